This design comes from an exercise in tuning for small area, a short achievable clock period and few clock cycles per item on the open sky130 flow, not from production work. At most, simulation tests tie the RTL to the original design; equivalence was not proved. The runs stand in the order in which they began. Some may have run side by side, so a run need not build on the results above it, and the first need not be the original design. Not every run is shown, and edits may drop behaviour that the tests do not exercise. For runs 1, 2, 5 to 13 and 15 to 17, only the layout was checked, not whether the RTL still works. Power figures rest on the tool's default switching activity, not on a simulated workload.

## run.sh

```bash
#!/bin/bash
# synth_recipe.tcl (not shown) runs the flow's synth.tcl, then flattens the netlist and writes it again
# the make line also repeats each setting of config.mk as NAME=value (left out here)
make -C /OpenROAD-flow-scripts/flow DESIGN_CONFIG=/design/flow/config.mk WORK_HOME=/design/flow/orfs CLKGATE_MAP_FILE= SYNTH_SCRIPT=/design/flow/synth_recipe.tcl finish
```

## config.mk

```make
export PLATFORM = sky130hd
export DESIGN_NAME = rnn_step_top
export DESIGN_NICKNAME = rnn_step_top
export VERILOG_FILES = /design/flow/design.v
export SDC_FILE = /design/flow/constraint.sdc
export NUM_CORES = 4
export LEC_CHECK = 0
export CAP_MARGIN = 20
export CORE_MARGIN = 2
export CORE_UTILIZATION = 40
export SLEW_MARGIN = 20
```

## constraint.sdc

```tcl
create_clock -name core_clock -period 10.0 [get_ports {clk}]
set_input_delay 2.0000 -clock core_clock [delete_from_list [all_inputs] [get_ports {clk}]]
set_output_delay 2.0000 -clock core_clock [all_outputs]
set_load 0.01 [all_outputs]
```

## design.v

```verilog
`default_nettype none
package rnn_pkg;
    typedef logic signed [16-1:0] word_t;           
    function automatic logic [16-1:0] mul_q(input logic [16-1:0] a,
                                                 input logic [16-1:0] b);
        logic signed [2*16-1:0] prod;
        prod = $signed(a) * $signed(b);
        mul_q = prod[8 +: 16];
    endfunction
endpackage
`default_nettype wire
`default_nettype none
module rnn_step_top (
    input  logic                            clk,
    input  logic                            reset,
    input  logic                            execute,
    input  logic [7-1:0]             token,
    output logic [27-1:0]              mem_a_addr,
    output logic                            mem_a_read,
    input  logic [16-1:0]              mem_a_data,
    input  logic                            mem_a_valid,
    output logic [27-1:0]              mem_b_addr,
    output logic                            mem_b_read,
    input  logic [16-1:0]              mem_b_data,
    input  logic                            mem_b_valid,
    output logic [8*16-1:0] hidden_state,
    output logic                            done
);
    localparam logic [15:0] ONE_Q = 16'h0100;      
    logic       busy;
    logic       start;
    logic [6:0] token_q;
    logic       done_q;
    logic       finish;
    assign start = !busy && execute;
    assign done = done_q;
    logic       a_ph;
    logic [1:0] a_k;
    logic [3:0] a_s;
    logic       a_fin;
    logic       a_rd;
    logic [8:0] a_addr;
    logic       a_last;
    logic       a_n_ph;
    logic [1:0] a_n_k;
    logic [3:0] a_n_s;
    logic [8:0] a_n_addr;
    assign a_last = a_ph && (a_s[2:0] == 3'd7);
    always_comb
    begin
        a_n_ph = a_ph;
        a_n_k = a_k;
        a_n_s = a_s + 4'd1;
        if (!a_ph && a_s == 4'd8)
        begin
            a_n_s = 4'd0;
            a_n_k = a_k + 2'd1;
            if (a_k == 2'd3)
                a_n_ph = 1'b1;
        end
        if (!a_n_ph)
        begin
            if (a_n_s == 4'd0)
                a_n_addr = {token_q, a_n_k};
            else
                a_n_addr = 9'(300 + {a_n_s, a_n_k});
        end
        else
            a_n_addr = 9'(400 + a_n_s[2:0]);
    end
    always_ff @(posedge clk)
    begin
        if (reset)
        begin
            a_rd <= 1'b0;
            a_fin <= 1'b0;
        end
        else if (start)
        begin
            a_rd <= 1'b1;
            a_fin <= 1'b0;
        end
        else
        begin
            a_rd <= busy && mem_a_valid && !a_last;
            if (busy && mem_a_valid && a_last)
                a_fin <= 1'b1;
        end
    end
    always_ff @(posedge clk)
    begin
        if (start)
        begin
            a_ph <= 1'b0;
            a_k <= 2'd0;
            a_s <= 4'd0;
        end
        else if (mem_a_valid)
        begin
            a_ph <= a_n_ph;
            a_k <= a_n_k;
            a_s <= a_n_s;
        end
        a_addr <= busy ? a_n_addr : {token, 2'b00};
    end
    assign mem_a_read = a_rd;
    assign mem_a_addr = 27'(a_addr);
    logic [6:0] b_i;
    logic       b_fin;
    logic       b_rd;
    logic [8:0] b_addr;
    logic       b_last;
    logic [6:0] b_n_i;
    assign b_last = (b_i == 7'd71);
    assign b_n_i = b_i + 7'd1;
    always_ff @(posedge clk)
    begin
        if (reset)
        begin
            b_rd <= 1'b0;
            b_fin <= 1'b0;
        end
        else if (start)
        begin
            b_rd <= 1'b1;
            b_fin <= 1'b0;
        end
        else
        begin
            b_rd <= busy && mem_b_valid && !b_last;
            if (busy && mem_b_valid && b_last)
                b_fin <= 1'b1;
        end
    end
    always_ff @(posedge clk)
    begin
        if (start)
            b_i <= 7'd0;
        else if (mem_b_valid)
            b_i <= b_n_i;
        if (!busy)
            b_addr <= 9'd336;
        else if (b_n_i[6])
            b_addr <= 9'(344 + b_n_i);
        else
            b_addr <= 9'(336 + b_n_i);
    end
    assign mem_b_read = b_rd;
    assign mem_b_addr = 27'(b_addr);
    logic [15:0] e_q;
    logic [15:0] a_hold;
    logic        a_hold_v;
    logic        a_hold_bias;
    logic [2:0]  a_hold_row;
    logic        a_mul;           
    logic        a_bias;
    logic [2:0]  a_row;
    logic        b_bias;
    logic [2:0]  b_row;
    logic [15:0] b_h;
    assign a_mul = busy && mem_a_valid && (a_ph || a_s != 4'd0);
    assign a_bias = a_ph;
    assign a_row = a_ph ? a_s[2:0] : 3'(a_s - 4'd1);
    assign b_bias = b_i[6];
    assign b_row = b_i[6] ? b_i[2:0] : b_i[5:3];
    assign b_h = hidden_state[b_i[2:0]*16 +: 16];
    logic        p1_v;
    logic [2:0]  p1_row;
    logic [15:0] p1_x;
    logic [7:0]  p1_neg;
    logic [7:0]  p1_one;
    logic [7:0]  p1_two;
    logic        sel_v;
    logic [2:0]  sel_row;
    logic [15:0] sel_x;
    logic [15:0] sel_y;
    logic [16:0] y_ext;
    always_comb
    begin
        if (busy && mem_b_valid)
        begin
            sel_v = 1'b1;
            sel_row = b_row;
            sel_x = mem_b_data;
            sel_y = b_bias ? ONE_Q : b_h;
        end
        else if (a_hold_v)
        begin
            sel_v = 1'b1;
            sel_row = a_hold_row;
            sel_x = a_hold;
            sel_y = a_hold_bias ? ONE_Q : e_q;
        end
        else
        begin
            sel_v = a_mul;
            sel_row = a_row;
            sel_x = mem_a_data;
            sel_y = a_bias ? ONE_Q : e_q;
        end
        y_ext = {sel_y, 1'b0};
    end
    always_ff @(posedge clk)
    begin
        if (reset || start)
        begin
            p1_v <= 1'b0;
            a_hold_v <= 1'b0;
        end
        else
        begin
            p1_v <= sel_v;
            a_hold_v <= a_mul && mem_b_valid;
        end
    end
    always_ff @(posedge clk)
    begin
        if (mem_a_valid && !a_ph && a_s == 4'd0)
            e_q <= mem_a_data;
        if (mem_a_valid)
        begin
            a_hold <= mem_a_data;
            a_hold_bias <= a_bias;
            a_hold_row <= a_row;
        end
        p1_row <= sel_row;
        p1_x <= sel_x;
        for (int i = 0; i < 8; i++)
        begin
            p1_neg[i] <= y_ext[2*i+2];
            p1_one[i] <= y_ext[2*i+1] ^ y_ext[2*i];
            p1_two[i] <= (y_ext[2*i+2] & ~y_ext[2*i+1] & ~y_ext[2*i])
                       | (~y_ext[2*i+2] & y_ext[2*i+1] & y_ext[2*i]);
        end
    end
    logic [23:0] row_pp [0:8];
    logic [17:0] m_sel  [0:7];
    logic [17:0] v_pp   [0:7];
    logic [17:0] x_ext;
    assign x_ext = {{2{p1_x[15]}}, p1_x};
    always_comb
    begin
        for (int i = 0; i < 8; i++)
        begin
            m_sel[i] = ({18{p1_one[i]}} & x_ext) | ({18{p1_two[i]}} & {x_ext[16:0], 1'b0});
            v_pp[i] = m_sel[i] ^ {18{p1_neg[i]}};
        end
        for (int i = 0; i < 9; i++)
            row_pp[i] = 24'd0;
        for (int i = 0; i < 4; i++)
            row_pp[i][2*i +: 18] = {~v_pp[i][17], v_pp[i][16:0]};
        for (int i = 4; i < 8; i++)
            for (int b = 2*i; b < 24; b++)
                row_pp[i][b] = v_pp[i][b-2*i];
        for (int i = 0; i < 7; i++)
            row_pp[i+1][2*i] = p1_neg[i];
        row_pp[8] = 24'h560000;
        row_pp[8][14] = p1_neg[7];
    end
    function automatic logic [47:0] csa(input logic [23:0] a, input logic [23:0] b,
                                        input logic [23:0] c);
        logic [23:0] s;
        logic [23:0] k;
        s = a ^ b ^ c;
        k = (a & b) | (a & c) | (b & c);
        csa = {s, k[22:0], 1'b0};
    endfunction
    logic [23:0] t1s, t1c, t2s, t2c, t3s, t3c, t4s, t4c, t5s, t5c, t6s, t6c, t7s, t7c;
    always_comb
    begin
        {t1s, t1c} = csa(row_pp[0], row_pp[1], row_pp[2]);
        {t2s, t2c} = csa(row_pp[3], row_pp[4], row_pp[5]);
        {t3s, t3c} = csa(row_pp[6], row_pp[7], row_pp[8]);
        {t4s, t4c} = csa(t1s, t1c, t2s);
        {t5s, t5c} = csa(t2c, t3s, t3c);
        {t6s, t6c} = csa(t4s, t4c, t5s);
        {t7s, t7c} = csa(t6s, t6c, t5c);
    end
    logic        p2_v;
    logic [2:0]  p2_row;
    logic [23:0] p2_s;
    logic [23:0] p2_c;
    always_ff @(posedge clk)
    begin
        if (reset || start)
            p2_v <= 1'b0;
        else
            p2_v <= p1_v;
        p2_row <= p1_row;
        p2_s <= t7s;
        p2_c <= t7c;
    end
    logic [15:0] acc [0:7];
    logic [7:0]  touched;
    logic [15:0] acc_old;
    logic [8:0]  lo_sum;
    logic [15:0] c3s;
    logic [15:0] c3c;
    logic [15:0] acc_new;
    always_comb
    begin
        acc_old = touched[p2_row] ? acc[p2_row] : 16'd0;
        lo_sum = {1'b0, p2_s[7:0]} + {1'b0, p2_c[7:0]};
        c3s = acc_old ^ p2_s[23:8] ^ p2_c[23:8];
        c3c = (acc_old & p2_s[23:8]) | (acc_old & p2_c[23:8]) | (p2_s[23:8] & p2_c[23:8]);
        acc_new = c3s + {c3c[14:0], lo_sum[8]};
    end
    always_ff @(posedge clk)
    begin
        if (reset || start)
            touched <= 8'd0;
        else if (p2_v)
            touched[p2_row] <= 1'b1;
        if (p2_v)
            acc[p2_row] <= acc_new;
    end
    assign finish = busy && !done_q && a_fin && b_fin && !a_hold_v && !p1_v && !p2_v;
    always_ff @(posedge clk)
    begin
        if (reset)
        begin
            busy <= 1'b0;
            done_q <= 1'b0;
            hidden_state <= '0;
        end
        else
        begin
            if (start)
                busy <= 1'b1;
            else if (done_q)
                busy <= 1'b0;
            done_q <= finish;
            if (finish)
                for (int r = 0; r < 8; r++)
                    hidden_state[r*16 +: 16] <= acc[r];
        end
    end
    always_ff @(posedge clk)
    begin
        if (start)
            token_q <= token;
    end
endmodule
`default_nettype wire
```

==> flow_metrics.tcl, run 1 <==
set metrics [dict create \
    place_area_sq_um 24580 \
    postLayoutCellArea_sq_um 26190 \
    routed_wl_mm 64.13 \
    pwr-share-comb_pct 39.6 \
    cts_resized 0 \
    die_x_um 240.5 \
    tritoncts "done" \
    die_area_sq_um 57840 \
    instances_no_fill 2960 \
    grt_pass1_wl_mm 98.35 \
    synthSimpleGateAreaFrac_pct 8.540 \
    place_hpwl_mm 44.99 \
    wire_per_inst_um 21.67 \
    setup_viol 0 \
    ctsLongestPathBuffers 3 \
    dp.cells 2872 \
    synthMuxAreaShare_pct 9.049 \
    cts_sinks 432 \
    ys_types 66 \
    ys_async_sr_fraction_pct 0 \
    io_pins 229 \
    core_sq_um 55200 \
    cp_slowest_stage_delay_ns 0.55 \
    cp_slowest_cell "buf_4" \
    synth_xor_area_share_pct 6.734 \
    critPathMaxFanout 42 \
    slew_viol_final 0 \
    final.setup_skew_ns 0.02829 \
    cts-buffers-inserted 47 \
    gp_congestion 0.8448 \
    p_switching_uw 2659 \
    ctsHoldBuffers 0 \
    leakagePower_uw 0.009605 \
    syn2layout_area_growth_pct 17.06 \
    pwr-share-clk_pct 25.0 \
    powerDensity_nw_per_um2 275.9 \
    cts_root_buf "clkbuf_16" \
    critical_path_required_ns 10.31 \
    cap_violations 0 \
    drt-vias-per-instance 5.313 \
    arrival_ns 4.84 \
    initial_core_util_pct 40.53 \
    overflow 0 \
    finalSetupTns_ns 0 \
    fmax_mhz 220.5 \
    cp_common_cell "fa_1" \
    clk_latency_ns 0.60 \
    seqCellArea_sq_um 10360 \
    ys_ff_latch 432 \
    syn_inst 2063 \
    die_y_um 240.5 \
    drc_errors 0 \
    ctsHtreeMaxLevel 2 \
    drt-pass1-iter-count 6 \
    io_buffer_count 191 \
    grt_start_max_net_pins 99 \
    critPathKind "reg2reg" \
    p_int_uw 4566 \
    period_share_pct 45.36 \
    antenna_cells 0 \
    synth_fa_ha_area_share_pct 11.73 \
    drtAntennaViolNets 0 \
    sw_frac_of_total_pct 36.81 \
    drive_gt1_share_pct 8.092 \
    final_nets 2370 \
    fill_cells 5016 \
    synth-edff-count 171 \
    slew_headroom_pct 27.65 \
    num_rows 86 \
    synth_area_sq_um 22370 \
    cts_setup_buffers 0 \
    antenna_found_initial 1 \
    dr_total_vias 15730 \
    rsz0062_at_grt "no" \
    cp_cell_sequence "buf_4 -> mux4_2 -> mux2i_4 -> a21o_1 -> fa_1 -> inv_1 -> ha_1 -> fa_1 -> a21oi_1 -> o221ai_1 -> nand3_1 -> a21boi_0 -> nor2_1 -> xnor2_1" \
    fin_crit_ns 4.536 \
    synth_warnings 4 \
    synth_compound_area_share_pct 10.65 \
    tightest_slew_ns 1.084 \
    multiInputGateArea_sq_um 10610 \
    gr-usage-all-layers_pct 22.43 \
    grt_pass1_vias 15850 \
    hp-class "reg2reg" \
    outcome "no timing/DRC/antenna violations" \
    ir_drop_uv 181.5 \
    cp-end-kind "flip-flop" \
    path_clk_slew_ns 0.06 \
    synth_area_per_cell_sq_um 10.84 \
    finalHoldViolations 0 \
    p_seq_share_pct 35.4 \
    startpoint_type "flip-flop" \
    synth_comb_area_leader "adder cells" \
    ys.flop_type "dfxtp_1" \
    yosysSeqAreaShare_pct 46.31 \
    drtIter0Drc 1276 \
]
placed cells by master (no fill, tap or decap), types with 5 or more instances in the layout:
cell             instances
fa_1                    92
a21o_1                  17
a31oi_1                 10
clkbuf_16               48
dfxtp_1                257
a211oi_1                 5
inv_6                    5
inv_1                  154
o21ai_2                 10
o22ai_1                  6
clkdlybuf4s50_1        190
nand3_1                  9
nand2b_1                11
mux4_2                  47
clkinv_1                 8
bufinv_16                5
o211ai_1                 7
a21oi_1                156
conb_1                  37
xnor2_1                109
buf_4                   24
ha_1                    61
xor2_1                  63
and2_1                  10
clkinv_2                 7
nor2_1                  54
edfxtp_1               171
nand2_1                354
nor2b_1                  6
mux4_1                  19
a22oi_1                108
o21ai_1                  7
clkinvlp_4               6
mux2i_1                 41
o21ai_0                 31
synth_stat cells, types with 3 or more instances:
master	count	area share (%)
nand2_1	354	5.9
dfxtp_1	261	23
edfxtp_1	171	23
a21oi_1	156	3.5
inv_1	154	2.6
xnor2_1	109	4.3
a22oi_1	108	3.6
clkbuf_1	98	1.6
fa_1	92	8.2
xor2_1	63	2.5
ha_1	61	3.4
nor2_1	54	0.91
mux4_2	47	4.7
buf_4	42	1.4
mux2i_1	41	1.8
buf_2	31	0.69
o21ai_0	31	0.69
mux4_1	19	2.2
a21o_1	17	0.57
buf_1	11	0.18
nand2b_1	11	0.31
a31oi_1	10	0.28
o21ai_2	10	0.39
and2_1	9	0.25
nand3_1	9	0.20
nor2b_1	7	0.20
o211ai_1	7	0.23
o21ai_1	7	0.16
o22ai_1	6	0.17
a211oi_1	5	0.17
nor3_1	5	0.11
buf_6	4	0.20
nand4_1	4	0.11
mux2_2	3	0.15
o21bai_1	3	0.10
o221ai_1	3	0.12
final timing paths:
path	slack, ns	start	cells past startpoint	to
hold / removal	0.35	p1_row[2]	0	p2_row[2]
hold reg to reg	0.35	p1_row[2]	0	p2_row[2]
setup / recovery	5.46	p2_row[2]	14	acc[6][10]
setup reg to reg	5.46	p2_row[2]	14	acc[6][10]
metal layers:
metal  share of wire (%)  vias up  GRT usage, %
met4                 2.3        0         5.665
met5                   0        -             0
li1                    -     7179             -
met2                  45      673         35.11
met1                  44     7785         31.28
met3                 8.4       89         5.293
cells by family (layout without fill, tap and decap cells):
group,count (synthesis),count (layout)
simple gates,468,468
flops,432,432
compound gates,378,378
buf+inv,345,459
xor+xnor,172,172
fa+ha+maj,155,155
mux,111,111
other cells,2,37
stage by stage:
| step | power, uW | hold WS [ns] | util [%] | setup WS, ns |
|---|---|---|---|---|
| final | 7225 | 0.3489 | 47.44 | 5.464 |
| after CTS | 7306 | 0.3510 | 47.44 | 5.449 |
| after detailed placement | 5434 | 0.3371 | 44.52 | 5.447 |
| after global routing | 7757 | 0.3580 | 47.44 | 5.181 |
| after global placement | 5407 | 0.3423 | 44.52 | 5.565 |
| after floorplan | 4542 | 0.3096 | - | 6.166 |
area by class of cell:
| class | instances | area share (%) |
|---|---|---|
| timing repair buffer | 214 | 7.950 |
| tap | 748 | 3.574 |
| clock inverter | 36 | 1.467 |
| clock buffer | 52 | 4.682 |
| sequential | 432 | 39.58 |
| multi-input combinational | 1321 | 40.50 |
| inverter | 157 | 2.250 |
power groups by stage:
stage | Sequential, uW | Combinational [uW] | Clock, uW
2_1_floorplan | 2450 | 2100 | 0
3_3_place_gp | 2600 | 2810 | 0
6_report | 2560 | 2860 | 1810
4_1_cts | 2560 | 2910 | 1830
3_5_place_dp | 2600 | 2840 | 0
5_1_grt | 2580 | 3280 | 1900
critical path, delay by kind of cell, from the launching register on:
kind,cells,cell delay [ns]
multiplexers,2,0.94
AO/OA/AOI/OAI,4,0.82
adder cells (fa/ha/maj),3,0.82
buffers and inverters,2,0.62
XOR/XNOR,1,0.52
flip-flops,1,0.31
AND/OR/NAND/NOR,2,0.20
sequential cells by signal, summed over array words and instances (netlist names), 4 cells and up:
register      flops
p2_s             20
e_q              16
p1_one            8
token_q           7
p1_x             16
p1_two            8
b_addr            8
hidden_state    128
a_s               4
acc             128
touched           8
b_i               7
a_addr            9
p2_c             19
a_hold           16
p1_neg            8
==> run 2: changes to the inputs <==
==> flow/run.sh (new file) <==
#!/bin/bash
# Standard layout, with small port buffers and timing repair aimed below the clock period.
set -euo pipefail
extra=(
  "BUFFER_PORTS_ARGS=-buffer_cell sky130_fd_sc_hd__buf_2"
  "SETUP_SLACK_MARGIN=6.8"
  "ABC_CLOCK_PERIOD_IN_PS=3200"
)
bash standard.sh "${extra[@]}" finish > standard.log 2>&1
==> standard.sh (new file) <==
#!/bin/bash
# synth_recipe.tcl (not shown) runs the flow's synth.tcl, then flattens the netlist and writes it again
# the make line also repeats each setting of config.mk as NAME=value (left out here)
make -C /OpenROAD-flow-scripts/flow DESIGN_CONFIG=/design/flow/config.mk WORK_HOME=/design/flow/orfs CLKGATE_MAP_FILE= SYNTH_SCRIPT=/design/flow/synth_recipe.tcl "${@:-finish}"
removed: run.sh
==> flow_metrics.tcl, run 2 <==
set metrics [dict create \
    outcome "no timing/DRC/antenna violations" \
    ctsHtreeMaxLevel 2 \
    drtAntennaViolNets 0 \
    die_area_sq_um 57840 \
    grt_pass1_wl_mm 98.26 \
    synth_most_common_cell "nand2_1" \
    hold_depth 0 \
    finalHoldViolations 0 \
    critical_path_required_ns 10.32 \
    antenna_found_initial 5 \
    top_regs "acc: 128 flops, hidden_state: 128 flops, p2_s: 20 flops" \
    drt-vias-per-instance 5.353 \
    rsz0062_at_grt "yes" \
    place_hpwl_mm 44.43 \
    fmax_mhz 264.4 \
    syn2layout_area_growth_pct 18.43 \
    leakagePower_uw 0.01038 \
    initial_core_util_pct 40.53 \
    critPathMaxFanout 10 \
    reg2reg_depth 15 \
    core_sq_um 55200 \
    gp_congestion 0.8901 \
    synth_top_area_cell "dfxtp_1" \
    layout_commonest_cell "nand2_1" \
    ys_ff_latch 432 \
    routed_wl_mm 64.84 \
    finalSetupTns_ns 0 \
    setup_viol 0 \
    cp-end-kind "flip-flop" \
    grt_start_max_net_pins 103 \
    ys.flop_type "dfxtp_1" \
    ff2ff_setup_slack_ns 6.22 \
    syn_inst 2063 \
    place_area_sq_um 23790 \
    tightest_slew_ns 1.066 \
    ir_drop_uv 165.0 \
    num_rows 86 \
    wire_per_inst_um 21.49 \
    tritoncts "done" \
    clk_latency_ns 0.59 \
    path_clk_slew_ns 0.06 \
    yosysTopAreaCellShare_pct 23.36 \
    synth_common_cells "nand2_1 (354), dfxtp_1 (261), edfxtp_1 (171)" \
    cts_root_buf "clkbuf_16" \
    die_x_um 240.5 \
    ctsHoldBuffers 0 \
    slew_viol_final 0 \
    io_buffer_count 191 \
    period_share_pct 37.83 \
    fin_crit_ns 3.783 \
    post-route-util_pct 48.00 \
    postLayoutCellArea_sq_um 26490 \
    gr-usage-all-layers_pct 22.35 \
    grt_pass1_vias 15950 \
    multiInputGateArea_sq_um 11110 \
    synth_warnings 4 \
    ctsLongestPathBuffers 3 \
    startpoint_type "flip-flop" \
    drive_gt1_share_pct 24.03 \
    yosysSeqAreaShare_pct 46.31 \
    cap_violations 0 \
    overflow 0 \
    critPathKind "reg2reg" \
    cts-buffers-inserted 47 \
    die_y_um 240.5 \
    synth-edff-count 171 \
    powerDensity_nw_per_um2 296.3 \
    final_cell_mix "nand2_1 (349), dfxtp_1 (208), buf_2 (190), edfxtp_1 (171), inv_1 (149)" \
    ys_async_sr_fraction_pct 0 \
    drt-pass1-iter-count 6 \
    dr_total_vias 16150 \
    netlist_top_cells_area "dfxtp_1 (23%), edfxtp_1 (23%), fa_1 (8.2%)" \
    drtIter0Drc 1665 \
    fill_cells 5011 \
    ys_types 66 \
    hp-class "reg2reg" \
    slew_headroom_pct 28.95 \
    final.setup_skew_ns 0.01879 \
    final_nets 2422 \
    drc_errors 0 \
    synth_area_sq_um 22370 \
    synth_area_per_cell_sq_um 10.84 \
    io_pins 229 \
    seqCellArea_sq_um 10510 \
    arrival_ns 4.10 \
    cts_sinks 432 \
]
-- run 2: cell counts after synthesis --
Identical to the previous run, type by type.
-- run 2: layer usage --
layer	up-vias	routed length (um)	global-route usage, %
met1	8039	28790	32.58
met5	-	0	0
met4	0	1592	6.286
met2	707	29410	33.94
met3	101	5057	4.087
li1	7303	-	-
-- run 2: area by class of cell --
type / count / area share [%]
multi-input cells: 1321 / 41.92
flip-flops and latches: 432 / 39.66
repair buffers: 266 / 6.630
clock buffers: 58 / 4.826
well taps: 748 / 3.532
inverters: 157 / 2.253
clock inverters: 30 / 1.129
diodes: 5 / 0.04723
-- run 2: kinds of logic (layout without fill, tap and decap cells) --
family | after synthesis | in the layout | share of synthesized area [%]
AND/OR/NAND/NOR | 468 | 468 | 8.540
AO/OA/AOI/OAI | 378 | 378 | 10.65
buffers and inverters | 345 | 511 | 6.946
XOR/XNOR | 172 | 172 | 6.734
adder cells (fa/ha/maj) | 155 | 155 | 11.73
other | 2 | 42 | 0.03357
multiplexers | 111 | 111 | 9.049
flip-flops | 432 | 432 | 46.31
-- run 2: worst paths after layout --
path / end / from
max reg2reg: acc[6][10] / p2_row[1]
min: p2_row[1] / p1_row[1]
min reg2reg: p2_row[1] / p1_row[1]
max: acc[6][10] / p2_row[1]
-- run 2: where the power goes --
part           internal [uW]  switching (uW)
logic                   1560            1980
clock network           1040             738
registers               2370             163
-- run 2: timing repair --
item                                    CTS  global route
setup buffers                            26            25
cloned                                    3             0
gates resized for setup                  84            66
pin swaps                                15            21
hold endpoints to repair                  0             0
endpoints found under the setup margin  181           149
-- run 2: per-stage QoR --
step	cells	worst slack (ns)	power [uW]	hold WS (ns)
global route	3017	6.109	8400	0.3292
global placement	2870	5.726	5511	0.3420
floorplan	2098	6.668	4687	0.3095
detailed placement	2870	5.589	5529	0.3183
CTS	2987	6.385	7679	0.3175
finish	3017	6.217	7851	0.3229
-- run 2: worst max-delay path, stage by stage, from the launching register on --
cell and delay [ns]:
dfxtp_4 0.40, mux4_2 0.55, mux2i_4 0.18, buf_12 0.16, buf_4 0.12, a21o_1 0.10
fa_1 0.43, inv_2 0.09, ha_4 0.18, nand4_1 0.23, o221ai_4 0.34, nand3_1 0.13
a21boi_1 0.20, nor2_1 0.09, xnor2_2 0.13, buf_4 0.17
==> run 3: changes to the inputs <==
--- a/design.v
+++ b/design.v
@@ -172,32 +172,23 @@
     logic [7:0]  p1_two;
-    logic        sel_v;
-    logic [2:0]  sel_row;
-    logic [15:0] sel_x;
-    logic [15:0] sel_y;
-    logic [16:0] y_ext;
-    always_comb
-    begin
-        if (busy && mem_b_valid)
-        begin
-            sel_v = 1'b1;
-            sel_row = b_row;
-            sel_x = mem_b_data;
-            sel_y = b_bias ? ONE_Q : b_h;
-        end
-        else if (a_hold_v)
-        begin
-            sel_v = 1'b1;
-            sel_row = a_hold_row;
-            sel_x = a_hold;
-            sel_y = a_hold_bias ? ONE_Q : e_q;
-        end
-        else
+    function automatic logic [23:0] booth_enc(input logic [15:0] y);
+        logic [16:0] ye;
+        logic [7:0]  neg;
+        logic [7:0]  one;
+        logic [7:0]  two;
+        ye = {y, 1'b0};
+        for (int i = 0; i < 8; i++)
         begin
-            sel_v = a_mul;
-            sel_row = a_row;
-            sel_x = mem_a_data;
-            sel_y = a_bias ? ONE_Q : e_q;
+            neg[i] = ye[2*i+2];
+            one[i] = ye[2*i+1] ^ ye[2*i];
+            two[i] = (ye[2*i+2] & ~ye[2*i+1] & ~ye[2*i])
+                   | (~ye[2*i+2] & ye[2*i+1] & ye[2*i]);
         end
-        y_ext = {sel_y, 1'b0};
-    end
+        booth_enc = {neg, one, two};
+    endfunction
+    logic [23:0] enc_b;
+    logic [23:0] enc_a;
+    logic        a_sel_bias;
+    assign a_sel_bias = a_hold_v ? a_hold_bias : a_bias;
+    assign enc_b = booth_enc(b_bias ? ONE_Q : b_h);
+    assign enc_a = booth_enc(a_sel_bias ? ONE_Q : e_q);
     always_ff @(posedge clk)
@@ -211,3 +202,3 @@
         begin
-            p1_v <= sel_v;
+            p1_v <= (busy && mem_b_valid) || a_hold_v || a_mul;
             a_hold_v <= a_mul && mem_b_valid;
@@ -219,16 +210,16 @@
             e_q <= mem_a_data;
-        if (mem_a_valid)
+        a_hold <= mem_a_data;
+        a_hold_bias <= a_bias;
+        a_hold_row <= a_row;
+        if (busy && mem_b_valid)
         begin
-            a_hold <= mem_a_data;
-            a_hold_bias <= a_bias;
-            a_hold_row <= a_row;
+            p1_row <= b_row;
+            p1_x <= mem_b_data;
+            {p1_neg, p1_one, p1_two} <= enc_b;
         end
-        p1_row <= sel_row;
-        p1_x <= sel_x;
-        for (int i = 0; i < 8; i++)
+        else
         begin
-            p1_neg[i] <= y_ext[2*i+2];
-            p1_one[i] <= y_ext[2*i+1] ^ y_ext[2*i];
-            p1_two[i] <= (y_ext[2*i+2] & ~y_ext[2*i+1] & ~y_ext[2*i])
-                       | (~y_ext[2*i+2] & y_ext[2*i+1] & y_ext[2*i]);
+            p1_row <= a_hold_v ? a_hold_row : a_row;
+            p1_x <= a_hold_v ? a_hold : mem_a_data;
+            {p1_neg, p1_one, p1_two} <= enc_a;
         end
@@ -294,3 +285,3 @@
     logic [7:0]  touched;
-    logic [15:0] acc_old;
+    logic [15:0] acc_q;
     logic [8:0]  lo_sum;
@@ -301,6 +292,5 @@
     begin
-        acc_old = touched[p2_row] ? acc[p2_row] : 16'd0;
         lo_sum = {1'b0, p2_s[7:0]} + {1'b0, p2_c[7:0]};
-        c3s = acc_old ^ p2_s[23:8] ^ p2_c[23:8];
-        c3c = (acc_old & p2_s[23:8]) | (acc_old & p2_c[23:8]) | (p2_s[23:8] & p2_c[23:8]);
+        c3s = acc_q ^ p2_s[23:8] ^ p2_c[23:8];
+        c3c = (acc_q & p2_s[23:8]) | (acc_q & p2_c[23:8]) | (p2_s[23:8] & p2_c[23:8]);
         acc_new = c3s + {c3c[14:0], lo_sum[8]};
@@ -315,2 +305,8 @@
             acc[p2_row] <= acc_new;
+        if (p2_v && p2_row == p1_row)
+            acc_q <= acc_new;
+        else if (touched[p1_row])
+            acc_q <= acc[p1_row];
+        else
+            acc_q <= 16'd0;
     end
==> run.sh (new file) <==
#!/bin/bash
# synth_recipe.tcl (not shown) runs the flow's synth.tcl, then flattens the netlist and writes it again
# the make line also repeats each setting of config.mk as NAME=value (left out here)
make -C /OpenROAD-flow-scripts/flow DESIGN_CONFIG=/design/flow/config.mk WORK_HOME=/design/flow/orfs CLKGATE_MAP_FILE= SYNTH_SCRIPT=/design/flow/synth_recipe.tcl finish
removed: flow/run.sh
removed: standard.sh
==> flow_metrics.tcl, run 3 <==
set metrics [dict create \
    rsz0062_at_grt "no" \
    hp-class "reg2reg" \
    powerDensity_nw_per_um2 309.2 \
    cts_root_buf "clkbuf_16" \
    routed_wl_mm 62.92 \
    cp_slowest_stage_delay_ns 0.60 \
    ys_types 72 \
    io_buffer_count 191 \
    cts_setup_buffers 0 \
    netlist_top_cells_area "dfxtp_1 (26%), edfxtp_1 (20%), fa_1 (8.1%)" \
    outcome "no timing/DRC/antenna violations" \
    slew_viol_final 0 \
    ir_drop_uv 232.2 \
    endpoint "hidden_state[92]" \
    finalHoldViolations 0 \
    synth_most_common_cell "nand2_1" \
    ctsHtreeMaxLevel 2 \
    holdWs_ns 0.4669 \
    ys_async_sr_fraction_pct 0 \
    timing.rr.start "p1_x[3]" \
    dr_total_vias 16220 \
    pwr-share-comb_pct 44.0 \
    synth_top_area_cell "dfxtp_1" \
    p_switching_uw 3256 \
    grt_pass1_vias 16100 \
    tritoncts "done" \
    synth_area_per_cell_sq_um 10.89 \
    syn2layout_area_growth_pct 16.71 \
    clk_latency_ns 0.60 \
    cp_num_buf_inv 1 \
    grt_pass1_wl_mm 97.22 \
    startpoint_type "flip-flop" \
    instances_no_fill 2997 \
    gr-usage-all-layers_pct 21.18 \
    final_cell_mix "nand2_1 (319), dfxtp_1 (294), clkdlybuf4s50_1 (190), a21oi_1 (165), edfxtp_1 (151)" \
    top_regs "acc: 128 flops, hidden_state: 128 flops, p2_s: 20 flops" \
    cts_resized 0 \
    p_int_uw 4978 \
    drt-vias-per-instance 5.411 \
    syn_inst 2094 \
    period_share_pct 36.83 \
    drtAntennaViolNets 0 \
    post-route-util_pct 47.22 \
    setup_viol 0 \
    yosysSeqAreaShare_pct 45.94 \
    final.setup_skew_ns 0.02862 \
    antenna_cells 0 \
    sw_frac_of_total_pct 39.54 \
    drtIter0Drc 1416 \
    final_nets 2399 \
    arrival_ns 1.68 \
    place_hpwl_mm 43.74 \
    io_pins 229 \
    wire_per_inst_um 20.99 \
    synth-edff-count 151 \
    synth_area_sq_um 22810 \
    cts-buffers-inserted 47 \
    tightest_slew_ns 1.079 \
    layout_commonest_cell "nand2_1" \
    cap_violations 0 \
    reg2reg_depth 8 \
    ctsLongestPathBuffers 3 \
    leakagePower_uw 0.009730 \
    num_rows 87 \
    drt-pass1-iter-count 6 \
    ctsHoldBuffers 0 \
    synth_warnings 4 \
    critPathKind "reg2out" \
    place_area_sq_um 25090 \
    slew_headroom_pct 27.94 \
    cp_slowest_cell "clkdlybuf4s50_1" \
    ys_ff_latch 448 \
    dp.cells 2910 \
    die_area_sq_um 58960 \
    grt_start_max_net_pins 106 \
    cp-end-kind "output port" \
    cp_cell_sequence "clkdlybuf4s50_1" \
    cts_sinks 448 \
    gp_congestion 0.8625 \
    fin_crit_ns 3.683 \
    overflow 0 \
    postLayoutCellArea_sq_um 26630 \
    cp.depth 1 \
    yosysTopAreaCellShare_pct 26.06 \
    path_clk_slew_ns 0.06 \
    p_seq_share_pct 34.7 \
    die_y_um 242.8 \
    core_sq_um 56390 \
    synth_common_cells "nand2_1 (319), dfxtp_1 (297), a21oi_1 (165)" \
    ff2ff_setup_slack_ns 6.36 \
    cp-startpoint "hidden_state[92]" \
    antenna_found_initial 0 \
    pwr-share-clk_pct 21.3 \
    finalSetupTns_ns 0 \
    critPathMaxFanout 3 \
    r2r-end "p2_s[13]" \
    drive_gt1_share_pct 8.880 \
    ys.flop_type "dfxtp_1" \
    initial_core_util_pct 40.46 \
    die_x_um 242.8 \
    crit_family "buffers and inverters" \
    fmax_mhz 271.5 \
    critical_path_required_ns 8.00 \
    drc_errors 0 \
]
[run 3: worst reg2reg max path: stages (launching register included)]
cell     delay [ns]
dfxtp_1        0.94
a22oi_1        0.26
xnor2_1        0.21
fa_1           0.58
inv_1          0.06
fa_1           0.51
fa_1           0.50
inv_1          0.05
fa_1           0.42
[run 3: layout make-up]
type | count | area [sq um]
inverters | 112 | 420.4
clock buffers | 59 | 1301
well taps | 756 | 945.9
clock inverters | 28 | 229.0
fillers | 5258 | 29760
flip-flops and latches | 448 | 10480
repair buffers | 216 | 2108
multi-input cells | 1378 | 11140
[run 3: cell families after synthesis]
logic type	synth area share [%]
DFF	45.94
adders and majority gates	11.45
AOI/OAI and AO/OA	11.44
muxes	8.890
buffers and inverters	5.962
and+or+nand+nor	9.335
other	0.03292
xor gates and xnor gates	6.949
[run 3: power groups by stage]
stage          Clock [uW]  Combinational [uW]  Sequential, uW
6_report             1750                3630            2860
5_1_grt              1850                4140            2880
4_1_cts              1780                3660            2850
3_5_place_dp            0                3600            2890
3_3_place_gp            0                3520            2890
2_1_floorplan           0                2550            2730
[run 3: per-stage QoR]
stage	worst slack (ns)	total power (uW)
after global routing	6.197	8863
after global placement	5.921	6411
after detailed placement	5.846	6486
after floorplan	6.665	5280
after CTS	6.324	8288
final	6.317	8234
[run 3: worst min path at each step]
stage	start	end	slack (ns)	cells after the start
after floorplan	p1_row[0]	p2_row[0]	0.33	0
after CTS	touched[7]	touched[7]	0.47	2
after detailed placement	touched[7]	touched[7]	0.46	2
after global placement	touched[5]	touched[5]	0.45	2
after global routing	hidden_state[40]	hidden_state[40]	0.49	2
final	touched[7]	touched[7]	0.47	2
[run 3: per-layer routing]
metal  routed length [um]  GRT usage, %
met1                27420         29.65
met5                    0             0
met2                29450         33.69
met3                 4443         3.627
met4                 1604         6.243
Testbench counts for the RTL of run 3, summed over its fixed seeds: cycles 82,244, steps 320.
==> run 4: changes to the inputs <==
==> flow/run.sh (new file) <==
#!/bin/bash
# Standard layout, with small port buffers and timing repair aimed below the clock period.
set -euo pipefail
extra=(
  "BUFFER_PORTS_ARGS=-buffer_cell sky130_fd_sc_hd__buf_2"
  "SETUP_SLACK_MARGIN=6.8"
  "ABC_CLOCK_PERIOD_IN_PS=3200"
)
bash standard.sh "${extra[@]}" finish > standard.log 2>&1
==> standard.sh (new file) <==
#!/bin/bash
# synth_recipe.tcl (not shown) runs the flow's synth.tcl, then flattens the netlist and writes it again
# the make line also repeats each setting of config.mk as NAME=value (left out here)
make -C /OpenROAD-flow-scripts/flow DESIGN_CONFIG=/design/flow/config.mk WORK_HOME=/design/flow/orfs CLKGATE_MAP_FILE= SYNTH_SCRIPT=/design/flow/synth_recipe.tcl "${@:-finish}"
removed: run.sh
==> flow_metrics.tcl, run 4 <==
set metrics [dict create \
    outcome "no timing/DRC/antenna violations" \
    clk_latency_ns 0.60 \
    final.setup_skew_ns 0.01692 \
    critPathMaxFanout 3 \
    ctsLongestPathBuffers 3 \
    postLayoutCellArea_sq_um 26160 \
    tightest_slew_ns 1.074 \
    cts-buffers-inserted 48 \
    synthSimpleGateAreaFrac_pct 9.335 \
    drt-vias-per-instance 5.346 \
    ys_ff_latch 448 \
    io_buffer_count 191 \
    syn2layout_area_growth_pct 14.65 \
    fin_crit_ns 3.177 \
    overflow 0 \
    gp_congestion 0.8569 \
    die_y_um 242.8 \
    hp-class "reg2reg" \
    routed_wl_mm 61.66 \
    synth-edff-count 151 \
    instances_no_fill 3003 \
    slew_headroom_pct 28.16 \
    synth_most_common_cell "nand2_1" \
    wire_per_inst_um 20.53 \
    num_rows 87 \
    synth_warnings 4 \
    drtAntennaViolNets 0 \
    drc_errors 0 \
    ctsHoldBuffers 0 \
    tritoncts "done" \
    final_nets 2403 \
    io_pins 229 \
    synth_area_per_cell_sq_um 10.89 \
    synth_common_cells "nand2_1 (319), dfxtp_1 (297), a21oi_1 (165)" \
    grt_pass1_wl_mm 94.47 \
    drt-pass1-iter-count 5 \
    grt_pass1_vias 15850 \
    synthMuxAreaShare_pct 8.890 \
    dr_total_vias 16050 \
    critPathKind "reg2out" \
    cp_num_buf_inv 1 \
    drtIter0Drc 1181 \
    cts_root_buf "clkbuf_16" \
    core_sq_um 56390 \
    place_hpwl_mm 43.24 \
    cp_cell_sequence "buf_2" \
    arrival_ns 1.18 \
    leakagePower_uw 0.01015 \
    critical_path_required_ns 8.00 \
    path_clk_slew_ns 0.06 \
    die_area_sq_um 58960 \
    ys_types 72 \
    startpoint_type "flip-flop" \
    ctsHtreeMaxLevel 2 \
    dp.cells 2909 \
    yosysSeqAreaShare_pct 45.94 \
    synth_area_sq_um 22810 \
    finalHoldViolations 0 \
    yosysTopAreaCellShare_pct 26.06 \
    drive_gt1_share_pct 20.52 \
    cp_slowest_cell "dfxtp_1" \
    top_regs "acc: 128 flops, hidden_state: 128 flops, p2_s: 20 flops" \
    netlist_top_cells_area "dfxtp_1 (26%), edfxtp_1 (20%), fa_1 (8.1%)" \
    finalSetupTns_ns 0 \
    setup_viol 0 \
    cp-end-kind "output port" \
    period_share_pct 31.77 \
    fmax_mhz 314.8 \
    synth_xor_area_share_pct 6.949 \
    post-route-util_pct 46.39 \
    grt_start_max_net_pins 117 \
    cts_sinks 448 \
    cap_violations 0 \
    cp_slowest_stage_delay_ns 0.41 \
    synth_compound_area_share_pct 11.44 \
    slew_viol_final 0 \
    die_x_um 242.8 \
    powerDensity_nw_per_um2 330.2 \
    layout_commonest_cell "nand2_1" \
    antenna_cells 0 \
    syn_inst 2094 \
    antenna_found_initial 0 \
    crit_family "flip-flops" \
    initial_core_util_pct 40.46 \
    ir_drop_uv 320.4 \
    synth_fa_ha_area_share_pct 11.45 \
    synth_top_area_cell "dfxtp_1" \
    synth_comb_area_leader "adder cells" \
    final_cell_mix "nand2_1 (318), dfxtp_1 (235), buf_2 (188), a21oi_1 (164), edfxtp_1 (151)" \
    place_area_sq_um 24130 \
    gr-usage-all-layers_pct 20.56 \
    ys.flop_type "dfxtp_1" \
    ys_async_sr_fraction_pct 0 \
    rsz0062_at_grt "yes" \
]
[run 4: cell types whose count changed in the layout (fill, tap and decap cells not counted), sizes merged]
cell / previous run / this run
clkbuf: 59 / 63
clkdlybuf4s50: 190 / 0
buf: 26 / 219
clkinv: 17 / 16
bufinv: 2 / 6
clkinvlp: 4 / 1
inv: 117 / 116
[run 4: logic make-up (layout without fill, tap and decap cells)]
| family | Yosys count | after routing |
|---|---|---|
| other | 2 | 37 |
| flip-flops | 448 | 448 |
| adder cells (fa/ha/maj) | 154 | 154 |
| AO/OA/AOI/OAI | 404 | 404 |
| AND/OR/NAND/NOR | 486 | 486 |
| XOR/XNOR | 181 | 181 |
| buffers and inverters | 303 | 421 |
| multiplexers | 116 | 116 |
[run 4: repair_timing]
| action | 4_1_cts | 5_1_grt |
|---|---|---|
| endpoints found under the setup margin | 83 | 72 |
| gates resized for setup | 54 | 55 |
| endpoints found under the hold margin | 0 | 0 |
| setup buffers | 1 | 2 |
| pin swaps | 7 | 11 |
[run 4: where the power goes]
group	internal, uW	switching, uW	total [uW]
Sequential	2630	224	2860
Combinational	1530	2370	3910
Clock	1090	779	1870
[run 4: final timing paths]
check	start	end	slack [ns]	cells after the start
setup reg to reg	p2_c[12]	acc[3][15]	6.84	9
hold reg to reg	hidden_state[88]	hidden_state[88]	0.46	2
setup / recovery	hidden_state[60]	hidden_state[60]	6.82	1
hold / removal	hidden_state[88]	hidden_state[88]	0.46	2
[run 4: layout make-up]
class	instances	area, sq um
inverter	112	420.4
fill	5222	30230
timing repair buffer	219	1201
multi-input combinational	1378	11310
sequential	448	10620
clock buffer	63	1309
tap	756	945.9
clock inverter	27	355.3
[run 4: routing by layer]
layer	share of wire (%)	wire length (um)	track usage, %
met1	42	26140	27.91
met2	48	29760	33.76
met3	7.1	4388	3.748
met4	2.2	1368	5.648
met5	0	0	0
[run 4: worst register-to-register path, cell delays in order (launching register included)]
cell and delay [ns]:
dfxtp_1 0.38, fa_1 0.45, ha_1 0.37, a21o_1 0.22, a31o_2 0.24, o21a_1 0.23, o31ai_2 0.40, o21ai_0 0.23
xor2_2 0.18, buf_4 0.19
[run 4: through the flow]
stage	setup WS, ns	power [uW]	hold WS [ns]
after detailed placement	6.338	6501	0.4517
after floorplan	6.784	5281	0.3258
after global routing	6.700	9274	0.4909
after global placement	6.340	6363	0.4484
final	6.823	8636	0.4618
after CTS	6.800	8536	0.4642
==> run 5: changes to the inputs <==
--- a/design.v
+++ b/design.v
@@ -165,5 +165,10 @@
     assign b_row = b_i[6] ? b_i[2:0] : b_i[5:3];
-    assign b_h = hidden_state[b_i[2:0]*16 +: 16];
+    always_comb
+    begin
+        b_h = 16'd0;
+        for (int j = 0; j < 8; j++)
+            b_h = b_h | (hidden_state[j*16 +: 16] & {16{b_i[2:0] == 3'(j)}});
+    end
     logic        p1_v;
-    logic [2:0]  p1_row;
+    logic [7:0]  p1_row;         
     logic [15:0] p1_x;
@@ -215,3 +220,3 @@
         begin
-            p1_row <= b_row;
+            p1_row <= 8'(1) << b_row;
             p1_x <= mem_b_data;
@@ -221,3 +226,3 @@
         begin
-            p1_row <= a_hold_v ? a_hold_row : a_row;
+            p1_row <= 8'(1) << (a_hold_v ? a_hold_row : a_row);
             p1_x <= a_hold_v ? a_hold : mem_a_data;
@@ -270,3 +275,3 @@
     logic        p2_v;
-    logic [2:0]  p2_row;
+    logic [7:0]  p2_row;         
     logic [23:0] p2_s;
@@ -290,2 +295,9 @@
     logic [15:0] acc_new;
+    logic [15:0] acc_pick;
+    always_comb
+    begin
+        acc_pick = 16'd0;
+        for (int r = 0; r < 8; r++)
+            acc_pick = acc_pick | (acc[r] & {16{p1_row[r] & touched[r]}});
+    end
     always_comb
@@ -302,11 +314,10 @@
         else if (p2_v)
-            touched[p2_row] <= 1'b1;
-        if (p2_v)
-            acc[p2_row] <= acc_new;
-        if (p2_v && p2_row == p1_row)
+            touched <= touched | p2_row;
+        for (int r = 0; r < 8; r++)
+            if (p2_v && p2_row[r])
+                acc[r] <= acc_new;
+        if (p2_v && (p2_row & p1_row) != 8'd0)
             acc_q <= acc_new;
-        else if (touched[p1_row])
-            acc_q <= acc[p1_row];
         else
-            acc_q <= 16'd0;
+            acc_q <= acc_pick;
     end
==> flow_metrics.tcl, run 5 <==
set metrics [dict create \
    outcome "no timing/DRC/antenna violations" \
    drtIter0Drc 1727 \
    grt_start_max_net_pins 82 \
    synth_common_cells "nand2_1 (339), dfxtp_1 (307), a21oi_1 (182)" \
    place_area_sq_um 23650 \
    critPathMaxFanout 3 \
    core_sq_um 55200 \
    synth_area_per_cell_sq_um 10.21 \
    cts_root_buf "clkbuf_16" \
    synth_top_area_cell "dfxtp_1" \
    p_switching_uw 2903 \
    place_hpwl_mm 46.31 \
    synth_area_sq_um 22370 \
    gr-usage-all-layers_pct 22.41 \
    drtAntennaViolNets 0 \
    ctsLongestPathBuffers 3 \
    setup_viol 0 \
    critPathKind "reg2out" \
    final_nets 2499 \
    layout_commonest_cell "nand2_1" \
    cp_num_buf_inv 1 \
    drive_gt1_share_pct 16.74 \
    ctsHtreeMaxLevel 2 \
    initial_core_util_pct 40.52 \
    tightest_slew_ns 1.170 \
    synth_warnings 5 \
    cp_cell_sequence "buf_2" \
    finalSetupTns_ns 0 \
    syn2layout_area_growth_pct 14.61 \
    io_buffer_count 191 \
    routed_wl_mm 65.72 \
    path_clk_slew_ns 0.06 \
    postLayoutCellArea_sq_um 25630 \
    wire_per_inst_um 21.28 \
    startpoint_type "flip-flop" \
    grt_pass1_vias 16470 \
    num_rows 86 \
    p_seq_share_pct 34.6 \
    drt-vias-per-instance 5.535 \
    synth-edff-count 151 \
    netlist_top_cells_area "dfxtp_1 (27%), edfxtp_1 (20%), fa_1 (8.2%)" \
    tritoncts "done" \
    antenna_found_initial 3 \
    syn_inst 2190 \
    ys.flop_type "dfxtp_1" \
    clk_latency_ns 0.60 \
    die_x_um 240.5 \
    top_regs "acc: 128 flops, hidden_state: 128 flops, p2_s: 20 flops" \
    leakagePower_uw 0.01002 \
    cap_violations 0 \
    critical_path_required_ns 8.00 \
    sw_frac_of_total_pct 36.95 \
    io_pins 229 \
    powerDensity_nw_per_um2 306.5 \
    drc_errors 0 \
    die_area_sq_um 57820 \
    slew_headroom_pct 22.01 \
    drt-pass1-iter-count 6 \
    pwr-share-comb_pct 41.2 \
    hp-class "reg2reg" \
    cp-end-kind "output port" \
    die_y_um 240.5 \
    antenna_cells 0 \
    slew_viol_final 0 \
    final_cell_mix "nand2_1 (338), dfxtp_1 (254), buf_2 (187), a21oi_1 (180), a22oi_1 (176)" \
    synth_most_common_cell "nand2_1" \
    cts-buffers-inserted 50 \
    cp_slowest_stage_delay_ns 0.42 \
    cts_sinks 458 \
    dr_total_vias 17100 \
    grt_pass1_wl_mm 98.43 \
    rsz0062_at_grt "yes" \
    fmax_mhz 313.5 \
    finalHoldViolations 0 \
    cp_slowest_cell "dfxtp_1" \
    ys_ff_latch 458 \
    period_share_pct 31.90 \
    p_int_uw 4953 \
    yosysSeqAreaShare_pct 47.75 \
    final.setup_skew_ns 0.03054 \
    pwr-share-clk_pct 24.2 \
    gp_congestion 0.8916 \
    ys_async_sr_fraction_pct 0 \
    overflow 0 \
    yosysTopAreaCellShare_pct 27.48 \
    crit_family "flip-flops" \
    ys_types 67 \
    ir_drop_uv 184.7 \
    arrival_ns 1.19 \
    fin_crit_ns 3.190 \
]
-- run 5: cell types whose count changed in the layout (fill, tap and decap cells not counted), sizes merged, moves of 20 or more --
cell    before  now
mux4        66    0
nand2      319  339
a22oi      121  176
nor2        59   83
mux2i       47   27
a222oi       0   44
o21ai       62   28
-- run 5: per-layer routing --
layer | wire length (um) | track usage, % | vias up
met5 | 22 | 0 | -
met4 | 2328 | 8.206 | 4
met3 | 4760 | 3.398 | 128
met2 | 31420 | 37.04 | 726
met1 | 27190 | 29.75 | 8460
li1 | - | - | 7780
-- run 5: repair_timing --
item,in CTS,in global routing
endpoints found under the setup margin,159,72
gates cloned,0,0
setup buffers,3,7
resized for setup,52,44
hold buffers,0,0
pin swaps,2,10
-- run 5: final timing paths --
kind | cells past startpoint | startpoint | slack, ns | to
hold / removal | 0 | p1_row[5] | 0.37 | p2_row[5]
hold reg to reg | 0 | p1_row[5] | 0.37 | p2_row[5]
setup / recovery | 1 | hidden_state[70] | 6.81 | hidden_state[70]
setup reg to reg | 8 | p1_x[2] | 6.91 | p2_s[13]
-- run 5: cell type report --
| class | instances | area [sq um] |
|---|---|---|
| clock buffer | 72 | 1434 |
| inverter | 115 | 431.7 |
| timing repair buffer | 223 | 1214 |
| fill | 5155 | 29570 |
| multi-input combinational | 1453 | 10560 |
| tap | 748 | 935.9 |
| clock inverter | 20 | 264.0 |
| sequential | 458 | 10790 |
-- run 5: logic make-up after synthesis --
kind of cell / Yosys count / share of synthesized area [%]
AOI/OAI and AO/OA: 511 / 15.45
DFF: 458 / 47.75
and+or+nand+nor: 535 / 10.28
xor gates and xnor gates: 174 / 6.814
muxes: 40 / 1.863
other: 2 / 0.03358
buffers and inverters: 314 / 6.008
adders and majority gates: 156 / 11.79
-- run 5: through the flow --
step / utilization [%] / setup WS, ns / std cells / hold slack (ns) / total power (uW)
after floorplan: - / 6.785 / 2225 / 0.3443 / 4988
after global placement: 42.80 / 6.267 / 2983 / 0.3731 / 5816
after detailed placement: 42.84 / 6.232 / 2987 / 0.3640 / 5895
after CTS: 46.15 / 6.801 / 3082 / 0.3721 / 7855
after global routing: 46.44 / 6.758 / 3089 / 0.3744 / 8464
final: 46.44 / 6.810 / 3089 / 0.3732 / 7856
-- run 5: power groups by stage --
stage	clock [uW]	sequential, uW	combinational [uW]
2_1_floorplan	0	2610	2380
3_3_place_gp	0	2750	3070
3_5_place_dp	0	2750	3140
4_1_cts	1920	2720	3220
5_1_grt	2000	2740	3730
6_report	1900	2720	3240
==> run 6: changes to the inputs <==
--- a/config.mk
+++ b/config.mk
@@ -10,2 +10,4 @@
 export CORE_UTILIZATION = 40
+export CTS_CLUSTER_DIAMETER = 120
+export CTS_CLUSTER_SIZE = 26
 export SLEW_MARGIN = 20
==> flow_metrics.tcl, run 6 <==
set metrics [dict create \
    outcome "no timing/DRC/antenna violations" \
    cp-startpoint "hidden_state[70]" \
    finalSetupTns_ns 0 \
    gp_congestion 0.8916 \
    antenna_cells 0 \
    synth-edff-count 151 \
    synthMuxAreaShare_pct 1.863 \
    yosysSeqAreaShare_pct 47.75 \
    cts_root_buf "clkbuf_16" \
    instances_no_fill 3034 \
    tightest_slew_ns 1.215 \
    rsz0062_at_grt "yes" \
    synth_top_area_cell "dfxtp_1" \
    yosysTopAreaCellShare_pct 27.48 \
    synth_area_sq_um 22370 \
    synth_xor_area_share_pct 6.814 \
    gr-usage-all-layers_pct 22.03 \
    syn_inst 2190 \
    startpoint_type "flip-flop" \
    leakagePower_uw 0.009509 \
    synth_warnings 5 \
    setup_slack_ns 6.823 \
    synth_common_cells "nand2_1 (339), dfxtp_1 (307), a21oi_1 (182)" \
    dp.cells 2987 \
    slew_viol_final 0 \
    postLayoutCellArea_sq_um 24570 \
    synth_fa_ha_area_share_pct 11.79 \
    ctsHtreeMaxLevel 1 \
    ff2ff_setup_slack_ns 6.88 \
    grt_pass1_vias 16130 \
    cp_slowest_cell "dfxtp_1" \
    drtAntennaViolNets 0 \
    drive_gt1_share_pct 14.48 \
    min_from "p1_row[5]" \
    ys_types 67 \
    crit_family "flip-flops" \
    arrival_ns 1.18 \
    routed_wl_mm 64.79 \
    ctsHoldBuffers 0 \
    period_share_pct 31.77 \
    wire_per_inst_um 21.36 \
    fill_cells 5258 \
    drt-pass1-iter-count 9 \
    overflow 0 \
    cts_sinks 458 \
    synth_area_per_cell_sq_um 10.21 \
    critical_path_required_ns 8.00 \
    final_cell_mix "nand2_1 (338), dfxtp_1 (260), buf_2 (192), a21oi_1 (180), a22oi_1 (176)" \
    cp.depth 1 \
    setup_viol 0 \
    final_nets 2469 \
    top_regs "acc: 128 flops, hidden_state: 128 flops, p2_s: 20 flops" \
    ys.flop_type "dfxtp_1" \
    layout_commonest_cell "nand2_1" \
    netlist_top_cells_area "dfxtp_1 (27%), edfxtp_1 (20%), fa_1 (8.2%)" \
    ys_ff_latch 458 \
    reg2reg_depth 10 \
    cp_slowest_stage_delay_ns 0.44 \
    cp_num_buf_inv 1 \
    grt_start_max_net_pins 82 \
    hold_depth 0 \
    finalHoldViolations 0 \
    path_clk_slew_ns 0.11 \
    grt_pass1_wl_mm 97.30 \
    die_x_um 240.5 \
    syn2layout_area_growth_pct 9.868 \
    drtIter0Drc 1637 \
    synth_most_common_cell "nand2_1" \
    cp_cell_sequence "buf_2" \
    r2r-end "p2_s[23]" \
    slew_headroom_pct 19.00 \
    synth_compound_area_share_pct 15.45 \
    powerDensity_nw_per_um2 285.1 \
    place_area_sq_um 23650 \
    cap_violations 0 \
    cts-buffers-inserted 22 \
    place_hpwl_mm 46.31 \
    fin_crit_ns 3.177 \
    dpl_worst_slack_ns 6.232 \
    ir_drop_uv 156.2 \
    synth_comb_area_leader "compound AO/OA/AOI/OAI gates" \
    cp-end-kind "output port" \
    endpoint "hidden_state[70]" \
    antenna_found_initial 2 \
    timing.rr.start "p1_one[6]" \
    drc_errors 0 \
    drt-vias-per-instance 5.533 \
    synthSimpleGateAreaFrac_pct 10.28 \
    post-route-util_pct 44.51 \
    initial_core_util_pct 40.52 \
    critPathMaxFanout 3 \
    critPathKind "reg2out" \
    final.setup_skew_ns 0.02675 \
    ys_async_sr_fraction_pct 0 \
    die_y_um 240.5 \
    io_buffer_count 191 \
    ctsLongestPathBuffers 3 \
    fmax_mhz 314.8 \
    clk_latency_ns 0.57 \
    io_pins 229 \
    die_area_sq_um 57820 \
    tritoncts "done" \
    num_rows 86 \
    dr_total_vias 16790 \
    hp-class "reg2reg" \
    core_sq_um 55200 \
]
-- run 6: changes by cell type in the layout (fill, tap and decap cells not counted), sizes merged --
| cell | change |
|---|---|
| clkbuf | -37 |
| clkinv | -10 |
| bufinv | -5 |
| inv | -2 |
| clkinvlp | -1 |
-- run 6: area by class of cell --
type	count	area [sq um]	area share [%]
Sequential cell	458	10780	43.86
Multi-Input combinational cell	1453	10560	42.96
Timing Repair Buffer	221	1186	4.827
Tap cell	748	935.9	3.809
Clock buffer	37	649.4	2.643
Inverter	115	431.7	1.757
Clock inverter	2	36.28	0.1477
-- run 6: stage by stage --
step / power (uW) / hold slack [ns]
after floorplan: 4988 / 0.3443
after global placement: 5816 / 0.3731
after detailed placement: 5895 / 0.3640
after CTS: 7006 / 0.3784
after global routing: 7586 / 0.3812
final: 7006 / 0.3787
-- run 6: layer usage --
metal	share of wire (%)	vias up	global-route usage [%]
met3	6.9	89	2.687
met4	2.7	2	5.684
li1	-	7689	-
met5	0.017	-	0
met1	42	8323	29.85
met2	49	683	37.28
-- run 6: how the worst min path moves through the flow --
| stage | slack, ns | end |
|---|---|---|
| 5_1_grt | 0.38 | p2_row[5] |
| 3_5_place_dp | 0.36 | p2_row[5] |
| 6_report | 0.38 | p2_row[5] |
| 4_1_cts | 0.38 | p2_row[5] |
| 2_1_floorplan | 0.34 | p2_row[0] |
| 3_3_place_gp | 0.37 | p2_row[6] |
-- run 6: logic make-up after synthesis --
group	Yosys count
mux	40
simple gates	535
fa+ha+maj	156
compound gates	511
other cells	2
buf+inv	314
flops	458
xor+xnor	174
-- run 6: repair_timing --
item	in CTS	in global routing
pin swaps	2	5
endpoints found under the setup margin	152	98
setup buffers	3	5
resized for setup	44	34
-- run 6: report_power, final --
part | switching [uW] | internal, uW
clock network | 617 | 460
registers | 213 | 2500
logic | 1910 | 1310
==> run 7: changes to the inputs <==
--- a/flow/run.sh
+++ b/flow/run.sh
@@ -6,3 +6,3 @@
   "SETUP_SLACK_MARGIN=6.8"
-  "ABC_CLOCK_PERIOD_IN_PS=3200"
+  "ABC_AREA=1"
 )
--- a/config.mk
+++ b/config.mk
@@ -10,4 +10,2 @@
 export CORE_UTILIZATION = 40
-export CTS_CLUSTER_DIAMETER = 120
-export CTS_CLUSTER_SIZE = 26
 export SLEW_MARGIN = 20
==> flow_metrics.tcl, run 7 <==
set metrics [dict create \
    outcome "no timing/DRC/antenna violations" \
    core_sq_um 57810 \
    critical_path_required_ns 10.53 \
    slew_viol_final 0 \
    ctsLongestPathBuffers 3 \
    layout_commonest_cell "nand2_1" \
    antenna_found_initial 3 \
    grt_pass1_vias 19540 \
    netlist_top_cells_area "dfxtp_1 (26%), edfxtp_1 (19%), nand2_1 (8.4%)" \
    tritoncts "done" \
    drtAntennaViolNets 0 \
    grt_use_met3_pct 5.097 \
    grt_util_met2_pct 41.81 \
    hp-class "reg2reg" \
    finalSetupTns_ns 0 \
    syn_inst 2742 \
    wire_per_inst_um 21.90 \
    cts_sinks 458 \
    drc_errors 0 \
    synth-edff-count 151 \
    clk_latency_ns 0.64 \
    synth_top_area_cell "dfxtp_1" \
    holdWs_ns 0.3915 \
    busiest_layer "met2" \
    dp.cells 3569 \
    yosysSeqAreaShare_pct 45.64 \
    powerDensity_nw_per_um2 265.1 \
    setup_slack_ns 6.669 \
    ys_types 45 \
    drtIter0Drc 1975 \
    place_hpwl_mm 59.10 \
    cap_violations 0 \
    num_rows 88 \
    startpoint_type "flip-flop" \
    drive_gt1_share_pct 19.38 \
    cts_root_buf "clkbuf_16" \
    path_clk_slew_ns 0.06 \
    met1_usage_pct 35.43 \
    die_area_sq_um 60450 \
    drt-vias-per-instance 5.401 \
    synth_area_sq_um 23400 \
    initial_core_util_pct 40.48 \
    routed_wl_mm 82.16 \
    io_buffer_count 191 \
    ctsHoldBuffers 0 \
    final_cell_mix "nand2_1 (520), nor2_1 (312), inv_1 (270), dfxtp_1 (216), buf_2 (187)" \
    fill_cells 5560 \
    setup_viol 0 \
    antenna_cells 0 \
    yosysTopAreaCellShare_pct 26.27 \
    ir_drop_uv 156.9 \
    dr_total_vias 20270 \
    fmax_mhz 300.2 \
    gr-usage-all-layers_pct 26.49 \
    die_x_um 245.9 \
    synth_area_per_cell_sq_um 8.533 \
    cp-end-kind "flip-flop" \
    critPathMaxFanout 4 \
    tightest_slew_ns 1.182 \
    cts-buffers-inserted 50 \
    fin_crit_ns 3.331 \
    io_pins 229 \
    instances_no_fill 3752 \
    die_y_um 245.9 \
    period_share_pct 33.31 \
    drt-pass1-iter-count 8 \
    ys_async_sr_fraction_pct 0 \
    final_nets 3146 \
    top_regs "acc: 128 flops, hidden_state: 128 flops, p2_s: 20 flops" \
    arrival_ns 3.86 \
    synth_common_cells "nand2_1 (523), nor2_1 (315), dfxtp_1 (307)" \
    syn2layout_area_growth_pct 18.90 \
    rsz0062_at_grt "yes" \
    slew_headroom_pct 20.93 \
    gp_congestion 0.9420 \
    synth_warnings 5 \
    ys.flop_type "dfxtp_1" \
    grt_start_max_net_pins 129 \
    leakagePower_uw 0.01237 \
    final.setup_skew_ns 0.06809 \
    ys_ff_latch 458 \
    overflow 0 \
    dpl_worst_slack_ns 5.894 \
    finalHoldViolations 0 \
    critPathKind "reg2reg" \
    grt_pass1_wl_mm 119.7 \
    synth_most_common_cell "nand2_1" \
    ctsHtreeMaxLevel 2 \
]
[run 7: final timing paths]
check	cells past startpoint	slack, ns	startpoint	to
worst max-delay path	9	6.67	p1_x[12]	p2_s[13]
worst min-delay path	0	0.39	p1_row[5]	p2_row[5]
worst max register to register	9	6.67	p1_x[12]	p2_s[13]
worst min register to register	0	0.39	p1_row[5]	p2_row[5]
[run 7: cell families after synthesis]
logic type,share of synthesized area [%]
and+or+nand+nor,18.50
buffers and inverters,8.796
DFF,45.64
AOI/OAI and AO/OA,10.66
adders and majority gates,11.19
xor gates and xnor gates,5.128
other,0.03210
muxes,0.04812
[run 7: through the flow]
stage          instance area (sq um)  total power [uW]  utilization (%)
3_3_place_gp                   24660              5315            42.66
6_report                       27820              7374            48.13
4_1_cts                        27280              7304            47.19
2_1_floorplan                  23530              4325                -
5_1_grt                        27820              7836            48.13
3_5_place_dp                   24660              5366            42.66
[run 7: timing repair]
action,CTS,global route
cloned,6,0
resized for setup,153,99
setup endpoints to repair,157,122
pin swaps,12,37
setup buffers,70,15
[run 7: critical path, cell delays in order (launching register included)]
cell	delay, ns
dfxtp_2	0.39
clkinvlp_2	0.31
o22ai_1	0.25
xor2_1	0.21
fa_1	0.49
inv_2	0.08
fa_1	0.46
fa_1	0.51
inv_1	0.06
fa_2	0.54
[run 7: where the power goes]
part	switching, uW	internal [uW]
Clock	805	1070
Combinational	1910	1020
Sequential	149	2420
[run 7: layout make-up]
class | count | area, sq um | share of cell area, %
clock buffers | 65 | 1348 | 4.844
repair buffers | 288 | 1826 | 6.562
inverters | 313 | 1296 | 4.659
clock inverters | 26 | 311.5 | 1.120
flip-flops and latches | 458 | 10860 | 39.05
well taps | 765 | 957.2 | 3.441
multi-input cells | 1831 | 11180 | 40.18
repair inverters | 6 | 40.04 | 0.1439
[run 7: metal layers]
metal	wire length (um)	up-vias
met5	0	-
met4	3591	0
met3	7561	194
met2	37350	980
met1	33660	9809
li1	-	9283
==> run 8: changes to the inputs <==
--- a/flow/run.sh
+++ b/flow/run.sh
@@ -6,3 +6,3 @@
   "SETUP_SLACK_MARGIN=6.8"
-  "ABC_AREA=1"
+  "ABC_CLOCK_PERIOD_IN_PS=3200"
 )
--- a/config.mk
+++ b/config.mk
@@ -9,3 +9,3 @@
 export CORE_MARGIN = 2
-export CORE_UTILIZATION = 40
+export CORE_UTILIZATION = 60
 export SLEW_MARGIN = 20
==> flow_metrics.tcl, run 8 <==
set metrics [dict create \
    fmax_mhz 313.4 \
    tritoncts "done" \
    r2r-end "p2_s[23]" \
    whs_endpoint "p2_row[4]" \
    initial_core_util_pct 60.94 \
    final_cell_mix "nand2_1 (338), dfxtp_1 (258), buf_2 (192), a21oi_1 (180), a22oi_1 (176)" \
    rsz0062_at_grt "yes" \
    syn2layout_area_growth_pct 12.18 \
    drt-vias-per-instance 6.049 \
    grt_pass1_vias 16210 \
    synth_area_sq_um 22370 \
    num_rows 70 \
    dr_total_vias 16970 \
    antenna_cells 0 \
    startpoint_type "flip-flop" \
    fin_crit_ns 3.191 \
    synth_warnings 5 \
    critPathMaxFanout 3 \
    yosysTopAreaCellShare_pct 27.48 \
    timing.rr.start "p1_two[3]" \
    wire_per_inst_um 22.77 \
    cp_slowest_stage_delay_ns 0.45 \
    grt_pass1_wl_mm 95.88 \
    die_y_um 197.1 \
    layout_commonest_cell "nand2_1" \
    drtIter0Drc 2123 \
    drtAntennaViolNets 0 \
    finalSetupTns_ns 0 \
    syn_inst 2190 \
    final.setup_skew_ns 0.009845 \
    ctsHtreeMaxLevel 2 \
    cts-buffers-inserted 47 \
    ys.flop_type "dfxtp_1" \
    crit_family "flip-flops" \
    ff2ff_setup_slack_ns 6.92 \
    io_pins 229 \
    ys_ff_latch 458 \
    hold_depth 0 \
    ctsLongestPathBuffers 3 \
    top_regs "acc: 128 flops, hidden_state: 128 flops, p2_s: 20 flops" \
    critical_path_required_ns 8.00 \
    period_share_pct 31.91 \
    clk_latency_ns 0.56 \
    die_x_um 197.1 \
    drt-pass1-iter-count 9 \
    setup_viol 0 \
    reg2reg_depth 10 \
    holdWs_ns 0.3765 \
    synth_area_per_cell_sq_um 10.21 \
    synth_top_area_cell "dfxtp_1" \
    ir_drop_uv 194.0 \
    dp.cells 2711 \
    hp-class "reg2reg" \
    antenna_found_initial 0 \
    cp_cell_sequence "buf_2" \
    arrival_ns 1.19 \
    core_sq_um 36700 \
    cts_sinks 458 \
    slew_viol_final 0 \
    slew_headroom_pct 17.46 \
    cts_root_buf "clkbuf_16" \
    ys_async_sr_fraction_pct 0 \
    synth_most_common_cell "nand2_1" \
    postLayoutCellArea_sq_um 25090 \
    cp_slowest_cell "dfxtp_1" \
    tightest_slew_ns 1.238 \
    grt_start_max_net_pins 90 \
    io_buffer_count 191 \
    cp_num_buf_inv 1 \
    cp-end-kind "output port" \
    synth_common_cells "nand2_1 (339), dfxtp_1 (307), a21oi_1 (182)" \
    instances_no_fill 2805 \
    min_from "p1_row[4]" \
    outcome "no timing/DRC/antenna violations" \
    path_clk_slew_ns 0.06 \
    die_area_sq_um 38840 \
    final_nets 2498 \
    drive_gt1_share_pct 16.26 \
    overflow 0 \
    gr-usage-all-layers_pct 32.68 \
    drc_errors 0 \
    netlist_top_cells_area "dfxtp_1 (27%), edfxtp_1 (20%), fa_1 (8.2%)" \
    ys_types 67 \
    powerDensity_nw_per_um2 306.1 \
    critPathKind "reg2out" \
    synth-edff-count 151 \
    leakagePower_uw 0.009948 \
    gp_congestion 0.9123 \
    place_area_sq_um 23350 \
    routed_wl_mm 63.88 \
    cap_violations 0 \
    finalHoldViolations 0 \
    place_hpwl_mm 45.33 \
    yosysSeqAreaShare_pct 47.75 \
]
## run 8: timing repair
action / CTS / global route
hold buffers: 0 / 0
setup endpoints to repair: 148 / 68
gates resized for setup: 45 / 37
pin swaps: 2 / 7
setup buffers: 2 / 5
## run 8: layout make-up
class                   count  area [sq um]
fillers                  2918         11610
clock buffers              64          1333
clock inverters            22         162.7
inverters                 115         431.7
multi-input cells        1453         10560
flip-flops and latches    458         10790
well taps                 468         585.6
repair buffers            225          1224
## run 8: worst reg2reg max path, stage by stage (launching register included)
cell and delay [ns]:
dfxtp_2 0.51, a22oi_1 0.15, xor2_1 0.19, fa_1 0.42
fa_1 0.49, fa_1 0.45, xnor2_1 0.20, xnor2_1 0.15
xnor2_1 0.15, xnor2_1 0.17, xnor2_1 0.14
## run 8: worst max-delay path by stage
stage | cells after the start | slack [ns] | endpoint | startpoint
after global placement | 4 | 6.29 | p1_neg[2] | mem_b_valid
after detailed placement | 4 | 6.32 | p1_neg[2] | mem_b_valid
after floorplan | 12 | 6.79 | p2_s[23] | p1_one[4]
after global routing | 10 | 6.75 | p2_s[23] | p1_two[3]
final | 1 | 6.81 | hidden_state[125] | hidden_state[125]
after CTS | 1 | 6.80 | hidden_state[20] | hidden_state[20]
## run 8: routing by layer
layer	track usage, %	share of wire [%]
met1	44.79	39
met2	53.51	47
met3	5.054	9.9
met4	10.83	3.2
met5	0	0
## run 8: cell families after synthesis
family                     count (synthesis)  synth area share [%]
DFF                                      458                 47.75
muxes                                     40                 1.863
xor gates and xnor gates                 174                 6.814
buffers and inverters                    314                 6.008
other                                      2               0.03358
AOI/OAI and AO/OA                        511                 15.45
and+or+nand+nor                          535                 10.28
adders and majority gates                156                 11.79
## run 8: power by group
group | total (uW) | switching (uW) | internal [uW]
Combinational | 3260 | 1960 | 1310
Sequential | 2720 | 209 | 2510
Clock | 1700 | 717 | 983
## run 8: stage by stage
step                      power, uW  util [%]  setup WS [ns]
after floorplan                4988         -          6.785
after global placement         5806     63.47          6.292
after detailed placement       5920     63.62          6.323
after CTS                      7661     67.96          6.800
after global routing           8299     68.37          6.755
final                          7679     68.37          6.809
==> run 9: changes to the inputs <==
--- a/config.mk
+++ b/config.mk
@@ -10,2 +10,4 @@
 export CORE_UTILIZATION = 60
+export CTS_CLUSTER_DIAMETER = 120
+export CTS_CLUSTER_SIZE = 26
 export SLEW_MARGIN = 20
==> flow_metrics.tcl, run 9 <==
set metrics [dict create \
    ctsHoldBuffers 0 \
    top_regs "acc: 128 flops, hidden_state: 128 flops, p2_s: 20 flops" \
    drive_gt1_share_pct 14.73 \
    clk_latency_ns 0.56 \
    setup_viol 0 \
    outcome "no timing/DRC/antenna violations" \
    critPathMaxFanout 3 \
    drt-pass1-iter-count 9 \
    synth_area_per_cell_sq_um 10.21 \
    netlist_top_cells_area "dfxtp_1 (27%), edfxtp_1 (20%), fa_1 (8.2%)" \
    cp-startpoint "hidden_state[90]" \
    powerDensity_nw_per_um2 287.9 \
    core_sq_um 36700 \
    cp.depth 1 \
    routed_wl_mm 62.78 \
    min_from "p1_row[4]" \
    holdWs_ns 0.3749 \
    finalHoldViolations 0 \
    tightest_slew_ns 1.272 \
    overflow 0 \
    wire_per_inst_um 22.77 \
    ctsHtreeMaxLevel 1 \
    antenna_found_initial 0 \
    drc_errors 0 \
    fmax_mhz 312.7 \
    ir_drop_uv 189.2 \
    ys_types 67 \
    period_share_pct 31.98 \
    final.setup_skew_ns 0.02925 \
    ys_async_sr_fraction_pct 0 \
    drt-vias-per-instance 6.087 \
    layout_commonest_cell "nand2_1" \
    path_clk_slew_ns 0.10 \
    yosysTopAreaCellShare_pct 27.48 \
    gp_congestion 0.9123 \
    finalSetupTns_ns 0 \
    arrival_ns 1.20 \
    io_pins 229 \
    rsz0062_at_grt "yes" \
    grt_pass1_vias 15800 \
    dp.cells 2711 \
    critical_path_required_ns 8.00 \
    ys.flop_type "dfxtp_1" \
    cap_violations 0 \
    ctsLongestPathBuffers 3 \
    cp_num_buf_inv 1 \
    ys_ff_latch 458 \
    leakagePower_uw 0.009503 \
    cts_sinks 458 \
    syn2layout_area_growth_pct 8.084 \
    timing.rr.start "p1_x[15]" \
    tritoncts "done" \
    yosysSeqAreaShare_pct 47.75 \
    ff2ff_setup_slack_ns 6.82 \
    drtAntennaViolNets 0 \
    drtIter0Drc 1983 \
    grt_start_max_net_pins 90 \
    dr_total_vias 16780 \
    startpoint_type "flip-flop" \
    cp-end-kind "output port" \
    place_hpwl_mm 45.33 \
    synth_common_cells "nand2_1 (339), dfxtp_1 (307), a21oi_1 (182)" \
    slew_headroom_pct 15.17 \
    final_nets 2472 \
    synth_warnings 5 \
    instances_no_fill 2757 \
    die_area_sq_um 38840 \
    cts-buffers-inserted 21 \
    cp_slowest_stage_delay_ns 0.46 \
    cp_cell_sequence "buf_2" \
    cts_root_buf "clkbuf_16" \
    die_y_um 197.1 \
    synth-edff-count 151 \
    fin_crit_ns 3.198 \
    slew_viol_final 0 \
    post-route-util_pct 65.87 \
    num_rows 70 \
    final_cell_mix "nand2_1 (337), dfxtp_1 (258), buf_2 (192), a21oi_1 (180), a22oi_1 (176)" \
    cp_slowest_cell "dfxtp_1" \
    gr-usage-all-layers_pct 31.97 \
    reg2reg_depth 10 \
    grt_pass1_wl_mm 94.22 \
    synth_most_common_cell "nand2_1" \
    synth_area_sq_um 22370 \
    syn_inst 2190 \
    r2r-end "p2_s[23]" \
    crit_family "flip-flops" \
    initial_core_util_pct 60.94 \
    critPathKind "reg2out" \
    io_buffer_count 191 \
    die_x_um 197.1 \
    synth_top_area_cell "dfxtp_1" \
    hp-class "reg2reg" \
    endpoint "hidden_state[90]" \
]
## run 9: cell types whose count changed in the layout (fill, tap and decap cells not counted), moves of 2 or more
cell	change
bufinv_16	-2
dfxtp_4	-12
clkbuf_16	-28
dfxtp_2	+12
clkinv_4	-2
clkinv_1	-8
clkbuf_8	-5
clkinv_2	-8
clkinvlp_4	-2
clkbuf_1	+4
## run 9: power breakdown
group / total, uW / internal, uW / switching [uW]
combinational: 3270 / 1310 / 1960
clock: 979 / 405 / 574
sequential: 2710 / 2500 / 207
## run 9: area by class of cell
class / instances / area, sq um
Clock inverter: 2 / 20.02
Fill cell: 3054 / 12520
Antenna cell: 1 / 2.502
Sequential cell: 458 / 10760
Inverter: 115 / 431.7
Multi-Input combinational cell: 1453 / 10570
Clock buffer: 35 / 578.1
Timing Repair Buffer: 225 / 1224
Tap cell: 468 / 585.6
## run 9: repair_timing
item                       4_1_cts  5_1_grt
pin swaps                        2        7
gates resized for setup         45       27
setup buffers                    2        5
hold endpoints to repair         0        0
setup endpoints to repair      150       76
## run 9: kinds of logic (layout without fill, tap and decap cells)
logic type,after synthesis,after routing,synth area share (%)
buffers and inverters,314,377,6.008
AO/OA/AOI/OAI,511,511,15.45
flip-flops,458,458,47.75
AND/OR/NAND/NOR,535,535,10.28
other,2,38,0.03358
XOR/XNOR,174,174,6.814
multiplexers,40,40,1.863
adder cells (fa/ha/maj),156,156,11.79
## run 9: worst min-delay path by stage
stage / end / depth (start not counted)
after floorplan: p2_row[0] / 0
after global placement: p2_row[2] / 0
after detailed placement: p2_row[2] / 0
after CTS: p2_row[2] / 0
after global routing: p2_row[2] / 0
final: p2_row[4] / 0
## run 9: per-layer routing
layer  vias up  share of wire, %  GRT usage, %
met3       103               9.4         4.132
li1       7696                 -             -
met5         -                 0             0
met2       783                47         52.87
met4         0               3.5         9.524
met1      8200                40         44.34
## run 9: per-stage QoR
stage	cell area, sq um	setup slack [ns]	total power [uW]
after floorplan	22510	6.785	4988
after global placement	23290	6.292	5806
after detailed placement	23350	6.323	5920
after CTS	24040	6.757	6929
after global routing	24170	6.666	7561
final	24170	6.802	6960
==> run 10: changes to the inputs <==
--- a/config.mk
+++ b/config.mk
@@ -9,5 +9,5 @@
 export CORE_MARGIN = 2
-export CORE_UTILIZATION = 60
-export CTS_CLUSTER_DIAMETER = 120
-export CTS_CLUSTER_SIZE = 26
+export CORE_UTILIZATION = 40
+export CTS_CLUSTER_DIAMETER = 100
+export CTS_CLUSTER_SIZE = 30
 export SLEW_MARGIN = 20
==> flow_metrics.tcl, run 10 <==
set metrics [dict create \
    ctsHtreeMaxLevel 1 \
    dpl_worst_slack_ns 6.232 \
    critPathMaxFanout 3 \
    place_hpwl_mm 46.31 \
    syn2layout_area_growth_pct 10.02 \
    hp-class "reg2reg" \
    synth_most_common_cell "nand2_1" \
    outcome "no timing/DRC/antenna violations" \
    seqCellArea_sq_um 10800 \
    cts_sinks 458 \
    busiest_layer "met2" \
    fmax_mhz 314.2 \
    finalHoldViolations 0 \
    setup_slack_ns 6.817 \
    grt_util_met2_pct 37.02 \
    yosysSeqAreaShare_pct 47.75 \
    ys_types 67 \
    hold_depth 0 \
    ctsHoldBuffers 0 \
    cp_cell_sequence "buf_2" \
    dp.cells 2987 \
    power_uw 6987 \
    arrival_ns 1.18 \
    top_regs "acc: 128 flops, hidden_state: 128 flops, p2_s: 20 flops" \
    tightest_slew_ns 1.209 \
    synth_warnings 5 \
    cp_slowest_cell "dfxtp_1" \
    io_buffer_count 191 \
    final.setup_skew_ns 0.03949 \
    cp_num_buf_inv 1 \
    routed_wl_mm 64.56 \
    synth-edff-count 151 \
    path_clk_slew_ns 0.11 \
    tritoncts "done" \
    synth_common_cells "nand2_1 (339), dfxtp_1 (307), a21oi_1 (182)" \
    leakagePower_uw 0.009510 \
    critical_path_required_ns 8.00 \
    grt_start_max_net_pins 82 \
    cts-buffers-inserted 21 \
    slew_headroom_pct 19.43 \
    drtIter0Drc 1623 \
    cts_root_buf "clkbuf_16" \
    cp-startpoint "hidden_state[112]" \
    multiInputGateArea_sq_um 10560 \
    ys_ff_latch 458 \
    setup_viol 0 \
    r2r-end "p1_two[4]" \
    wire_per_inst_um 21.28 \
    drc_errors 0 \
    synth_area_sq_um 22370 \
    ff2ff_setup_slack_ns 6.89 \
    critPathKind "reg2out" \
    grt_use_met3_pct 2.560 \
    die_x_um 240.5 \
    drive_gt1_share_pct 14.80 \
    whs_endpoint "p2_row[7]" \
    core_sq_um 55200 \
    initial_core_util_pct 40.52 \
    timing.rr.start "b_i[0]" \
    num_rows 86 \
    drtAntennaViolNets 0 \
    cp_slowest_stage_delay_ns 0.45 \
    cp-end-kind "output port" \
    ys.flop_type "dfxtp_1" \
    synth_area_per_cell_sq_um 10.21 \
    startpoint_type "flip-flop" \
    slew_viol_final 0 \
    die_y_um 240.5 \
    final_cell_mix "nand2_1 (338), dfxtp_1 (256), buf_2 (188), a21oi_1 (180), a22oi_1 (176)" \
    dr_total_vias 16910 \
    layout_commonest_cell "nand2_1" \
    netlist_top_cells_area "dfxtp_1 (27%), edfxtp_1 (20%), fa_1 (8.2%)" \
    min_from "p1_row[7]" \
    antenna_found_initial 3 \
    instances_no_fill 3033 \
    ctsLongestPathBuffers 3 \
    grt_pass1_wl_mm 96.76 \
    syn_inst 2190 \
    crit_family "flip-flops" \
    met1_usage_pct 29.57 \
    gr-usage-all-layers_pct 21.88 \
    ir_drop_uv 196.7 \
    synth_top_area_cell "dfxtp_1" \
    overflow 0 \
    gp_congestion 0.8916 \
    period_share_pct 31.83 \
    drt-vias-per-instance 5.574 \
    cap_violations 0 \
    final_nets 2467 \
    io_pins 229 \
    die_area_sq_um 57820 \
    yosysTopAreaCellShare_pct 27.48 \
    fill_cells 5245 \
    drt-pass1-iter-count 6 \
    powerDensity_nw_per_um2 284.0 \
    rsz0062_at_grt "yes" \
    finalSetupTns_ns 0 \
    reg2reg_depth 10 \
    fin_crit_ns 3.183 \
    grt_pass1_vias 16150 \
    ys_async_sr_fraction_pct 0 \
    clk_latency_ns 0.58 \
]
## run 10: cell counts after synthesis
Identical to the previous run, type by type.
## run 10: power by group
part | leakage (uW) | total (uW) | internal, uW | switching, uW
sequential | 0.00390 | 2720 | 2510 | 212
clock | 0.000334 | 1070 | 444 | 627
combinational | 0.00528 | 3200 | 1300 | 1900
## run 10: layout make-up
class	count	area share [%]
Timing Repair Buffer	220	4.831
Inverter	115	1.754
Antenna cell	1	0.01017
Clock buffer	29	2.258
Tap cell	748	3.804
Clock inverter	9	0.5644
Multi-Input combinational cell	1453	42.90
Sequential cell	458	43.88
## run 10: kinds of logic after synthesis
logic type / Yosys count / share of synthesized area, %
AND/OR/NAND/NOR: 535 / 10.28
flip-flops: 458 / 47.75
XOR/XNOR: 174 / 6.814
other: 2 / 0.03358
buffers and inverters: 314 / 6.008
adder cells (fa/ha/maj): 156 / 11.79
multiplexers: 40 / 1.863
AO/OA/AOI/OAI: 511 / 15.45
## run 10: what timing repair did
item / in CTS / in global routing
setup endpoints to repair: 155 / 81
cloned: 0 / 0
pin swaps: 2 / 5
setup buffers: 3 / 4
resized for setup: 49 / 44
## run 10: worst max path at each step
| stage | endpoint | slack (ns) | cells past startpoint |
|---|---|---|---|
| 2_1_floorplan | p2_s[23] | 6.79 | 12 |
| 6_report | hidden_state[112] | 6.82 | 1 |
| 5_1_grt | p1_two[4] | 6.72 | 10 |
| 3_5_place_dp | a_hold_v | 6.23 | 4 |
| 4_1_cts | hidden_state[112] | 6.80 | 1 |
| 3_3_place_gp | a_hold_v | 6.27 | 4 |
## run 10: routing by layer
metal / vias to the layer above / part of all wire, %
met3: 101 / 6.9
li1: 7689 / -
met2: 732 / 49
met1: 8381 / 41
met5: - / 0.034
met4: 4 / 3.0
## run 10: stage by stage
step / hold slack [ns] / area, sq um / utilization (%)
5_1_grt: 0.3829 / 24610 / 44.58
3_5_place_dp: 0.3640 / 23650 / 42.84
4_1_cts: 0.3794 / 24470 / 44.32
6_report: 0.3813 / 24610 / 44.58
3_3_place_gp: 0.3731 / 23630 / 42.80
2_1_floorplan: 0.3443 / 22510 / -
==> run 11: changes to the inputs <==
--- a/flow/run.sh
+++ b/flow/run.sh
@@ -5,3 +5,3 @@
   "BUFFER_PORTS_ARGS=-buffer_cell sky130_fd_sc_hd__buf_2"
-  "SETUP_SLACK_MARGIN=6.8"
+  "SETUP_SLACK_MARGIN=7.0"
   "ABC_CLOCK_PERIOD_IN_PS=3200"
--- a/config.mk
+++ b/config.mk
@@ -10,4 +10,4 @@
 export CORE_UTILIZATION = 40
-export CTS_CLUSTER_DIAMETER = 100
-export CTS_CLUSTER_SIZE = 30
+export CTS_CLUSTER_DIAMETER = 120
+export CTS_CLUSTER_SIZE = 26
 export SLEW_MARGIN = 20
==> flow_metrics.tcl, run 11 <==
set metrics [dict create \
    dp.cells 2994 \
    num_rows 86 \
    gp_congestion 0.8840 \
    finalHoldViolations 0 \
    cts-buffers-inserted 21 \
    io_buffer_count 191 \
    p_switching_uw 2962 \
    syn2layout_area_growth_pct 24.15 \
    final_nets 2668 \
    tightest_slew_ns 1.166 \
    final.setup_skew_ns 0.02166 \
    critical_path_required_ns 10.44 \
    synth_compound_area_share_pct 15.45 \
    routed_wl_mm 70.04 \
    drtIter0Drc 1912 \
    die_x_um 240.5 \
    ir_drop_uv 197.1 \
    drt-pass1-iter-count 8 \
    startpoint_type "flip-flop" \
    drive_gt1_share_pct 30.85 \
    period_share_pct 30.73 \
    synth_fa_ha_area_share_pct 11.79 \
    die_area_sq_um 57820 \
    route.met3.wl_mm 5.427 \
    synth_warnings 5 \
    synth_area_per_cell_sq_um 10.21 \
    final_cell_mix "nand2_1 (336), buf_4 (214), a21oi_1 (180), edfxtp_1 (151), buf_6 (151)" \
    ctsHtreeMaxLevel 1 \
    synth_most_common_cell "nand2_1" \
    synthSimpleGateAreaFrac_pct 10.28 \
    synth_common_cells "nand2_1 (339), dfxtp_1 (307), a21oi_1 (182)" \
    die_y_um 240.5 \
    met2RoutedLength_mm 33.98 \
    setup_viol 0 \
    arrival_ns 3.52 \
    layout_commonest_cell "nand2_1" \
    synth_area_sq_um 22370 \
    cts_root_buf "clkbuf_16" \
    yosysSeqAreaShare_pct 47.75 \
    ys_async_sr_fraction_pct 0 \
    fin_crit_ns 3.073 \
    synth-edff-count 151 \
    cap_violations 0 \
    rsz0062_at_grt "yes" \
    antenna_found_initial 3 \
    core_sq_um 55200 \
    ctsHoldBuffers 0 \
    yosysTopAreaCellShare_pct 27.48 \
    pwr-share-comb_pct 50.2 \
    holdWs_ns 0.3849 \
    drtAntennaViolNets 0 \
    drt-vias-per-instance 5.531 \
    grt_pass1_wl_mm 104.3 \
    powerDensity_nw_per_um2 267.7 \
    cts_sinks 458 \
    syn_inst 2190 \
    cp-end-kind "flip-flop" \
    ys.flop_type "dfxtp_1" \
    gr-usage-all-layers_pct 23.59 \
    top_regs "acc: 128 flops, hidden_state: 128 flops, p2_s: 20 flops" \
    p_seq_share_pct 36.4 \
    synthMuxAreaShare_pct 1.863 \
    overflow 0 \
    ys_types 67 \
    instances_no_fill 3232 \
    netlist_top_cells_area "dfxtp_1 (27%), edfxtp_1 (20%), fa_1 (8.2%)" \
    drc_errors 0 \
    clk_latency_ns 0.57 \
    fmax_mhz 325.4 \
    tritoncts "done" \
    synth_xor_area_share_pct 6.814 \
    synth_top_area_cell "dfxtp_1" \
    grt_start_max_net_pins 97 \
    slew_headroom_pct 22.28 \
    wire_per_inst_um 21.67 \
    ys_ff_latch 458 \
    p_int_uw 4471 \
    leakagePower_uw 0.01082 \
    io_pins 229 \
    critPathKind "reg2reg" \
    outcome "no timing/DRC/antenna violations" \
    ctsLongestPathBuffers 3 \
    fill_cells 4947 \
    slew_viol_final 0 \
    wl_met1_mm 28.26 \
    path_clk_slew_ns 0.10 \
    dr_total_vias 17880 \
    maxUsedRoutingLayer "met5" \
    place_hpwl_mm 46.07 \
    finalSetupTns_ns 0 \
    sw_frac_of_total_pct 39.85 \
    grt_pass1_vias 17670 \
    hp-class "reg2reg" \
    pwr-share-clk_pct 13.5 \
    synth_comb_area_leader "compound AO/OA/AOI/OAI gates" \
    critPathMaxFanout 6 \
    initial_core_util_pct 40.52 \
]
-- run 11: cell counts after synthesis --
Identical to the previous run, type by type.
-- run 11: power groups by stage --
stage	clock network, uW	logic [uW]	registers (uW)
final	1000	3730	2700
after global routing	1080	4220	2720
after CTS	1020	3490	2700
after detailed placement	0	3300	2760
after global placement	0	3180	2750
after floorplan	0	2390	2610
-- run 11: worst max-delay path, stage by stage (launching register included) --
cell,delay (ns)
dfxtp_4,0.40
buf_8,0.15
a22oi_1,0.19
xnor2_1,0.13
fa_1,0.56
inv_1,0.06
fa_2,0.57
fa_1,0.42
inv_1,0.08
fa_1,0.39
-- run 11: cell type report --
type	instances	area, sq um	area share [%]
Sequential cell	458	11050	39.80
Clock buffer	34	584.3	2.104
Multi-Input combinational cell	1454	11050	39.80
Timing Repair Buffer	420	3687	13.28
Inverter	115	435.4	1.568
Antenna cell	1	2.502	0.009013
Tap cell	748	935.9	3.371
Clock inverter	2	17.52	0.06309
-- run 11: what timing repair did --
item | in CTS | in global routing
cloned | 0 | 1
hold endpoints to repair | 0 | 0
resized for setup | 421 | 118
setup endpoints to repair | 365 | 345
setup buffers | 159 | 41
pin swaps | 26 | 63
-- run 11: cells by family after synthesis --
kind of cell / count (synthesis)
AOI/OAI and AO/OA: 511
xor gates and xnor gates: 174
adders and majority gates: 156
buffers and inverters: 314
DFF: 458
muxes: 40
other: 2
and+or+nand+nor: 535
-- run 11: final timing paths --
kind | startpoint | end | slack (ns) | depth (start not counted)
max | p1_x[10] | p2_s[15] | 6.93 | 9
min | p1_row[1] | p2_row[1] | 0.38 | 0
max reg2reg | p1_x[10] | p2_s[15] | 6.93 | 9
min reg2reg | p1_row[1] | p2_row[1] | 0.38 | 0
-- run 11: stage by stage --
| step | utilization (%) | area (sq um) | setup slack [ns] | total power (uW) |
|---|---|---|---|---|
| 5_1_grt | 50.30 | 27770 | 6.821 | 8021 |
| 3_5_place_dp | 42.97 | 23720 | 6.179 | 6059 |
| 6_report | 50.30 | 27770 | 6.927 | 7433 |
| 2_1_floorplan | - | 22620 | 6.919 | 5002 |
| 3_3_place_gp | 42.97 | 23720 | 6.257 | 5935 |
| 4_1_cts | 48.78 | 26930 | 6.910 | 7204 |
-- run 11: routing by layer --
metal | GRT usage, % | up-vias
li1 | - | 8090
met1 | 30.79 | 8821
met2 | 39.76 | 822
met3 | 3.812 | 140
met4 | 7.886 | 4
met5 | 0 | -
==> run 12: changes to the inputs <==
--- a/flow/run.sh
+++ b/flow/run.sh
@@ -5,3 +5,3 @@
   "BUFFER_PORTS_ARGS=-buffer_cell sky130_fd_sc_hd__buf_2"
-  "SETUP_SLACK_MARGIN=7.0"
+  "SETUP_SLACK_MARGIN=6.8"
   "ABC_CLOCK_PERIOD_IN_PS=3200"
--- a/config.mk
+++ b/config.mk
@@ -10,4 +10,4 @@
 export CORE_UTILIZATION = 40
-export CTS_CLUSTER_DIAMETER = 120
-export CTS_CLUSTER_SIZE = 26
+export CTS_CLUSTER_DIAMETER = 90
+export CTS_CLUSTER_SIZE = 32
 export SLEW_MARGIN = 20
==> flow_metrics.tcl, run 12 <==
set metrics [dict create \
    drive_gt1_share_pct 16.06 \
    fin_crit_ns 3.182 \
    final_nets 2472 \
    cap_violations 0 \
    drtIter0Drc 1602 \
    netlist_top_cells_area "dfxtp_1 (27%), edfxtp_1 (20%), fa_1 (8.2%)" \
    ys.flop_type "dfxtp_1" \
    critical_path_required_ns 8.00 \
    synth_common_cells "nand2_1 (339), dfxtp_1 (307), a21oi_1 (182)" \
    tritoncts "done" \
    slew_viol_final 0 \
    antenna_found_initial 3 \
    cts-buffers-inserted 24 \
    synth_fa_ha_area_share_pct 11.79 \
    wire_per_inst_um 21.31 \
    met1_usage_pct 29.47 \
    outcome "no timing/DRC/antenna violations" \
    dpl_worst_slack_ns 6.232 \
    synth_warnings 5 \
    drt-vias-per-instance 5.527 \
    synthSimpleGateAreaFrac_pct 10.28 \
    die_y_um 240.5 \
    yosysTopAreaCellShare_pct 27.48 \
    cp-startpoint "hidden_state[4]" \
    dr_total_vias 16810 \
    synth_comb_area_leader "compound AO/OA/AOI/OAI gates" \
    cp_slowest_stage_delay_ns 0.42 \
    drtAntennaViolNets 0 \
    ir_drop_uv 197.2 \
    synth_most_common_cell "nand2_1" \
    crit_family "flip-flops" \
    ff2ff_setup_slack_ns 6.87 \
    gr-usage-all-layers_pct 21.98 \
    min_from "p1_row[6]" \
    timing.rr.start "p1_one[3]" \
    grt_pass1_wl_mm 97.24 \
    synth_top_area_cell "dfxtp_1" \
    synth-edff-count 151 \
    drc_errors 0 \
    top_regs "acc: 128 flops, hidden_state: 128 flops, p2_s: 20 flops" \
    cts_sinks 458 \
    grt_util_met2_pct 37.42 \
    overflow 0 \
    synth_area_sq_um 22370 \
    initial_core_util_pct 40.52 \
    syn2layout_area_growth_pct 11.18 \
    gp_congestion 0.8916 \
    ys_ff_latch 458 \
    period_share_pct 31.82 \
    tightest_slew_ns 1.189 \
    place_hpwl_mm 46.31 \
    hp-class "reg2reg" \
    cp-end-kind "output port" \
    finalHoldViolations 0 \
    grt_use_met3_pct 2.951 \
    ctsHtreeMaxLevel 1 \
    drt-pass1-iter-count 7 \
    synth_xor_area_share_pct 6.814 \
    synthMuxAreaShare_pct 1.863 \
    yosysSeqAreaShare_pct 47.75 \
    ys_types 67 \
    rsz0062_at_grt "yes" \
    ctsLongestPathBuffers 3 \
    setup_viol 0 \
    clk_latency_ns 0.60 \
    synth_compound_area_share_pct 15.45 \
    core_sq_um 55200 \
    busiest_layer "met2" \
    fmax_mhz 314.2 \
    cp_slowest_cell "dfxtp_1" \
    grt_start_max_net_pins 82 \
    startpoint_type "flip-flop" \
    num_rows 86 \
    cp_num_buf_inv 1 \
    cts_root_buf "clkbuf_16" \
    synth_area_per_cell_sq_um 10.21 \
    io_buffer_count 191 \
    ys_async_sr_fraction_pct 0 \
    final_cell_mix "nand2_1 (338), dfxtp_1 (236), buf_2 (183), a21oi_1 (180), a22oi_1 (176)" \
    die_area_sq_um 57820 \
    grt_pass1_vias 16180 \
    die_x_um 240.5 \
    path_clk_slew_ns 0.12 \
    critPathKind "reg2out" \
    finalSetupTns_ns 0 \
    layout_commonest_cell "nand2_1" \
    powerDensity_nw_per_um2 288.2 \
    arrival_ns 1.18 \
    io_pins 229 \
    power_uw 7168 \
    cp_cell_sequence "buf_2" \
    leakagePower_uw 0.009623 \
    syn_inst 2190 \
    routed_wl_mm 64.81 \
    critPathMaxFanout 3 \
    final.setup_skew_ns 0.04633 \
    setup_slack_ns 6.818 \
    ctsHoldBuffers 0 \
    slew_headroom_pct 20.76 \
]
[run 12: cell families (layout without fill, tap and decap cells)]
| logic type | Yosys count | in the layout |
|---|---|---|
| AOI/OAI and AO/OA | 511 | 511 |
| xor gates and xnor gates | 174 | 174 |
| adders and majority gates | 156 | 156 |
| buffers and inverters | 314 | 381 |
| DFF | 458 | 458 |
| muxes | 40 | 40 |
| other | 2 | 38 |
| and+or+nand+nor | 535 | 535 |
[run 12: power by group]
part           internal, uW  switching (uW)  total (uW)
sequential             2500             213        2720
clock                   514             707        1220
combinational          1310            1920        3230
[run 12: path summary, 6_finish.rpt]
path | end | cells after the start
max reg2reg | p2_s[23] | 10
max | hidden_state[4] | 1
min | p2_row[6] | 0
min reg2reg | p2_row[6] | 0
[run 12: what timing repair did]
action,CTS,global route
endpoints found under the setup margin,169,88
pin swaps,2,5
setup buffers,3,5
resized for setup,63,47
[run 12: per-stage QoR]
stage	hold slack [ns]	util [%]	instance area, sq um	std cells
after floorplan	0.3443	-	22510	2225
after global placement	0.3731	42.80	23630	2983
after detailed placement	0.3640	42.84	23650	2987
after CTS	0.3787	44.72	24690	3034
after global routing	0.3886	45.05	24870	3041
final	0.3818	45.05	24870	3041
[run 12: layout make-up]
| class | count | area, sq um |
|---|---|---|
| Fill cell | 5225 | 30330 |
| Clock inverter | 13 | 254.0 |
| Inverter | 115 | 431.7 |
| Antenna cell | 1 | 2.502 |
| Tap cell | 748 | 935.9 |
| Sequential cell | 458 | 10800 |
| Clock buffer | 31 | 648.1 |
| Multi-Input combinational cell | 1453 | 10560 |
| Timing Repair Buffer | 222 | 1236 |
[run 12: metal layers]
metal  vias up  share of wire, %  routed length, um
met5         -             0.019                 12
met4         2               2.8               1837
met3        98               7.1               4571
met2       670                49              31480
met1      8344                42              26910
li1       7695                 -                  -
==> run 13: changes to the inputs <==
--- a/design.v
+++ b/design.v
@@ -276,4 +276,7 @@
     logic [7:0]  p2_row;         
-    logic [23:0] p2_s;
-    logic [23:0] p2_c;
+    logic [15:0] p2_s;            
+    logic [15:0] p2_c;
+    logic        p2_cin;          
+    logic [8:0]  lo_sum;
+    assign lo_sum = {1'b0, t7s[7:0]} + {1'b0, t7c[7:0]};
     always_ff @(posedge clk)
@@ -285,4 +288,5 @@
         p2_row <= p1_row;
-        p2_s <= t7s;
-        p2_c <= t7c;
+        p2_s <= t7s[23:8];
+        p2_c <= t7c[23:8];
+        p2_cin <= lo_sum[8];
     end
@@ -291,3 +295,2 @@
     logic [15:0] acc_q;
-    logic [8:0]  lo_sum;
     logic [15:0] c3s;
@@ -304,6 +307,5 @@
     begin
-        lo_sum = {1'b0, p2_s[7:0]} + {1'b0, p2_c[7:0]};
-        c3s = acc_q ^ p2_s[23:8] ^ p2_c[23:8];
-        c3c = (acc_q & p2_s[23:8]) | (acc_q & p2_c[23:8]) | (p2_s[23:8] & p2_c[23:8]);
-        acc_new = c3s + {c3c[14:0], lo_sum[8]};
+        c3s = acc_q ^ p2_s ^ p2_c;
+        c3c = (acc_q & p2_s) | (acc_q & p2_c) | (p2_s & p2_c);
+        acc_new = c3s + {c3c[14:0], p2_cin};
     end
--- a/config.mk
+++ b/config.mk
@@ -10,4 +10,4 @@
 export CORE_UTILIZATION = 40
-export CTS_CLUSTER_DIAMETER = 90
-export CTS_CLUSTER_SIZE = 32
+export CTS_CLUSTER_DIAMETER = 120
+export CTS_CLUSTER_SIZE = 26
 export SLEW_MARGIN = 20
==> flow_metrics.tcl, run 13 <==
set metrics [dict create \
    gp_congestion 0.8706 \
    rsz0062_at_grt "yes" \
    grt_pass1_wl_mm 99.85 \
    yosysTopAreaCellShare_pct 27.36 \
    finalSetupTns_ns 0 \
    slew_headroom_pct 21.72 \
    synth_area_sq_um 22030 \
    synth_area_per_cell_sq_um 10.27 \
    core_sq_um 54770 \
    slew_viol_final 0 \
    tightest_slew_ns 1.174 \
    io_buffer_count 191 \
    initial_core_util_pct 40.22 \
    critical_path_required_ns 10.44 \
    finalHoldViolations 0 \
    cts_sinks 452 \
    layout_commonest_cell "nand2_1" \
    final_cell_mix "nand2_1 (325), dfxtp_1 (241), buf_2 (192), a21oi_1 (173), edfxtp_1 (151)" \
    startpoint_type "flip-flop" \
    fin_crit_ns 3.186 \
    ys_async_sr_fraction_pct 0 \
    die_y_um 238.7 \
    ff2ff_setup_slack_ns 6.81 \
    gr-usage-all-layers_pct 22.75 \
    final.setup_skew_ns 0.04233 \
    cts-buffers-inserted 22 \
    place_hpwl_mm 46.30 \
    cts_root_buf "clkbuf_16" \
    syn_inst 2145 \
    syn2layout_area_growth_pct 12.68 \
    synth_warnings 5 \
    hold_depth 0 \
    ys_ff_latch 452 \
    tritoncts "done" \
    period_share_pct 31.86 \
    die_area_sq_um 56960 \
    grt_pass1_vias 16510 \
    drive_gt1_share_pct 18.23 \
    grt_start_max_net_pins 94 \
    synth_common_cells "nand2_1 (326), dfxtp_1 (301), a21oi_1 (175)" \
    antenna_found_initial 3 \
    leakagePower_uw 0.009654 \
    power_uw 7354 \
    whs_endpoint "p2_row[4]" \
    yosysSeqAreaShare_pct 47.94 \
    routed_wl_mm 67.12 \
    netlist_top_cells_area "dfxtp_1 (27%), edfxtp_1 (21%), fa_1 (8.4%)" \
    synth_most_common_cell "nand2_1" \
    fmax_mhz 313.9 \
    cp-end-kind "flip-flop" \
    dr_total_vias 16960 \
    drc_errors 0 \
    outcome "no timing/DRC/antenna violations" \
    setup_viol 0 \
    clk_latency_ns 0.58 \
    top_regs "acc: 128 flops, hidden_state: 128 flops" \
    path_clk_slew_ns 0.11 \
    timing.rr.start "p1_two[0]" \
    hp-class "reg2reg" \
    io_pins 229 \
    antenna_cells 0 \
    wire_per_inst_um 22.35 \
    critPathKind "reg2reg" \
    ctsHtreeMaxLevel 1 \
    synth-edff-count 151 \
    ys.flop_type "dfxtp_1" \
    die_x_um 238.7 \
    cp-startpoint "p1_two[0]" \
    drt-pass1-iter-count 8 \
    arrival_ns 3.62 \
    drtAntennaViolNets 0 \
    overflow 0 \
    final_nets 2481 \
    synth_top_area_cell "dfxtp_1" \
    cap_violations 0 \
    drt-vias-per-instance 5.646 \
    ctsLongestPathBuffers 3 \
    r2r-end "p2_cin" \
    critPathMaxFanout 11 \
    drtIter0Drc 1876 \
    ys_types 63 \
    min_from "p1_row[4]" \
    powerDensity_nw_per_um2 296.3 \
    ir_drop_uv 231.2 \
    num_rows 86 \
    reg2reg_depth 11 \
]
## run 13: final cells by class
| class | instances | area (sq um) |
|---|---|---|
| Clock buffer | 36 | 624.3 |
| Fill cell | 5161 | 29950 |
| Sequential cell | 452 | 10720 |
| Timing Repair Buffer | 276 | 1625 |
| Inverter | 108 | 410.4 |
| Multi-Input combinational cell | 1423 | 10520 |
| Clock inverter | 4 | 48.80 |
| Tap cell | 704 | 880.8 |
## run 13: power by group
group / internal [uW] / leakage (uW) / switching [uW]
Combinational: 1450 / 0.00548 / 2160
Clock: 445 / 0.000320 / 621
Sequential: 2490 / 0.00386 / 188
Total: 4390 / 0.00965 / 2970
## run 13: worst max path at each step
stage | slack [ns] | cells after the start | end
floorplan | 6.81 | 13 | p2_cin
global placement | 5.37 | 7 | p1_two[2]
detailed placement | 5.80 | 7 | p1_two[4]
CTS | 6.79 | 1 | done
global route | 6.71 | 9 | acc_q[14]
finish | 6.81 | 11 | p2_cin
## run 13: metal layers
metal,vias to the layer above,part of all wire (%),GRT usage (%)
li1,7661,-,-
met1,8434,41,30.44
met2,738,48,38.09
met3,118,7.4,3.025
met4,4,3.2,7.481
met5,-,0.034,0
## run 13: stage by stage
stage / util (%) / instances / setup WS [ns] / hold WS, ns / instance area, sq um
finish: 45.32 / 3003 / 6.814 / 0.3675 / 24820
global route: 45.32 / 3003 / 6.714 / 0.3826 / 24820
CTS: 44.44 / 2968 / 6.788 / 0.3789 / 24340
detailed placement: 42.51 / 2899 / 5.802 / 0.3645 / 23280
global placement: 42.42 / 2892 / 5.368 / 0.3643 / 23230
floorplan: - / 2180 / 6.806 / 0.3443 / 22230
## run 13: repair_timing
| item | in CTS | in global routing |
|---|---|---|
| hold buffers | 0 | 0 |
| gates resized for setup | 79 | 57 |
| setup endpoints to repair | 163 | 161 |
| pin swaps | 7 | 18 |
| gates cloned | 1 | 0 |
| setup buffers | 28 | 34 |
## run 13: worst max-delay path, stage by stage, from the launching register on
cell and delay (ns):
dfxtp_4 0.47, a22oi_2 0.08, xnor2_1 0.15, fa_1 0.55, inv_1 0.05, fa_1 0.49
inv_1 0.05, fa_1 0.43, ha_1 0.31, ha_1 0.29, o21ai_1 0.09, nand2b_1 0.07
## run 13: cell families (layout without fill, tap and decap cells)
kind of cell / after synthesis / in the layout / share of synthesized area (%)
xor gates and xnor gates: 171 / 171 / 6.800
and+or+nand+nor: 523 / 524 / 10.13
muxes: 44 / 44 / 2.068
buffers and inverters: 306 / 424 / 5.902
adders and majority gates: 156 / 156 / 11.97
other: 2 / 37 / 0.03410
DFF: 452 / 452 / 47.94
AOI/OAI and AO/OA: 491 / 491 / 15.15
==> run 14: changes to the inputs <==
--- a/design.v
+++ b/design.v
@@ -12,2 +12,723 @@
 `default_nettype none
+module dot_path (
+    input  logic [15:0] x,
+    input  logic [7:0]  neg,
+    input  logic [7:0]  one,
+    input  logic [7:0]  two,
+    output logic [23:0] s,
+    output logic [23:0] c
+);
+    logic [17:0] x_ext;
+    assign x_ext = {{2{x[15]}}, x};
+    logic pp_0_0;
+    logic pp_0_1;
+    logic pp_0_2;
+    logic pp_0_3;
+    logic pp_0_4;
+    logic pp_0_5;
+    logic pp_0_6;
+    logic pp_0_7;
+    logic pp_0_8;
+    logic pp_0_9;
+    logic pp_0_10;
+    logic pp_0_11;
+    logic pp_0_12;
+    logic pp_0_13;
+    logic pp_0_14;
+    logic pp_0_15;
+    logic pp_0_16;
+    logic ppn_0;
+    logic pp_1_0;
+    logic pp_1_1;
+    logic pp_1_2;
+    logic pp_1_3;
+    logic pp_1_4;
+    logic pp_1_5;
+    logic pp_1_6;
+    logic pp_1_7;
+    logic pp_1_8;
+    logic pp_1_9;
+    logic pp_1_10;
+    logic pp_1_11;
+    logic pp_1_12;
+    logic pp_1_13;
+    logic pp_1_14;
+    logic pp_1_15;
+    logic pp_1_16;
+    logic ppn_1;
+    logic pp_2_0;
+    logic pp_2_1;
+    logic pp_2_2;
+    logic pp_2_3;
+    logic pp_2_4;
+    logic pp_2_5;
+    logic pp_2_6;
+    logic pp_2_7;
+    logic pp_2_8;
+    logic pp_2_9;
+    logic pp_2_10;
+    logic pp_2_11;
+    logic pp_2_12;
+    logic pp_2_13;
+    logic pp_2_14;
+    logic pp_2_15;
+    logic pp_2_16;
+    logic ppn_2;
+    logic pp_3_0;
+    logic pp_3_1;
+    logic pp_3_2;
+    logic pp_3_3;
+    logic pp_3_4;
+    logic pp_3_5;
+    logic pp_3_6;
+    logic pp_3_7;
+    logic pp_3_8;
+    logic pp_3_9;
+    logic pp_3_10;
+    logic pp_3_11;
+    logic pp_3_12;
+    logic pp_3_13;
+    logic pp_3_14;
+    logic pp_3_15;
+    logic pp_3_16;
+    logic ppn_3;
+    logic pp_4_0;
+    logic pp_4_1;
+    logic pp_4_2;
+    logic pp_4_3;
+    logic pp_4_4;
+    logic pp_4_5;
+    logic pp_4_6;
+    logic pp_4_7;
+    logic pp_4_8;
+    logic pp_4_9;
+    logic pp_4_10;
+    logic pp_4_11;
+    logic pp_4_12;
+    logic pp_4_13;
+    logic pp_4_14;
+    logic pp_4_15;
+    logic pp_5_0;
+    logic pp_5_1;
+    logic pp_5_2;
+    logic pp_5_3;
+    logic pp_5_4;
+    logic pp_5_5;
+    logic pp_5_6;
+    logic pp_5_7;
+    logic pp_5_8;
+    logic pp_5_9;
+    logic pp_5_10;
+    logic pp_5_11;
+    logic pp_5_12;
+    logic pp_5_13;
+    logic pp_6_0;
+    logic pp_6_1;
+    logic pp_6_2;
+    logic pp_6_3;
+    logic pp_6_4;
+    logic pp_6_5;
+    logic pp_6_6;
+    logic pp_6_7;
+    logic pp_6_8;
+    logic pp_6_9;
+    logic pp_6_10;
+    logic pp_6_11;
+    logic pp_7_0;
+    logic pp_7_1;
+    logic pp_7_2;
+    logic pp_7_3;
+    logic pp_7_4;
+    logic pp_7_5;
+    logic pp_7_6;
+    logic pp_7_7;
+    logic pp_7_8;
+    logic pp_7_9;
+    logic hs_0_0;
+    logic hc_0_0;
+    logic hs_0_1;
+    logic hc_0_1;
+    logic fs_0_2;
+    logic fc_0_2;
+    logic hs_0_3;
+    logic hc_0_3;
+    logic fs_0_4;
+    logic fc_0_4;
+    logic hs_0_5;
+    logic hc_0_5;
+    logic fs_0_6;
+    logic fc_0_6;
+    logic fs_0_7;
+    logic fc_0_7;
+    logic hs_0_8;
+    logic hc_0_8;
+    logic fs_0_9;
+    logic fc_0_9;
+    logic fs_0_10;
+    logic fc_0_10;
+    logic hs_0_11;
+    logic hc_0_11;
+    logic fs_0_12;
+    logic fc_0_12;
+    logic fs_0_13;
+    logic fc_0_13;
+    logic hs_0_14;
+    logic hc_0_14;
+    logic fs_0_15;
+    logic fc_0_15;
+    logic fs_0_16;
+    logic fc_0_16;
+    logic fs_0_17;
+    logic fc_0_17;
+    logic fs_0_18;
+    logic fc_0_18;
+    logic fs_0_19;
+    logic fc_0_19;
+    logic hs_0_20;
+    logic hc_0_20;
+    logic fs_0_21;
+    logic fc_0_21;
+    logic fs_0_22;
+    logic fc_0_22;
+    logic fs_0_23;
+    logic fc_0_23;
+    logic hs_0_24;
+    logic hc_0_24;
+    logic fs_0_25;
+    logic fc_0_25;
+    logic hs_0_26;
+    logic hc_0_26;
+    logic hs_1_27;
+    logic hc_1_27;
+    logic hs_1_28;
+    logic hc_1_28;
+    logic fs_1_29;
+    logic fc_1_29;
+    logic hs_1_30;
+    logic hc_1_30;
+    logic fs_1_31;
+    logic fc_1_31;
+    logic hs_1_32;
+    logic hc_1_32;
+    logic fs_1_33;
+    logic fc_1_33;
+    logic fs_1_34;
+    logic fc_1_34;
+    logic fs_1_35;
+    logic fc_1_35;
+    logic fs_1_36;
+    logic fc_1_36;
+    logic fs_1_37;
+    logic fc_1_37;
+    logic fs_1_38;
+    logic fc_1_38;
+    logic fs_1_39;
+    logic fc_1_39;
+    logic fs_1_40;
+    logic fc_1_40;
+    logic fs_1_41;
+    logic fc_1_41;
+    logic fs_1_42;
+    logic fc_1_42;
+    logic fs_1_43;
+    logic fc_1_43;
+    logic fs_1_44;
+    logic fc_1_44;
+    logic fs_1_45;
+    logic fc_1_45;
+    logic fs_1_46;
+    logic fc_1_46;
+    logic fs_1_47;
+    logic fc_1_47;
+    logic fs_1_48;
+    logic fc_1_48;
+    logic fs_1_49;
+    logic fc_1_49;
+    logic fs_1_50;
+    logic fc_1_50;
+    logic fs_1_51;
+    logic fc_1_51;
+    logic fs_1_52;
+    logic fc_1_52;
+    logic fs_1_53;
+    logic fc_1_53;
+    logic fs_1_54;
+    logic fc_1_54;
+    logic fs_1_55;
+    logic fc_1_55;
+    logic fs_1_56;
+    logic fc_1_56;
+    logic fs_1_57;
+    logic fc_1_57;
+    logic fs_1_58;
+    logic fc_1_58;
+    logic fs_1_59;
+    logic fc_1_59;
+    logic fs_1_60;
+    logic fc_1_60;
+    logic hs_2_61;
+    logic hc_2_61;
+    logic hs_2_62;
+    logic hc_2_62;
+    logic fs_2_63;
+    logic fc_2_63;
+    logic fs_2_64;
+    logic fc_2_64;
+    logic fs_2_65;
+    logic fc_2_65;
+    logic fs_2_66;
+    logic fc_2_66;
+    logic fs_2_67;
+    logic fc_2_67;
+    logic fs_2_68;
+    logic fc_2_68;
+    logic fs_2_69;
+    logic fc_2_69;
+    logic fs_2_70;
+    logic fc_2_70;
+    logic fs_2_71;
+    logic fc_2_71;
+    logic fs_2_72;
+    logic fc_2_72;
+    logic fs_2_73;
+    logic fc_2_73;
+    logic fs_2_74;
+    logic fc_2_74;
+    logic fs_2_75;
+    logic fc_2_75;
+    logic fs_2_76;
+    logic fc_2_76;
+    logic fs_2_77;
+    logic fc_2_77;
+    logic fs_2_78;
+    logic fc_2_78;
+    logic fs_2_79;
+    logic fc_2_79;
+    logic fs_2_80;
+    logic fc_2_80;
+    logic hs_3_81;
+    logic hc_3_81;
+    logic hs_3_82;
+    logic hc_3_82;
+    logic fs_3_83;
+    logic fc_3_83;
+    logic fs_3_84;
+    logic fc_3_84;
+    logic fs_3_85;
+    logic fc_3_85;
+    logic fs_3_86;
+    logic fc_3_86;
+    logic fs_3_87;
+    logic fc_3_87;
+    logic fs_3_88;
+    logic fc_3_88;
+    logic fs_3_89;
+    logic fc_3_89;
+    logic fs_3_90;
+    logic fc_3_90;
+    logic fs_3_91;
+    logic fc_3_91;
+    logic fs_3_92;
+    logic fc_3_92;
+    logic fs_3_93;
+    logic fc_3_93;
+    logic fs_3_94;
+    logic fc_3_94;
+    logic fs_3_95;
+    logic fc_3_95;
+    logic fs_3_96;
+    logic fc_3_96;
+    logic fs_3_97;
+    logic fc_3_97;
+    logic fs_3_98;
+    logic fc_3_98;
+    logic fs_3_99;
+    logic fc_3_99;
+    logic fs_3_100;
+    logic fc_3_100;
+    logic fs_3_101;
+    logic fc_3_101;
+    logic fs_3_102;
+    logic fc_3_102;
+    assign pp_0_0 = ((one[0] & x_ext[0]) | (two[0] & 1'b0)) ^ neg[0];
+    assign pp_0_1 = ((one[0] & x_ext[1]) | (two[0] & x_ext[0])) ^ neg[0];
+    assign pp_0_2 = ((one[0] & x_ext[2]) | (two[0] & x_ext[1])) ^ neg[0];
+    assign pp_0_3 = ((one[0] & x_ext[3]) | (two[0] & x_ext[2])) ^ neg[0];
+    assign pp_0_4 = ((one[0] & x_ext[4]) | (two[0] & x_ext[3])) ^ neg[0];
+    assign pp_0_5 = ((one[0] & x_ext[5]) | (two[0] & x_ext[4])) ^ neg[0];
+    assign pp_0_6 = ((one[0] & x_ext[6]) | (two[0] & x_ext[5])) ^ neg[0];
+    assign pp_0_7 = ((one[0] & x_ext[7]) | (two[0] & x_ext[6])) ^ neg[0];
+    assign pp_0_8 = ((one[0] & x_ext[8]) | (two[0] & x_ext[7])) ^ neg[0];
+    assign pp_0_9 = ((one[0] & x_ext[9]) | (two[0] & x_ext[8])) ^ neg[0];
+    assign pp_0_10 = ((one[0] & x_ext[10]) | (two[0] & x_ext[9])) ^ neg[0];
+    assign pp_0_11 = ((one[0] & x_ext[11]) | (two[0] & x_ext[10])) ^ neg[0];
+    assign pp_0_12 = ((one[0] & x_ext[12]) | (two[0] & x_ext[11])) ^ neg[0];
+    assign pp_0_13 = ((one[0] & x_ext[13]) | (two[0] & x_ext[12])) ^ neg[0];
+    assign pp_0_14 = ((one[0] & x_ext[14]) | (two[0] & x_ext[13])) ^ neg[0];
+    assign pp_0_15 = ((one[0] & x_ext[15]) | (two[0] & x_ext[14])) ^ neg[0];
+    assign pp_0_16 = ((one[0] & x_ext[16]) | (two[0] & x_ext[15])) ^ neg[0];
+    assign ppn_0 = ~(((one[0] & x_ext[17]) | (two[0] & x_ext[16])) ^ neg[0]);
+    assign pp_1_0 = ((one[1] & x_ext[0]) | (two[1] & 1'b0)) ^ neg[1];
+    assign pp_1_1 = ((one[1] & x_ext[1]) | (two[1] & x_ext[0])) ^ neg[1];
+    assign pp_1_2 = ((one[1] & x_ext[2]) | (two[1] & x_ext[1])) ^ neg[1];
+    assign pp_1_3 = ((one[1] & x_ext[3]) | (two[1] & x_ext[2])) ^ neg[1];
+    assign pp_1_4 = ((one[1] & x_ext[4]) | (two[1] & x_ext[3])) ^ neg[1];
+    assign pp_1_5 = ((one[1] & x_ext[5]) | (two[1] & x_ext[4])) ^ neg[1];
+    assign pp_1_6 = ((one[1] & x_ext[6]) | (two[1] & x_ext[5])) ^ neg[1];
+    assign pp_1_7 = ((one[1] & x_ext[7]) | (two[1] & x_ext[6])) ^ neg[1];
+    assign pp_1_8 = ((one[1] & x_ext[8]) | (two[1] & x_ext[7])) ^ neg[1];
+    assign pp_1_9 = ((one[1] & x_ext[9]) | (two[1] & x_ext[8])) ^ neg[1];
+    assign pp_1_10 = ((one[1] & x_ext[10]) | (two[1] & x_ext[9])) ^ neg[1];
+    assign pp_1_11 = ((one[1] & x_ext[11]) | (two[1] & x_ext[10])) ^ neg[1];
+    assign pp_1_12 = ((one[1] & x_ext[12]) | (two[1] & x_ext[11])) ^ neg[1];
+    assign pp_1_13 = ((one[1] & x_ext[13]) | (two[1] & x_ext[12])) ^ neg[1];
+    assign pp_1_14 = ((one[1] & x_ext[14]) | (two[1] & x_ext[13])) ^ neg[1];
+    assign pp_1_15 = ((one[1] & x_ext[15]) | (two[1] & x_ext[14])) ^ neg[1];
+    assign pp_1_16 = ((one[1] & x_ext[16]) | (two[1] & x_ext[15])) ^ neg[1];
+    assign ppn_1 = ~(((one[1] & x_ext[17]) | (two[1] & x_ext[16])) ^ neg[1]);
+    assign pp_2_0 = ((one[2] & x_ext[0]) | (two[2] & 1'b0)) ^ neg[2];
+    assign pp_2_1 = ((one[2] & x_ext[1]) | (two[2] & x_ext[0])) ^ neg[2];
+    assign pp_2_2 = ((one[2] & x_ext[2]) | (two[2] & x_ext[1])) ^ neg[2];
+    assign pp_2_3 = ((one[2] & x_ext[3]) | (two[2] & x_ext[2])) ^ neg[2];
+    assign pp_2_4 = ((one[2] & x_ext[4]) | (two[2] & x_ext[3])) ^ neg[2];
+    assign pp_2_5 = ((one[2] & x_ext[5]) | (two[2] & x_ext[4])) ^ neg[2];
+    assign pp_2_6 = ((one[2] & x_ext[6]) | (two[2] & x_ext[5])) ^ neg[2];
+    assign pp_2_7 = ((one[2] & x_ext[7]) | (two[2] & x_ext[6])) ^ neg[2];
+    assign pp_2_8 = ((one[2] & x_ext[8]) | (two[2] & x_ext[7])) ^ neg[2];
+    assign pp_2_9 = ((one[2] & x_ext[9]) | (two[2] & x_ext[8])) ^ neg[2];
+    assign pp_2_10 = ((one[2] & x_ext[10]) | (two[2] & x_ext[9])) ^ neg[2];
+    assign pp_2_11 = ((one[2] & x_ext[11]) | (two[2] & x_ext[10])) ^ neg[2];
+    assign pp_2_12 = ((one[2] & x_ext[12]) | (two[2] & x_ext[11])) ^ neg[2];
+    assign pp_2_13 = ((one[2] & x_ext[13]) | (two[2] & x_ext[12])) ^ neg[2];
+    assign pp_2_14 = ((one[2] & x_ext[14]) | (two[2] & x_ext[13])) ^ neg[2];
+    assign pp_2_15 = ((one[2] & x_ext[15]) | (two[2] & x_ext[14])) ^ neg[2];
+    assign pp_2_16 = ((one[2] & x_ext[16]) | (two[2] & x_ext[15])) ^ neg[2];
+    assign ppn_2 = ~(((one[2] & x_ext[17]) | (two[2] & x_ext[16])) ^ neg[2]);
+    assign pp_3_0 = ((one[3] & x_ext[0]) | (two[3] & 1'b0)) ^ neg[3];
+    assign pp_3_1 = ((one[3] & x_ext[1]) | (two[3] & x_ext[0])) ^ neg[3];
+    assign pp_3_2 = ((one[3] & x_ext[2]) | (two[3] & x_ext[1])) ^ neg[3];
+    assign pp_3_3 = ((one[3] & x_ext[3]) | (two[3] & x_ext[2])) ^ neg[3];
+    assign pp_3_4 = ((one[3] & x_ext[4]) | (two[3] & x_ext[3])) ^ neg[3];
+    assign pp_3_5 = ((one[3] & x_ext[5]) | (two[3] & x_ext[4])) ^ neg[3];
+    assign pp_3_6 = ((one[3] & x_ext[6]) | (two[3] & x_ext[5])) ^ neg[3];
+    assign pp_3_7 = ((one[3] & x_ext[7]) | (two[3] & x_ext[6])) ^ neg[3];
+    assign pp_3_8 = ((one[3] & x_ext[8]) | (two[3] & x_ext[7])) ^ neg[3];
+    assign pp_3_9 = ((one[3] & x_ext[9]) | (two[3] & x_ext[8])) ^ neg[3];
+    assign pp_3_10 = ((one[3] & x_ext[10]) | (two[3] & x_ext[9])) ^ neg[3];
+    assign pp_3_11 = ((one[3] & x_ext[11]) | (two[3] & x_ext[10])) ^ neg[3];
+    assign pp_3_12 = ((one[3] & x_ext[12]) | (two[3] & x_ext[11])) ^ neg[3];
+    assign pp_3_13 = ((one[3] & x_ext[13]) | (two[3] & x_ext[12])) ^ neg[3];
+    assign pp_3_14 = ((one[3] & x_ext[14]) | (two[3] & x_ext[13])) ^ neg[3];
+    assign pp_3_15 = ((one[3] & x_ext[15]) | (two[3] & x_ext[14])) ^ neg[3];
+    assign pp_3_16 = ((one[3] & x_ext[16]) | (two[3] & x_ext[15])) ^ neg[3];
+    assign ppn_3 = ~(((one[3] & x_ext[17]) | (two[3] & x_ext[16])) ^ neg[3]);
+    assign pp_4_0 = ((one[4] & x_ext[0]) | (two[4] & 1'b0)) ^ neg[4];
+    assign pp_4_1 = ((one[4] & x_ext[1]) | (two[4] & x_ext[0])) ^ neg[4];
+    assign pp_4_2 = ((one[4] & x_ext[2]) | (two[4] & x_ext[1])) ^ neg[4];
+    assign pp_4_3 = ((one[4] & x_ext[3]) | (two[4] & x_ext[2])) ^ neg[4];
+    assign pp_4_4 = ((one[4] & x_ext[4]) | (two[4] & x_ext[3])) ^ neg[4];
+    assign pp_4_5 = ((one[4] & x_ext[5]) | (two[4] & x_ext[4])) ^ neg[4];
+    assign pp_4_6 = ((one[4] & x_ext[6]) | (two[4] & x_ext[5])) ^ neg[4];
+    assign pp_4_7 = ((one[4] & x_ext[7]) | (two[4] & x_ext[6])) ^ neg[4];
+    assign pp_4_8 = ((one[4] & x_ext[8]) | (two[4] & x_ext[7])) ^ neg[4];
+    assign pp_4_9 = ((one[4] & x_ext[9]) | (two[4] & x_ext[8])) ^ neg[4];
+    assign pp_4_10 = ((one[4] & x_ext[10]) | (two[4] & x_ext[9])) ^ neg[4];
+    assign pp_4_11 = ((one[4] & x_ext[11]) | (two[4] & x_ext[10])) ^ neg[4];
+    assign pp_4_12 = ((one[4] & x_ext[12]) | (two[4] & x_ext[11])) ^ neg[4];
+    assign pp_4_13 = ((one[4] & x_ext[13]) | (two[4] & x_ext[12])) ^ neg[4];
+    assign pp_4_14 = ((one[4] & x_ext[14]) | (two[4] & x_ext[13])) ^ neg[4];
+    assign pp_4_15 = ((one[4] & x_ext[15]) | (two[4] & x_ext[14])) ^ neg[4];
+    assign pp_5_0 = ((one[5] & x_ext[0]) | (two[5] & 1'b0)) ^ neg[5];
+    assign pp_5_1 = ((one[5] & x_ext[1]) | (two[5] & x_ext[0])) ^ neg[5];
+    assign pp_5_2 = ((one[5] & x_ext[2]) | (two[5] & x_ext[1])) ^ neg[5];
+    assign pp_5_3 = ((one[5] & x_ext[3]) | (two[5] & x_ext[2])) ^ neg[5];
+    assign pp_5_4 = ((one[5] & x_ext[4]) | (two[5] & x_ext[3])) ^ neg[5];
+    assign pp_5_5 = ((one[5] & x_ext[5]) | (two[5] & x_ext[4])) ^ neg[5];
+    assign pp_5_6 = ((one[5] & x_ext[6]) | (two[5] & x_ext[5])) ^ neg[5];
+    assign pp_5_7 = ((one[5] & x_ext[7]) | (two[5] & x_ext[6])) ^ neg[5];
+    assign pp_5_8 = ((one[5] & x_ext[8]) | (two[5] & x_ext[7])) ^ neg[5];
+    assign pp_5_9 = ((one[5] & x_ext[9]) | (two[5] & x_ext[8])) ^ neg[5];
+    assign pp_5_10 = ((one[5] & x_ext[10]) | (two[5] & x_ext[9])) ^ neg[5];
+    assign pp_5_11 = ((one[5] & x_ext[11]) | (two[5] & x_ext[10])) ^ neg[5];
+    assign pp_5_12 = ((one[5] & x_ext[12]) | (two[5] & x_ext[11])) ^ neg[5];
+    assign pp_5_13 = ((one[5] & x_ext[13]) | (two[5] & x_ext[12])) ^ neg[5];
+    assign pp_6_0 = ((one[6] & x_ext[0]) | (two[6] & 1'b0)) ^ neg[6];
+    assign pp_6_1 = ((one[6] & x_ext[1]) | (two[6] & x_ext[0])) ^ neg[6];
+    assign pp_6_2 = ((one[6] & x_ext[2]) | (two[6] & x_ext[1])) ^ neg[6];
+    assign pp_6_3 = ((one[6] & x_ext[3]) | (two[6] & x_ext[2])) ^ neg[6];
+    assign pp_6_4 = ((one[6] & x_ext[4]) | (two[6] & x_ext[3])) ^ neg[6];
+    assign pp_6_5 = ((one[6] & x_ext[5]) | (two[6] & x_ext[4])) ^ neg[6];
+    assign pp_6_6 = ((one[6] & x_ext[6]) | (two[6] & x_ext[5])) ^ neg[6];
+    assign pp_6_7 = ((one[6] & x_ext[7]) | (two[6] & x_ext[6])) ^ neg[6];
+    assign pp_6_8 = ((one[6] & x_ext[8]) | (two[6] & x_ext[7])) ^ neg[6];
+    assign pp_6_9 = ((one[6] & x_ext[9]) | (two[6] & x_ext[8])) ^ neg[6];
+    assign pp_6_10 = ((one[6] & x_ext[10]) | (two[6] & x_ext[9])) ^ neg[6];
+    assign pp_6_11 = ((one[6] & x_ext[11]) | (two[6] & x_ext[10])) ^ neg[6];
+    assign pp_7_0 = ((one[7] & x_ext[0]) | (two[7] & 1'b0)) ^ neg[7];
+    assign pp_7_1 = ((one[7] & x_ext[1]) | (two[7] & x_ext[0])) ^ neg[7];
+    assign pp_7_2 = ((one[7] & x_ext[2]) | (two[7] & x_ext[1])) ^ neg[7];
+    assign pp_7_3 = ((one[7] & x_ext[3]) | (two[7] & x_ext[2])) ^ neg[7];
+    assign pp_7_4 = ((one[7] & x_ext[4]) | (two[7] & x_ext[3])) ^ neg[7];
+    assign pp_7_5 = ((one[7] & x_ext[5]) | (two[7] & x_ext[4])) ^ neg[7];
+    assign pp_7_6 = ((one[7] & x_ext[6]) | (two[7] & x_ext[5])) ^ neg[7];
+    assign pp_7_7 = ((one[7] & x_ext[7]) | (two[7] & x_ext[6])) ^ neg[7];
+    assign pp_7_8 = ((one[7] & x_ext[8]) | (two[7] & x_ext[7])) ^ neg[7];
+    assign pp_7_9 = ((one[7] & x_ext[9]) | (two[7] & x_ext[8])) ^ neg[7];
+    assign hs_0_0 = pp_0_10 ^ pp_1_8;
+    assign hc_0_0 = pp_0_10 & pp_1_8;
+    assign hs_0_1 = pp_0_11 ^ pp_1_9;
+    assign hc_0_1 = pp_0_11 & pp_1_9;
+    assign fs_0_2 = pp_0_12 ^ pp_1_10 ^ pp_2_8;
+    assign fc_0_2 = (pp_0_12 & pp_1_10) | (pp_0_12 & pp_2_8) | (pp_1_10 & pp_2_8);
+    assign hs_0_3 = pp_3_6 ^ pp_4_4;
+    assign hc_0_3 = pp_3_6 & pp_4_4;
+    assign fs_0_4 = pp_0_13 ^ pp_1_11 ^ pp_2_9;
+    assign fc_0_4 = (pp_0_13 & pp_1_11) | (pp_0_13 & pp_2_9) | (pp_1_11 & pp_2_9);
+    assign hs_0_5 = pp_3_7 ^ pp_4_5;
+    assign hc_0_5 = pp_3_7 & pp_4_5;
+    assign fs_0_6 = pp_0_14 ^ pp_1_12 ^ pp_2_10;
+    assign fc_0_6 = (pp_0_14 & pp_1_12) | (pp_0_14 & pp_2_10) | (pp_1_12 & pp_2_10);
+    assign fs_0_7 = pp_3_8 ^ pp_4_6 ^ pp_5_4;
+    assign fc_0_7 = (pp_3_8 & pp_4_6) | (pp_3_8 & pp_5_4) | (pp_4_6 & pp_5_4);
+    assign hs_0_8 = pp_6_2 ^ pp_7_0;
+    assign hc_0_8 = pp_6_2 & pp_7_0;
+    assign fs_0_9 = pp_0_15 ^ pp_1_13 ^ pp_2_11;
+    assign fc_0_9 = (pp_0_15 & pp_1_13) | (pp_0_15 & pp_2_11) | (pp_1_13 & pp_2_11);
+    assign fs_0_10 = pp_3_9 ^ pp_4_7 ^ pp_5_5;
+    assign fc_0_10 = (pp_3_9 & pp_4_7) | (pp_3_9 & pp_5_5) | (pp_4_7 & pp_5_5);
+    assign hs_0_11 = pp_6_3 ^ pp_7_1;
+    assign hc_0_11 = pp_6_3 & pp_7_1;
+    assign fs_0_12 = pp_0_16 ^ pp_1_14 ^ pp_2_12;
+    assign fc_0_12 = (pp_0_16 & pp_1_14) | (pp_0_16 & pp_2_12) | (pp_1_14 & pp_2_12);
+    assign fs_0_13 = pp_3_10 ^ pp_4_8 ^ pp_5_6;
+    assign fc_0_13 = (pp_3_10 & pp_4_8) | (pp_3_10 & pp_5_6) | (pp_4_8 & pp_5_6);
+    assign hs_0_14 = pp_6_4 ^ pp_7_2;
+    assign hc_0_14 = pp_6_4 & pp_7_2;
+    assign fs_0_15 = ppn_0 ^ pp_1_15 ^ pp_2_13;
+    assign fc_0_15 = (ppn_0 & pp_1_15) | (ppn_0 & pp_2_13) | (pp_1_15 & pp_2_13);
+    assign fs_0_16 = pp_3_11 ^ pp_4_9 ^ pp_5_7;
+    assign fc_0_16 = (pp_3_11 & pp_4_9) | (pp_3_11 & pp_5_7) | (pp_4_9 & pp_5_7);
+    assign fs_0_17 = pp_6_5 ^ pp_7_3 ^ 1'b1;
+    assign fc_0_17 = (pp_6_5 & pp_7_3) | (pp_6_5 & 1'b1) | (pp_7_3 & 1'b1);
+    assign fs_0_18 = pp_1_16 ^ pp_2_14 ^ pp_3_12;
+    assign fc_0_18 = (pp_1_16 & pp_2_14) | (pp_1_16 & pp_3_12) | (pp_2_14 & pp_3_12);
+    assign fs_0_19 = pp_4_10 ^ pp_5_8 ^ pp_6_6;
+    assign fc_0_19 = (pp_4_10 & pp_5_8) | (pp_4_10 & pp_6_6) | (pp_5_8 & pp_6_6);
+    assign hs_0_20 = pp_7_4 ^ 1'b1;
+    assign hc_0_20 = pp_7_4 & 1'b1;
+    assign fs_0_21 = ppn_1 ^ pp_2_15 ^ pp_3_13;
+    assign fc_0_21 = (ppn_1 & pp_2_15) | (ppn_1 & pp_3_13) | (pp_2_15 & pp_3_13);
+    assign fs_0_22 = pp_4_11 ^ pp_5_9 ^ pp_6_7;
+    assign fc_0_22 = (pp_4_11 & pp_5_9) | (pp_4_11 & pp_6_7) | (pp_5_9 & pp_6_7);
+    assign fs_0_23 = pp_2_16 ^ pp_3_14 ^ pp_4_12;
+    assign fc_0_23 = (pp_2_16 & pp_3_14) | (pp_2_16 & pp_4_12) | (pp_3_14 & pp_4_12);
+    assign hs_0_24 = pp_5_10 ^ pp_6_8;
+    assign hc_0_24 = pp_5_10 & pp_6_8;
+    assign fs_0_25 = ppn_2 ^ pp_3_15 ^ pp_4_13;
+    assign fc_0_25 = (ppn_2 & pp_3_15) | (ppn_2 & pp_4_13) | (pp_3_15 & pp_4_13);
+    assign hs_0_26 = pp_3_16 ^ pp_4_14;
+    assign hc_0_26 = pp_3_16 & pp_4_14;
+    assign hs_1_27 = pp_0_6 ^ pp_1_4;
+    assign hc_1_27 = pp_0_6 & pp_1_4;
+    assign hs_1_28 = pp_0_7 ^ pp_1_5;
+    assign hc_1_28 = pp_0_7 & pp_1_5;
+    assign fs_1_29 = pp_0_8 ^ pp_1_6 ^ pp_2_4;
+    assign fc_1_29 = (pp_0_8 & pp_1_6) | (pp_0_8 & pp_2_4) | (pp_1_6 & pp_2_4);
+    assign hs_1_30 = pp_3_2 ^ pp_4_0;
+    assign hc_1_30 = pp_3_2 & pp_4_0;
+    assign fs_1_31 = pp_0_9 ^ pp_1_7 ^ pp_2_5;
+    assign fc_1_31 = (pp_0_9 & pp_1_7) | (pp_0_9 & pp_2_5) | (pp_1_7 & pp_2_5);
+    assign hs_1_32 = pp_3_3 ^ pp_4_1;
+    assign hc_1_32 = pp_3_3 & pp_4_1;
+    assign fs_1_33 = pp_2_6 ^ pp_3_4 ^ pp_4_2;
+    assign fc_1_33 = (pp_2_6 & pp_3_4) | (pp_2_6 & pp_4_2) | (pp_3_4 & pp_4_2);
+    assign fs_1_34 = pp_5_0 ^ neg[5] ^ hs_0_0;
+    assign fc_1_34 = (pp_5_0 & neg[5]) | (pp_5_0 & hs_0_0) | (neg[5] & hs_0_0);
+    assign fs_1_35 = pp_2_7 ^ pp_3_5 ^ pp_4_3;
+    assign fc_1_35 = (pp_2_7 & pp_3_5) | (pp_2_7 & pp_4_3) | (pp_3_5 & pp_4_3);
+    assign fs_1_36 = pp_5_1 ^ hc_0_0 ^ hs_0_1;
+    assign fc_1_36 = (pp_5_1 & hc_0_0) | (pp_5_1 & hs_0_1) | (hc_0_0 & hs_0_1);
+    assign fs_1_37 = pp_5_2 ^ pp_6_0 ^ neg[6];
+    assign fc_1_37 = (pp_5_2 & pp_6_0) | (pp_5_2 & neg[6]) | (pp_6_0 & neg[6]);
+    assign fs_1_38 = hc_0_1 ^ fs_0_2 ^ hs_0_3;
+    assign fc_1_38 = (hc_0_1 & fs_0_2) | (hc_0_1 & hs_0_3) | (fs_0_2 & hs_0_3);
+    assign fs_1_39 = pp_5_3 ^ pp_6_1 ^ fc_0_2;
+    assign fc_1_39 = (pp_5_3 & pp_6_1) | (pp_5_3 & fc_0_2) | (pp_6_1 & fc_0_2);
+    assign fs_1_40 = hc_0_3 ^ fs_0_4 ^ hs_0_5;
+    assign fc_1_40 = (hc_0_3 & fs_0_4) | (hc_0_3 & hs_0_5) | (fs_0_4 & hs_0_5);
+    assign fs_1_41 = neg[7] ^ fc_0_4 ^ hc_0_5;
+    assign fc_1_41 = (neg[7] & fc_0_4) | (neg[7] & hc_0_5) | (fc_0_4 & hc_0_5);
+    assign fs_1_42 = fs_0_6 ^ fs_0_7 ^ hs_0_8;
+    assign fc_1_42 = (fs_0_6 & fs_0_7) | (fs_0_6 & hs_0_8) | (fs_0_7 & hs_0_8);
+    assign fs_1_43 = fc_0_6 ^ fc_0_7 ^ hc_0_8;
+    assign fc_1_43 = (fc_0_6 & fc_0_7) | (fc_0_6 & hc_0_8) | (fc_0_7 & hc_0_8);
+    assign fs_1_44 = fs_0_9 ^ fs_0_10 ^ hs_0_11;
+    assign fc_1_44 = (fs_0_9 & fs_0_10) | (fs_0_9 & hs_0_11) | (fs_0_10 & hs_0_11);
+    assign fs_1_45 = fc_0_9 ^ fc_0_10 ^ hc_0_11;
+    assign fc_1_45 = (fc_0_9 & fc_0_10) | (fc_0_9 & hc_0_11) | (fc_0_10 & hc_0_11);
+    assign fs_1_46 = fs_0_12 ^ fs_0_13 ^ hs_0_14;
+    assign fc_1_46 = (fs_0_12 & fs_0_13) | (fs_0_12 & hs_0_14) | (fs_0_13 & hs_0_14);
+    assign fs_1_47 = fc_0_12 ^ fc_0_13 ^ hc_0_14;
+    assign fc_1_47 = (fc_0_12 & fc_0_13) | (fc_0_12 & hc_0_14) | (fc_0_13 & hc_0_14);
+    assign fs_1_48 = fs_0_15 ^ fs_0_16 ^ fs_0_17;
+    assign fc_1_48 = (fs_0_15 & fs_0_16) | (fs_0_15 & fs_0_17) | (fs_0_16 & fs_0_17);
+    assign fs_1_49 = fc_0_15 ^ fc_0_16 ^ fc_0_17;
+    assign fc_1_49 = (fc_0_15 & fc_0_16) | (fc_0_15 & fc_0_17) | (fc_0_16 & fc_0_17);
+    assign fs_1_50 = fs_0_18 ^ fs_0_19 ^ hs_0_20;
+    assign fc_1_50 = (fs_0_18 & fs_0_19) | (fs_0_18 & hs_0_20) | (fs_0_19 & hs_0_20);
+    assign fs_1_51 = pp_7_5 ^ fc_0_18 ^ fc_0_19;
+    assign fc_1_51 = (pp_7_5 & fc_0_18) | (pp_7_5 & fc_0_19) | (fc_0_18 & fc_0_19);
+    assign fs_1_52 = hc_0_20 ^ fs_0_21 ^ fs_0_22;
+    assign fc_1_52 = (hc_0_20 & fs_0_21) | (hc_0_20 & fs_0_22) | (fs_0_21 & fs_0_22);
+    assign fs_1_53 = pp_7_6 ^ 1'b1 ^ fc_0_21;
+    assign fc_1_53 = (pp_7_6 & 1'b1) | (pp_7_6 & fc_0_21) | (1'b1 & fc_0_21);
+    assign fs_1_54 = fc_0_22 ^ fs_0_23 ^ hs_0_24;
+    assign fc_1_54 = (fc_0_22 & fs_0_23) | (fc_0_22 & hs_0_24) | (fs_0_23 & hs_0_24);
+    assign fs_1_55 = pp_5_11 ^ pp_6_9 ^ pp_7_7;
+    assign fc_1_55 = (pp_5_11 & pp_6_9) | (pp_5_11 & pp_7_7) | (pp_6_9 & pp_7_7);
+    assign fs_1_56 = fc_0_23 ^ hc_0_24 ^ fs_0_25;
+    assign fc_1_56 = (fc_0_23 & hc_0_24) | (fc_0_23 & fs_0_25) | (hc_0_24 & fs_0_25);
+    assign fs_1_57 = pp_5_12 ^ pp_6_10 ^ pp_7_8;
+    assign fc_1_57 = (pp_5_12 & pp_6_10) | (pp_5_12 & pp_7_8) | (pp_6_10 & pp_7_8);
+    assign fs_1_58 = 1'b1 ^ fc_0_25 ^ hs_0_26;
+    assign fc_1_58 = (1'b1 & fc_0_25) | (1'b1 & hs_0_26) | (fc_0_25 & hs_0_26);
+    assign fs_1_59 = ppn_3 ^ pp_4_15 ^ pp_5_13;
+    assign fc_1_59 = (ppn_3 & pp_4_15) | (ppn_3 & pp_5_13) | (pp_4_15 & pp_5_13);
+    assign fs_1_60 = pp_6_11 ^ pp_7_9 ^ hc_0_26;
+    assign fc_1_60 = (pp_6_11 & pp_7_9) | (pp_6_11 & hc_0_26) | (pp_7_9 & hc_0_26);
+    assign hs_2_61 = pp_0_4 ^ pp_1_2;
+    assign hc_2_61 = pp_0_4 & pp_1_2;
+    assign hs_2_62 = pp_0_5 ^ pp_1_3;
+    assign hc_2_62 = pp_0_5 & pp_1_3;
+    assign fs_2_63 = pp_2_2 ^ pp_3_0 ^ neg[3];
+    assign fc_2_63 = (pp_2_2 & pp_3_0) | (pp_2_2 & neg[3]) | (pp_3_0 & neg[3]);
+    assign fs_2_64 = pp_2_3 ^ pp_3_1 ^ hc_1_27;
+    assign fc_2_64 = (pp_2_3 & pp_3_1) | (pp_2_3 & hc_1_27) | (pp_3_1 & hc_1_27);
+    assign fs_2_65 = neg[4] ^ hc_1_28 ^ fs_1_29;
+    assign fc_2_65 = (neg[4] & hc_1_28) | (neg[4] & fs_1_29) | (hc_1_28 & fs_1_29);
+    assign fs_2_66 = fc_1_29 ^ hc_1_30 ^ fs_1_31;
+    assign fc_2_66 = (fc_1_29 & hc_1_30) | (fc_1_29 & fs_1_31) | (hc_1_30 & fs_1_31);
+    assign fs_2_67 = fc_1_31 ^ hc_1_32 ^ fs_1_33;
+    assign fc_2_67 = (fc_1_31 & hc_1_32) | (fc_1_31 & fs_1_33) | (hc_1_32 & fs_1_33);
+    assign fs_2_68 = fc_1_33 ^ fc_1_34 ^ fs_1_35;
+    assign fc_2_68 = (fc_1_33 & fc_1_34) | (fc_1_33 & fs_1_35) | (fc_1_34 & fs_1_35);
+    assign fs_2_69 = fc_1_35 ^ fc_1_36 ^ fs_1_37;
+    assign fc_2_69 = (fc_1_35 & fc_1_36) | (fc_1_35 & fs_1_37) | (fc_1_36 & fs_1_37);
+    assign fs_2_70 = fc_1_37 ^ fc_1_38 ^ fs_1_39;
+    assign fc_2_70 = (fc_1_37 & fc_1_38) | (fc_1_37 & fs_1_39) | (fc_1_38 & fs_1_39);
+    assign fs_2_71 = fc_1_39 ^ fc_1_40 ^ fs_1_41;
+    assign fc_2_71 = (fc_1_39 & fc_1_40) | (fc_1_39 & fs_1_41) | (fc_1_40 & fs_1_41);
+    assign fs_2_72 = fc_1_41 ^ fc_1_42 ^ fs_1_43;
+    assign fc_2_72 = (fc_1_41 & fc_1_42) | (fc_1_41 & fs_1_43) | (fc_1_42 & fs_1_43);
+    assign fs_2_73 = fc_1_43 ^ fc_1_44 ^ fs_1_45;
+    assign fc_2_73 = (fc_1_43 & fc_1_44) | (fc_1_43 & fs_1_45) | (fc_1_44 & fs_1_45);
+    assign fs_2_74 = fc_1_45 ^ fc_1_46 ^ fs_1_47;
+    assign fc_2_74 = (fc_1_45 & fc_1_46) | (fc_1_45 & fs_1_47) | (fc_1_46 & fs_1_47);
+    assign fs_2_75 = fc_1_47 ^ fc_1_48 ^ fs_1_49;
+    assign fc_2_75 = (fc_1_47 & fc_1_48) | (fc_1_47 & fs_1_49) | (fc_1_48 & fs_1_49);
+    assign fs_2_76 = fc_1_49 ^ fc_1_50 ^ fs_1_51;
+    assign fc_2_76 = (fc_1_49 & fc_1_50) | (fc_1_49 & fs_1_51) | (fc_1_50 & fs_1_51);
+    assign fs_2_77 = fc_1_51 ^ fc_1_52 ^ fs_1_53;
+    assign fc_2_77 = (fc_1_51 & fc_1_52) | (fc_1_51 & fs_1_53) | (fc_1_52 & fs_1_53);
+    assign fs_2_78 = fc_1_53 ^ fc_1_54 ^ fs_1_55;
+    assign fc_2_78 = (fc_1_53 & fc_1_54) | (fc_1_53 & fs_1_55) | (fc_1_54 & fs_1_55);
+    assign fs_2_79 = fc_1_55 ^ fc_1_56 ^ fs_1_57;
+    assign fc_2_79 = (fc_1_55 & fc_1_56) | (fc_1_55 & fs_1_57) | (fc_1_56 & fs_1_57);
+    assign fs_2_80 = fc_1_57 ^ fc_1_58 ^ fs_1_59;
+    assign fc_2_80 = (fc_1_57 & fc_1_58) | (fc_1_57 & fs_1_59) | (fc_1_58 & fs_1_59);
+    assign hs_3_81 = pp_0_2 ^ pp_1_0;
+    assign hc_3_81 = pp_0_2 & pp_1_0;
+    assign hs_3_82 = pp_0_3 ^ pp_1_1;
+    assign hc_3_82 = pp_0_3 & pp_1_1;
+    assign fs_3_83 = pp_2_0 ^ neg[2] ^ hs_2_61;
+    assign fc_3_83 = (pp_2_0 & neg[2]) | (pp_2_0 & hs_2_61) | (neg[2] & hs_2_61);
+    assign fs_3_84 = pp_2_1 ^ hc_2_61 ^ hs_2_62;
+    assign fc_3_84 = (pp_2_1 & hc_2_61) | (pp_2_1 & hs_2_62) | (hc_2_61 & hs_2_62);
+    assign fs_3_85 = hs_1_27 ^ hc_2_62 ^ fs_2_63;
+    assign fc_3_85 = (hs_1_27 & hc_2_62) | (hs_1_27 & fs_2_63) | (hc_2_62 & fs_2_63);
+    assign fs_3_86 = hs_1_28 ^ fc_2_63 ^ fs_2_64;
+    assign fc_3_86 = (hs_1_28 & fc_2_63) | (hs_1_28 & fs_2_64) | (fc_2_63 & fs_2_64);
+    assign fs_3_87 = hs_1_30 ^ fc_2_64 ^ fs_2_65;
+    assign fc_3_87 = (hs_1_30 & fc_2_64) | (hs_1_30 & fs_2_65) | (fc_2_64 & fs_2_65);
+    assign fs_3_88 = hs_1_32 ^ fc_2_65 ^ fs_2_66;
+    assign fc_3_88 = (hs_1_32 & fc_2_65) | (hs_1_32 & fs_2_66) | (fc_2_65 & fs_2_66);
+    assign fs_3_89 = fs_1_34 ^ fc_2_66 ^ fs_2_67;
+    assign fc_3_89 = (fs_1_34 & fc_2_66) | (fs_1_34 & fs_2_67) | (fc_2_66 & fs_2_67);
+    assign fs_3_90 = fs_1_36 ^ fc_2_67 ^ fs_2_68;
+    assign fc_3_90 = (fs_1_36 & fc_2_67) | (fs_1_36 & fs_2_68) | (fc_2_67 & fs_2_68);
+    assign fs_3_91 = fs_1_38 ^ fc_2_68 ^ fs_2_69;
+    assign fc_3_91 = (fs_1_38 & fc_2_68) | (fs_1_38 & fs_2_69) | (fc_2_68 & fs_2_69);
+    assign fs_3_92 = fs_1_40 ^ fc_2_69 ^ fs_2_70;
+    assign fc_3_92 = (fs_1_40 & fc_2_69) | (fs_1_40 & fs_2_70) | (fc_2_69 & fs_2_70);
+    assign fs_3_93 = fs_1_42 ^ fc_2_70 ^ fs_2_71;
+    assign fc_3_93 = (fs_1_42 & fc_2_70) | (fs_1_42 & fs_2_71) | (fc_2_70 & fs_2_71);
+    assign fs_3_94 = fs_1_44 ^ fc_2_71 ^ fs_2_72;
+    assign fc_3_94 = (fs_1_44 & fc_2_71) | (fs_1_44 & fs_2_72) | (fc_2_71 & fs_2_72);
+    assign fs_3_95 = fs_1_46 ^ fc_2_72 ^ fs_2_73;
+    assign fc_3_95 = (fs_1_46 & fc_2_72) | (fs_1_46 & fs_2_73) | (fc_2_72 & fs_2_73);
+    assign fs_3_96 = fs_1_48 ^ fc_2_73 ^ fs_2_74;
+    assign fc_3_96 = (fs_1_48 & fc_2_73) | (fs_1_48 & fs_2_74) | (fc_2_73 & fs_2_74);
+    assign fs_3_97 = fs_1_50 ^ fc_2_74 ^ fs_2_75;
+    assign fc_3_97 = (fs_1_50 & fc_2_74) | (fs_1_50 & fs_2_75) | (fc_2_74 & fs_2_75);
+    assign fs_3_98 = fs_1_52 ^ fc_2_75 ^ fs_2_76;
+    assign fc_3_98 = (fs_1_52 & fc_2_75) | (fs_1_52 & fs_2_76) | (fc_2_75 & fs_2_76);
+    assign fs_3_99 = fs_1_54 ^ fc_2_76 ^ fs_2_77;
+    assign fc_3_99 = (fs_1_54 & fc_2_76) | (fs_1_54 & fs_2_77) | (fc_2_76 & fs_2_77);
+    assign fs_3_100 = fs_1_56 ^ fc_2_77 ^ fs_2_78;
+    assign fc_3_100 = (fs_1_56 & fc_2_77) | (fs_1_56 & fs_2_78) | (fc_2_77 & fs_2_78);
+    assign fs_3_101 = fs_1_58 ^ fc_2_78 ^ fs_2_79;
+    assign fc_3_101 = (fs_1_58 & fc_2_78) | (fs_1_58 & fs_2_79) | (fc_2_78 & fs_2_79);
+    assign fs_3_102 = fs_1_60 ^ fc_2_79 ^ fs_2_80;
+    assign fc_3_102 = (fs_1_60 & fc_2_79) | (fs_1_60 & fs_2_80) | (fc_2_79 & fs_2_80);
+    assign s[0] = pp_0_0;
+    assign c[0] = neg[0];
+    assign s[1] = pp_0_1;
+    assign c[1] = 1'b0;
+    assign s[2] = neg[1];
+    assign c[2] = hs_3_81;
+    assign s[3] = hc_3_81;
+    assign c[3] = hs_3_82;
+    assign s[4] = hc_3_82;
+    assign c[4] = fs_3_83;
+    assign s[5] = fc_3_83;
+    assign c[5] = fs_3_84;
+    assign s[6] = fc_3_84;
+    assign c[6] = fs_3_85;
+    assign s[7] = fc_3_85;
+    assign c[7] = fs_3_86;
+    assign s[8] = fc_3_86;
+    assign c[8] = fs_3_87;
+    assign s[9] = fc_3_87;
+    assign c[9] = fs_3_88;
+    assign s[10] = fc_3_88;
+    assign c[10] = fs_3_89;
+    assign s[11] = fc_3_89;
+    assign c[11] = fs_3_90;
+    assign s[12] = fc_3_90;
+    assign c[12] = fs_3_91;
+    assign s[13] = fc_3_91;
+    assign c[13] = fs_3_92;
+    assign s[14] = fc_3_92;
+    assign c[14] = fs_3_93;
+    assign s[15] = fc_3_93;
+    assign c[15] = fs_3_94;
+    assign s[16] = fc_3_94;
+    assign c[16] = fs_3_95;
+    assign s[17] = fc_3_95;
+    assign c[17] = fs_3_96;
+    assign s[18] = fc_3_96;
+    assign c[18] = fs_3_97;
+    assign s[19] = fc_3_97;
+    assign c[19] = fs_3_98;
+    assign s[20] = fc_3_98;
+    assign c[20] = fs_3_99;
+    assign s[21] = fc_3_99;
+    assign c[21] = fs_3_100;
+    assign s[22] = fc_3_100;
+    assign c[22] = fs_3_101;
+    assign s[23] = fc_3_101;
+    assign c[23] = fs_3_102;
+endmodule
+`default_nettype wire
+`default_nettype none
 module rnn_step_top (
@@ -231,45 +952,11 @@
     end
-    logic [23:0] row_pp [0:8];
-    logic [17:0] m_sel  [0:7];
-    logic [17:0] v_pp   [0:7];
-    logic [17:0] x_ext;
-    assign x_ext = {{2{p1_x[15]}}, p1_x};
-    always_comb
-    begin
-        for (int i = 0; i < 8; i++)
-        begin
-            m_sel[i] = ({18{p1_one[i]}} & x_ext) | ({18{p1_two[i]}} & {x_ext[16:0], 1'b0});
-            v_pp[i] = m_sel[i] ^ {18{p1_neg[i]}};
-        end
-        for (int i = 0; i < 9; i++)
-            row_pp[i] = 24'd0;
-        for (int i = 0; i < 4; i++)
-            row_pp[i][2*i +: 18] = {~v_pp[i][17], v_pp[i][16:0]};
-        for (int i = 4; i < 8; i++)
-            for (int b = 2*i; b < 24; b++)
-                row_pp[i][b] = v_pp[i][b-2*i];
-        for (int i = 0; i < 7; i++)
-            row_pp[i+1][2*i] = p1_neg[i];
-        row_pp[8] = 24'h560000;
-        row_pp[8][14] = p1_neg[7];
-    end
-    function automatic logic [47:0] csa(input logic [23:0] a, input logic [23:0] b,
-                                        input logic [23:0] c);
-        logic [23:0] s;
-        logic [23:0] k;
-        s = a ^ b ^ c;
-        k = (a & b) | (a & c) | (b & c);
-        csa = {s, k[22:0], 1'b0};
-    endfunction
-    logic [23:0] t1s, t1c, t2s, t2c, t3s, t3c, t4s, t4c, t5s, t5c, t6s, t6c, t7s, t7c;
-    always_comb
-    begin
-        {t1s, t1c} = csa(row_pp[0], row_pp[1], row_pp[2]);
-        {t2s, t2c} = csa(row_pp[3], row_pp[4], row_pp[5]);
-        {t3s, t3c} = csa(row_pp[6], row_pp[7], row_pp[8]);
-        {t4s, t4c} = csa(t1s, t1c, t2s);
-        {t5s, t5c} = csa(t2c, t3s, t3c);
-        {t6s, t6c} = csa(t4s, t4c, t5s);
-        {t7s, t7c} = csa(t6s, t6c, t5c);
-    end
+    logic [23:0] t7s, t7c;
+    dot_path u_mul (
+        .x   (p1_x),
+        .neg (p1_neg),
+        .one (p1_one),
+        .two (p1_two),
+        .s   (t7s),
+        .c   (t7c)
+    );
     logic        p2_v;
==> flow_metrics.tcl, run 14 <==
set metrics [dict create \
    cp_cell_sequence "buf_2" \
    yosysSeqAreaShare_pct 48.01 \
    drc_errors 0 \
    dr_total_vias 16670 \
    postLayoutCellArea_sq_um 24230 \
    final_nets 2428 \
    cts_sinks 452 \
    ir_drop_uv 159.9 \
    synth_area_per_cell_sq_um 10.25 \
    overflow 0 \
    syn_inst 2146 \
    yosysTopAreaCellShare_pct 27.40 \
    cap_violations 0 \
    critPathKind "reg2out" \
    synth_warnings 2 \
    cts_root_buf "clkbuf_16" \
    post-route-util_pct 44.76 \
    synth_common_cells "nand2_1 (325), dfxtp_1 (301), a21oi_1 (186)" \
    wire_per_inst_um 21.98 \
    cp_slowest_stage_delay_ns 0.44 \
    final.setup_skew_ns 0.02117 \
    crit_family "flip-flops" \
    initial_core_util_pct 40.63 \
    synth-edff-count 151 \
    grt_pass1_vias 16120 \
    multiInputGateArea_sq_um 10430 \
    die_area_sq_um 56880 \
    ys.flop_type "dfxtp_1" \
    path_clk_slew_ns 0.11 \
    gp_congestion 0.9002 \
    core_sq_um 54130 \
    power_uw 7067 \
    drtIter0Drc 1683 \
    die_x_um 238.5 \
    ys_types 66 \
    arrival_ns 1.19 \
    seqCellArea_sq_um 10650 \
    top_regs "acc: 128 flops, hidden_state: 128 flops" \
    powerDensity_nw_per_um2 291.7 \
    cp-end-kind "output port" \
    die_y_um 238.5 \
    drt-pass1-iter-count 6 \
    setup_slack_ns 6.811 \
    hp-class "reg2reg" \
    syn2layout_area_growth_pct 10.17 \
    drt-vias-per-instance 5.650 \
    fill_cells 5190 \
    critical_path_required_ns 8.00 \
    cp_num_buf_inv 1 \
    place_area_sq_um 23270 \
    gr-usage-all-layers_pct 22.16 \
    period_share_pct 31.89 \
    rsz0062_at_grt "no" \
    antenna_cells 0 \
    cp.depth 1 \
    dpl_worst_slack_ns 6.214 \
    io_pins 229 \
    setup_viol 0 \
    antenna_found_initial 0 \
    synth_most_common_cell "nand2_1" \
    startpoint_type "flip-flop" \
    drtAntennaViolNets 0 \
    synth_area_sq_um 21990 \
    drive_gt1_share_pct 15.61 \
    layout_commonest_cell "nand2_1" \
    clk_latency_ns 0.57 \
    finalHoldViolations 0 \
    routed_wl_mm 64.86 \
    place_hpwl_mm 46.62 \
    ys_async_sr_fraction_pct 0 \
    reg2reg_depth 8 \
    ys_ff_latch 452 \
    fmax_mhz 313.6 \
    tritoncts "done" \
    hold_depth 0 \
    grt_pass1_wl_mm 97.03 \
    synth_top_area_cell "dfxtp_1" \
    num_rows 85 \
    final_cell_mix "nand2_1 (325), dfxtp_1 (249), buf_2 (190), a21oi_1 (185), a22oi_1 (175)" \
    netlist_top_cells_area "dfxtp_1 (27%), edfxtp_1 (21%), fa_1 (7.6%)" \
    finalSetupTns_ns 0 \
    cp_slowest_cell "dfxtp_1" \
    fin_crit_ns 3.189 \
    ctsHtreeMaxLevel 1 \
    io_buffer_count 191 \
    grt_start_max_net_pins 91 \
    slew_viol_final 0 \
    outcome "no timing/DRC/antenna violations" \
    critPathMaxFanout 3 \
    cts-buffers-inserted 21 \
    leakagePower_uw 0.009338 \
    ctsLongestPathBuffers 3 \
    tightest_slew_ns 1.128 \
    slew_headroom_pct 24.81 \
]
==> run 14: per-layer routing <==
layer	vias to the layer above	routed length, um	track usage (%)
li1	7595	-	-
met1	8214	27660	30.59
met2	778	29820	35.75
met3	87	5653	4.053
met4	0	1729	6.136
met5	-	0	0
==> run 14: stage by stage <==
step | hold WS, ns | instances
6_report | 0.3916 | 2951
5_1_grt | 0.4011 | 2951
4_1_cts | 0.3904 | 2942
3_5_place_dp | 0.3763 | 2897
3_3_place_gp | 0.3707 | 2896
2_1_floorplan | 0.3443 | 2181
==> run 14: cell families after synthesis <==
group,synth area share (%)
adders and majority gates,11.10
muxes,2.139
and+or+nand+nor,10.23
DFF,48.01
other,0.03414
xor gates and xnor gates,7.008
AOI/OAI and AO/OA,15.72
buffers and inverters,5.751
==> run 14: what timing repair did <==
item	4_1_cts	5_1_grt
hold buffers	0	0
setup buffers	7	8
pin swaps	6	8
endpoints found under the hold margin	0	0
resized for setup	42	42
setup endpoints to repair	75	47
==> run 14: report_power, final <==
part	internal, uW	switching [uW]
combinational	1250	2020
sequential	2570	219
clock	428	583
==> run 14: final timing paths <==
check	slack, ns	endpoint	startpoint
setup / recovery	6.81	hidden_state[127]	hidden_state[127]
hold / removal	0.39	p2_row[2]	p1_row[2]
setup reg to reg	6.89	p2_cin	p1_x[0]
hold reg to reg	0.39	p2_row[2]	p1_row[2]
==> run 14: area by class of cell <==
cell class,instances,area share (%)
flip-flops and latches,452,43.95
multi-input cells,1433,43.04
repair buffers,231,5.226
well taps,696,3.594
clock buffers,36,2.530
inverters,101,1.570
clock inverters,2,0.08262
Testbench counts for the RTL of run 14, summed over its fixed seeds: cycles 82,244, steps 320.
==> run 15: changes to the inputs <==
--- a/design.v
+++ b/design.v
@@ -895,5 +895,3 @@
     logic [15:0] p1_x;
-    logic [7:0]  p1_neg;
-    logic [7:0]  p1_one;
-    logic [7:0]  p1_two;
+    logic [15:0] p1_y;            
     function automatic logic [23:0] booth_enc(input logic [15:0] y);
@@ -913,8 +911,6 @@
     endfunction
-    logic [23:0] enc_b;
-    logic [23:0] enc_a;
+    logic [23:0] enc_b;           
     logic        a_sel_bias;
     assign a_sel_bias = a_hold_v ? a_hold_bias : a_bias;
-    assign enc_b = booth_enc(b_bias ? ONE_Q : b_h);
-    assign enc_a = booth_enc(a_sel_bias ? ONE_Q : e_q);
+    assign enc_b = booth_enc(p1_y);
     always_ff @(posedge clk)
@@ -943,3 +939,3 @@
             p1_x <= mem_b_data;
-            {p1_neg, p1_one, p1_two} <= enc_b;
+            p1_y <= b_bias ? ONE_Q : b_h;
         end
@@ -949,3 +945,3 @@
             p1_x <= a_hold_v ? a_hold : mem_a_data;
-            {p1_neg, p1_one, p1_two} <= enc_a;
+            p1_y <= a_sel_bias ? ONE_Q : e_q;
         end
@@ -955,5 +951,5 @@
         .x   (p1_x),
-        .neg (p1_neg),
-        .one (p1_one),
-        .two (p1_two),
+        .neg (enc_b[23:16]),
+        .one (enc_b[15:8]),
+        .two (enc_b[7:0]),
         .s   (t7s),
==> flow_metrics.tcl, run 15 <==
set metrics [dict create \
    outcome "no timing/DRC/antenna violations" \
    synth_common_cells "nand2_1 (404), dfxtp_1 (293), a21oi_1 (266)" \
    fmax_mhz 304.7 \
    die_x_um 248.0 \
    ctsHtreeMaxLevel 1 \
    netlist_top_cells_area "dfxtp_1 (25%), edfxtp_1 (19%), fa_1 (7.1%)" \
    io_pins 229 \
    tightest_slew_ns 1.178 \
    ff2ff_setup_slack_ns 6.72 \
    syn_inst 2610 \
    final_cell_mix "nand2_1 (399), a21oi_1 (252), dfxtp_1 (251), buf_2 (184), nor2_1 (179)" \
    setup_slack_ns 6.718 \
    endpoint "p2_c[15]" \
    core_sq_um 58910 \
    ys_types 71 \
    grt_pass1_vias 19200 \
    synth_comb_area_leader "compound AO/OA/AOI/OAI gates" \
    fill_cells 5436 \
    overflow 0 \
    route.met3.wl_mm 7.594 \
    yosysTopAreaCellShare_pct 24.62 \
    num_rows 89 \
    drtAntennaViolNets 0 \
    tritoncts "done" \
    cts_root_buf "clkbuf_16" \
    io_buffer_count 191 \
    wire_per_inst_um 23.46 \
    slew_headroom_pct 21.46 \
    ys.flop_type "dfxtp_1" \
    timing.rr.start "p1_y[5]" \
    setup_viol 0 \
    dpl_worst_slack_ns 6.000 \
    synthSimpleGateAreaFrac_pct 13.63 \
    period_share_pct 32.82 \
    ys_async_sr_fraction_pct 0 \
    synth_most_common_cell "nand2_1" \
    cts_sinks 444 \
    leakagePower_uw 0.01074 \
    initial_core_util_pct 40.44 \
    cts-buffers-inserted 21 \
    critPathKind "reg2reg" \
    synth-edff-count 151 \
    clk_latency_ns 0.58 \
    ir_drop_uv 197.3 \
    startpoint_type "flip-flop" \
    gp_congestion 0.9104 \
    yosysSeqAreaShare_pct 43.66 \
    drt-pass1-iter-count 8 \
    maxUsedRoutingLayer "met5" \
    r2r-end "p2_c[15]" \
    fin_crit_ns 3.282 \
    finalSetupTns_ns 0 \
    rsz0062_at_grt "yes" \
    grt_start_max_net_pins 103 \
    synth_top_area_cell "dfxtp_1" \
    place_hpwl_mm 54.64 \
    grt_pass1_wl_mm 119.9 \
    hp-class "reg2reg" \
    post-route-util_pct 47.62 \
    cp-end-kind "flip-flop" \
    synth_fa_ha_area_share_pct 11.56 \
    die_y_um 248.0 \
    met2RoutedLength_mm 39.04 \
    layout_commonest_cell "nand2_1" \
    critPathMaxFanout 7 \
    dr_total_vias 20670 \
    arrival_ns 3.78 \
    top_regs "acc: 128 flops, hidden_state: 128 flops" \
    routed_wl_mm 82.78 \
    ys_ff_latch 444 \
    critical_path_required_ns 10.50 \
    synth_xor_area_share_pct 2.831 \
    synth_area_sq_um 23820 \
    slew_viol_final 0 \
    synthMuxAreaShare_pct 1.665 \
    cp-startpoint "p1_y[5]" \
    reg2reg_depth 14 \
    drive_gt1_share_pct 20.65 \
    syn2layout_area_growth_pct 17.76 \
    die_area_sq_um 61520 \
    wl_met1_mm 33.24 \
    synth_compound_area_share_pct 19.83 \
    cap_violations 0 \
    antenna_found_initial 2 \
    gr-usage-all-layers_pct 25.61 \
    drt-vias-per-instance 5.858 \
    ctsLongestPathBuffers 3 \
    synth_warnings 2 \
    path_clk_slew_ns 0.11 \
    drtIter0Drc 2444 \
    finalHoldViolations 0 \
    final.setup_skew_ns 0.05095 \
    powerDensity_nw_per_um2 254.1 \
    drc_errors 0 \
    synth_area_per_cell_sq_um 9.127 \
    final_nets 2928 \
    holdWs_ns 0.3652 \
]
## run 15: cell count changes in the layout (fill, tap and decap cells not counted), moves of 21 or more
cell      before  now
buf_4         40   93
nor2_1        68  179
xnor2_1      121   45
nand2_1      325  399
buf_12         0   23
a211oi_1       7   39
maj3_1         1   29
a21oi_1      185  252
a22oi_1      175   86
dfxtp_2       42   20
o21ai_0       28  103
xor2_1        49   21
nand3_1       10   31
## run 15: layout make-up
| cell class | instances | area [sq um] | area share (%) |
|---|---|---|---|
| multi-input cells | 1824 | 12710 | 45.33 |
| flip-flops and latches | 444 | 10510 | 37.46 |
| repair buffers | 329 | 2760 | 9.839 |
| well taps | 773 | 967.2 | 3.448 |
| clock buffers | 35 | 578.1 | 2.061 |
| inverters | 120 | 488.0 | 1.740 |
| clock inverters | 3 | 33.78 | 0.1204 |
| diodes | 1 | 2.502 | 0.008921 |
## run 15: per-stage QoR
stage,power (uW),cell area (sq um),cells
after floorplan,4708,24200,2645
after global placement,5606,25130,3392
after detailed placement,5664,25150,3393
after CTS,6936,27180,3490
after global routing,7580,28050,3528
final,7127,28050,3529
## run 15: worst min path at each step
| stage | start | endpoint | slack, ns | depth (start not counted) |
|---|---|---|---|---|
| 6_report | p1_row[6] | p2_row[6] | 0.37 | 0 |
| 4_1_cts | p1_row[3] | p2_row[3] | 0.38 | 0 |
| 3_3_place_gp | p1_row[0] | p2_row[0] | 0.36 | 0 |
| 3_5_place_dp | p1_row[6] | p2_row[6] | 0.37 | 0 |
| 2_1_floorplan | p1_row[0] | p2_row[0] | 0.34 | 0 |
| 5_1_grt | p1_row[3] | p2_row[3] | 0.39 | 0 |
## run 15: cells by family (layout without fill, tap and decap cells)
logic type | after synthesis | in the layout
muxes | 38 | 38
DFF | 444 | 444
other | 2 | 38
and+or+nand+nor | 761 | 762
AOI/OAI and AO/OA | 734 | 734
adders and majority gates | 176 | 176
xor gates and xnor gates | 77 | 77
buffers and inverters | 378 | 487
## run 15: metal layers
layer | track usage (%) | up-vias
met4 | 8.119 | 2
li1 | - | 9339
met5 | 0 | -
met2 | 41.91 | 1005
met1 | 34.81 | 10160
met3 | 3.922 | 162
## run 15: timing repair
| item | 4_1_cts | 5_1_grt |
|---|---|---|
| setup buffers | 44 | 33 |
| hold buffers | 0 | 0 |
| gates cloned | 15 | 4 |
| gates resized for setup | 173 | 127 |
| pin swaps | 21 | 56 |
| hold endpoints to repair | 0 | 0 |
| setup endpoints to repair | 90 | 87 |
## run 15: where the power goes
part | internal [uW] | switching [uW]
Sequential | 2480 | 114
Combinational | 1340 | 2200
Clock | 408 | 586
## run 15: worst max-delay path, stage by stage, from the launching register on
cell and delay [ns]:
dfxtp_4 0.37, buf_12 0.14, xor2_4 0.18, and2_4 0.21, a221oi_4 0.29, ha_2 0.24
nor2_2 0.05, fa_2 0.37, fa_2 0.40, xnor2_2 0.19, xnor2_1 0.15, xnor2_1 0.16
xnor2_1 0.11, xnor2_1 0.21, xnor2_1 0.13
==> run 16: changes to the inputs <==
--- a/design.v
+++ b/design.v
@@ -757,5 +757,2 @@
     assign done = done_q;
-    logic       a_ph;
-    logic [1:0] a_k;
-    logic [3:0] a_s;
     logic       a_fin;
@@ -764,28 +761,22 @@
     logic       a_last;
-    logic       a_n_ph;
-    logic [1:0] a_n_k;
-    logic [3:0] a_n_s;
+    logic       a_emb;
+    logic       a_bias;
+    logic [2:0] a_row;
     logic [8:0] a_n_addr;
-    assign a_last = a_ph && (a_s[2:0] == 3'd7);
+    assign a_emb = (a_addr < 9'd304);
+    assign a_bias = (a_addr >= 9'd400);
+    assign a_last = (a_addr == 9'd407);
+    assign a_row = a_bias ? a_addr[2:0] : {~a_addr[4], a_addr[3:2]};
     always_comb
     begin
-        a_n_ph = a_ph;
-        a_n_k = a_k;
-        a_n_s = a_s + 4'd1;
-        if (!a_ph && a_s == 4'd8)
-        begin
-            a_n_s = 4'd0;
-            a_n_k = a_k + 2'd1;
-            if (a_k == 2'd3)
-                a_n_ph = 1'b1;
-        end
-        if (!a_n_ph)
-        begin
-            if (a_n_s == 4'd0)
-                a_n_addr = {token_q, a_n_k};
-            else
-                a_n_addr = 9'(300 + {a_n_s, a_n_k});
-        end
+        if (a_emb)
+            a_n_addr = {7'd76, a_addr[1:0]};                   
+        else if (a_bias)
+            a_n_addr = a_addr + 9'd1;
+        else if (a_addr[4:2] != 3'b011)
+            a_n_addr = a_addr + 9'd4;                          
+        else if (a_addr[1:0] != 2'd3)
+            a_n_addr = {token_q, a_addr[1:0] + 2'd1};          
         else
-            a_n_addr = 9'(400 + a_n_s[2:0]);
+            a_n_addr = 9'd400;
     end
@@ -813,14 +804,5 @@
         if (start)
-        begin
-            a_ph <= 1'b0;
-            a_k <= 2'd0;
-            a_s <= 4'd0;
-        end
+            a_addr <= {token, 2'b00};
         else if (mem_a_valid)
-        begin
-            a_ph <= a_n_ph;
-            a_k <= a_n_k;
-            a_s <= a_n_s;
-        end
-        a_addr <= busy ? a_n_addr : {token, 2'b00};
+            a_addr <= a_n_addr;
     end
@@ -828,3 +810,2 @@
     assign mem_a_addr = 27'(a_addr);
-    logic [6:0] b_i;
     logic       b_fin;
@@ -833,5 +814,7 @@
     logic       b_last;
-    logic [6:0] b_n_i;
-    assign b_last = (b_i == 7'd71);
-    assign b_n_i = b_i + 7'd1;
+    logic       b_bias;
+    logic [2:0] b_row;
+    assign b_last = (b_addr == 9'd415);
+    assign b_bias = (b_addr >= 9'd408);
+    assign b_row = b_bias ? b_addr[2:0] : 3'(b_addr[5:3] - 3'd2);
     always_ff @(posedge clk)
@@ -858,11 +841,5 @@
         if (start)
-            b_i <= 7'd0;
-        else if (mem_b_valid)
-            b_i <= b_n_i;
-        if (!busy)
             b_addr <= 9'd336;
-        else if (b_n_i[6])
-            b_addr <= 9'(344 + b_n_i);
-        else
-            b_addr <= 9'(336 + b_n_i);
+        else if (mem_b_valid)
+            b_addr <= (b_addr == 9'd399) ? 9'd408 : b_addr + 9'd1;
     end
@@ -876,12 +853,4 @@
     logic        a_mul;           
-    logic        a_bias;
-    logic [2:0]  a_row;
-    logic        b_bias;
-    logic [2:0]  b_row;
     logic [15:0] b_h;
-    assign a_mul = busy && mem_a_valid && (a_ph || a_s != 4'd0);
-    assign a_bias = a_ph;
-    assign a_row = a_ph ? a_s[2:0] : 3'(a_s - 4'd1);
-    assign b_bias = b_i[6];
-    assign b_row = b_i[6] ? b_i[2:0] : b_i[5:3];
+    assign a_mul = busy && mem_a_valid && !a_emb;
     always_comb
@@ -890,3 +859,3 @@
         for (int j = 0; j < 8; j++)
-            b_h = b_h | (hidden_state[j*16 +: 16] & {16{b_i[2:0] == 3'(j)}});
+            b_h = b_h | (hidden_state[j*16 +: 16] & {16{b_addr[2:0] == 3'(j)}});
     end
@@ -930,3 +899,3 @@
     begin
-        if (mem_a_valid && !a_ph && a_s == 4'd0)
+        if (mem_a_valid && a_emb)
             e_q <= mem_a_data;
==> flow_metrics.tcl, run 16 <==
set metrics [dict create \
    outcome "no timing/DRC/antenna violations" \
    dr_total_vias 21380 \
    ctsHoldBuffers 0 \
    ff2ff_setup_slack_ns 6.71 \
    netlist_top_cells_area "dfxtp_1 (23%), edfxtp_1 (20%), fa_1 (7.1%)" \
    arrival_ns 3.82 \
    grt_start_max_net_pins 95 \
    synth_common_cells "nand2_1 (441), dfxtp_1 (273), a21oi_1 (254)" \
    core_sq_um 58690 \
    initial_core_util_pct 40.30 \
    fmax_mhz 303.6 \
    ys_ff_latch 431 \
    ctsLongestPathBuffers 3 \
    place_hpwl_mm 55.10 \
    critPathKind "reg2reg" \
    grt_pass1_wl_mm 124.3 \
    final_nets 2973 \
    p_switching_uw 2775 \
    wire_per_inst_um 24.63 \
    critical_path_required_ns 10.53 \
    ys.flop_type "dfxtp_1" \
    rsz0062_at_grt "yes" \
    synth_area_sq_um 23650 \
    post-route-util_pct 48.41 \
    grt_pass1_vias 19730 \
    clk_latency_ns 0.59 \
    holdWs_ns 0.3770 \
    path_clk_slew_ns 0.12 \
    ctsHtreeMaxLevel 1 \
    die_x_um 247.2 \
    min_from "p1_row[6]" \
    slew_viol_final 0 \
    cts-buffers-inserted 21 \
    p_int_uw 4097 \
    finalHoldViolations 0 \
    pwr-share-clk_pct 14.7 \
    whs_endpoint "p2_row[6]" \
    tightest_slew_ns 1.158 \
    yosysSeqAreaShare_pct 43.17 \
    tritoncts "done" \
    timing.rr.start "p1_y[5]" \
    routed_wl_mm 88.06 \
    pwr-share-comb_pct 48.9 \
    fill_cells 5382 \
    multiInputGateArea_sq_um 12590 \
    synth-edff-count 158 \
    gp_congestion 0.9077 \
    drive_gt1_share_pct 23.55 \
    drtIter0Drc 2822 \
    hold_depth 0 \
    io_buffer_count 192 \
    drtAntennaViolNets 0 \
    finalSetupTns_ns 0 \
    power_uw 6873 \
    p_seq_share_pct 36.4 \
    slew_headroom_pct 22.79 \
    fin_crit_ns 3.293 \
    ys_async_sr_fraction_pct 0 \
    die_y_um 247.2 \
    overflow 0 \
    period_share_pct 32.93 \
    antenna_cells 0 \
    cts_sinks 431 \
    sw_frac_of_total_pct 40.38 \
    syn_inst 2612 \
    ys_types 83 \
    final_cell_mix "nand2_1 (434), a21oi_1 (245), dfxtp_1 (200), buf_2 (183), nor2_1 (172)" \
    top_regs "acc: 128 flops, hidden_state: 128 flops" \
    final.setup_skew_ns 0.03483 \
    layout_commonest_cell "nand2_1" \
    num_rows 89 \
    hp-class "reg2reg" \
    syn2layout_area_growth_pct 20.13 \
    seqCellArea_sq_um 10380 \
    yosysTopAreaCellShare_pct 23.11 \
    powerDensity_nw_per_um2 241.9 \
    leakagePower_uw 0.01084 \
    synth_top_area_cell "dfxtp_1" \
    critPathMaxFanout 9 \
    r2r-end "p2_c[15]" \
    gr-usage-all-layers_pct 26.97 \
    io_pins 229 \
    die_area_sq_um 61080 \
    synth_warnings 2 \
    cts_root_buf "clkbuf_16" \
    drt-pass1-iter-count 6 \
    synth_most_common_cell "nand2_1" \
    antenna_found_initial 3 \
    startpoint_type "flip-flop" \
    reg2reg_depth 15 \
    cap_violations 0 \
    synth_area_per_cell_sq_um 9.054 \
    drt-vias-per-instance 5.978 \
    cp-end-kind "flip-flop" \
    ir_drop_uv 242.4 \
    setup_viol 0 \
    drc_errors 0 \
]
==> run 16: changes by cell type in the layout (fill, tap and decap cells not counted), sizes merged, moves of 7 or more <==
cell and delta:
a21oi -12, nor2 -11, nand3 +13, o21ai +34, nand2 +39, edfxtp +7, inv -10, buf +40
a22o -9, and2 -16, a222oi -12, a221oi +10, clkbuf +9, dfxtp -20
==> run 16: timing repair <==
action / 4_1_cts / 5_1_grt
gates cloned: 16 / 15
setup buffers: 60 / 47
endpoints found under the setup margin: 118 / 112
endpoints found under the hold margin: 0 / 0
pin swaps: 30 / 48
gates resized for setup: 230 / 129
==> run 16: power groups by stage <==
stage	clock, uW	combinational, uW	sequential (uW)
after floorplan	0	1940	2490
after global placement	0	2680	2540
after detailed placement	0	2760	2540
after CTS	1030	3120	2500
after global routing	1090	3680	2520
final	1010	3360	2500
==> run 16: metal layers <==
| metal | share of wire, % | up-vias | track usage [%] |
|---|---|---|---|
| li1 | - | 9453 | - |
| met1 | 39 | 10360 | 35.98 |
| met2 | 46 | 1269 | 43.15 |
| met3 | 10 | 295 | 4.504 |
| met4 | 5.4 | 0 | 11.57 |
| met5 | 0 | - | 0 |
==> run 16: cell families after synthesis <==
family	after synthesis	share of synthesized area (%)
AO/OA/AOI/OAI	740	19.96
XOR/XNOR	70	2.592
adder cells (fa/ha/maj)	172	11.44
buffers and inverters	374	7.074
flip-flops	431	43.17
multiplexers	38	1.730
other	1	0.01586
AND/OR/NAND/NOR	786	14.02
==> run 16: critical path, cell delays in order (launching register included) <==
cell and delay [ns]:
dfxtp_4 0.39, buf_12 0.14, and2_4 0.17, a21oi_1 0.20
a21oi_1 0.15, a221oi_4 0.26, ha_4 0.17, nor2_1 0.06
fa_2 0.39, fa_2 0.36, xnor2_2 0.15, xnor2_1 0.20
xnor2_1 0.16, xnor2_1 0.15, xnor2_1 0.15, xnor2_1 0.13
==> run 16: per-stage QoR <==
step	instance area, sq um	cells	setup WS [ns]
after floorplan	23930	2647	6.736
after global placement	24920	3400	6.119
after detailed placement	24920	3400	6.054
after CTS	27330	3514	6.725
after global routing	28410	3576	6.549
final	28410	3576	6.707
==> run 16: final cells by class <==
| type | count | area share [%] |
|---|---|---|
| multi-input cells | 1843 | 44.33 |
| flip-flops and latches | 431 | 36.54 |
| repair buffers | 377 | 11.83 |
| well taps | 773 | 3.405 |
| clock buffers | 34 | 2.022 |
| inverters | 114 | 1.660 |
| clock inverters | 4 | 0.2158 |
==> run 16: worst max-delay path by stage <==
stage / start / endpoint / slack, ns / depth (start not counted)
after global placement: p1_y[6] / p2_c[9] / 6.12 / 9
after floorplan: p1_y[6] / p2_c[9] / 6.74 / 13
after detailed placement: p1_y[6] / p2_c[9] / 6.05 / 9
final: p1_y[5] / p2_c[15] / 6.71 / 15
after CTS: p1_y[5] / p2_c[9] / 6.73 / 13
after global routing: p1_y[5] / p2_c[15] / 6.55 / 15
==> run 17: changes to the inputs <==
--- a/design.v
+++ b/design.v
@@ -864,3 +864,5 @@
     logic [15:0] p1_x;
-    logic [15:0] p1_y;            
+    logic [7:0]  p1_neg;
+    logic [7:0]  p1_one;
+    logic [7:0]  p1_two;
     function automatic logic [23:0] booth_enc(input logic [15:0] y);
@@ -880,6 +882,8 @@
     endfunction
-    logic [23:0] enc_b;           
+    logic [23:0] enc_b;
+    logic [23:0] enc_a;
     logic        a_sel_bias;
     assign a_sel_bias = a_hold_v ? a_hold_bias : a_bias;
-    assign enc_b = booth_enc(p1_y);
+    assign enc_b = booth_enc(b_bias ? ONE_Q : b_h);
+    assign enc_a = booth_enc(a_sel_bias ? ONE_Q : e_q);
     always_ff @(posedge clk)
@@ -908,3 +912,3 @@
             p1_x <= mem_b_data;
-            p1_y <= b_bias ? ONE_Q : b_h;
+            {p1_neg, p1_one, p1_two} <= enc_b;
         end
@@ -914,3 +918,3 @@
             p1_x <= a_hold_v ? a_hold : mem_a_data;
-            p1_y <= a_sel_bias ? ONE_Q : e_q;
+            {p1_neg, p1_one, p1_two} <= enc_a;
         end
@@ -920,5 +924,5 @@
         .x   (p1_x),
-        .neg (enc_b[23:16]),
-        .one (enc_b[15:8]),
-        .two (enc_b[7:0]),
+        .neg (p1_neg),
+        .one (p1_one),
+        .two (p1_two),
         .s   (t7s),
==> flow_metrics.tcl, run 17 <==
set metrics [dict create \
    synth_fa_ha_area_share_pct 11.01 \
    outcome "no timing/DRC/antenna violations" \
    overflow 0 \
    cts_sinks 439 \
    ys_ff_latch 439 \
    tightest_slew_ns 1.162 \
    die_y_um 237.6 \
    cp_num_buf_inv 1 \
    slew_headroom_pct 22.52 \
    fin_crit_ns 3.182 \
    post-route-util_pct 44.77 \
    drt-vias-per-instance 5.620 \
    yosysSeqAreaShare_pct 47.49 \
    cp-startpoint "hidden_state[41]" \
    drc_errors 0 \
    period_share_pct 31.82 \
    cts_root_buf "clkbuf_16" \
    synth_most_common_cell "nand2_1" \
    yosysTopAreaCellShare_pct 25.76 \
    rsz0062_at_grt "yes" \
    ys_types 64 \
    synth_area_sq_um 21830 \
    cap_violations 0 \
    final_nets 2449 \
    setup_viol 0 \
    critPathMaxFanout 3 \
    synth_compound_area_share_pct 15.58 \
    syn2layout_area_growth_pct 10.55 \
    cp_slowest_stage_delay_ns 0.45 \
    cp_cell_sequence "buf_2" \
    min_from "p1_row[4]" \
    ctsLongestPathBuffers 3 \
    synth_warnings 2 \
    final.setup_skew_ns 0.02670 \
    grt_start_max_net_pins 107 \
    path_clk_slew_ns 0.10 \
    gr-usage-all-layers_pct 22.30 \
    fmax_mhz 314.3 \
    final_cell_mix "nand2_1 (353), dfxtp_1 (223), buf_2 (192), a22oi_1 (181), a21oi_1 (170)" \
    synth_common_cells "nand2_1 (354), dfxtp_1 (281), a22oi_1 (181)" \
    die_x_um 237.6 \
    synth_top_area_cell "dfxtp_1" \
    grt_util_met2_pct 36.39 \
    cp.depth 1 \
    arrival_ns 1.18 \
    grt_pass1_vias 16070 \
    instances_no_fill 2973 \
    finalSetupTns_ns 0 \
    routed_wl_mm 65.04 \
    synth_xor_area_share_pct 6.939 \
    grt_pass1_wl_mm 97.23 \
    drive_gt1_share_pct 16.16 \
    tritoncts "done" \
    io_buffer_count 192 \
    drtIter0Drc 1540 \
    slew_viol_final 0 \
    startpoint_type "flip-flop" \
    synth_area_per_cell_sq_um 10.09 \
    cp_slowest_cell "dfxtp_1" \
    reg2reg_depth 11 \
    dr_total_vias 16710 \
    critical_path_required_ns 8.00 \
    wire_per_inst_um 21.88 \
    io_pins 229 \
    layout_commonest_cell "nand2_1" \
    initial_core_util_pct 40.49 \
    leakagePower_uw 0.009177 \
    syn_inst 2163 \
    hp-class "reg2reg" \
    synth-edff-count 158 \
    met1_usage_pct 30.01 \
    ctsHtreeMaxLevel 1 \
    ir_drop_uv 177.5 \
    grt_use_met3_pct 3.623 \
    synth_comb_area_leader "compound AO/OA/AOI/OAI gates" \
    finalHoldViolations 0 \
    drt-pass1-iter-count 7 \
    critPathKind "reg2out" \
    timing.rr.start "p2_s[0]" \
    antenna_found_initial 1 \
    place_hpwl_mm 46.24 \
    netlist_top_cells_area "dfxtp_1 (26%), edfxtp_1 (22%), fa_1 (7.7%)" \
    dp.cells 2923 \
    dpl_worst_slack_ns 6.294 \
    synthMuxAreaShare_pct 2.315 \
    hold_depth 0 \
    gp_congestion 0.8838 \
    busiest_layer "met2" \
    num_rows 85 \
    setup_slack_ns 6.818 \
    die_area_sq_um 56470 \
    cp-end-kind "output port" \
    powerDensity_nw_per_um2 273.8 \
    ys_async_sr_fraction_pct 0 \
    ys.flop_type "dfxtp_1" \
    top_regs "acc: 128 flops, hidden_state: 128 flops" \
    antenna_cells 0 \
    fill_cells 5104 \
    crit_family "flip-flops" \
    cts-buffers-inserted 21 \
    clk_latency_ns 0.56 \
    synthSimpleGateAreaFrac_pct 10.86 \
    core_sq_um 53920 \
    drtAntennaViolNets 0 \
]
==> run 17: through the flow <==
step	cell area (sq um)	total power (uW)	hold WS, ns
finish	24140	6610	0.3725
global placement	23140	5402	0.3600
global route	24140	7114	0.3862
floorplan	21980	4603	0.3443
CTS	23970	6529	0.3737
detailed placement	23150	5472	0.3601
==> run 17: power breakdown <==
part / internal, uW / switching (uW) / total, uW
registers: 2460 / 173 / 2630
logic: 1180 / 1800 / 2990
clock network: 408 / 584 / 992
total: 4050 / 2560 / 6610
==> run 17: cell families after synthesis <==
family,after synthesis
AO/OA/AOI/OAI,509
adder cells (fa/ha/maj),142
flip-flops,439
AND/OR/NAND/NOR,556
multiplexers,48
buffers and inverters,295
other,1
XOR/XNOR,173
==> run 17: final timing paths <==
check,slack (ns),to
max,6.82,hidden_state[41]
min,0.37,p2_row[4]
min reg2reg,0.37,p2_row[4]
max reg2reg,6.89,acc_q[12]
==> run 17: layout make-up <==
class	count	area (sq um)	area share, %
well taps	696	870.8	3.608
flip-flops and latches	439	10470	43.35
clock inverters	2	36.28	0.1503
multi-input cells	1464	10480	43.40
inverters	102	384.1	1.591
repair buffers	236	1333	5.520
clock buffers	34	574.3	2.379
==> run 17: layer usage <==
layer | routed length (um) | part of all wire (%)
met3 | 4903 | 7.5
met4 | 2273 | 3.5
met1 | 27190 | 42
met2 | 30680 | 47
met5 | 0 | 0
==> run 17: repair_timing <==
action	CTS	global route
gates cloned	1	0
endpoints found under the setup margin	81	79
resized for setup	50	41
pin swaps	1	4
setup buffers	10	3
hold buffers	0	0
==> run 18: changes to the inputs <==
--- a/design.v
+++ b/design.v
@@ -862,3 +862,3 @@
     logic        p1_v;
-    logic [7:0]  p1_row;         
+    logic [2:0]  p1_row;
     logic [15:0] p1_x;
@@ -910,3 +910,3 @@
         begin
-            p1_row <= 8'(1) << b_row;
+            p1_row <= b_row;
             p1_x <= mem_b_data;
@@ -916,3 +916,3 @@
         begin
-            p1_row <= 8'(1) << (a_hold_v ? a_hold_row : a_row);
+            p1_row <= a_hold_v ? a_hold_row : a_row;
             p1_x <= a_hold_v ? a_hold : mem_a_data;
@@ -931,3 +931,3 @@
     logic        p2_v;
-    logic [7:0]  p2_row;         
+    logic [2:0]  p2_row;
     logic [15:0] p2_s;            
@@ -959,3 +959,3 @@
         for (int r = 0; r < 8; r++)
-            acc_pick = acc_pick | (acc[r] & {16{p1_row[r] & touched[r]}});
+            acc_pick = acc_pick | (acc[r] & {16{p1_row == 3'(r) && touched[r]}});
     end
@@ -972,7 +972,7 @@
         else if (p2_v)
-            touched <= touched | p2_row;
+            touched[p2_row] <= 1'b1;
         for (int r = 0; r < 8; r++)
-            if (p2_v && p2_row[r])
+            if (p2_v && p2_row == 3'(r))
                 acc[r] <= acc_new;
-        if (p2_v && (p2_row & p1_row) != 8'd0)
+        if (p2_v && p2_row == p1_row)
             acc_q <= acc_new;
==> flow_metrics.tcl, run 18 <==
set metrics [dict create \
    cp_cell_sequence "buf_2" \
    tightest_slew_ns 1.148 \
    cp_slowest_cell "dfxtp_1" \
    io_pins 229 \
    gr-usage-all-layers_pct 22.80 \
    seqCellArea_sq_um 10240 \
    powerDensity_nw_per_um2 261.1 \
    cts_root_buf "clkbuf_16" \
    synth_area_per_cell_sq_um 10.10 \
    fin_crit_ns 3.195 \
    cts-buffers-inserted 20 \
    ctsLongestPathBuffers 3 \
    setup_slack_ns 6.805 \
    yosysTopAreaCellShare_pct 25.06 \
    maxUsedRoutingLayer "met4" \
    slew_viol_final 0 \
    grt_pass1_vias 16380 \
    setup_viol 0 \
    clk_latency_ns 0.55 \
    critical_path_required_ns 8.00 \
    ys_types 67 \
    cp_slowest_stage_delay_ns 0.46 \
    synth_warnings 2 \
    num_rows 85 \
    top_regs "acc: 128 flops, hidden_state: 128 flops" \
    final.setup_skew_ns 0.01820 \
    path_clk_slew_ns 0.11 \
    synth_common_cells "nand2_1 (374), dfxtp_1 (271), a21oi_1 (172)" \
    dpl_worst_slack_ns 6.079 \
    yosysSeqAreaShare_pct 46.98 \
    period_share_pct 31.95 \
    drc_errors 0 \
    ir_drop_uv 163.0 \
    syn2layout_area_growth_pct 10.49 \
    die_area_sq_um 55990 \
    gp_congestion 0.8626 \
    synth_top_area_cell "dfxtp_1" \
    initial_core_util_pct 40.30 \
    rsz0062_at_grt "yes" \
    post-route-util_pct 44.53 \
    core_sq_um 53710 \
    critPathKind "reg2out" \
    finalHoldViolations 0 \
    multiInputGateArea_sq_um 10450 \
    drtAntennaViolNets 0 \
    outcome "no timing/DRC/antenna violations" \
    cts_sinks 429 \
    dp.cells 2902 \
    die_x_um 236.6 \
    fmax_mhz 313.0 \
    met2RoutedLength_mm 30.76 \
    tritoncts "done" \
    final_cell_mix "nand2_1 (373), dfxtp_1 (223), buf_2 (191), a21oi_1 (171), edfxtp_1 (158)" \
    instances_no_fill 2956 \
    crit_family "flip-flops" \
    ys_ff_latch 429 \
    drive_gt1_share_pct 15.97 \
    cap_violations 0 \
    netlist_top_cells_area "dfxtp_1 (25%), edfxtp_1 (22%), fa_1 (7.8%)" \
    drt-pass1-iter-count 7 \
    layout_commonest_cell "nand2_1" \
    slew_headroom_pct 23.48 \
    cp_num_buf_inv 1 \
    ys.flop_type "dfxtp_1" \
    holdWs_ns 0.4311 \
    startpoint_type "flip-flop" \
    finalSetupTns_ns 0 \
    grt_pass1_wl_mm 98.73 \
    overflow 0 \
    final_nets 2438 \
    ys_async_sr_fraction_pct 0 \
    drt-vias-per-instance 5.681 \
    drtIter0Drc 1787 \
    cp-end-kind "output port" \
    wl_met1_mm 27.09 \
    place_hpwl_mm 45.73 \
    leakagePower_uw 0.009140 \
    io_buffer_count 192 \
    antenna_found_initial 0 \
    syn_inst 2144 \
    synth_most_common_cell "nand2_1" \
    fill_cells 5132 \
    grt_start_max_net_pins 77 \
    arrival_ns 1.20 \
    die_y_um 236.6 \
    ctsHoldBuffers 0 \
    wire_per_inst_um 22.17 \
    antenna_cells 0 \
    routed_wl_mm 65.54 \
    ctsHtreeMaxLevel 1 \
    synth_area_sq_um 21650 \
    dr_total_vias 16790 \
    route.met3.wl_mm 5.622 \
    critPathMaxFanout 3 \
    synth-edff-count 158 \
    hp-class "reg2reg" \
]
## run 18: changes by cell type after synthesis, moves of 8 or more
| cell | change |
|---|---|
| a221oi_1 | +11 |
| a22o_1 | +11 |
| a22oi_1 | -29 |
| a31oi_1 | +8 |
| clkbuf_1 | +10 |
| dfxtp_1 | -10 |
| nand2_1 | +20 |
| nand3_1 | +11 |
| nand4_1 | -10 |
| nor2_1 | -36 |
| o21ai_0 | +8 |
## run 18: kinds of logic after synthesis
kind of cell               count (synthesis)  synth area share [%]
xor gates and xnor gates                 175                 7.081
AOI/OAI and AO/OA                        512                 15.76
and+or+nand+nor                          540                 10.79
muxes                                     41                 2.000
DFF                                      429                 46.98
adders and majority gates                149                 11.51
buffers and inverters                    297                 5.861
other                                      1               0.01732
## run 18: final cells by class
cell class	count	area share (%)
Clock buffer	34	2.401
Multi-Input combinational cell	1453	43.68
Clock inverter	2	0.06278
Tap cell	696	3.641
Timing Repair Buffer	243	5.817
Inverter	99	1.559
Sequential cell	429	42.84
## run 18: worst paths after layout
check | slack, ns | to | startpoint | depth (start not counted)
worst max register to register | 6.88 | p2_cin | p1_x[1] | 8
worst min register to register | 0.43 | p2_v | p1_v | 2
worst min-delay path | 0.43 | p2_v | p1_v | 2
worst max-delay path | 6.80 | hidden_state[38] | hidden_state[38] | 1
## run 18: routing by layer
metal | GRT usage, % | up-vias
met5 | 0 | -
met4 | 6.617 | 0
met3 | 3.999 | 103
met2 | 37.55 | 731
met1 | 30.79 | 8350
li1 | - | 7610
## run 18: stage by stage
stage,power (uW),area [sq um]
6_report,6244,23920
5_1_grt,6727,23920
4_1_cts,6211,23790
3_5_place_dp,5198,22990
3_3_place_gp,5098,22990
2_1_floorplan,4411,21790
## run 18: power by group
part / internal (uW) / switching [uW] / total (uW) / leakage (uW)
clock network: 401 / 554 / 955 / 0.000283
registers: 2420 / 179 / 2600 / 0.00367
logic: 1050 / 1640 / 2690 / 0.00518
total: 3870 / 2370 / 6240 / 0.00914
## run 18: what timing repair did
item / CTS / global route
cloned: 1 / 0
gates resized for setup: 45 / 31
hold endpoints to repair: 0 / 0
setup endpoints to repair: 94 / 100
pin swaps: 3 / 3
setup buffers: 11 / 6
Testbench counts for the RTL of run 18, summed over its fixed seeds: cycles 82,244, steps 320.
==> run 19: changes to the inputs <==
--- a/flow/run.sh
+++ b/flow/run.sh
@@ -5,3 +5,4 @@
   "BUFFER_PORTS_ARGS=-buffer_cell sky130_fd_sc_hd__buf_2"
-  "SETUP_SLACK_MARGIN=6.8"
+  "SETUP_SLACK_MARGIN=6.95"
+  "TNS_END_PERCENT=5"
   "ABC_CLOCK_PERIOD_IN_PS=3200"
==> flow_metrics.tcl, run 19 <==
set metrics [dict create \
    period_share_pct 32.25 \
    cap_violations 0 \
    syn_inst 2144 \
    place_hpwl_mm 45.63 \
    gr-usage-all-layers_pct 22.83 \
    antenna_found_initial 0 \
    synth_warnings 2 \
    maxUsedRoutingLayer "met4" \
    p_int_uw 3891 \
    yosysTopAreaCellShare_pct 25.06 \
    drc_errors 0 \
    io_buffer_count 192 \
    critical_path_required_ns 8.00 \
    finalHoldViolations 0 \
    met2RoutedLength_mm 31.48 \
    fmax_mhz 310.1 \
    setup_viol 0 \
    synth_top_area_cell "dfxtp_1" \
    drtIter0Drc 1792 \
    cp_slowest_cell "dfxtp_1" \
    ctsLongestPathBuffers 3 \
    clk_latency_ns 0.55 \
    route.met3.wl_mm 5.019 \
    p_seq_share_pct 41.3 \
    overflow 0 \
    fill_cells 5146 \
    hp-class "reg2reg" \
    die_x_um 236.6 \
    top_regs "acc: 128 flops, hidden_state: 128 flops" \
    netlist_top_cells_area "dfxtp_1 (25%), edfxtp_1 (22%), fa_1 (7.8%)" \
    place_area_sq_um 22990 \
    crit_family "flip-flops" \
    routed_wl_mm 66.12 \
    outcome "no timing/DRC/antenna violations" \
    grt_pass1_vias 16070 \
    critPathKind "reg2out" \
    path_clk_slew_ns 0.10 \
    die_y_um 236.6 \
    timing.rr.start "p2_s[1]" \
    cp-end-kind "output port" \
    p_switching_uw 2399 \
    drt-vias-per-instance 5.622 \
    synth_area_sq_um 21650 \
    ys_ff_latch 429 \
    antenna_cells 0 \
    final.setup_skew_ns 0.01433 \
    core_sq_um 53710 \
    ys_async_sr_fraction_pct 0 \
    tightest_slew_ns 1.256 \
    syn2layout_area_growth_pct 11.01 \
    wire_per_inst_um 22.28 \
    cts_root_buf "clkbuf_16" \
    grt_pass1_wl_mm 98.57 \
    cp_slowest_stage_delay_ns 0.48 \
    yosysSeqAreaShare_pct 46.98 \
    final_nets 2450 \
    post-route-util_pct 44.74 \
    gp_congestion 0.8885 \
    critPathMaxFanout 3 \
    initial_core_util_pct 40.30 \
    powerDensity_nw_per_um2 261.8 \
    slew_headroom_pct 16.26 \
    leakagePower_uw 0.009185 \
    tritoncts "done" \
    ys.flop_type "dfxtp_1" \
    sw_frac_of_total_pct 38.14 \
    finalSetupTns_ns 0 \
    arrival_ns 1.22 \
    fin_crit_ns 3.225 \
    ir_drop_uv 174.9 \
    postLayoutCellArea_sq_um 24030 \
    io_pins 229 \
    drtAntennaViolNets 0 \
    drt-pass1-iter-count 7 \
    grt_start_max_net_pins 75 \
    synth_common_cells "nand2_1 (374), dfxtp_1 (271), a21oi_1 (172)" \
    startpoint_type "flip-flop" \
    ctsHtreeMaxLevel 1 \
    cp_cell_sequence "buf_2" \
    wl_met1_mm 27.83 \
    layout_commonest_cell "nand2_1" \
    pwr-share-comb_pct 43.4 \
    synth_most_common_cell "nand2_1" \
    synth-edff-count 158 \
    rsz0062_at_grt "yes" \
    pwr-share-clk_pct 15.2 \
    final_cell_mix "nand2_1 (373), dfxtp_1 (229), buf_2 (192), a21oi_1 (171), edfxtp_1 (158)" \
    num_rows 85 \
    min_from "p1_v" \
    cts_sinks 429 \
    drive_gt1_share_pct 16.15 \
    cts-buffers-inserted 20 \
    ys_types 67 \
    synth_area_per_cell_sq_um 10.10 \
    dpl_worst_slack_ns 6.118 \
    dr_total_vias 16690 \
    slew_viol_final 0 \
    cp-startpoint "hidden_state[36]" \
    cp_num_buf_inv 1 \
    setup_slack_ns 6.775 \
    die_area_sq_um 55990 \
]
run 19: cell counts after synthesis:
Identical to the previous run, type by type.
run 19: timing repair:
action | in CTS | in global routing
pin swaps | 2 | 7
cloned | 1 | 0
hold buffers | 0 | 0
setup buffers | 4 | 24
setup endpoints to repair | 247 | 352
gates resized for setup | 45 | 33
run 19: path summary, 6_finish.rpt:
check	to	slack (ns)	depth (start not counted)
hold / removal	p2_v	0.46	2
setup reg to reg	acc_q[11]	6.91	8
hold reg to reg	p2_v	0.46	2
setup / recovery	hidden_state[36]	6.78	1
run 19: metrics by stage:
| step | hold WS (ns) | std cells | power (uW) |
|---|---|---|---|
| detailed placement | 0.4372 | 2902 | 5210 |
| CTS | 0.4530 | 2943 | 6213 |
| global route | 0.4779 | 2968 | 6763 |
| floorplan | 0.3290 | 2179 | 4411 |
| finish | 0.4557 | 2968 | 6290 |
| global placement | 0.4222 | 2900 | 5088 |
run 19: area by class of cell:
type                            instances  area, sq um  share of cell area, %
Timing Repair Buffer                  255         1483                  6.171
Inverter                               99        372.9                  1.552
Clock buffer                           34        574.3                  2.390
Multi-Input combinational cell       1453        10460                  43.52
Clock inverter                          2        15.01                0.06249
Sequential cell                       429        10250                  42.68
Tap cell                              696        870.8                  3.624
run 19: cells by family after synthesis:
family | share of synthesized area, %
simple gates | 10.79
compound gates | 15.76
flops | 46.98
buf+inv | 5.861
xor+xnor | 7.081
fa+ha+maj | 11.51
mux | 2.000
other cells | 0.01732
run 19: metal layers:
| layer | global-route usage [%] | up-vias |
|---|---|---|
| met5 | 0 | - |
| met4 | 6.732 | 0 |
| met3 | 3.462 | 93 |
| met2 | 37.58 | 690 |
| met1 | 31.16 | 8275 |
| li1 | - | 7629 |
run 19: power groups by stage:
| stage | clock, uW | sequential, uW | combinational (uW) |
|---|---|---|---|
| after floorplan | 0 | 2510 | 1900 |
| after global placement | 0 | 2640 | 2450 |
| after detailed placement | 0 | 2640 | 2570 |
| after CTS | 982 | 2610 | 2630 |
| after global routing | 1040 | 2620 | 3110 |
| final | 959 | 2600 | 2730 |

[re-timing with driven ports]
No port has a modelled driver above. Below, the same layouts with a new extraction and two added sets of constraints. Step 1, drivers: a clkbuf_16 drives clk and a buf_2 each remaining input, both assumed. Step 2, shift: input delay + t, output delay - t, t = (earliest + latest rising clock arrival at the registers) / 2. This alone moves slack from input paths to output paths. Three values: ideal ports, drivers, drivers and shift; two values: the first two.
run	t, ns	setup slack, ns	clock arrival spread, ns	worst slew at a driven data input, ns
run 1	0.641	5.464 / 5.464 / 5.374	0.029 / 0.029	0.05
run 2	0.629	6.217 / 6.217 / 6.217	0.022 / 0.022	0.08
run 3	0.637	6.317 / 6.260 / 5.770	0.032 / 0.032	0.05
run 4	0.648	6.823 / 6.765 / 6.458	0.018 / 0.018	0.04
run 5	0.647	6.810 / 6.750 / 6.338	0.031 / 0.031	0.05
run 6	0.611	6.823 / 6.766 / 6.360	0.027 / 0.027	0.05
run 7	0.668	6.669 / 6.669 / 6.358	0.068 / 0.069	0.04
run 8	0.612	6.809 / 6.755 / 6.299	0.012 / 0.012	0.03
run 9	0.599	6.802 / 6.748 / 6.362	0.031 / 0.032	0.03
run 10	0.619	6.817 / 6.760 / 6.319	0.041 / 0.041	0.06
run 11	0.621	6.927 / 6.877 / 6.513	0.023 / 0.024	0.06
run 12	0.637	6.818 / 6.759 / 6.342	0.048 / 0.047	0.06
run 13	0.623	6.814 / 6.761 / 6.338	0.044 / 0.044	0.06
run 14	0.621	6.811 / 6.747 / 6.352	0.028 / 0.028	0.04
run 15	0.609	6.718 / 6.718 / 6.374	0.055 / 0.054	0.06
run 16	0.623	6.707 / 6.707 / 6.330	0.035 / 0.035	0.08
run 17	0.603	6.818 / 6.759 / 6.374	0.028 / 0.027	0.03
run 18	0.607	6.805 / 6.741 / 6.442	0.019 / 0.019	0.05
run 19	0.603	6.775 / 6.720 / 6.334	0.014 / 0.014	0.06
After both steps setup and hold are still met in every run listed. For run 3, which loses most, drivers alone change the setup slack by -0.057 ns; drivers and shift together by -0.547 ns.
